What follows belongs to an exercise in optimizing a design on an open flow for small area; a production flow would make more cautious choices. Where RTL was checked, it was by simulation tests only, not by an equivalence proof against the original. The runs stand in the order in which they began. Some may have run side by side, so a run need not build on the results above it, and the first need not be the original design. Some runs may be left out. An edit can pass the tests and still lose a function that they never use. Function not checked in runs 4 to 7: the RTL went through the layout flow alone.

$ cat config.mk
export PLATFORM = sky130hd
export DESIGN_NAME = snn_block_top
export DESIGN_NICKNAME = snn_block_top
export VERILOG_FILES = /design/flow/design.v
export SDC_FILE = /design/flow/constraint.sdc
export NUM_CORES = 4
export LEC_CHECK = 0
export CAP_MARGIN = 20
export CORE_MARGIN = 2
export CORE_UTILIZATION = 40
export SLEW_MARGIN = 20
$ cat constraint.sdc
create_clock -name core_clock -period 25.0 [get_ports {CLK}]
set_input_delay 5.0000 -clock core_clock [delete_from_list [all_inputs] [get_ports {CLK}]]
set_output_delay 5.0000 -clock core_clock [all_outputs]
set_load 0.01 [all_outputs]
$ cat design.v
package snn_pkg;
	localparam int NUM_NEURONS = 16;	 
	localparam int NUM_ROWS = 8;		 
	localparam int DATA_W = 8;			 
	typedef logic signed [7:0] weight_t;
	typedef logic signed [11:0] sum_t;	 
	typedef logic [2:0] row_t;
	typedef logic [3:0] nidx_t;
	typedef logic [1:0] grp_code_t;		 
	typedef logic [3:0] block_id_t;
	typedef struct packed {
		logic valid;
		block_id_t id;
		grp_code_t grp;
		logic [3:0] rows_used;
		logic [5:0] outputs;
	} block_cfg_t;
	function automatic int group_size(grp_code_t code);
		group_size = 1 << code;
	endfunction
endpackage
`timescale 1ns/1ps
module weight_loader #(
	parameter int NEURONS = 16,
	parameter int ROWS = 8
) (
	input logic CLK,
	input logic RESET_N,
	input logic W_VALID,
	input snn_pkg::weight_t WEIGHT_IN,
	output logic W_REQUEST,
	output logic W_SET_DONE,
	output logic wr_en,
	output snn_pkg::row_t wr_row,
	output snn_pkg::nidx_t wr_neuron,
	output snn_pkg::weight_t wr_data
);
	logic last_wr;
	assign wr_en = W_VALID & ~W_SET_DONE;	 
	assign wr_data = WEIGHT_IN;
	assign last_wr = wr_en && (wr_neuron == snn_pkg::nidx_t'(NEURONS - 1))
		&& (wr_row == snn_pkg::row_t'(ROWS - 1));
	always_ff @(posedge CLK or negedge RESET_N) begin
		if (!RESET_N) begin
			wr_neuron <= '0;
			wr_row <= '0;
			W_SET_DONE <= 1'b0;
			W_REQUEST <= 1'b0;
		end else begin
			W_REQUEST <= ~(W_SET_DONE | last_wr);	 
			if (last_wr)
				W_SET_DONE <= 1'b1;
			if (wr_en) begin
				if (wr_neuron == snn_pkg::nidx_t'(NEURONS - 1)) begin
					wr_neuron <= '0;
					wr_row <= wr_row + 1'b1;
				end else begin
					wr_neuron <= wr_neuron + 1'b1;
				end
			end
		end
	end
endmodule
`timescale 1ns/1ps
module weight_mem #(
	parameter int NEURONS = 16,
	parameter int ROWS = 8
) (
	input logic CLK,
	input logic wr_en,
	input snn_pkg::row_t wr_row,
	input snn_pkg::nidx_t wr_neuron,
	input snn_pkg::weight_t wr_data,
	input snn_pkg::row_t rd_row,
	output snn_pkg::weight_t [NEURONS-1:0] rd_weights
);
	snn_pkg::weight_t [NEURONS-1:0] mem [ROWS];
	always_ff @(posedge CLK) begin
		if (wr_en)
			mem[wr_row][wr_neuron] <= wr_data;
		rd_weights <= mem[rd_row];	 
	end
endmodule
`timescale 1ns/1ps
module front_ctrl #(
	parameter int BLOCK_ID = 0,
	parameter int NEURONS = 16
) (
	input logic CLK,
	input logic RESET_N,
	input snn_pkg::block_cfg_t CFG,
	input logic START,
	input logic EN,
	input logic [snn_pkg::DATA_W-1:0] DATA_IN,
	output snn_pkg::row_t rd_row,
	output logic [NEURONS-1:0] spikes,
	output logic acc_en,
	output logic clear,
	output logic FRONT_DONE,
	output snn_pkg::grp_code_t grp_code,
	output logic [5:0] outputs
);
	logic [3:0] rows_used_q;
	logic [3:0] beat_cnt;		 
	logic armed;				 
	logic beat;
	logic v1;
	logic v1_last;
	logic [snn_pkg::DATA_W-1:0] d1;
	always_ff @(posedge CLK or negedge RESET_N) begin
		if (!RESET_N) begin
			grp_code <= '0;
			rows_used_q <= '0;
			outputs <= '0;
		end else if (CFG.valid && (CFG.id == snn_pkg::block_id_t'(BLOCK_ID))) begin
			grp_code <= CFG.grp;
			rows_used_q <= CFG.rows_used;
			outputs <= CFG.outputs;
		end
	end
	assign beat = EN & armed & ~START & ~FRONT_DONE & (beat_cnt < rows_used_q);
	assign rd_row = snn_pkg::row_t'(beat_cnt);	 
	assign clear = START;
	assign acc_en = v1;
	always_ff @(posedge CLK or negedge RESET_N) begin
		if (!RESET_N) begin
			armed <= 1'b0;
			beat_cnt <= '0;
			v1 <= 1'b0;
			v1_last <= 1'b0;
			FRONT_DONE <= 1'b0;
		end else begin
			v1 <= beat;
			v1_last <= beat && (beat_cnt + 4'd1 == rows_used_q);
			if (START) begin
				armed <= 1'b1;
				beat_cnt <= '0;
				FRONT_DONE <= 1'b0;
			end else begin
				if (beat)
					beat_cnt <= beat_cnt + 4'd1;
				if (v1_last)
					FRONT_DONE <= 1'b1;	 
			end
		end
	end
	always_ff @(posedge CLK) begin
		d1 <= DATA_IN;	 
	end
	always_comb begin
		for (int i = 0; i < NEURONS; i++)
			spikes[i] = d1[i & (snn_pkg::group_size(grp_code) - 1)];
	end
endmodule
`timescale 1ns/1ps
module neuron_array #(
	parameter int NEURONS = 16
) (
	input logic CLK,
	input logic RESET_N,
	input logic clear,
	input logic acc_en,
	input logic [NEURONS-1:0] spikes,
	input snn_pkg::weight_t [NEURONS-1:0] weights,
	output snn_pkg::sum_t [NEURONS-1:0] sums
);
	always_ff @(posedge CLK or negedge RESET_N) begin
		if (!RESET_N) begin
			sums <= '0;
		end else if (clear) begin
			sums <= '0;	 
		end else if (acc_en) begin
			for (int i = 0; i < NEURONS; i++) begin
				if (spikes[i])
					sums[i] <= sums[i] + snn_pkg::sum_t'(signed'(weights[i]));
			end
		end
	end
endmodule
`timescale 1ns/1ps
module spike_readout #(
	parameter int NEURONS = 16
) (
	input logic CLK,
	input logic RESET_N,
	input logic REQUEST,
	input logic FRONT_DONE,
	input snn_pkg::sum_t [NEURONS-1:0] sums,
	input snn_pkg::grp_code_t grp_code,
	input logic [5:0] outputs,
	output logic OUT_SPIKE,
	output logic OUT_SPIKE_VALID,
	output logic BACK_DONE
);
	localparam int MAX_GROUP = 8;	 
	localparam int GSUM_W = 12 + $clog2(MAX_GROUP);	 
	typedef enum logic [1:0] {ST_IDLE, ST_EMIT, ST_DONE} rd_state_t;
	rd_state_t state;
	snn_pkg::sum_t [NEURONS-1:0] cap_sums;
	snn_pkg::grp_code_t cap_grp;
	logic [5:0] out_cnt;
	logic [5:0] out_last;
	logic [5:0] out_lim;
	logic signed [GSUM_W-1:0] grp_sum;
	logic accept;
	assign accept = REQUEST & FRONT_DONE;
	always_comb begin
		int unsigned max_out;
		max_out = NEURONS >> grp_code;
		out_lim = (outputs > max_out) ? 6'(max_out) : outputs;
	end
	always_ff @(posedge CLK or negedge RESET_N) begin
		if (!RESET_N) begin
			state <= ST_IDLE;
			out_cnt <= '0;
			out_last <= '0;
			cap_grp <= '0;
		end else if (accept) begin
			cap_grp <= grp_code;
			out_cnt <= '0;
			out_last <= out_lim - 6'd1;
			state <= (out_lim == '0) ? ST_DONE : ST_EMIT;
		end else if (state == ST_EMIT) begin
			out_cnt <= out_cnt + 6'd1;
			if (out_cnt == out_last)
				state <= ST_DONE;
		end
	end
	always_ff @(posedge CLK) begin
		if (accept)
			cap_sums <= sums;	 
	end
	always_comb begin
		int unsigned gs;
		int unsigned base;
		gs = snn_pkg::group_size(cap_grp);
		base = out_cnt << cap_grp;
		grp_sum = '0;
		for (int unsigned k = 0; k < MAX_GROUP; k++) begin
			if ((k < gs) && (base + k < NEURONS))
				grp_sum += GSUM_W'(signed'(cap_sums[base + k]));
		end
	end
	assign OUT_SPIKE_VALID = (state == ST_EMIT);
	assign OUT_SPIKE = OUT_SPIKE_VALID & ~grp_sum[GSUM_W-1];	 
	assign BACK_DONE = (state == ST_DONE);
endmodule
`timescale 1ns/1ps
module snn_block_top #(
	parameter int BLOCK_ID = 0,
	parameter int NEURONS = snn_pkg::NUM_NEURONS,
	parameter int ROWS = snn_pkg::NUM_ROWS
) (
	input logic CLK,
	input logic RESET_N,
	input logic [16:0] CFG,			 
	input logic W_VALID,
	input logic [7:0] WEIGHT_IN,		 
	output logic W_REQUEST,
	output logic W_SET_DONE,
	input logic START,
	input logic EN,
	input logic [snn_pkg::DATA_W-1:0] DATA_IN,
	input logic REQUEST,
	output logic FRONT_DONE,
	output logic OUT_SPIKE,
	output logic OUT_SPIKE_VALID,
	output logic BACK_DONE
);
	logic wr_en;
	snn_pkg::row_t wr_row;
	snn_pkg::nidx_t wr_neuron;
	snn_pkg::weight_t wr_data;
	snn_pkg::row_t rd_row;
	snn_pkg::weight_t [NEURONS-1:0] rd_weights;	 
	logic [NEURONS-1:0] spikes;
	logic acc_en;
	logic clear;
	snn_pkg::grp_code_t grp_code;
	logic [5:0] outputs;
	snn_pkg::sum_t [NEURONS-1:0] sums;
	weight_loader #(.NEURONS(NEURONS), .ROWS(ROWS)) i_loader (
		.CLK(CLK), .RESET_N(RESET_N), .W_VALID(W_VALID), .WEIGHT_IN(WEIGHT_IN),
		.W_REQUEST(W_REQUEST), .W_SET_DONE(W_SET_DONE), .wr_en(wr_en),
		.wr_row(wr_row), .wr_neuron(wr_neuron), .wr_data(wr_data)
	);
	weight_mem #(.NEURONS(NEURONS), .ROWS(ROWS)) i_mem (
		.CLK(CLK), .wr_en(wr_en), .wr_row(wr_row), .wr_neuron(wr_neuron),
		.wr_data(wr_data), .rd_row(rd_row), .rd_weights(rd_weights)
	);
	front_ctrl #(.BLOCK_ID(BLOCK_ID), .NEURONS(NEURONS)) i_front (
		.CLK(CLK), .RESET_N(RESET_N), .CFG(CFG), .START(START), .EN(EN),
		.DATA_IN(DATA_IN), .rd_row(rd_row), .spikes(spikes), .acc_en(acc_en),
		.clear(clear), .FRONT_DONE(FRONT_DONE), .grp_code(grp_code), .outputs(outputs)
	);
	neuron_array #(.NEURONS(NEURONS)) i_neurons (
		.CLK(CLK), .RESET_N(RESET_N), .clear(clear), .acc_en(acc_en),
		.spikes(spikes), .weights(rd_weights), .sums(sums)
	);
	spike_readout #(.NEURONS(NEURONS)) i_readout (
		.CLK(CLK), .RESET_N(RESET_N), .REQUEST(REQUEST), .FRONT_DONE(FRONT_DONE),
		.sums(sums), .grp_code(grp_code), .outputs(outputs), .OUT_SPIKE(OUT_SPIKE),
		.OUT_SPIKE_VALID(OUT_SPIKE_VALID), .BACK_DONE(BACK_DONE)
	);
endmodule
$ cat run.sh
#!/bin/bash
# synth_recipe.tcl (not shown) runs the flow's synth.tcl, then flattens the netlist and writes it again
# the make line also repeats each setting of config.mk as NAME=value (left out here)
make -C /OpenROAD-flow-scripts/flow DESIGN_CONFIG=/design/flow/config.mk WORK_HOME=/design/flow/orfs CLKGATE_MAP_FILE= SYNTH_SCRIPT=/design/flow/synth_recipe.tcl finish
==> results of run 1 <==
per-layer routing:
metal / GRT usage / vias up / part of all wire
met4: 0.273 / 14 / 0.097
met3: 0.111 / 1571 / 0.11
met2: 0.523 / 5224 / 0.43
met5: 0 / - / 0.00036
li1: - / 34200 / -
met1: 0.432 / 41000 / 0.37
area by class of cell:
class / count / area [um^2] / share of cell area
Antenna cell: 23 / 57.6 / 0.000525
Clock buffer: 240 / 4630 / 0.0422
Clock inverter: 74 / 947 / 0.00863
Inverter: 266 / 1020 / 0.00932
Multi-Input combinational cell: 6552 / 50600 / 0.461
Sequential cell: 1589 / 45200 / 0.412
Tap cell: 3220 / 4030 / 0.0367
Timing Repair Buffer: 411 / 3290 / 0.0300
worst min-delay path: stages, from the launching register on:
cell	delay (ns)
dfrtp_1	0.32
nor2_1	0.04
nor2_1	0.07
sequential cells by signal, summed over array words and instances, names as in the netlist:
register             cells
i_mem.mem             1024
i_neurons.sums         192
i_readout.cap_sums     192
i_mem.rd_weights       128
i_front.d1               8
i_front.outputs          6
i_readout.out_cnt        6
i_readout.out_last       6
i_front.beat_cnt         4
i_front.rows_used_q      4
i_loader.wr_neuron       4
i_loader.wr_row          3
i_front.grp_code         2
i_readout.cap_grp        2
i_readout.state          2
i_front.FRONT_DONE       1
i_front.armed            1
i_front.v1               1
i_front.v1_last          1
i_loader.W_REQUEST       1
i_loader.W_SET_DONE      1
metrics by stage:
step	util	setup WS, ns	hold slack (ns)	instance area (um^2)
floorplan	-	4.82	0.434	98800
finish	0.447	1.68	0.452	110000
CTS	0.446	1.91	0.452	110000
global placement	0.423	3.11	0.441	104000
global route	0.446	0.703	0.471	110000
detailed placement	0.423	2.96	0.455	104000
worst max path at each step:
stage	to
floorplan	OUT_SPIKE
global placement	OUT_SPIKE
detailed placement	OUT_SPIKE
CTS	OUT_SPIKE
global route	OUT_SPIKE
finish	OUT_SPIKE
kinds of logic after synthesis:
kind of cell,share of synthesized area
AO/OA/AOI/OAI,0.153
XOR/XNOR,0.0295
adder cells (fa/ha/maj),0.0502
buffers and inverters,0.0364
flip-flops,0.457
multiplexers,0.164
AND/OR/NAND/NOR,0.109
cells in the final DEF, fill, tap and decap left out, types with 136 or more instances in the layout:
master / synthesis / final
o21ai_0: 359 / 351
xnor2_1: 239 / 222
nor2_1: 778 / 763
nand2_1: 1040 / 1038
inv_1: 259 / 255
clkbuf_16: 0 / 168
ha_1: 355 / 353
edfxtp_1: 1216 / 1216
mux2i_1: 312 / 303
a21oi_1: 835 / 829
nand3_1: 153 / 152
buf_4: 9 / 360
mux2_2: 169 / 169
mux4_2: 498 / 498
dfxtp_1: 136 / 136
dfrtp_1: 237 / 232
==> flow_summary_export.csv, run 1 <==
group,metric,value,unit
global_route,grt_use_total,0.354,
timing,rsz0062_at_grt,"false",
final_layout,nets,9406,
global_route,overflow,0,
setup_path,timing.reg2reg.setup_slack,20.48,ns
global_route,grt_start_max_net_pins,115,
setup_path,r2r-start,"i_front.FRONT_DONE$_DFFE_PN0P_",
routing,post_drt_wl_per_cell,36.6,um
setup_path,worstSetupEndpointType,"primary output",
cts,clk_latency,0.85,ns
timing,worst_pin_slew,1.28,ns
cts,cts_buffer_depth,3,
yosys,synth_seq_cells,1589,
setup_path,cp.depth,63,
cts,numCtsBuffers,166,
yosys,yosys.area.top_type_share,0.370,
timing,clock.fmax,42.9,MHz
timing,finClkSkew,0.0628,ns
timing,tns,0,ns
outcome,status,"finished clean",
timing,hold_viol,0,
timing,setup_viol,0,
cts,clock_sinks,1589,
global_route,grt_pass1_vias,77700,
routing,firstDrtPassIters,12,
yosys,synth_edf_count,1216,
yosys,netlist_instances,9053,
yosys,synth.area.top_cells,"edfxtp_1 37%, mux4_2 11%, dfrtp_1 6.0%, ha_1 4.5%, a21oi_1 4.2%",
routing,viasPerCell,6.63,
worst_hold_path,worstHoldEndpoint,"i_front.FRONT_DONE$_DFFE_PN0P_",
timing,timing.final.crit_period,23.32,ns
cts,cts_resized,0,
setup_path,startpoint_type,"flip-flop",
timing,finalMaxSlewViolations,0,
floorplan,ios,45,
place,dp_hpwl,328000,um
yosys,yosys.cell_count.top_type,"edfxtp_1",
routing,num_vias,82100,
floorplan,die_h,501,um
yosys,synthDistinctLibCells,100,
routing,wl,453000,um
yosys,synth_common_cells,"1216 x edfxtp_1, 1040 x nand2_1, 835 x a21oi_1",
yosys,synth-main-ff-cell,"edfxtp_1",
setup_path,startpoint,"i_readout.cap_grp[0]$_DFFE_PN0P_",
setup_path,crit_buf_inv,5,
global_route,antenna_found_initial,37,
yosys,async_reset_ff_frac,0.149,
place,port-buffer-count,44,
routing,drc,0,
timing,slew_headroom,0.139,
cts,cts_root_buf,"clkbuf_16",
setup_path,cpPeakStageDelay,1.02,ns
floorplan,coreArea,246000,um^2
routing,drtIter0Drc,11800,
setup_path,cp_data_arrival_time,18.32,ns
run,maxCapViolations,0,
setup_path,path_delay_family,"compound AO/OA/AOI/OAI gates",
floorplan,std_cell_rows,182,
yosys,syn_area_per_cell,10.9,um^2
place,gp_congestion,1.13,
setup_path,rr_worst_depth,4,
cts,htreeDepth,4,
setup_path,critPathKind,"reg2out",
setup_path,crit_required,20.00,ns
cts,post-cts-setup-buffers,0,
place,dp.cells,12000,
worst_hold_path,hold_path_class,"reg2reg",
final_layout,final_cells,12400,
setup_path,cp_slowest_cell,"dfrtp_1",
cts,postCtsHoldBufs,0,
yosys,synth_largest_area_cell,"edfxtp_1",
floorplan,initial_core_util,0.402,
cts,clk_pin_slew,0.06,ns
floorplan,dieArea,251000,um^2
setup_path,crit_path_max_fanout,25,
global_route,grt_pass1_wl,624000,um
cts,cts_tree,"done",
yosys,ys_warn_count,5,
floorplan,die_w,501,um
yosys,ys_seq_area_frac,0.457,
worst_hold_path,holdCritStartpoint,"i_front.v1_last$_DFF_PN0_",
final_layout,area_growth,11.1,%
yosys,netlist_area,98800,um^2
setup_path,timing.rr.end,"i_readout.cap_sums[175]$_DFFE_PP_",
timing,period_share,0.933,
final_layout,n_fill_cell,22400,
worst_hold_path,hold_depth,2,
routing,drtAntennaViolNets,0,
final_layout,layout-drive-gt1-share,0.156,
Power of run 1 is left out: the tool's default activity adds up to more than one toggle a clock period on the data nets, which glitch-free logic cannot reach.
==> run 2: changes to the inputs <==
--- a/design.v
+++ b/design.v
@@ -69,4 +69,5 @@
 	input logic CLK,
+	input logic RESET_N,
 	input logic wr_en,
-	input snn_pkg::row_t wr_row,
+	input snn_pkg::row_t wr_row,		 
 	input snn_pkg::nidx_t wr_neuron,
@@ -76,7 +77,43 @@
 );
-	snn_pkg::weight_t [NEURONS-1:0] mem [ROWS];
+	localparam int HALF = NEURONS / 2;
+	logic [2:0] ph;
+	logic [2:0] ph1;
+	logic [NEURONS-1:0][ROWS-1:0][7:0] ring;
+	logic [HALF-1:0][7:0] pend;		 
+	logic [NEURONS-1:0] ins;
+	logic [ROWS-1:0] sel;			 
+	assign ph1 = ph + 3'd1;
+	always_ff @(posedge CLK or negedge RESET_N) begin
+		if (!RESET_N)
+			ph <= '0;
+		else
+			ph <= ph1;
+	end
+	always_comb begin
+		logic hi;
+		snn_pkg::row_t prow;
+		for (int p = 0; p < HALF; p++) begin
+			hi = (wr_neuron > 4'(p + HALF)) || (wr_neuron <= 4'(p));
+			prow = (wr_neuron > 4'(p)) ? wr_row : wr_row - 3'd1;
+			ins[p] = !hi && (prow == ph1);
+			ins[p + HALF] = hi && (prow == ph1);
+		end
+	end
 	always_ff @(posedge CLK) begin
 		if (wr_en)
-			mem[wr_row][wr_neuron] <= wr_data;
-		rd_weights <= mem[rd_row];	 
+			pend[wr_neuron[2:0]] <= wr_data;
+		for (int n = 0; n < NEURONS; n++) begin
+			ring[n][0] <= ins[n] ? pend[n % HALF] : ring[n][ROWS-1];
+			for (int k = 1; k < ROWS; k++)
+				ring[n][k] <= ring[n][k-1];
+		end
+		for (int k = 0; k < ROWS; k++)
+			sel[k] <= (3'(k) == ph1 - rd_row);
+	end
+	always_comb begin
+		for (int n = 0; n < NEURONS; n++) begin
+			rd_weights[n] = '0;
+			for (int k = 0; k < ROWS; k++)
+				rd_weights[n] |= ring[n][k] & {8{sel[k]}};
+		end
 	end
@@ -104,3 +141,2 @@
 	logic [3:0] beat_cnt;		 
-	logic armed;				 
 	logic beat;
@@ -120,3 +156,3 @@
 	end
-	assign beat = EN & armed & ~START & ~FRONT_DONE & (beat_cnt < rows_used_q);
+	assign beat = EN & ~START & ~FRONT_DONE & (beat_cnt < rows_used_q);
 	assign rd_row = snn_pkg::row_t'(beat_cnt);	 
@@ -126,4 +162,3 @@
 		if (!RESET_N) begin
-			armed <= 1'b0;
-			beat_cnt <= '0;
+			beat_cnt <= 4'd15;
 			v1 <= 1'b0;
@@ -135,3 +170,2 @@
 			if (START) begin
-				armed <= 1'b1;
 				beat_cnt <= '0;
@@ -159,3 +193,2 @@
 	input logic CLK,
-	input logic RESET_N,
 	input logic clear,
@@ -166,12 +199,8 @@
 );
-	always_ff @(posedge CLK or negedge RESET_N) begin
-		if (!RESET_N) begin
-			sums <= '0;
-		end else if (clear) begin
-			sums <= '0;	 
-		end else if (acc_en) begin
-			for (int i = 0; i < NEURONS; i++) begin
-				if (spikes[i])
-					sums[i] <= sums[i] + snn_pkg::sum_t'(signed'(weights[i]));
-			end
+	always_ff @(posedge CLK) begin
+		for (int i = 0; i < NEURONS; i++) begin
+			if (clear)
+				sums[i] <= '0;	 
+			else
+				sums[i] <= sums[i] + snn_pkg::sum_t'(signed'(weights[i] & {8{acc_en & spikes[i]}}));
 		end
@@ -194,18 +223,32 @@
 );
-	localparam int MAX_GROUP = 8;	 
-	localparam int GSUM_W = 12 + $clog2(MAX_GROUP);	 
-	typedef enum logic [1:0] {ST_IDLE, ST_EMIT, ST_DONE} rd_state_t;
-	rd_state_t state;
-	snn_pkg::sum_t [NEURONS-1:0] cap_sums;
-	snn_pkg::grp_code_t cap_grp;
-	logic [5:0] out_cnt;
-	logic [5:0] out_last;
-	logic [5:0] out_lim;
-	logic signed [GSUM_W-1:0] grp_sum;
 	logic accept;
+	logic [4:0] out_lim;
+	logic [4:0] rem;				 
+	logic seen;						 
+	logic [NEURONS-1:0] res;		 
+	logic [NEURONS-1:0] res_new;
+	logic signed [12:0] s2 [NEURONS/2];
+	logic signed [13:0] s4 [NEURONS/4];
+	logic signed [14:0] s8 [NEURONS/8];
 	assign accept = REQUEST & FRONT_DONE;
 	always_comb begin
-		int unsigned max_out;
-		max_out = NEURONS >> grp_code;
-		out_lim = (outputs > max_out) ? 6'(max_out) : outputs;
+		logic [4:0] max_out;
+		max_out = 5'(NEURONS >> grp_code);
+		out_lim = (outputs > 6'(max_out)) ? max_out : outputs[4:0];
+	end
+	always_comb begin
+		for (int j = 0; j < NEURONS/2; j++)
+			s2[j] = {sums[2*j][11], sums[2*j]} + {sums[2*j+1][11], sums[2*j+1]};
+		for (int j = 0; j < NEURONS/4; j++)
+			s4[j] = {s2[2*j][12], s2[2*j]} + {s2[2*j+1][12], s2[2*j+1]};
+		for (int j = 0; j < NEURONS/8; j++)
+			s8[j] = {s4[2*j][13], s4[2*j]} + {s4[2*j+1][13], s4[2*j+1]};
+		for (int j = 0; j < NEURONS; j++) begin
+			case (grp_code)
+				2'd0: res_new[j] = ~sums[j][11];
+				2'd1: res_new[j] = (j < NEURONS/2) ? ~s2[j % (NEURONS/2)][12] : 1'b0;
+				2'd2: res_new[j] = (j < NEURONS/4) ? ~s4[j % (NEURONS/4)][13] : 1'b0;
+				default: res_new[j] = (j < NEURONS/8) ? ~s8[j % (NEURONS/8)][14] : 1'b0;
+			endcase
+		end
 	end
@@ -213,15 +256,9 @@
 		if (!RESET_N) begin
-			state <= ST_IDLE;
-			out_cnt <= '0;
-			out_last <= '0;
-			cap_grp <= '0;
+			rem <= '0;
+			seen <= 1'b0;
 		end else if (accept) begin
-			cap_grp <= grp_code;
-			out_cnt <= '0;
-			out_last <= out_lim - 6'd1;
-			state <= (out_lim == '0) ? ST_DONE : ST_EMIT;
-		end else if (state == ST_EMIT) begin
-			out_cnt <= out_cnt + 6'd1;
-			if (out_cnt == out_last)
-				state <= ST_DONE;
+			rem <= out_lim;
+			seen <= 1'b1;
+		end else if (rem != '0) begin
+			rem <= rem - 5'd1;
 		end
@@ -230,18 +267,9 @@
 		if (accept)
-			cap_sums <= sums;	 
-	end
-	always_comb begin
-		int unsigned gs;
-		int unsigned base;
-		gs = snn_pkg::group_size(cap_grp);
-		base = out_cnt << cap_grp;
-		grp_sum = '0;
-		for (int unsigned k = 0; k < MAX_GROUP; k++) begin
-			if ((k < gs) && (base + k < NEURONS))
-				grp_sum += GSUM_W'(signed'(cap_sums[base + k]));
-		end
+			res <= res_new;
+		else
+			res <= res >> 1;
 	end
-	assign OUT_SPIKE_VALID = (state == ST_EMIT);
-	assign OUT_SPIKE = OUT_SPIKE_VALID & ~grp_sum[GSUM_W-1];	 
-	assign BACK_DONE = (state == ST_DONE);
+	assign OUT_SPIKE_VALID = (rem != '0);
+	assign OUT_SPIKE = OUT_SPIKE_VALID & res[0];
+	assign BACK_DONE = seen & (rem == '0);
 endmodule
@@ -287,4 +315,5 @@
 	weight_mem #(.NEURONS(NEURONS), .ROWS(ROWS)) i_mem (
-		.CLK(CLK), .wr_en(wr_en), .wr_row(wr_row), .wr_neuron(wr_neuron),
-		.wr_data(wr_data), .rd_row(rd_row), .rd_weights(rd_weights)
+		.CLK(CLK), .RESET_N(RESET_N), .wr_en(wr_en), .wr_row(wr_row),
+		.wr_neuron(wr_neuron), .wr_data(wr_data), .rd_row(rd_row),
+		.rd_weights(rd_weights)
 	);
@@ -296,3 +325,3 @@
 	neuron_array #(.NEURONS(NEURONS)) i_neurons (
-		.CLK(CLK), .RESET_N(RESET_N), .clear(clear), .acc_en(acc_en),
+		.CLK(CLK), .clear(clear), .acc_en(acc_en),
 		.spikes(spikes), .weights(rd_weights), .sums(sums)
==> run 2 against run 1 <==
Compared with the run above: still clean; routed wire length is 70% lower; sequential share of layout area is 5.7 points higher; hold slack worse by 0.11 ns; global-route usage is 15 points lower.
==> flow_summary_export.csv, run 2 <==
group,metric,value,unit
cts,clk_pin_slew,0.06,ns
cts,htreeDepth,4,
outcome,status,"finished clean",
setup_path,worstSetupEndpointType,"primary output",
final_layout,area_growth,13.2,%
setup_path,rr_worst_depth,19,
final_layout,final_cell_mix,"1240 x dfxtp_1, 378 x ha_1, 360 x nor2_1",
yosys,ys_seq_area_frac,0.530,
worst_hold_path,hold_path_class,"reg2reg",
cts,numCtsBuffers,138,
global_route,grt_pass1_wl,213000,um
global_route,grt_use_total,0.203,
worst_hold_path,hold_depth,0,
yosys,synth_seq_cells,1349,
routing,drtIter0Drc,2702,
timing,finClkSkew,0.0240,ns
cts,cts_tree,"done",
timing,worst_pin_slew,1.10,ns
yosys,netlist_instances,4748,
cts,post-cts-setup-buffers,0,
floorplan,die_h,366,um
cts,cts_resized,0,
yosys,async_reset_ff_frac,0.0274,
cts,postCtsHoldBufs,0,
setup_path,crit_path_max_fanout,8,
routing,firstDrtPassIters,6,
yosys,synth_common_cells,"1248 x dfxtp_1, 378 x ha_1, 360 x nor2_1",
yosys,yosys.cell_count.top_type,"dfxtp_1",
timing,tns,0,ns
final_layout,nets,5231,
timing,slew_headroom,0.264,
timing,clock.fmax,133,MHz
timing,finalMaxSlewViolations,0,
yosys,synth.area.top_cells,"dfxtp_1 48%, ha_1 9.0%, a22oi_1 4.5%, edfxtp_1 3.7%, xnor2_1 2.8%",
cts,clock_sinks,1349,
timing,hold_viol,0,
yosys,synthDistinctLibCells,81,
global_route,grt_start_max_net_pins,152,
setup_path,critPathKind,"reg2out",
yosys,ys_warn_count,8,
routing,num_vias,36300,
setup_path,cp_data_arrival_time,2.51,ns
floorplan,std_cell_rows,132,
final_layout,regMostFlops,"i_mem.ring",
setup_path,crit_required,20.00,ns
global_route,overflow,0,
yosys,synth_largest_area_cell,"dfxtp_1",
timing,period_share,0.301,
setup_path,startpoint_type,"flip-flop",
routing,drtAntennaViolNets,0,
floorplan,initial_core_util,0.404,
place,port-buffer-count,44,
timing,timing.final.crit_period,7.51,ns
final_layout,largest_reg_flops,1024,
place,dp_hpwl,94400,um
global_route,grt_pass1_vias,35900,
routing,drc,0,
global_route,antenna_found_initial,9,
floorplan,coreArea,130000,um^2
yosys,yosys.area.top_type_share,0.476,
yosys,netlist_area,52500,um^2
routing,wl,138000,um
routing,post_drt_wl_per_cell,20.8,um
floorplan,dieArea,134000,um^2
cts,cts_root_buf,"clkbuf_16",
cts,cts_buffer_depth,3,
place,gp_congestion,0.853,
timing,rsz0062_at_grt,"false",
floorplan,ios,45,
final_layout,layout-drive-gt1-share,0.0889,
routing,viasPerCell,5.47,
run,maxCapViolations,0,
final_layout,final_common_cell,"dfxtp_1",
yosys,syn_area_per_cell,11.1,um^2
yosys,synth-main-ff-cell,"dfxtp_1",
cts,clk_latency,0.78,ns
timing,setup_viol,0,
yosys,synth_edf_count,64,
floorplan,die_w,366,um
==> run 2: cell count changes in the layout (fill, tap and decap cells not counted), moves of 120 or more <==
cell / change
mux4_2: -495
a22oi_1: +259
dfxtp_1: +1104
dfrtp_1: -199
nand2_1: -890
nor2_1: -403
edfxtp_1: -1152
o21ai_0: -203
mux2i_1: -290
o22ai_1: -120
buf_4: -337
a21oi_1: -633
==> run 2: metal layers <==
metal / GRT usage / part of all wire / vias up
met1: 0.278 / 0.47 / 17600
met4: 0.0744 / 0.033 / 10
met5: 0 / 0.00045 / -
met3: 0.0323 / 0.052 / 228
li1: - / - / 17600
met2: 0.323 / 0.45 / 867
==> run 2: worst max-delay path: stages, from the launching register on <==
cell and delay (ns):
dfrtp_1 0.40, inv_1 0.07, ha_1 0.18, nand2_1 0.07, or2_2 0.37, nor2_1 0.13, clkdlybuf4s50_1 0.55
==> run 2: area by class of cell <==
type,count,area [um^2]
Fill cell,12100,70400
Multi-Input combinational cell,3074,23400
Timing Repair Buffer,73,732
Clock buffer,190,3890
Tap cell,1742,2180
Sequential cell,1349,27900
Inverter,149,559
Antenna cell,1,2.50
Clock inverter,59,737
==> run 2: path summary, 6_finish.rpt <==
path / startpoint / to / slack, ns
hold / removal: i_mem.ring[803]$_DFF_P_ / i_mem.ring[811]$_DFF_P_ / 0.34
setup reg to reg: i_front.grp_code[0]$_DFFE_PN0P_ / i_neurons.sums[82]$_SDFF_PP0_ / 19.56
setup / recovery: i_readout.rem[0]$_DFFE_PN0P_ / BACK_DONE / 17.49
hold reg to reg: i_mem.ring[803]$_DFF_P_ / i_mem.ring[811]$_DFF_P_ / 0.34
max in group asynchronous: RESET_N / i_front.outputs[1]$_DFFE_PN0P_ / 20.14
min in group asynchronous: RESET_N / i_loader.W_REQUEST$_DFF_PN0_ / 4.31
==> run 2: cell families (layout without fill, tap and decap cells) <==
group,count (synthesis),count (layout),share of synthesized area
AO/OA/AOI/OAI,1393,1393,0.189
adder cells (fa/ha/maj),407,407,0.101
buffers and inverters,325,471,0.0235
multiplexers,164,164,0.0372
XOR/XNOR,254,254,0.0430
other,0,1,0
flip-flops,1349,1349,0.530
AND/OR/NAND/NOR,856,856,0.0758
==> run 2: per-stage QoR <==
step	cells	util	hold WS [ns]	setup WS, ns	cell area, um^2
6_report	6637	0.458	0.340	17.49	59400
5_1_grt	6636	0.458	0.340	17.36	59400
4_1_cts	6636	0.457	0.333	17.39	59400
3_5_place_dp	6387	0.422	0.337	17.78	54800
3_3_place_gp	6387	0.422	0.331	17.79	54800
2_1_floorplan	4748	-	0.331	17.76	52500
Power of run 2 is not shown: the default activity estimate is doubtful for this run.
==> run 3: changes to the inputs <==
--- a/config.mk
+++ b/config.mk
@@ -7,2 +7,3 @@
 export LEC_CHECK = 0
+export ABC_AREA = 1
 export CAP_MARGIN = 20
@@ -10,2 +11,3 @@
 export CORE_UTILIZATION = 40
+export CTS_BUF_LIST = sky130_fd_sc_hd__clkbuf_4
 export SLEW_MARGIN = 20
==> run 3 against run 2 <==
Compared with the run above: cell area is 4.1% higher; critical path type unchanged; sequential share of layout area is 1.9 points lower; highest routed layer unchanged; fmax is 8.6% lower; largest cell class unchanged; clock skew is 0.077 ns higher.
==> flow_summary_export.csv, run 3 <==
group,metric,value,unit
outcome,status,"finished clean",
place,gp_congestion,0.905,
setup_path,timing.rr.end,"i_mem.pend[31]$_DFFE_PP_",
yosys,syn_area_per_cell,8.77,um^2
yosys,ys_seq_area_frac,0.502,
cts,clk_latency,1.30,ns
yosys,synth_edf_count,64,
place,dp.cells,8003,
yosys,synth-adder-area-share,0.0958,
timing,fin_ws,16.78,ns
timing,hold_viol,0,
yosys,muxShareOfSynthArea,0.000812,
final_layout,nets,7016,
final_layout,final_common_cell,"nand2_1",
yosys,synthSimpleGateAreaFrac,0.178,
yosys,yosys.cell_count.top_type,"nand2_1",
yosys,synthDistinctLibCells,61,
worst_hold_path,worstHoldEndpoint,"i_mem.ring[117]$_DFF_P_",
timing,worst_pin_slew,1.14,ns
routing,drtAntennaViolNets,0,
worst_hold_path,holdCritStartpoint,"i_mem.ring[109]$_DFF_P_",
final_layout,layout-drive-gt1-share,0.100,
yosys,synth_largest_area_cell,"dfxtp_1",
global_route,grt_pass1_wl,245000,um
yosys,ys_warn_count,8,
timing,setup_viol,0,
run,maxCapViolations,0,
final_layout,n_fill_cell,13400,
yosys,synth_common_cells,"1575 x nand2_1, 1248 x dfxtp_1, 518 x inv_1",
setup_path,worstSetupEndpointType,"primary output",
timing,finClkSkew,0.101,ns
final_layout,multi_input_area,24800,um^2
cts,cts_resized,0,
floorplan,initial_core_util,0.403,
yosys,netlist_instances,6320,
setup_path,cp_data_arrival_time,3.22,ns
floorplan,die_w,376,um
final_layout,final_cell_mix,"1575 x nand2_1, 1240 x dfxtp_1, 516 x inv_1",
yosys,synth.area.top_cells,"dfxtp_1 45%, nand2_1 11%, ha_1 8.5%, a21oi_1 4.5%, inv_1 3.5%",
cts,post-cts-setup-buffers,0,
floorplan,die_h,376,um
floorplan,std_cell_rows,136,
floorplan,ios,45,
yosys,synth-main-ff-cell,"dfxtp_1",
cts,cts_buffer_depth,4,
timing,clock.fmax,122,MHz
worst_hold_path,hold_path_class,"reg2reg",
place,place_ws,17.74,ns
final_layout,largest_reg_flops,1024,
setup_path,timing.reg2reg.setup_slack,20.02,ns
setup_path,crit_required,20.00,ns
floorplan,coreArea,137000,um^2
routing,num_vias,44700,
floorplan,dieArea,142000,um^2
yosys,async_reset_ff_frac,0.0274,
setup_path,cp_slowest_cell,"clkdlybuf4s50_1",
final_layout,regMostFlops,"i_mem.ring",
setup_path,crit_chain,"inv_1 -> ha_1 -> inv_1 -> or2_2 -> nor2_1 -> inv_1 -> nor2_1 -> inv_1 -> nor2_1 -> clkdlybuf4s50_1",
routing,post_drt_wl_per_cell,18.4,um
final_layout,seqCellArea,27900,um^2
global_route,overflow,0,
yosys,synth_seq_cells,1349,
global_route,grt_pass1_vias,43500,
routing,firstDrtPassIters,6,
timing,tns,0,ns
cts,cts_tree,"done",
routing,drc,0,
timing,slew_headroom,0.232,
cts,clk_pin_slew,0.06,ns
global_route,antenna_found_initial,7,
place,dp_hpwl,110000,um
timing,finalMaxSlewViolations,0,
setup_path,path_common_cell,"inv_1",
routing,wl,158000,um
final_layout,area_growth,11.6,%
setup_path,crit_buf_inv,5,
yosys,synth_compound_area_frac,0.150,
setup_path,cpPeakStageDelay,0.54,ns
routing,drtIter0Drc,3219,
yosys,synth_xor_area_frac,0.0229,
worst_hold_path,hold_depth,0,
timing,timing.final.crit_period,8.22,ns
routing,viasPerCell,5.20,
setup_path,critPathKind,"reg2out",
global_route,grt_use_total,0.222,
yosys,yosys.area.top_type_share,0.451,
timing,rsz0062_at_grt,"false",
place,port-buffer-count,44,
timing,hold_ws,0.280,ns
final_layout,final_cells,8606,
setup_path,r2r-start,"i_loader.wr_neuron[0]$_DFFE_PN0P_",
cts,numCtsBuffers,359,
timing,period_share,0.329,
setup_path,rr_worst_depth,8,
cts,clock_sinks,1349,
setup_path,path_delay_family,"buffers and inverters",
cts,cts_root_buf,"clkbuf_4",
setup_path,startpoint_type,"flip-flop",
setup_path,startpoint,"i_readout.rem[0]$_DFFE_PN0P_",
yosys,netlist_area,55400,um^2
yosys,synth_comb_area_leader,"simple AND/OR/NAND/NOR gates",
global_route,grt_start_max_net_pins,86,
cts,postCtsHoldBufs,0,
cts,htreeDepth,5,
setup_path,crit_path_max_fanout,3,
run 3: layer usage:
| layer | wire length [um] | vias to the layer above | track usage |
|---|---|---|---|
| met5 | 13 | - | 0 |
| met2 | 71300 | 1219 | 0.354 |
| met3 | 9910 | 202 | 0.0455 |
| met4 | 3290 | 2 | 0.0690 |
| li1 | - | 22300 | - |
| met1 | 73700 | 21000 | 0.300 |
run 3: area by class of cell:
cell class / instances / share of cell area
Clock buffer: 507 / 0.0615
Inverter: 531 / 0.0323
Sequential cell: 1349 / 0.451
Multi-Input combinational cell: 4260 / 0.401
Tap cell: 1794 / 0.0363
Antenna cell: 7 / 0.000283
Clock inverter: 89 / 0.00753
Timing Repair Buffer: 69 / 0.0102
run 3: stage by stage:
step | cell area [um^2] | util
3_3_place_gp | 57600 | 0.419
6_report | 61900 | 0.450
3_5_place_dp | 57600 | 0.419
2_1_floorplan | 55400 | -
5_1_grt | 61900 | 0.450
4_1_cts | 61800 | 0.450
run 3: worst max path at each step:
| stage | endpoint | depth (start not counted) | slack, ns |
|---|---|---|---|
| 3_5_place_dp | i_neurons.sums[68]$_SDFF_PP0_ | 5 | 17.74 |
| 3_3_place_gp | i_neurons.sums[149]$_SDFF_PP0_ | 5 | 17.77 |
| 5_1_grt | BACK_DONE | 10 | 16.40 |
| 6_report | BACK_DONE | 10 | 16.78 |
| 2_1_floorplan | i_loader.wr_neuron[1]$_DFFE_PN0P_ | 4 | 18.19 |
| 4_1_cts | BACK_DONE | 10 | 16.64 |
run 3: cell families (layout without fill, tap and decap cells):
family	count (synthesis)	in the layout
AOI/OAI and AO/OA	1355	1355
and+or+nand+nor	2355	2355
other	0	7
DFF	1349	1349
buffers and inverters	711	1196
xor gates and xnor gates	139	139
adders and majority gates	407	407
muxes	4	4
Power of run 3 is not shown: the default activity estimate is doubtful for this run.
==> run 4: changes to the inputs <==
--- a/design.v
+++ b/design.v
@@ -199,2 +199,15 @@
 );
+	logic [NEURONS-1:0][11:0] addend;
+	logic [NEURONS-1:0][11:0] nxt;
+	logic [NEURONS-1:0][12:0] cy;
+	always_comb begin
+		for (int i = 0; i < NEURONS; i++) begin
+			addend[i] = {{4{weights[i][7]}}, weights[i]} & {12{acc_en & spikes[i]}};
+			cy[i][0] = 1'b0;
+			for (int b = 0; b < 12; b++) begin
+				nxt[i][b] = sums[i][b] ^ addend[i][b] ^ cy[i][b];
+				cy[i][b+1] = (sums[i][b] & addend[i][b]) | (sums[i][b] & cy[i][b]) | (addend[i][b] & cy[i][b]);
+			end
+		end
+	end
 	always_ff @(posedge CLK) begin
@@ -204,3 +217,3 @@
 			else
-				sums[i] <= sums[i] + snn_pkg::sum_t'(signed'(weights[i] & {8{acc_en & spikes[i]}}));
+				sums[i] <= nxt[i];
 		end
@@ -229,5 +242,4 @@
 	logic [NEURONS-1:0] res_new;
-	logic signed [12:0] s2 [NEURONS/2];
-	logic signed [13:0] s4 [NEURONS/4];
-	logic signed [14:0] s8 [NEURONS/8];
+	logic [NEURONS/2-1:0][12:0] s2;
+	logic [NEURONS/4-1:0][13:0] s4;
 	assign accept = REQUEST & FRONT_DONE;
@@ -238,9 +250,36 @@
 	end
+	logic [NEURONS/2-1:0][13:0] c2;
+	logic [NEURONS/4-1:0][14:0] c4;
+	logic [NEURONS/8-1:0][15:0] c8;
+	logic [NEURONS/8-1:0] neg8;
 	always_comb begin
-		for (int j = 0; j < NEURONS/2; j++)
-			s2[j] = {sums[2*j][11], sums[2*j]} + {sums[2*j+1][11], sums[2*j+1]};
-		for (int j = 0; j < NEURONS/4; j++)
-			s4[j] = {s2[2*j][12], s2[2*j]} + {s2[2*j+1][12], s2[2*j+1]};
-		for (int j = 0; j < NEURONS/8; j++)
-			s8[j] = {s4[2*j][13], s4[2*j]} + {s4[2*j+1][13], s4[2*j+1]};
+		logic [12:0] a2, b2;
+		logic [13:0] a4, b4;
+		logic [14:0] a8, b8;
+		for (int j = 0; j < NEURONS/2; j++) begin
+			a2 = {sums[2*j][11], sums[2*j]};
+			b2 = {sums[2*j+1][11], sums[2*j+1]};
+			c2[j][0] = 1'b0;
+			for (int b = 0; b < 13; b++) begin
+				s2[j][b] = a2[b] ^ b2[b] ^ c2[j][b];
+				c2[j][b+1] = (a2[b] & b2[b]) | (a2[b] & c2[j][b]) | (b2[b] & c2[j][b]);
+			end
+		end
+		for (int j = 0; j < NEURONS/4; j++) begin
+			a4 = {s2[2*j][12], s2[2*j]};
+			b4 = {s2[2*j+1][12], s2[2*j+1]};
+			c4[j][0] = 1'b0;
+			for (int b = 0; b < 14; b++) begin
+				s4[j][b] = a4[b] ^ b4[b] ^ c4[j][b];
+				c4[j][b+1] = (a4[b] & b4[b]) | (a4[b] & c4[j][b]) | (b4[b] & c4[j][b]);
+			end
+		end
+		for (int j = 0; j < NEURONS/8; j++) begin
+			a8 = {s4[2*j][13], s4[2*j]};
+			b8 = {s4[2*j+1][13], s4[2*j+1]};
+			c8[j][0] = 1'b0;
+			for (int b = 0; b < 14; b++)
+				c8[j][b+1] = (a8[b] & b8[b]) | (a8[b] & c8[j][b]) | (b8[b] & c8[j][b]);
+			neg8[j] = a8[14] ^ b8[14] ^ c8[j][14];
+		end
 		for (int j = 0; j < NEURONS; j++) begin
@@ -250,3 +289,3 @@
 				2'd2: res_new[j] = (j < NEURONS/4) ? ~s4[j % (NEURONS/4)][13] : 1'b0;
-				default: res_new[j] = (j < NEURONS/8) ? ~s8[j % (NEURONS/8)][14] : 1'b0;
+				default: res_new[j] = (j < NEURONS/8) ? ~neg8[j % (NEURONS/8)] : 1'b0;
 			endcase
--- a/config.mk
+++ b/config.mk
@@ -7,7 +7,8 @@
 export LEC_CHECK = 0
-export ABC_AREA = 1
 export CAP_MARGIN = 20
 export CORE_MARGIN = 2
-export CORE_UTILIZATION = 40
-export CTS_BUF_LIST = sky130_fd_sc_hd__clkbuf_4
+export CORE_UTILIZATION = 60
+export CTS_BUF_LIST = sky130_fd_sc_hd__clkbuf_8
+export CTS_CLUSTER_DIAMETER = 60
+export CTS_CLUSTER_SIZE = 20
 export SLEW_MARGIN = 20
==> run 4 against run 3 <==
Compared with the run above: critical path type is now reg2reg; cell area shrank 19%; hold slack gained 0.043 ns; die area shrank 43%; via count shrank 38%.
==> flow_summary_export.csv, run 4 <==
group,metric,value,unit
routing,firstDrtPassIters,5,
floorplan,std_cell_rows,102,
final_layout,final_cell_mix,"1240 x dfxtp_1, 325 x a22oi_1, 301 x fa_1",
global_route,grt_start_max_net_pins,102,
setup_path,path_delay_family,"adder cells",
worst_hold_path,worstHoldEndpoint,"i_mem.ring[1018]$_DFF_P_",
global_route,grt_use_total,0.298,
routing,wl_met3,7130,um
cts,post-cts-setup-buffers,0,
timing,period_share,0.321,
setup_path,cp_slowest_cell,"fa_1",
setup_path,rr_worst_depth,24,
routing,top_layer,"met4",
setup_path,worstSetupEndpointType,"flip-flop",
routing,wl,119000,um
yosys,ys_warn_count,5,
yosys,netlist_area,46900,um^2
timing,fin_ws,16.99,ns
floorplan,coreArea,77300,um^2
cts,clk_latency,0.77,ns
setup_path,cp_data_arrival_time,8.65,ns
yosys,synth_edf_count,64,
yosys,synth.area.top_cells,"dfxtp_1 53%, fa_1 13%, a22oi_1 5.2%, edfxtp_1 4.1%, mux2_2 3.1%",
global_route,grt_pass1_wl,182000,um
global_route,antenna_found_initial,1,
cts,cts_buffer_depth,3,
yosys,synth-main-ff-cell,"dfxtp_1",
setup_path,cpPeakStageDelay,0.56,ns
cts,cts_resized,0,
routing,post_drt_wl_per_cell,25.7,um
floorplan,ios,45,
final_layout,largest_reg_flops,1024,
routing,drtIter0Drc,2077,
final_layout,area_growth,7.27,%
yosys,synth_largest_area_cell,"dfxtp_1",
setup_path,crit_chain,"ha_1 -> fa_1 -> fa_1 -> fa_1 -> fa_1 -> fa_1 -> fa_1 -> fa_1 -> fa_1 -> fa_1 -> fa_1 -> inv_1 -> fa_1 -> fa_1 -> inv_1 -> fa_1 -> inv_1 -> ha_1 -> a21o_1 -> a211oi_1 -> o211ai_1 -> o22ai_1 -> xnor2_1 -> o21ai_0",
final_layout,nets,3933,
final_layout,final_common_cell,"dfxtp_1",
routing,viasPerCell,5.98,
worst_hold_path,hold_path_class,"reg2reg",
timing,worst_pin_slew,1.17,ns
setup_path,timing.rr.end,"i_readout.res[1]$_DFF_P_",
final_layout,seqCellArea,27900,um^2
outcome,status,"finished clean",
timing,slew_headroom,0.218,
routing,drt-met1-wl,51600,um
cts,postCtsHoldBufs,0,
timing,tns,0,ns
setup_path,crit_path_max_fanout,3,
final_layout,multi_input_area,17600,um^2
final_layout,regMostFlops,"i_mem.ring",
place,port-buffer-count,44,
timing,finalMaxSlewViolations,0,
place,post_dp_cell_area,48300,um^2
timing,hold_viol,0,
timing,finClkSkew,0.0463,ns
floorplan,die_h,283,um
yosys,synthDistinctLibCells,74,
timing,setup_viol,0,
final_layout,n_fill_cell,5834,
routing,num_vias,27800,
yosys,synth_common_cells,"1248 x dfxtp_1, 325 x a22oi_1, 301 x fa_1",
timing,timing.final.crit_period,8.01,ns
cts,clock_sinks,1349,
timing,clock.fmax,125,MHz
routing,drtAntennaViolNets,0,
cts,clk_pin_slew,0.12,ns
yosys,syn_area_per_cell,13.3,um^2
final_layout,final_cell_area,50300,um^2
cts,htreeDepth,3,
timing,rsz0062_at_grt,"false",
floorplan,die_w,283,um
cts,cts_root_buf,"clkbuf_8",
place,place_ws,17.03,ns
yosys,synth_seq_cells,1349,
cts,numCtsBuffers,91,
setup_path,crit_buf_inv,3,
run,maxCapViolations,0,
global_route,grt_pass1_vias,29500,
setup_path,critPathKind,"reg2reg",
yosys,yosys.cell_count.top_type,"dfxtp_1",
floorplan,initial_core_util,0.606,
yosys,async_reset_ff_frac,0.0274,
yosys,netlist_instances,3531,
yosys,ys_seq_area_frac,0.594,
setup_path,startpoint_type,"flip-flop",
setup_path,path_common_cell,"fa_1",
yosys,yosys.area.top_type_share,0.533,
setup_path,r2r-start,"i_neurons.sums[144]$_SDFF_PP0_",
worst_hold_path,holdCritStartpoint,"i_mem.ring[1010]$_DFF_P_",
place,gp_congestion,0.854,
worst_hold_path,hold_depth,0,
setup_path,timing.reg2reg.setup_slack,16.99,ns
place,dp_hpwl,79400,um
routing,drc,0,
cts,cts_tree,"done",
floorplan,dieArea,80400,um^2
global_route,overflow,0,
setup_path,crit_required,25.64,ns
routing,route.met2.wl,56900,um
final_layout,layout-drive-gt1-share,0.0989,
[run 4: cell types whose count changed after synthesis, sizes merged, moves of 304 or more]
| cell | previous run | this run |
|---|---|---|
| a22oi | 0 | 325 |
| o21ai | 405 | 40 |
| nand2 | 1582 | 78 |
| inv | 525 | 221 |
| a21oi | 498 | 14 |
| ha | 378 | 61 |
[run 4: per-layer routing]
| metal | track usage | up-vias |
|---|---|---|
| li1 | - | 12400 |
| met1 | 0.408 | 14200 |
| met2 | 0.495 | 944 |
| met3 | 0.0455 | 207 |
| met4 | 0.0877 | 0 |
| met5 | 0 | - |
[run 4: cell type report]
type	count	share of cell area
Clock inverter	61	0.0118
Clock buffer	98	0.0268
Antenna cell	2	0.0000995
Timing Repair Buffer	76	0.0147
Tap cell	1040	0.0259
Sequential cell	1349	0.554
Inverter	221	0.0165
Multi-Input combinational cell	1793	0.350
[run 4: kinds of logic after synthesis]
group                      share of synthesized area
DFF                                            0.594
muxes                                         0.0389
and+or+nand+nor                               0.0459
adders and majority gates                      0.145
xor gates and xnor gates                      0.0113
AOI/OAI and AO/OA                              0.134
buffers and inverters                         0.0315
[run 4: worst max-delay path by stage]
stage / start / endpoint / slack (ns) / cells after the start
finish: i_neurons.sums[144]$_SDFF_PP0_ / i_readout.res[1]$_DFF_P_ / 16.99 / 24
global route: i_neurons.sums[144]$_SDFF_PP0_ / i_readout.res[1]$_DFF_P_ / 16.69 / 24
CTS: i_neurons.sums[144]$_SDFF_PP0_ / i_readout.res[1]$_DFF_P_ / 16.98 / 24
detailed placement: i_neurons.sums[96]$_SDFF_PP0_ / i_readout.res[1]$_DFF_P_ / 17.03 / 22
global placement: i_neurons.sums[144]$_SDFF_PP0_ / i_readout.res[1]$_DFF_P_ / 17.19 / 24
floorplan: i_neurons.sums[96]$_SDFF_PP0_ / i_readout.res[1]$_DFF_P_ / 17.56 / 22
[run 4: per-stage QoR]
stage	hold slack (ns)	utilization	std cells
final	0.323	0.650	4640
after global routing	0.338	0.650	4639
after CTS	0.340	0.650	4637
after detailed placement	0.337	0.625	4478
after global placement	0.332	0.624	4478
after floorplan	0.331	-	3531
Power of run 4 is not shown: the default activity estimate is doubtful for this run.
==> run 5: changes to the inputs <==
--- a/config.mk
+++ b/config.mk
@@ -9,6 +9,4 @@
 export CORE_MARGIN = 2
-export CORE_UTILIZATION = 60
+export CORE_UTILIZATION = 40
 export CTS_BUF_LIST = sky130_fd_sc_hd__clkbuf_8
-export CTS_CLUSTER_DIAMETER = 60
-export CTS_CLUSTER_SIZE = 20
 export SLEW_MARGIN = 20
==> run 5 against run 4 <==
Compared with the run above: still clean; worst setup slack improved by 0.056 ns; sequential cell count did not move; register-to-register slack improved by 0.19 ns; area after synthesis did not move; clock-buffer cell count rose by 152; critical path depth fell by 19; cell count rose by 15%; via count rose by 0.28%; fmax rose by 0.70%; highest routed layer is now met5.
==> flow_summary_export.csv, run 5 <==
group,metric,value,unit
outcome,status,"finished clean",
yosys,async_reset_ff_frac,0.0274,
setup_path,crit_required,20.00,ns
timing,slew_headroom,0.262,
yosys,yosys.cell_count.top_type,"dfxtp_1",
place,dp_hpwl,75500,um
cts,clk_latency,0.89,ns
global_route,antenna_found_initial,4,
final_layout,regMostFlops,"i_mem.ring",
yosys,synth_seq_cells,1349,
setup_path,crit_path_max_fanout,4,
final_layout,final_cells,5348,
final_layout,final_cell_mix,"1240 x dfxtp_1, 325 x a22oi_1, 301 x fa_1",
timing,rsz0062_at_grt,"false",
global_route,grt_use_total,0.196,
worst_hold_path,holdCritStartpoint,"i_mem.ring[855]$_DFF_P_",
floorplan,die_w,346,um
timing,worst_pin_slew,1.10,ns
cts,clock_sinks,1349,
yosys,synth-main-ff-cell,"dfxtp_1",
place,gp_congestion,0.816,
run,maxCapViolations,0,
timing,tns,0,ns
place,port-buffer-count,44,
setup_path,startpoint,"i_readout.rem[0]$_DFFE_PN0P_",
setup_path,startpoint_type,"flip-flop",
timing,clock.fmax,126,MHz
routing,post_drt_wl_per_cell,21.9,um
cts,post-cts-setup-buffers,0,
final_layout,largest_reg_flops,1024,
cts,postCtsHoldBufs,0,
setup_path,worstSetupEndpointType,"primary output",
cts,cts_root_buf,"clkbuf_8",
yosys,syn_area_per_cell,13.3,um^2
cts,cts_tree,"done",
routing,firstDrtPassIters,5,
timing,timing.final.crit_period,7.96,ns
routing,viasPerCell,5.21,
final_layout,area_growth,13.8,%
floorplan,std_cell_rows,125,
yosys,netlist_instances,3531,
place,dp.cells,4960,
setup_path,cp_data_arrival_time,2.96,ns
routing,wl,117000,um
routing,drc,0,
timing,finClkSkew,0.0770,ns
floorplan,ios,45,
yosys,synth_edf_count,64,
timing,period_share,0.318,
worst_hold_path,hold_depth,0,
cts,cts_resized,0,
cts,numCtsBuffers,207,
cts,clk_pin_slew,0.06,ns
timing,finalMaxSlewViolations,0,
yosys,synthDistinctLibCells,74,
final_layout,final_common_cell,"dfxtp_1",
yosys,synth_common_cells,"1248 x dfxtp_1, 325 x a22oi_1, 301 x fa_1",
cts,htreeDepth,4,
routing,wl_met3,7140,um
global_route,grt_pass1_wl,180000,um
yosys,ys_seq_area_frac,0.594,
yosys,netlist_area,46900,um^2
floorplan,dieArea,120000,um^2
setup_path,critPathKind,"reg2out",
routing,num_vias,27800,
routing,drtAntennaViolNets,0,
yosys,yosys.area.top_type_share,0.533,
routing,drtIter0Drc,1914,
routing,top_layer,"met5",
floorplan,die_h,346,um
global_route,grt_pass1_vias,29300,
global_route,overflow,0,
routing,route.met2.wl,52700,um
setup_path,r2r-start,"i_neurons.sums[60]$_SDFF_PP0_",
cts,cts_buffer_depth,3,
worst_hold_path,hold_path_class,"reg2reg",
yosys,ys_warn_count,5,
final_layout,layout-drive-gt1-share,0.134,
floorplan,coreArea,116000,um^2
yosys,synth.area.top_cells,"dfxtp_1 53%, fa_1 13%, a22oi_1 5.2%, edfxtp_1 4.1%, mux2_2 3.1%",
timing,hold_viol,0,
yosys,synth_largest_area_cell,"dfxtp_1",
final_layout,nets,4046,
floorplan,initial_core_util,0.403,
timing,setup_viol,0,
routing,drt-met1-wl,54000,um
setup_path,rr_worst_depth,23,
global_route,grt_start_max_net_pins,119,
==> run 5: through the flow <==
step                setup slack [ns]  hold slack (ns)  instance area [um^2]   util
finish                         17.04            0.307                 53300  0.459
global route                   16.81            0.314                 53300  0.459
CTS                            16.95            0.297                 53300  0.459
detailed placement             17.14            0.336                 48900  0.421
global placement               17.17            0.333                 48900  0.421
floorplan                      17.56            0.331                 46900      -
==> run 5: per-layer routing <==
metal / vias up / GRT usage
met5: - / 0
met4: 2 / 0.0720
met3: 205 / 0.0399
met2: 789 / 0.301
met1: 14100 / 0.275
li1: 12800 / -
==> run 5: logic make-up after synthesis <==
| family | after synthesis | share of synthesized area |
|---|---|---|
| multiplexers | 154 | 0.0389 |
| buffers and inverters | 389 | 0.0315 |
| AND/OR/NAND/NOR | 403 | 0.0459 |
| adder cells (fa/ha/maj) | 362 | 0.145 |
| XOR/XNOR | 58 | 0.0113 |
| AO/OA/AOI/OAI | 816 | 0.134 |
| flip-flops | 1349 | 0.594 |
==> run 5: cell type report <==
class	instances	area [um^2]
fill	10400	62900
sequential	1349	27900
clock inverter	137	961
multi-input combinational	1793	17600
antenna	1	2.50
inverter	221	830
tap	1524	1910
timing repair buffer	73	729
clock buffer	250	3440
==> run 5: final timing paths <==
check | slack, ns | to
hold / removal | 0.31 | i_mem.ring[863]$_DFF_P_
setup reg to reg | 17.18 | i_readout.res[0]$_DFF_P_
setup / recovery | 17.04 | BACK_DONE
hold reg to reg | 0.31 | i_mem.ring[863]$_DFF_P_
min in group asynchronous | 4.20 | i_front.outputs[3]$_DFFE_PN0P_
max in group asynchronous | 20.31 | i_loader.wr_neuron[2]$_DFFE_PN0P_
==> run 5: critical path, cell delays in order, from the launching register on <==
cell	delay [ns]
dfrtp_1	0.37
inv_1	0.11
ha_1	0.18
nor4b_1	0.59
and2_1	0.27
clkdlybuf4s50_1	0.56
Power of run 5 is not shown: the default activity estimate is doubtful for this run.
==> run 6: changes to the inputs <==
--- a/config.mk
+++ b/config.mk
@@ -9,4 +9,6 @@
 export CORE_MARGIN = 2
-export CORE_UTILIZATION = 40
+export CORE_UTILIZATION = 60
 export CTS_BUF_LIST = sky130_fd_sc_hd__clkbuf_8
+export CTS_CLUSTER_DIAMETER = 50
+export CTS_CLUSTER_SIZE = 16
 export SLEW_MARGIN = 20
==> run 6 against run 5 <==
Compared with the run above: still clean; global-route usage increased by 10 points; first-iteration DRC count increased by 7.5%; critical path depth increased by 19; cell count decreased by 12%; critical path type is now reg2reg.
==> flow_summary_export.csv, run 6 <==
group,metric,value,unit
yosys,synthDistinctLibCells,74,
yosys,synth_seq_cells,1349,
place,post_dp_cell_area,48300,um^2
setup_path,crit_path_max_fanout,3,
cts,htreeDepth,3,
routing,post_drt_wl_per_cell,25.6,um
cts,numCtsBuffers,117,
floorplan,die_w,283,um
setup_path,timing.rr.end,"i_readout.res[1]$_DFF_P_",
final_layout,multi_input_area,17600,um^2
final_layout,final_cell_mix,"1240 x dfxtp_1, 325 x a22oi_1, 301 x fa_1",
cts,clk_latency,0.79,ns
global_route,grt_pass1_vias,29800,
timing,setup_viol,0,
setup_path,startpoint_type,"flip-flop",
cts,cts_resized,0,
yosys,netlist_instances,3531,
timing,finalMaxSlewViolations,0,
final_layout,largest_reg_flops,1024,
setup_path,startpoint,"i_neurons.sums[144]$_SDFF_PP0_",
routing,num_vias,28000,
timing,rsz0062_at_grt,"false",
floorplan,die_h,283,um
setup_path,r2r-start,"i_neurons.sums[144]$_SDFF_PP0_",
timing,hold_viol,0,
cts,clk_pin_slew,0.09,ns
setup_path,crit_required,25.66,ns
yosys,yosys.cell_count.top_type,"dfxtp_1",
timing,timing.final.crit_period,7.99,ns
final_layout,layout-drive-gt1-share,0.111,
cts,cts_root_buf,"clkbuf_8",
worst_hold_path,holdCritStartpoint,"i_mem.ring[202]$_DFF_P_",
worst_hold_path,hold_path_class,"reg2reg",
worst_hold_path,worstHoldEndpoint,"i_mem.ring[210]$_DFF_P_",
setup_path,rr_worst_depth,24,
timing,worst_pin_slew,1.11,ns
yosys,yosys.area.top_type_share,0.533,
floorplan,ios,45,
timing,period_share,0.320,
yosys,synth_edf_count,64,
yosys,syn_area_per_cell,13.3,um^2
global_route,antenna_found_initial,1,
cts,clock_sinks,1349,
routing,firstDrtPassIters,5,
yosys,synth.area.top_cells,"dfxtp_1 53%, fa_1 13%, a22oi_1 5.2%, edfxtp_1 4.1%, mux2_2 3.1%",
final_layout,final_common_cell,"dfxtp_1",
final_layout,seqCellArea,27900,um^2
run,maxCapViolations,0,
yosys,ys_warn_count,5,
setup_path,critPathKind,"reg2reg",
final_layout,final_cell_area,51100,um^2
yosys,synth_common_cells,"1248 x dfxtp_1, 325 x a22oi_1, 301 x fa_1",
floorplan,dieArea,80400,um^2
final_layout,area_growth,9.03,%
cts,post-cts-setup-buffers,0,
floorplan,coreArea,77300,um^2
cts,cts_buffer_depth,3,
place,dp_hpwl,79400,um
global_route,grt_pass1_wl,183000,um
floorplan,std_cell_rows,102,
floorplan,initial_core_util,0.606,
global_route,grt_start_max_net_pins,102,
final_layout,n_fill_cell,5781,
place,gp_congestion,0.854,
yosys,async_reset_ff_frac,0.0274,
global_route,overflow,0,
global_route,grt_use_total,0.300,
cts,postCtsHoldBufs,0,
setup_path,timing.reg2reg.setup_slack,17.01,ns
routing,wl,120000,um
routing,viasPerCell,5.97,
yosys,ys_seq_area_frac,0.594,
setup_path,cp_data_arrival_time,8.65,ns
place,port-buffer-count,44,
routing,drtIter0Drc,2057,
outcome,status,"finished clean",
yosys,netlist_area,46900,um^2
yosys,synth_largest_area_cell,"dfxtp_1",
cts,cts_tree,"done",
final_layout,nets,3959,
routing,drc,0,
setup_path,worstSetupEndpointType,"flip-flop",
yosys,synth-main-ff-cell,"dfxtp_1",
worst_hold_path,hold_depth,0,
routing,drtAntennaViolNets,0,
final_layout,regMostFlops,"i_mem.ring",
timing,slew_headroom,0.260,
timing,finClkSkew,0.0408,ns
timing,tns,0,ns
timing,clock.fmax,125,MHz
[run 6: changes by cell type in the layout (fill, tap and decap cells not counted), moves of 4 or more]
cell and delta:
inv_6 +4, clkinv_4 +7, inv_8 +6, clkinv_2 -15, clkbuf_8 -120, inv_1 -52, bufinv_16 +6, clkinv_1 -7
[run 6: stage by stage]
stage | hold slack, ns | utilization | cells | setup WS [ns]
2_1_floorplan | 0.331 | - | 3531 | 17.56
3_3_place_gp | 0.332 | 0.624 | 4478 | 17.19
3_5_place_dp | 0.337 | 0.625 | 4478 | 17.03
4_1_cts | 0.334 | 0.660 | 4696 | 16.98
5_1_grt | 0.328 | 0.661 | 4698 | 16.70
6_report | 0.334 | 0.661 | 4698 | 17.01
[run 6: cell type report]
cell class,instances,share of cell area
tap,1040,0.0255
multi-input combinational,1793,0.344
clock buffer,130,0.0350
inverter,221,0.0162
antenna,1,0.0000490
timing repair buffer,76,0.0144
clock inverter,88,0.0192
sequential,1349,0.545
[run 6: cell families (layout without fill, tap and decap cells)]
kind of cell / count (synthesis) / in the layout / synth area share
compound gates: 816 / 816 / 0.134
xor+xnor: 58 / 58 / 0.0113
fa+ha+maj: 362 / 362 / 0.145
buf+inv: 389 / 515 / 0.0315
flops: 1349 / 1349 / 0.594
mux: 154 / 154 / 0.0389
other cells: 0 / 1 / 0
simple gates: 403 / 403 / 0.0459
[run 6: worst max path at each step]
| stage | endpoint | slack, ns |
|---|---|---|
| after floorplan | i_readout.res[1]$_DFF_P_ | 17.56 |
| after global placement | i_readout.res[1]$_DFF_P_ | 17.19 |
| after detailed placement | i_readout.res[1]$_DFF_P_ | 17.03 |
| after CTS | i_readout.res[1]$_DFF_P_ | 16.98 |
| after global routing | i_readout.res[1]$_DFF_P_ | 16.70 |
| final | i_readout.res[1]$_DFF_P_ | 17.01 |
[run 6: worst max-delay path: stages (launching register included)]
cell	delay, ns
dfxtp_1	0.33
ha_1	0.22
fa_1	0.45
fa_1	0.46
fa_1	0.46
fa_1	0.47
fa_1	0.46
fa_1	0.57
fa_1	0.49
fa_1	0.46
fa_1	0.46
fa_1	0.55
inv_1	0.06
fa_1	0.44
fa_1	0.37
inv_1	0.08
fa_1	0.24
inv_1	0.07
ha_1	0.21
a21o_1	0.17
a211oi_1	0.23
o211ai_1	0.15
o22ai_1	0.23
xnor2_1	0.14
o21ai_0	0.10
[run 6: per-layer routing]
layer	up-vias	global-route usage	wire (um)
met5	-	0	0
met3	221	0.0478	7220
met1	14400	0.406	51600
li1	12500	-	-
met4	0	0.0971	3880
met2	921	0.496	57300
Power of run 6 is not shown: the default activity estimate is doubtful for this run.
==> run 7: changes to the inputs <==
--- a/config.mk
+++ b/config.mk
@@ -10,5 +10,5 @@
 export CORE_UTILIZATION = 60
-export CTS_BUF_LIST = sky130_fd_sc_hd__clkbuf_8
-export CTS_CLUSTER_DIAMETER = 50
-export CTS_CLUSTER_SIZE = 16
+export CTS_BUF_LIST = sky130_fd_sc_hd__clkbuf_16
+export CTS_CLUSTER_DIAMETER = 60
+export CTS_CLUSTER_SIZE = 30
 export SLEW_MARGIN = 20
==> run 7 against run 6 <==
Compared with the run above: die area unchanged; worst setup slack worse by 0.0055 ns; core utilization up 0.086 points; non-clock buffer count unchanged; clock skew up 0.0059 ns; cell area up 0.13%; fmax about the same; first-iteration DRC count down 1.5%; via count down 1.3%; sequential share of layout area down 0.071 points; routed wire length down 0.89%; clock-buffer cell count down 49; critical endpoint unchanged; largest cell class unchanged; highest routed layer unchanged.
==> flow_summary_export.csv, run 7 <==
group,metric,value,unit
outcome,status,"finished clean",
global_route,grt_pass1_vias,29500,
yosys,yosys.cell_count.top_type,"dfxtp_1",
final_layout,regMostFlops,"i_mem.ring",
routing,drtAntennaViolNets,0,
yosys,synth.area.top_cells,"dfxtp_1 53%, fa_1 13%, a22oi_1 5.2%, edfxtp_1 4.1%, mux2_2 3.1%",
yosys,ys_warn_count,5,
routing,wl_met3,7860,um
routing,drt-met1-wl,50100,um
setup_path,crit_buf_inv,3,
timing,finClkSkew,0.0466,ns
cts,postCtsHoldBufs,0,
timing,finalMaxSlewViolations,0,
floorplan,die_h,283,um
setup_path,cp_data_arrival_time,8.54,ns
final_layout,diodes,0,
yosys,yosys.area.top_type_share,0.533,
yosys,netlist_area,46900,um^2
worst_hold_path,hold_path_class,"reg2reg",
setup_path,path_delay_family,"adder cells",
final_layout,area_growth,9.17,%
yosys,synth_common_cells,"1248 x dfxtp_1, 325 x a22oi_1, 301 x fa_1",
final_layout,final_common_cell,"dfxtp_1",
timing,slew_headroom,0.247,
setup_path,startpoint_type,"flip-flop",
yosys,synthDistinctLibCells,74,
place,port-buffer-count,44,
cts,cts_root_buf,"clkbuf_16",
setup_path,cpPeakStageDelay,0.56,ns
setup_path,worstSetupEndpointType,"flip-flop",
routing,route.met2.wl,55800,um
yosys,syn_area_per_cell,13.3,um^2
setup_path,crit_required,25.54,ns
yosys,netlist_instances,3531,
cts,htreeDepth,3,
place,dp.cells,4478,
place,gp_congestion,0.854,
cts,post-cts-setup-buffers,0,
cts,numCtsBuffers,79,
final_layout,layout-drive-gt1-share,0.0974,
global_route,antenna_found_initial,0,
floorplan,die_w,283,um
cts,cts_resized,0,
cts,cts_buffer_depth,3,
setup_path,path_common_cell,"fa_1",
routing,num_vias,27700,
final_layout,final_cells,4624,
routing,top_layer,"met4",
floorplan,std_cell_rows,102,
yosys,synth_largest_area_cell,"dfxtp_1",
final_layout,n_fill_cell,5749,
final_layout,nets,3921,
cts,cts_tree,"done",
routing,drtIter0Drc,2026,
run,maxCapViolations,0,
timing,setup_viol,0,
floorplan,coreArea,77300,um^2
timing,period_share,0.320,
final_layout,largest_reg_flops,1024,
floorplan,initial_core_util,0.606,
timing,timing.final.crit_period,8.00,ns
cts,clk_latency,0.67,ns
final_layout,final_cell_mix,"1240 x dfxtp_1, 325 x a22oi_1, 301 x fa_1",
yosys,ys_seq_area_frac,0.594,
routing,viasPerCell,5.99,
routing,drc,0,
setup_path,crit_chain,"ha_1 -> fa_1 -> fa_1 -> fa_1 -> fa_1 -> fa_1 -> fa_1 -> fa_1 -> fa_1 -> fa_1 -> fa_1 -> inv_1 -> fa_1 -> fa_1 -> inv_1 -> fa_1 -> inv_1 -> ha_1 -> a21o_1 -> a211oi_1 -> o211ai_1 -> o22ai_1 -> xnor2_1 -> o21ai_0",
global_route,grt_pass1_wl,181000,um
yosys,synth_seq_cells,1349,
routing,firstDrtPassIters,7,
cts,clock_sinks,1349,
setup_path,critPathKind,"reg2reg",
global_route,grt_use_total,0.299,
timing,tns,0,ns
yosys,async_reset_ff_frac,0.0274,
global_route,overflow,0,
timing,rsz0062_at_grt,"false",
timing,hold_viol,0,
routing,wl,119000,um
final_layout,multi_input_area,17600,um^2
cts,clk_pin_slew,0.10,ns
final_layout,seqCellArea,27900,um^2
timing,clock.fmax,125,MHz
floorplan,dieArea,80400,um^2
setup_path,crit_path_max_fanout,3,
place,dp_hpwl,79400,um
yosys,synth_edf_count,64,
routing,post_drt_wl_per_cell,25.7,um
global_route,grt_start_max_net_pins,102,
floorplan,ios,45,
setup_path,cp_slowest_cell,"fa_1",
timing,worst_pin_slew,1.13,ns
yosys,synth-main-ff-cell,"dfxtp_1",
## run 7: cell counts after synthesis
No cell type changed its count.
## run 7: path summary, 6_finish.rpt
check / cells after the start / end / slack, ns / startpoint
hold reg to reg: 0 / i_mem.ring[502]$_DFF_P_ / 0.33 / i_mem.ring[494]$_DFF_P_
setup reg to reg: 24 / i_readout.res[1]$_DFF_P_ / 17.00 / i_neurons.sums[144]$_SDFF_PP0_
hold / removal: 0 / i_mem.ring[502]$_DFF_P_ / 0.33 / i_mem.ring[494]$_DFF_P_
max in group asynchronous: 2 / i_loader.wr_neuron[1]$_DFFE_PN0P_ / 20.09 / RESET_N
setup / recovery: 24 / i_readout.res[1]$_DFF_P_ / 17.00 / i_neurons.sums[144]$_SDFF_PP0_
min in group asynchronous: 2 / i_front.outputs[5]$_DFFE_PN0P_ / 4.43 / RESET_N
## run 7: cell type report
cell class,count,share of cell area
inverters,221,0.0162
clock buffers,81,0.0396
repair buffers,76,0.0144
flip-flops and latches,1349,0.545
clock inverters,64,0.0159
multi-input cells,1793,0.344
well taps,1040,0.0254
## run 7: cells by family after synthesis
family | Yosys count | synth area share
muxes | 154 | 0.0389
AOI/OAI and AO/OA | 816 | 0.134
adders and majority gates | 362 | 0.145
xor gates and xnor gates | 58 | 0.0113
buffers and inverters | 389 | 0.0315
and+or+nand+nor | 403 | 0.0459
DFF | 1349 | 0.594
## run 7: stage by stage
stage / area, um^2 / worst slack (ns) / hold WS, ns / util
floorplan: 46900 / 17.56 / 0.331 / -
global placement: 48300 / 17.19 / 0.332 / 0.624
detailed placement: 48300 / 17.03 / 0.337 / 0.625
CTS: 51100 / 17.01 / 0.324 / 0.661
global route: 51200 / 16.70 / 0.332 / 0.662
finish: 51200 / 17.00 / 0.334 / 0.662
## run 7: routing by layer
layer  global-route usage  up-vias
li1                     -    12400
met1                0.395    14100
met2                0.486      923
met3               0.0580      239
met4                0.123        0
met5                    0        -
Power of run 7 is not shown: the default activity estimate is doubtful for this run.
==> run 8: changes to the inputs <==
--- a/design.v
+++ b/design.v
@@ -85,7 +85,4 @@
 	assign ph1 = ph + 3'd1;
-	always_ff @(posedge CLK or negedge RESET_N) begin
-		if (!RESET_N)
-			ph <= '0;
-		else
-			ph <= ph1;
+	always_ff @(posedge CLK) begin
+		ph <= ph1;
 	end
@@ -163,3 +160,2 @@
 			beat_cnt <= 4'd15;
-			v1 <= 1'b0;
 			v1_last <= 1'b0;
@@ -167,3 +163,2 @@
 		end else begin
-			v1 <= beat;
 			v1_last <= beat && (beat_cnt + 4'd1 == rows_used_q);
@@ -181,2 +176,3 @@
 	always_ff @(posedge CLK) begin
+		v1 <= beat;
 		d1 <= DATA_IN;	 
@@ -285,8 +281,12 @@
 		for (int j = 0; j < NEURONS; j++) begin
-			case (grp_code)
-				2'd0: res_new[j] = ~sums[j][11];
-				2'd1: res_new[j] = (j < NEURONS/2) ? ~s2[j % (NEURONS/2)][12] : 1'b0;
-				2'd2: res_new[j] = (j < NEURONS/4) ? ~s4[j % (NEURONS/4)][13] : 1'b0;
-				default: res_new[j] = (j < NEURONS/8) ? ~neg8[j % (NEURONS/8)] : 1'b0;
-			endcase
+			if (j < NEURONS/8)
+				res_new[j] = grp_code[1] ? (grp_code[0] ? ~neg8[j % (NEURONS/8)] : ~s4[j % (NEURONS/4)][13])
+					: (grp_code[0] ? ~s2[j % (NEURONS/2)][12] : ~sums[j][11]);
+			else if (j < NEURONS/4)
+				res_new[j] = grp_code[1] ? ~s4[j % (NEURONS/4)][13]
+					: (grp_code[0] ? ~s2[j % (NEURONS/2)][12] : ~sums[j][11]);
+			else if (j < NEURONS/2)
+				res_new[j] = grp_code[0] ? ~s2[j % (NEURONS/2)][12] : ~sums[j][11];
+			else
+				res_new[j] = ~sums[j][11];
 		end
--- a/config.mk
+++ b/config.mk
@@ -9,6 +9,6 @@
 export CORE_MARGIN = 2
-export CORE_UTILIZATION = 60
-export CTS_BUF_LIST = sky130_fd_sc_hd__clkbuf_16
-export CTS_CLUSTER_DIAMETER = 60
-export CTS_CLUSTER_SIZE = 30
+export CORE_UTILIZATION = 70
+export CTS_BUF_LIST = sky130_fd_sc_hd__clkbuf_8
+export CTS_CLUSTER_DIAMETER = 55
+export CTS_CLUSTER_SIZE = 18
 export SLEW_MARGIN = 20
==> run 8 against run 7 <==
Compared with the run above: hold slack worse by 0.0032 ns; critical path type unchanged; still clean on timing, DRC and antenna; via count is 1.9% higher; routed wire length is 2.9% lower; critical endpoint unchanged; critical path depth decreased by 3; sequential cell count unchanged; core utilization is 9.8 points higher; cell count is 2.7% lower; clock-buffer cell count rose by 22; clock skew rose by 0.00053 ns; highest routed layer unchanged; sequential share of layout area is 1.1 points higher.
==> flow_summary_export.csv, run 8 <==
group,metric,value,unit
timing,period_share,0.322,
final_layout,nets,3974,
place,dp_hpwl,77900,um
setup_path,path_common_cell,"fa_1",
yosys,netlist_area,46900,um^2
cts,cts_root_buf,"clkbuf_8",
setup_path,r2r-start,"i_neurons.sums[96]$_SDFF_PP0_",
final_layout,largest_reg_flops,1024,
final_layout,layout-drive-gt1-share,0.0969,
timing,finalMaxSlewViolations,0,
yosys,synth_largest_area_cell,"dfxtp_1",
floorplan,coreArea,66000,um^2
yosys,yosys.area.top_type_share,0.535,
routing,drtIter0Drc,2100,
timing,worst_pin_slew,1.08,ns
global_route,grt_pass1_vias,30400,
timing,clock.fmax,124,MHz
setup_path,cp-endpoint,"i_readout.res[1]$_DFF_P_",
place,post_dp_cell_area,48100,um^2
routing,viasPerCell,6.28,
run,maxCapViolations,0,
routing,wl,115000,um
global_route,overflow,0,
setup_path,startpoint_type,"flip-flop",
floorplan,initial_core_util,0.710,
floorplan,ios,45,
setup_path,cpPeakStageDelay,0.54,ns
setup_path,crit_required,25.66,ns
final_layout,final_common_cell,"dfxtp_1",
timing,tns,0,ns
yosys,yosys.cell_count.top_type,"dfxtp_1",
yosys,synth_edf_count,64,
floorplan,dieArea,69100,um^2
cts,cts_tree,"done",
timing,slew_headroom,0.280,
cts,cts_resized,0,
cts,clk_latency,0.75,ns
final_layout,seqCellArea,27800,um^2
setup_path,crit_chain,"ha_1 -> fa_1 -> fa_1 -> fa_1 -> fa_1 -> fa_1 -> fa_1 -> fa_1 -> fa_1 -> fa_1 -> fa_1 -> inv_1 -> fa_1 -> fa_1 -> fa_1 -> ha_1 -> nor2_1 -> o221ai_1 -> a2111oi_0 -> mux2i_1 -> nand3_1",
setup_path,timing.rr.end,"i_readout.res[1]$_DFF_P_",
final_layout,final_cell_area,50100,um^2
timing,timing.final.crit_period,8.05,ns
place,port-buffer-count,44,
cts,cts_buffer_depth,3,
final_layout,multi_input_area,17600,um^2
yosys,async_reset_ff_frac,0.0245,
timing,finClkSkew,0.0472,ns
floorplan,std_cell_rows,94,
floorplan,die_h,263,um
setup_path,startpoint,"i_neurons.sums[96]$_SDFF_PP0_",
setup_path,crit_path_max_fanout,3,
yosys,synth_common_cells,"1252 x dfxtp_1, 320 x a22oi_1, 301 x fa_1",
timing,rsz0062_at_grt,"false",
place,gp_congestion,0.866,
yosys,synth-main-ff-cell,"dfxtp_1",
routing,drc,0,
setup_path,rr_worst_depth,21,
cts,post-cts-setup-buffers,0,
worst_hold_path,hold_path_class,"reg2reg",
yosys,synth_seq_cells,1349,
yosys,syn_area_per_cell,13.2,um^2
global_route,grt_start_max_net_pins,119,
setup_path,cp_data_arrival_time,8.72,ns
yosys,synth.area.top_cells,"dfxtp_1 53%, fa_1 13%, a22oi_1 5.1%, edfxtp_1 4.1%, mux2_2 3.1%",
setup_path,critPathKind,"reg2reg",
cts,postCtsHoldBufs,0,
global_route,antenna_found_initial,1,
cts,clk_pin_slew,0.11,ns
final_layout,area_growth,6.89,%
global_route,grt_use_total,0.340,
timing,hold_viol,0,
yosys,ys_seq_area_frac,0.593,
cts,clock_sinks,1349,
yosys,netlist_instances,3560,
floorplan,die_w,263,um
cts,numCtsBuffers,97,
routing,num_vias,28200,
setup_path,cp_slowest_cell,"fa_1",
final_layout,regMostFlops,"i_mem.ring",
timing,setup_viol,0,
yosys,synthDistinctLibCells,65,
yosys,ys_warn_count,5,
global_route,grt_pass1_wl,180000,um
final_layout,n_fill_cell,4168,
routing,post_drt_wl_per_cell,25.7,um
outcome,status,"finished clean",
routing,firstDrtPassIters,5,
setup_path,worstSetupEndpointType,"flip-flop",
routing,drtAntennaViolNets,0,
setup_path,timing.reg2reg.setup_slack,16.95,ns
cts,htreeDepth,3,
final_layout,final_cell_mix,"1244 x dfxtp_1, 320 x a22oi_1, 301 x fa_1",
==> run 8: changes by cell type in the layout (fill, tap and decap cells not counted), sizes merged, moves of 6 or more <==
cell,previous run,this run
clkbuf,81,103
a21oi,14,30
o21ai,40,56
clkinv,22,9
nor2,77,90
nand2,78,86
a22o,154,147
bufinv,1,7
nand3,14,20
==> run 8: kinds of logic after synthesis <==
logic type / share of synthesized area
flops: 0.593
compound gates: 0.133
simple gates: 0.0479
buf+inv: 0.0313
fa+ha+maj: 0.144
mux: 0.0390
xor+xnor: 0.0116
==> run 8: through the flow <==
step                      std cells   util  hold WS [ns]  setup slack, ns
after detailed placement       4341  0.729         0.337            16.99
after floorplan                3560      -         0.331            17.52
after global routing           4498  0.759         0.336            16.59
final                          4499  0.759         0.331            16.95
after global placement         4341  0.729         0.332            17.25
after CTS                      4497  0.759         0.327            16.98
==> run 8: layer usage <==
layer | vias up | GRT usage | routed length [um]
met1 | 14400 | 0.458 | 48200
met4 | 0 | 0.147 | 4910
met3 | 241 | 0.0500 | 7310
met5 | - | 0 | 0
li1 | 12500 | - | -
met2 | 1058 | 0.556 | 55100
==> run 8: how the worst min path moves through the flow <==
stage,start,endpoint,slack [ns],depth (start not counted)
finish,i_mem.ring[430]$_DFF_P_,i_mem.ring[438]$_DFF_P_,0.33,0
CTS,i_mem.ring[430]$_DFF_P_,i_mem.ring[438]$_DFF_P_,0.33,0
floorplan,i_mem.ring[100]$_DFF_P_,i_mem.ring[108]$_DFF_P_,0.33,0
global placement,i_mem.ring[422]$_DFF_P_,i_mem.ring[430]$_DFF_P_,0.33,0
detailed placement,i_mem.ring[401]$_DFF_P_,i_mem.ring[409]$_DFF_P_,0.34,0
global route,i_mem.ring[239]$_DFF_P_,i_mem.ring[247]$_DFF_P_,0.34,0
==> run 8: worst max-delay path: cells and delay by family, from the launching register on <==
family | cells | cell delay [ns]
flops | 1 | 0.33
mux | 1 | 0.16
simple gates | 2 | 0.23
fa+ha+maj | 15 | 6.55
compound gates | 2 | 0.68
buf+inv | 1 | 0.05
==> run 8: area by class of cell <==
| class | instances | share of cell area |
|---|---|---|
| well taps | 864 | 0.0216 |
| repair buffers | 81 | 0.0148 |
| clock buffers | 103 | 0.0283 |
| inverters | 221 | 0.0166 |
| diodes | 2 | 0.0000999 |
| clock inverters | 53 | 0.0113 |
| flip-flops and latches | 1349 | 0.556 |
| multi-input cells | 1826 | 0.352 |
Power of run 8 is not shown: the default activity estimate is doubtful for this run.
==> run 9: changes to the inputs <==
==> flow/run.sh (new file) <==
#!/bin/bash
# The standard layout, with clock tree synthesis run without dummy loads.
set -euo pipefail
export CTS_ARGS="-sink_clustering_enable -repair_clock_nets -dont_use_dummy_load -buf_list sky130_fd_sc_hd__clkbuf_8 -sink_clustering_size 18 -sink_clustering_max_diameter 55"
bash standard.sh > standard.log 2>&1
==> standard.sh (new file) <==
#!/bin/bash
# synth_recipe.tcl (not shown) runs the flow's synth.tcl, then flattens the netlist and writes it again
# the make line also repeats each setting of config.mk as NAME=value (left out here)
make -C /OpenROAD-flow-scripts/flow DESIGN_CONFIG=/design/flow/config.mk WORK_HOME=/design/flow/orfs CLKGATE_MAP_FILE= SYNTH_SCRIPT=/design/flow/synth_recipe.tcl "${@:-finish}"
removed: run.sh
==> run 9 against run 8 <==
Compared with the run above: clock skew is 0.053 ns higher; sequential share of layout area increased by 0.73 points; register-to-register slack improved by 0.09 ns; clock-buffer cell count is 6 lower; area after synthesis stayed put; global-route usage fell by 0.089 points; first-iteration DRC count grew 1.4%; critical path depth unchanged; synthesized cell count stayed put; cell count is 1.3% lower; routed wire length is 0.56% lower; worst setup slack better by 0.093 ns; critical endpoint unchanged.
==> flow_summary_export.csv, run 9 <==
group,metric,value,unit
outcome,status,"finished clean",
routing,drc,0,
timing,period_share,0.318,
routing,wl,115000,um
timing,worst_pin_slew,1.08,ns
final_layout,final_cell_area,49500,um^2
setup_path,path_common_cell,"fa_1",
timing,slew_headroom,0.276,
run,maxCapViolations,0,
cts,cts_buffer_depth,3,
timing,fin_ws,17.04,ns
floorplan,initial_core_util,0.710,
cts,cts_resized,0,
final_layout,area_growth,5.50,%
timing,finClkSkew,0.0997,ns
setup_path,cp_slowest_cell,"fa_1",
place,post_dp_cell_area,48100,um^2
floorplan,ios,45,
yosys,synth_common_cells,"1252 x dfxtp_1, 320 x a22oi_1, 301 x fa_1",
yosys,netlist_area,46900,um^2
setup_path,cp_data_arrival_time,8.58,ns
routing,post_drt_wl_per_cell,25.9,um
cts,post-cts-setup-buffers,0,
yosys,netlist_instances,3560,
global_route,grt_use_total,0.339,
cts,cts_tree,"done",
place,dp_hpwl,77900,um
global_route,grt_start_max_net_pins,119,
routing,drtAntennaViolNets,0,
yosys,synth_seq_cells,1349,
cts,cts_root_buf,"clkbuf_8",
global_route,overflow,0,
setup_path,startpoint_type,"flip-flop",
final_layout,postLayoutCoreUtil,0.749,
timing,timing.final.crit_period,7.96,ns
yosys,synth-main-ff-cell,"dfxtp_1",
final_layout,layout-drive-gt1-share,0.0862,
yosys,synth_edf_count,64,
cts,numCtsBuffers,97,
timing,hold_viol,0,
cts,clk_pin_slew,0.10,ns
final_layout,nets,3974,
floorplan,die_h,263,um
routing,viasPerCell,6.31,
final_layout,final_common_cell,"dfxtp_1",
routing,num_vias,28000,
yosys,synth.area.top_cells,"dfxtp_1 53%, fa_1 13%, a22oi_1 5.1%, edfxtp_1 4.1%, mux2_2 3.1%",
routing,drtIter0Drc,2129,
yosys,synth_largest_area_cell,"dfxtp_1",
place,gp_congestion,0.866,
yosys,yosys.cell_count.top_type,"dfxtp_1",
yosys,ys_warn_count,5,
yosys,yosys.area.top_type_share,0.535,
yosys,ys_seq_area_frac,0.593,
place,port-buffer-count,44,
setup_path,crit_path_max_fanout,3,
setup_path,crit_required,25.62,ns
setup_path,timing.reg2reg.setup_slack,17.04,ns
floorplan,die_w,263,um
timing,clock.fmax,126,MHz
final_layout,largest_reg_flops,1024,
setup_path,worstSetupEndpointType,"flip-flop",
yosys,async_reset_ff_frac,0.0245,
cts,postCtsHoldBufs,0,
worst_hold_path,hold_path_class,"reg2reg",
place,place_ws,16.99,ns
floorplan,coreArea,66000,um^2
timing,setup_viol,0,
timing,rsz0062_at_grt,"false",
setup_path,crit_chain,"ha_1 -> fa_1 -> fa_1 -> fa_1 -> fa_1 -> fa_1 -> fa_1 -> fa_1 -> fa_1 -> fa_1 -> fa_1 -> inv_1 -> fa_1 -> fa_1 -> fa_1 -> ha_1 -> nor2_1 -> o221ai_1 -> a2111oi_0 -> mux2i_1 -> nand3_1",
floorplan,dieArea,69100,um^2
global_route,grt_pass1_wl,180000,um
yosys,syn_area_per_cell,13.2,um^2
setup_path,cpPeakStageDelay,0.54,ns
global_route,antenna_found_initial,1,
yosys,synthDistinctLibCells,65,
timing,finalMaxSlewViolations,0,
cts,clock_sinks,1349,
global_route,grt_pass1_vias,30300,
floorplan,std_cell_rows,94,
routing,firstDrtPassIters,6,
final_layout,regMostFlops,"i_mem.ring",
setup_path,critPathKind,"reg2reg",
timing,tns,0,ns
final_layout,final_cell_mix,"1244 x dfxtp_1, 320 x a22oi_1, 301 x fa_1",
cts,htreeDepth,3,
cts,clk_latency,0.75,ns
==> run 9: cell counts after synthesis <==
No cell type changed its count.
==> run 9: logic make-up (layout without fill, tap and decap cells) <==
| group | after synthesis | after routing | synth area share |
|---|---|---|---|
| buffers and inverters | 385 | 399 | 0.0313 |
| adder cells (fa/ha/maj) | 359 | 359 | 0.144 |
| XOR/XNOR | 59 | 59 | 0.0116 |
| multiplexers | 157 | 157 | 0.0390 |
| AO/OA/AOI/OAI | 824 | 824 | 0.133 |
| AND/OR/NAND/NOR | 427 | 427 | 0.0479 |
| flip-flops | 1349 | 1349 | 0.593 |
| other | 0 | 1 | 0 |
==> run 9: worst paths after layout <==
kind | from | endpoint | cells after the start
setup / recovery | i_neurons.sums[144]$_SDFF_PP0_ | i_readout.res[1]$_DFF_P_ | 21
hold / removal | i_mem.ring[239]$_DFF_P_ | i_mem.ring[247]$_DFF_P_ | 0
setup reg to reg | i_neurons.sums[144]$_SDFF_PP0_ | i_readout.res[1]$_DFF_P_ | 21
hold reg to reg | i_mem.ring[239]$_DFF_P_ | i_mem.ring[247]$_DFF_P_ | 0
max in group asynchronous | RESET_N | i_readout.rem[1]$_DFFE_PN0P_ | 1
min in group asynchronous | RESET_N | i_loader.wr_neuron[1]$_DFFE_PN0P_ | 1
==> run 9: critical path: cells and delay by family, from the launching register on <==
kind            cells  cell delay (ns)
mux                 1             0.15
fa+ha+maj          15             6.48
compound gates      2             0.61
flops               1             0.33
buf+inv             1             0.05
simple gates        2             0.23
==> run 9: per-stage QoR <==
step / hold slack, ns / std cells
5_1_grt: 0.266 / 4439
3_3_place_gp: 0.332 / 4341
6_report: 0.277 / 4439
3_5_place_dp: 0.337 / 4341
2_1_floorplan: 0.331 / 3560
4_1_cts: 0.282 / 4438
==> run 9: per-layer routing <==
layer / up-vias / track usage / wire length, um
met3: 236 / 0.0488 / 7110
met5: - / 0 / 0
li1: 12400 / - / -
met4: 0 / 0.140 / 4650
met1: 14300 / 0.457 / 47900
met2: 1019 / 0.559 / 55200
==> run 9: layout make-up <==
| type | instances | area [um^2] |
|---|---|---|
| clock buffers | 97 | 1340 |
| repair buffers | 81 | 739 |
| well taps | 864 | 1080 |
| diodes | 1 | 2.50 |
| inverters | 221 | 830 |
| flip-flops and latches | 1349 | 27800 |
| multi-input cells | 1826 | 17600 |
| fillers | 4255 | 16500 |
Power of run 9 is not shown: the default activity estimate is doubtful for this run.
==> run 10: changes to the inputs <==
==> flow/run.sh (replaced) <==
#!/bin/bash
# The standard layout (standard.sh) with two changes that leave the
# registers as the standard synthesis makes them:
#  - ABC maps the logic with an area-recovering script (abc_map.script, used in
#    place of ORFS's abc_speed.script; every other ORFS script is unchanged);
#  - clock tree synthesis leaves out dummy loads and uses clkbuf_8 clusters.
# standard.sh's output goes to standard.log; ORFS keeps each step's log under
# orfs/logs/.
set -euo pipefail
cd "$(dirname "$0")/.."
rm -rf scripts_local
cp -r "$FLOW_HOME/scripts" scripts_local
cp flow/abc_map.script scripts_local/abc_speed.script
export SCRIPTS_DIR="$PWD/scripts_local"
export CTS_ARGS="-sink_clustering_enable -repair_clock_nets -dont_use_dummy_load -buf_list sky130_fd_sc_hd__clkbuf_8 -sink_clustering_size 18 -sink_clustering_max_diameter 55"
bash standard.sh > standard.log 2>&1
==> flow/abc_map.script (new file) <==
&get -n
&st
&syn2
&dch -f
&nf -R 1000 -p -F 10 -A 6 -C 32
&put
==> run 10 against run 9 <==
Compared with the run above: area after synthesis fell by 3.3%; first-iteration DRC count rose by 43%; sequential share of layout area rose by 1.1 points; worst setup slack got worse by 0.11 ns; critical path depth rose by 2; register-to-register slack got worse by 0.11 ns; synthesized cell count fell by 8.5%; via count fell by 1.5%; core utilization rose by 0.61 points; fmax fell by 1.4%; highest routed layer unchanged.
==> flow_summary_export.csv, run 10 <==
group,metric,value,unit
outcome,status,"finished clean",
cts,cts_buffer_depth,3,
place,port-buffer-count,44,
yosys,netlist_instances,3257,
worst_hold_path,hold_path_class,"reg2reg",
setup_path,critPathKind,"reg2reg",
final_layout,layout-drive-gt1-share,0.0466,
routing,drtAntennaViolNets,0,
floorplan,std_cell_rows,93,
cts,clk_latency,0.74,ns
final_layout,seqCellArea,27800,um^2
timing,worst_pin_slew,1.15,ns
setup_path,cpPeakStageDelay,0.57,ns
routing,post_drt_wl_per_cell,25.4,um
place,gp_congestion,0.917,
cts,clock_sinks,1349,
yosys,syn_area_per_cell,13.9,um^2
yosys,yosys.area.top_type_share,0.553,
cts,clk_pin_slew,0.11,ns
yosys,synth.area.top_cells,"dfxtp_1 55%, fa_1 13%, a222oi_1 4.5%, edfxtp_1 4.2%, mux2_1 3.5%",
routing,drc,0,
yosys,async_reset_ff_frac,0.0245,
timing,period_share,0.323,
setup_path,startpoint_type,"flip-flop",
cts,postCtsHoldBufs,0,
cts,cts_resized,0,
floorplan,coreArea,64200,um^2
place,dp_hpwl,72400,um
cts,numCtsBuffers,90,
routing,viasPerCell,6.42,
cts,post-cts-setup-buffers,0,
floorplan,ios,45,
routing,wl,109000,um
setup_path,crit_required,25.56,ns
timing,slew_headroom,0.231,
global_route,grt_pass1_vias,29300,
final_layout,largest_reg_flops,1024,
global_route,grt_pass1_wl,171000,um
yosys,yosys.cell_count.top_type,"dfxtp_1",
routing,drtIter0Drc,3052,
setup_path,crit_chain,"ha_1 -> fa_1 -> fa_1 -> fa_1 -> fa_1 -> fa_1 -> fa_1 -> fa_1 -> fa_1 -> fa_1 -> fa_1 -> clkinv_1 -> fa_1 -> fa_1 -> fa_1 -> a22oi_1 -> o21ai_0 -> o21ai_0 -> clkinv_1 -> o21ai_0 -> a32oi_1 -> a211oi_1 -> nor2_1",
cts,cts_tree,"done",
routing,num_vias,27600,
global_route,antenna_found_initial,2,
yosys,ys_warn_count,5,
setup_path,worstSetupEndpointType,"flip-flop",
global_route,grt_use_total,0.335,
yosys,synth_largest_area_cell,"dfxtp_1",
setup_path,cp_data_arrival_time,8.63,ns
run,maxCapViolations,0,
global_route,overflow,0,
final_layout,nets,3837,
yosys,synth_seq_cells,1349,
yosys,ys_seq_area_frac,0.614,
setup_path,timing.reg2reg.setup_slack,16.93,ns
timing,timing.final.crit_period,8.07,ns
floorplan,dieArea,66800,um^2
timing,finClkSkew,0.0768,ns
setup_path,path_common_cell,"fa_1",
timing,finalMaxSlewViolations,0,
cts,cts_root_buf,"clkbuf_8",
setup_path,crit_path_max_fanout,2,
yosys,synth_common_cells,"1252 x dfxtp_1, 301 x fa_1, 216 x clkinv_1",
yosys,netlist_area,45300,um^2
final_layout,n_fill_cell,4139,
routing,firstDrtPassIters,9,
floorplan,die_w,258,um
global_route,grt_start_max_net_pins,81,
yosys,synth_edf_count,64,
floorplan,die_h,258,um
yosys,synth-main-ff-cell,"dfxtp_1",
yosys,synthDistinctLibCells,49,
final_layout,area_growth,7.12,%
floorplan,initial_core_util,0.705,
final_layout,final_common_cell,"dfxtp_1",
timing,hold_viol,0,
timing,rsz0062_at_grt,"false",
timing,setup_viol,0,
final_layout,postLayoutCoreUtil,0.756,
final_layout,multi_input_area,16700,um^2
final_layout,final_cell_mix,"1244 x dfxtp_1, 301 x fa_1, 216 x clkinv_1",
timing,clock.fmax,124,MHz
final_layout,regMostFlops,"i_mem.ring",
cts,htreeDepth,3,
timing,tns,0,ns
setup_path,cp_slowest_cell,"fa_1",
[run 10: worst max-delay path, delay by kind of cell, from the launching register on]
kind | cells | cell delay (ns)
compound gates | 6 | 0.95
fa+ha+maj | 14 | 6.33
buf+inv | 2 | 0.22
flops | 1 | 0.34
simple gates | 1 | 0.07
[run 10: final timing paths]
path / start / to / cells past startpoint
setup / recovery: i_neurons.sums[48]$_SDFF_PP0_ / i_readout.res[0]$_DFF_P_ / 23
hold / removal: i_mem.ring[742]$_DFF_P_ / i_mem.ring[750]$_DFF_P_ / 0
setup reg to reg: i_neurons.sums[48]$_SDFF_PP0_ / i_readout.res[0]$_DFF_P_ / 23
hold reg to reg: i_mem.ring[742]$_DFF_P_ / i_mem.ring[750]$_DFF_P_ / 0
max in group asynchronous: RESET_N / i_loader.W_SET_DONE$_DFFE_PN0P_ / 1
min in group asynchronous: RESET_N / i_front.outputs[1]$_DFFE_PN0P_ / 1
[run 10: layout make-up]
class,count,area share
Clock buffer,90,0.0255
Sequential cell,1349,0.574
Timing Repair Buffer,90,0.0171
Antenna cell,3,0.000155
Inverter,216,0.0167
Tap cell,855,0.0220
Multi-Input combinational cell,1692,0.345
[run 10: logic make-up after synthesis]
group                    count (synthesis)  synth area share
AO/OA/AOI/OAI                          701             0.124
XOR/XNOR                                53            0.0102
adder cells (fa/ha/maj)                359             0.149
buffers and inverters                  216            0.0179
flip-flops                            1349             0.614
multiplexers                           143            0.0354
AND/OR/NAND/NOR                        436            0.0491
[run 10: stage by stage]
step	cells	worst slack (ns)	hold slack, ns	instance area, um^2
after floorplan	3257	16.02	0.330	45300
after detailed placement	4202	16.99	0.335	47300
after global routing	4294	16.50	0.319	48500
after global placement	4202	17.00	0.332	47300
final	4295	16.93	0.324	48500
after CTS	4292	16.91	0.314	48500
[run 10: per-layer routing]
layer  share of wire  GRT usage  up-vias
met1            0.42      0.473    14000
met2            0.47      0.532     1243
li1                -          -    12100
met5               0          0        -
met3           0.078     0.0550      246
met4           0.037      0.121        0
Power of run 10 is not shown: the default activity estimate is doubtful for this run.
==> run 11: changes to the inputs <==
--- a/flow/run.sh
+++ b/flow/run.sh
@@ -1,7 +1,10 @@
 #!/bin/bash
-# The standard layout (standard.sh) with two changes that leave the
-# registers as the standard synthesis makes them:
+# The standard layout (standard.sh) with changes that leave the registers
+# as the standard synthesis makes them:
+#  - after Yosys extracts full adders, fixfa.py picks each adder's polarity
+#    (a full adder is self-dual) so fewer inverters sit around the adders;
 #  - ABC maps the logic with an area-recovering script (abc_map.script, used in
-#    place of ORFS's abc_speed.script; every other ORFS script is unchanged);
+#    place of ORFS's abc_speed.script);
 #  - clock tree synthesis leaves out dummy loads and uses clkbuf_8 clusters.
+# Every other ORFS script is used unchanged from a copy of $FLOW_HOME/scripts.
 # standard.sh's output goes to standard.log; ORFS keeps each step's log under
@@ -13,2 +16,4 @@
 cp flow/abc_map.script scripts_local/abc_speed.script
+cp flow/fixfa.py scripts_local/fixfa.py
+python3 flow/patch_synth.py scripts_local/synth.tcl > patch.log 2>&1
 export SCRIPTS_DIR="$PWD/scripts_local"
==> flow/fixfa.py (new file) <==
#!/usr/bin/env python3
"""Choose the polarity of each extracted full adder ($fa) so that fewer
inverters sit between adders and flip-flops. A full adder is self-dual:
FA(~a,~b,~c) = ~FA(a,b,c), so an adder may take complemented inputs and give
complemented outputs. Flipped adders get $_NOT_ cells on every input and
output; ABC later removes the inverter pairs this creates. Usage:
fixfa.py in.json out.json"""
import json, sys, random

src, dst = sys.argv[1], sys.argv[2]
d = json.load(open(src))
top = None
for name, m in d["modules"].items():
    if m.get("attributes", {}).get("top") not in (None, 0, "0", "00000000000000000000000000000000"):
        top = name
if top is None:
    top = [n for n, m in d["modules"].items() if m.get("cells")][0]
m = d["modules"][top]
cells = m["cells"]

drv = {}
for cn, c in cells.items():
    for p, bits in c["connections"].items():
        if c.get("port_directions", {}).get(p) == "output":
            for i, b in enumerate(bits):
                if isinstance(b, int):
                    drv[b] = (cn, p, i)

def root(b):
    par = 0
    while isinstance(b, int) and b in drv and cells[drv[b][0]]["type"] == "$_NOT_":
        b = cells[drv[b][0]]["connections"]["A"][0]
        par ^= 1
    return b, par

fas = [cn for cn, c in cells.items() if c["type"] == "$fa"
       and all(len(c["connections"][p]) == 1 for p in "ABCXY")]
idx = {cn: i for i, cn in enumerate(fas)}
# Each adder input pin: (fa index, root bit, parity, root kind, root fa index)
pins = []
for cn in fas:
    for p in "ABC":
        b = cells[cn]["connections"][p][0]
        r, par = root(b)
        if not isinstance(r, int):
            continue  # constant
        kind, g = "fixed", -1
        if r in drv:
            rc = cells[drv[r][0]]
            if rc["type"] == "$fa" and drv[r][0] in idx:
                kind, g = "fa", idx[drv[r][0]]
            elif not rc["type"].startswith("$_DFF") and not rc["type"].startswith("$dff") \
                    and not rc["type"].startswith("$_SDFF") and not rc["type"].startswith("$_DFFE") \
                    and not rc["type"].startswith("$adff") and not rc["type"].startswith("$_ALDFF"):
                kind = "logic"
        pins.append((idx[cn], r, par, kind, g))

flip = [0] * len(fas)
by_fa = [[] for _ in fas]
for k, (f, r, par, kind, g) in enumerate(pins):
    by_fa[f].append(k)
    if g >= 0:
        by_fa[g].append(k)

def cost():
    need = set()
    for f, r, par, kind, g in pins:
        if kind == "logic":
            continue
        want = par ^ flip[f]
        have = flip[g] if kind == "fa" else 0
        if want != have:
            need.add((r, want))
    return len(need)

best = cost()
start = best
random.seed(1)
order = list(range(len(fas)))
for it in range(30):
    improved = False
    random.shuffle(order)
    for f in order:
        flip[f] ^= 1
        c = cost()
        if c < best:
            best = c
            improved = True
        else:
            flip[f] ^= 1
    if not improved:
        break
# Pairs of linked adders (carry chains) flipped together
for it in range(10):
    improved = False
    for f, r, par, kind, g in pins:
        if kind != "fa":
            continue
        flip[f] ^= 1; flip[g] ^= 1
        c = cost()
        if c < best:
            best = c; improved = True
        else:
            flip[f] ^= 1; flip[g] ^= 1
    if not improved:
        break
print(f"fixfa: {len(fas)} adders, inverter roots {start} -> {best}, {sum(flip)} flipped")

nxt = max([b for c in cells.values() for bits in c["connections"].values() for b in bits if isinstance(b, int)] + [1]) + 1
def newbit():
    global nxt
    nxt += 1
    return nxt - 1
n = 0
for i, cn in enumerate(fas):
    if not flip[i]:
        continue
    c = cells[cn]
    for p in "ABC":
        b = c["connections"][p][0]
        nb = newbit()
        cells[f"$fafix_not_{n}"] = {"hide_name": 1, "type": "$_NOT_", "parameters": {}, "attributes": {},
            "port_directions": {"A": "input", "Y": "output"}, "connections": {"A": [b], "Y": [nb]}}
        n += 1
        c["connections"][p] = [nb]
    for p in "XY":
        b = c["connections"][p][0]
        nb = newbit()
        cells[f"$fafix_not_{n}"] = {"hide_name": 1, "type": "$_NOT_", "parameters": {}, "attributes": {},
            "port_directions": {"A": "input", "Y": "output"}, "connections": {"A": [nb], "Y": [b]}}
        n += 1
        c["connections"][p] = [nb]
d["modules"] = {top: m}
json.dump(d, open(dst, "w"))
==> flow/patch_synth.py (new file) <==
#!/usr/bin/env python3
"""Insert the adder polarity step (fixfa.py) into a copy of ORFS's synth.tcl,
right after extract_fa. Usage: patch_synth.py path/to/synth.tcl"""
import sys
p = sys.argv[1]
s = open(p).read()
anchor = "  extract_fa {*}[dont_use_extract_fa_args]\n"
assert s.count(anchor) == 1, "extract_fa line not found"
s = s.replace(anchor, anchor + """  opt_clean
  write_json $::env(RESULTS_DIR)/fa_pre.json
  exec python3 $::env(SCRIPTS_DIR)/fixfa.py $::env(RESULTS_DIR)/fa_pre.json $::env(RESULTS_DIR)/fa_post.json >@ stdout
  delete $::env(DESIGN_NAME)
  read_json $::env(RESULTS_DIR)/fa_post.json
  hierarchy -top $::env(DESIGN_NAME)
""")
open(p, "w").write(s)
==> run 11 against run 10 <==
Compared with the run above: still clean on timing, DRC and antenna; cell count shrank 3.2%; die area shrank 1.5%; sequential share of layout area grew 0.86 points; global-route usage grew 0.57 points; critical path depth grew 2; sequential cell count is the same; synthesized cell count shrank 3.8%; register-to-register slack gained 0.12 ns; cell area shrank 1.5%; area after synthesis shrank 1.5%; critical path type unchanged; critical endpoint unchanged; highest routed layer unchanged.
==> flow_summary_export.csv, run 11 <==
group,metric,value,unit
global_route,grt_pass1_wl,170000,um
routing,firstDrtPassIters,9,
timing,rsz0062_at_grt,"false",
yosys,synth.area.top_cells,"dfxtp_1 56%, fa_1 14%, a222oi_1 4.5%, edfxtp_1 4.3%, mux2_1 3.6%",
floorplan,die_h,256,um
final_layout,final_cell_mix,"1244 x dfxtp_1, 304 x fa_1, 199 x a222oi_1",
floorplan,std_cell_rows,92,
yosys,synth_edf_count,64,
outcome,status,"finished clean",
cts,postCtsHoldBufs,0,
routing,num_vias,27000,
setup_path,cp_slowest_cell,"fa_1",
routing,drt-met1-wl,43700,um
cts,cts_root_buf,"clkbuf_8",
yosys,synth_seq_cells,1349,
yosys,async_reset_ff_frac,0.0245,
place,port-buffer-count,44,
yosys,syn_area_per_cell,14.2,um^2
cts,numCtsBuffers,93,
routing,viasPerCell,6.49,
setup_path,r2r-start,"i_neurons.sums[12]$_SDFF_PP0_",
floorplan,die_w,256,um
setup_path,crit_path_max_fanout,2,
timing,hold_viol,0,
floorplan,initial_core_util,0.707,
global_route,antenna_found_initial,2,
setup_path,cpPeakStageDelay,0.50,ns
cts,cts_resized,0,
setup_path,crit_buf_inv,3,
setup_path,crit_required,25.60,ns
routing,wl_met3,10100,um
setup_path,critPathKind,"reg2reg",
worst_hold_path,hold_depth,0,
yosys,netlist_area,44600,um^2
setup_path,timing.reg2reg.setup_slack,17.05,ns
setup_path,timing.rr.end,"i_readout.res[0]$_DFF_P_",
timing,period_share,0.318,
yosys,synth_common_cells,"1252 x dfxtp_1, 304 x fa_1, 199 x a222oi_1",
cts,clk_pin_slew,0.10,ns
routing,post_drt_wl_per_cell,26.4,um
routing,drtAntennaViolNets,0,
final_layout,seqCellArea,27800,um^2
yosys,yosys.cell_count.top_type,"dfxtp_1",
yosys,yosys.area.top_type_share,0.562,
final_layout,nets,3712,
routing,drc,0,
setup_path,startpoint_type,"flip-flop",
yosys,netlist_instances,3133,
cts,clk_latency,0.74,ns
cts,htreeDepth,3,
routing,drtIter0Drc,3303,
yosys,ys_seq_area_frac,0.624,
yosys,synth-main-ff-cell,"dfxtp_1",
timing,setup_viol,0,
final_layout,n_fill_cell,4038,
floorplan,coreArea,63100,um^2
final_layout,area_growth,7.19,%
timing,finClkSkew,0.0725,ns
routing,route.met2.wl,51600,um
yosys,synth_largest_area_cell,"dfxtp_1",
cts,post-cts-setup-buffers,0,
final_layout,final_common_cell,"dfxtp_1",
setup_path,cp_data_arrival_time,8.55,ns
setup_path,path_common_cell,"fa_1",
routing,wl,110000,um
worst_hold_path,holdCritStartpoint,"i_mem.ring[920]$_DFF_P_",
place,dp_hpwl,72100,um
global_route,grt_start_max_net_pins,95,
place,gp_congestion,0.893,
cts,clock_sinks,1349,
worst_hold_path,hold_path_class,"reg2reg",
timing,finalMaxSlewViolations,0,
timing,timing.final.crit_period,7.95,ns
timing,worst_pin_slew,1.15,ns
final_layout,multi_input_area,16700,um^2
yosys,synthDistinctLibCells,46,
timing,clock.fmax,126,MHz
floorplan,dieArea,65800,um^2
timing,slew_headroom,0.234,
run,maxCapViolations,0,
routing,top_layer,"met4",
setup_path,worstSetupEndpointType,"flip-flop",
yosys,ys_warn_count,5,
cts,cts_buffer_depth,3,
timing,tns,0,ns
floorplan,ios,45,
setup_path,cp.depth,25,
cts,cts_tree,"done",
worst_hold_path,worstHoldEndpoint,"i_mem.ring[928]$_DFF_P_",
global_route,overflow,0,
setup_path,path_delay_family,"adder cells",
setup_path,rr_worst_depth,25,
global_route,grt_pass1_vias,28700,
final_layout,regMostFlops,"i_mem.ring",
final_layout,layout-drive-gt1-share,0.0468,
final_layout,largest_reg_flops,1024,
global_route,grt_use_total,0.341,
## run 11: logic make-up (layout without fill, tap and decap cells)
group | after synthesis | after routing | share of synthesized area
AND/OR/NAND/NOR | 485 | 485 | 0.0530
AO/OA/AOI/OAI | 702 | 702 | 0.121
multiplexers | 147 | 147 | 0.0369
adder cells (fa/ha/maj) | 359 | 359 | 0.152
XOR/XNOR | 53 | 53 | 0.0104
buffers and inverters | 37 | 214 | 0.00311
other | 1 | 4 | 0.0000841
flip-flops | 1349 | 1349 | 0.624
## run 11: worst max-delay path by stage
stage	to	from	slack (ns)
floorplan	i_loader.wr_row[1]$_DFFE_PN0P_	W_VALID	16.03
global placement	i_readout.res[0]$_DFF_P_	i_neurons.sums[48]$_SDFF_PP0_	17.15
detailed placement	i_readout.res[0]$_DFF_P_	i_neurons.sums[0]$_SDFF_PP0_	17.06
CTS	i_readout.res[0]$_DFF_P_	i_neurons.sums[12]$_SDFF_PP0_	17.03
global route	i_readout.res[0]$_DFF_P_	i_neurons.sums[12]$_SDFF_PP0_	16.74
finish	i_readout.res[0]$_DFF_P_	i_neurons.sums[12]$_SDFF_PP0_	17.05
## run 11: layer usage
layer  up-vias  track usage
li1      11800            -
met5         -            0
met4         0        0.130
met3       211       0.0601
met1     13600        0.470
met2      1372        0.547
## run 11: per-stage QoR
step | hold WS [ns] | area (um^2) | util | worst slack [ns] | cells
2_1_floorplan | 0.330 | 44600 | - | 16.03 | 3135
3_3_place_gp | 0.331 | 46500 | 0.737 | 17.15 | 4065
3_5_place_dp | 0.335 | 46500 | 0.737 | 17.06 | 4065
4_1_cts | 0.307 | 47800 | 0.758 | 17.03 | 4158
5_1_grt | 0.301 | 47800 | 0.758 | 16.74 | 4159
6_report | 0.304 | 47800 | 0.758 | 17.05 | 4159
## run 11: cell type report
cell class / instances / share of cell area
diodes: 1 / 0.0000523
clock buffers: 93 / 0.0268
inverters: 37 / 0.00290
multi-input cells: 1749 / 0.350
flip-flops and latches: 1349 / 0.582
well taps: 846 / 0.0221
repair buffers: 84 / 0.0162
Power of run 11 is not shown: the default activity estimate is doubtful for this run.
==> run 12: changes to the inputs <==
--- a/design.v
+++ b/design.v
@@ -85,4 +85,7 @@
 	assign ph1 = ph + 3'd1;
-	always_ff @(posedge CLK) begin
-		ph <= ph1;
+	always_ff @(posedge CLK or negedge RESET_N) begin
+		if (!RESET_N)
+			ph <= '0;
+		else
+			ph <= ph1;
 	end
@@ -258,3 +261,3 @@
 			c2[j][0] = 1'b0;
-			for (int b = 0; b < 13; b++) begin
+			for (int b = 0; b < 12; b++) begin
 				s2[j][b] = a2[b] ^ b2[b] ^ c2[j][b];
@@ -262,2 +265,4 @@
 			end
+			s2[j][12] = (a2[11] & b2[11]) | (a2[11] & s2[j][11]) | (b2[11] & s2[j][11]);
+			c2[j][13] = 1'b0;
 		end
@@ -267,3 +272,3 @@
 			c4[j][0] = 1'b0;
-			for (int b = 0; b < 14; b++) begin
+			for (int b = 0; b < 13; b++) begin
 				s4[j][b] = a4[b] ^ b4[b] ^ c4[j][b];
@@ -271,2 +276,4 @@
 			end
+			s4[j][13] = (a4[12] & b4[12]) | (a4[12] & s4[j][12]) | (b4[12] & s4[j][12]);
+			c4[j][14] = 1'b0;
 		end
@@ -276,5 +283,6 @@
 			c8[j][0] = 1'b0;
-			for (int b = 0; b < 14; b++)
+			for (int b = 0; b < 13; b++)
 				c8[j][b+1] = (a8[b] & b8[b]) | (a8[b] & c8[j][b]) | (b8[b] & c8[j][b]);
-			neg8[j] = a8[14] ^ b8[14] ^ c8[j][14];
+			neg8[j] = (a8[13] & b8[13]) | (a8[13] & ~c8[j][13]) | (b8[13] & ~c8[j][13]);
+			c8[j][15:14] = 2'b00;
 		end
==> run 12 against run 11 <==
Compared with the run above: first-iteration DRC count increased by 2.8%; worst setup slack worse by 0.33 ns; cell area is 0.25% lower; largest cell class unchanged; critical endpoint is now i_readout.res[1]$_DFF_P_; sequential share of layout area rose by 0.18 points; routed wire length down 1.2%.
==> flow_summary_export.csv, run 12 <==
group,metric,value,unit
setup_path,crit_chain,"ha_1 -> fa_1 -> fa_1 -> fa_1 -> fa_1 -> fa_1 -> fa_1 -> fa_1 -> fa_1 -> fa_1 -> fa_1 -> clkinv_1 -> fa_1 -> fa_1 -> fa_1 -> clkinv_1 -> maj3_1 -> maj3_1 -> mux4_2 -> mux2_1",
global_route,grt_pass1_wl,169000,um
final_layout,postLayoutCoreUtil,0.758,
cts,postCtsHoldBufs,0,
global_route,busiest_layer,"met2",
routing,wl,109000,um
worst_hold_path,holdCritStartpoint,"i_mem.ring[743]$_DFF_P_",
global_route,use_met2,0.518,
routing,viasPerCell,6.51,
final_layout,final_cell_mix,"1241 x dfxtp_1, 301 x fa_1, 204 x a222oi_1",
cts,post-cts-setup-buffers,0,
yosys,syn_area_per_cell,14.4,um^2
yosys,synth.area.top_cells,"dfxtp_1 56%, fa_1 14%, a222oi_1 4.6%, edfxtp_1 4.3%, mux2_1 3.5%",
floorplan,coreArea,63000,um^2
global_route,overflow,0,
global_route,grt_use_total,0.340,
timing,slew_headroom,0.281,
routing,drtIter0Drc,3394,
yosys,synth-main-ff-cell,"dfxtp_1",
setup_path,path_delay_family,"adder cells",
setup_path,crit_required,25.57,ns
cts,clk_latency,0.74,ns
setup_path,cpPeakStageDelay,0.49,ns
global_route,grt_start_max_net_pins,108,
floorplan,die_w,256,um
yosys,async_reset_ff_frac,0.0267,
routing,num_vias,26900,
timing,rsz0062_at_grt,"false",
timing,worst_pin_slew,1.07,ns
outcome,status,"finished clean",
cts,clock_sinks,1349,
yosys,synth_largest_area_cell,"dfxtp_1",
run,maxCapViolations,0,
yosys,synth_seq_cells,1349,
yosys,synthDistinctLibCells,48,
yosys,ys_seq_area_frac,0.626,
setup_path,startpoint_type,"flip-flop",
setup_path,worstSetupEndpointType,"flip-flop",
global_route,grt_use_met3,0.0873,
final_layout,layout-drive-gt1-share,0.0494,
setup_path,r2r-start,"i_neurons.sums[96]$_SDFF_PP0_",
routing,firstDrtPassIters,8,
timing,timing.final.crit_period,8.29,ns
timing,finalMaxSlewViolations,0,
setup_path,cp_slowest_cell,"fa_1",
timing,period_share,0.331,
global_route,met1_usage,0.472,
cts,numCtsBuffers,95,
final_layout,final_common_cell,"dfxtp_1",
setup_path,cp_data_arrival_time,8.85,ns
setup_path,crit_buf_inv,2,
final_layout,regMostFlops,"i_mem.ring",
routing,post_drt_wl_per_cell,26.3,um
setup_path,startpoint,"i_neurons.sums[96]$_SDFF_PP0_",
yosys,yosys.area.top_type_share,0.562,
floorplan,die_h,256,um
floorplan,dieArea,65600,um^2
cts,cts_root_buf,"clkbuf_8",
routing,drtAntennaViolNets,0,
cts,cts_buffer_depth,3,
final_layout,nets,3677,
floorplan,ios,45,
cts,cts_resized,0,
setup_path,path_common_cell,"fa_1",
final_layout,largest_reg_flops,1024,
setup_path,critPathKind,"reg2reg",
setup_path,crit_path_max_fanout,2,
global_route,antenna_found_initial,3,
yosys,synth_common_cells,"1249 x dfxtp_1, 301 x fa_1, 204 x a222oi_1",
yosys,netlist_instances,3094,
global_route,grt_pass1_vias,28600,
yosys,synth_edf_count,64,
yosys,ys_warn_count,5,
routing,drc,0,
place,port-buffer-count,44,
timing,finClkSkew,0.0777,ns
yosys,netlist_area,44500,um^2
timing,tns,0,ns
timing,clock.fmax,121,MHz
cts,cts_tree,"done",
floorplan,initial_core_util,0.706,
cts,clk_pin_slew,0.11,ns
timing,hold_viol,0,
cts,htreeDepth,3,
final_layout,area_growth,7.27,%
worst_hold_path,hold_path_class,"reg2reg",
place,dp_hpwl,71200,um
floorplan,std_cell_rows,92,
yosys,yosys.cell_count.top_type,"dfxtp_1",
place,gp_congestion,0.845,
timing,setup_viol,0,
run 12: changes by cell type in the layout (fill, tap and decap cells not counted), moves of 5 or more:
cell      delta
nand2_1     -19
o21ai_0     -11
nor2_1      -10
a32o_1       +8
buf_4        +8
a22oi_1      -7
a31oi_1      +7
o22ai_1      -7
maj3_1       +6
a222oi_1     +5
a41oi_1      -5
nand2b_1     -5
xnor2_1      -5
run 12: layout make-up:
type	instances	area (um^2)
fillers	3947	15300
well taps	846	1060
diodes	3	7.51
flip-flops and latches	1349	27900
clock buffers	95	1310
inverters	36	135
multi-input cells	1712	16500
repair buffers	90	786
run 12: path summary, 6_finish.rpt:
check | to | slack [ns] | cells past startpoint
min | i_mem.ring[751]$_DFF_P_ | 0.31 | 0
max reg2reg | i_readout.res[1]$_DFF_P_ | 16.72 | 20
min in group asynchronous | i_readout.rem[2]$_DFFE_PN0P_ | 4.39 | 1
max in group asynchronous | i_loader.wr_neuron[3]$_DFFE_PN0P_ | 20.00 | 1
max | i_readout.res[1]$_DFF_P_ | 16.72 | 20
min reg2reg | i_mem.ring[751]$_DFF_P_ | 0.31 | 0
run 12: metrics by stage:
step / setup WS [ns] / instance area [um^2] / hold WS (ns) / cells
6_report: 16.72 / 47700 / 0.309 / 4131
3_3_place_gp: 16.81 / 46400 / 0.332 / 4033
2_1_floorplan: 16.03 / 44500 / 0.330 / 3097
5_1_grt: 16.37 / 47700 / 0.301 / 4129
3_5_place_dp: 16.71 / 46400 / 0.334 / 4033
4_1_cts: 16.65 / 47700 / 0.307 / 4128
run 12: logic make-up (layout without fill, tap and decap cells):
group	Yosys count	count (layout)	share of synthesized area
xor gates and xnor gates	49	49	0.00965
other	1	7	0.0000843
and+or+nand+nor	460	460	0.0510
buffers and inverters	36	221	0.00304
AOI/OAI and AO/OA	694	694	0.122
adders and majority gates	360	360	0.152
muxes	145	145	0.0368
DFF	1349	1349	0.626
run 12: metal layers:
layer  wire length [um]  part of all wire
met5                  0                 0
met4               4610             0.042
met1              44000              0.41
met3              11400              0.10
met2              48600              0.45
Power of run 12 is not shown: the default activity estimate is doubtful for this run.
==> run 13: changes to the inputs <==
--- a/flow/run.sh
+++ b/flow/run.sh
@@ -19,3 +19,3 @@
 export SCRIPTS_DIR="$PWD/scripts_local"
-export CTS_ARGS="-sink_clustering_enable -repair_clock_nets -dont_use_dummy_load -buf_list sky130_fd_sc_hd__clkbuf_8 -sink_clustering_size 18 -sink_clustering_max_diameter 55"
+export CTS_ARGS="-sink_clustering_enable -repair_clock_nets -dont_use_dummy_load -buf_list sky130_fd_sc_hd__clkbuf_8 -sink_clustering_size 24 -sink_clustering_max_diameter 45"
 bash standard.sh > standard.log 2>&1
==> run 13 against run 12 <==
Compared with the run above: still clean on timing, DRC and antenna; die area unchanged; non-clock buffer count unchanged; register-to-register slack better by 0.07 ns; cell area up 1.0%; via count up 0.16%; clock-buffer cell count up 35.
==> flow_summary_export.csv, run 13 <==
group,metric,value,unit
outcome,status,"finished clean",
yosys,synth_largest_area_cell,"dfxtp_1",
cts,post-cts-setup-buffers,0,
floorplan,std_cell_rows,92,
setup_path,crit_required,25.64,ns
yosys,synth-main-ff-cell,"dfxtp_1",
place,place_ws,16.71,ns
yosys,ys_warn_count,5,
yosys,synthSimpleGateAreaFrac,0.0510,
yosys,syn_area_per_cell,14.4,um^2
yosys,synth-adder-area-share,0.152,
final_layout,n_fill_cell,3908,
yosys,netlist_instances,3094,
routing,drtIter0Drc,3762,
floorplan,ios,45,
timing,period_share,0.328,
setup_path,crit_path_max_fanout,2,
cts,cts_resized,0,
global_route,grt_pass1_vias,28800,
setup_path,cp_data_arrival_time,8.85,ns
timing,slew_headroom,0.287,
routing,drtAntennaViolNets,0,
final_layout,nets,3712,
final_layout,final_common_cell,"dfxtp_1",
final_layout,area_growth,8.35,%
cts,htreeDepth,4,
cts,clock_sinks,1349,
final_layout,final_cell_mix,"1241 x dfxtp_1, 301 x fa_1, 204 x a222oi_1",
routing,post_drt_wl_per_cell,26.3,um
routing,viasPerCell,6.47,
timing,rsz0062_at_grt,"false",
floorplan,die_w,256,um
yosys,synth_xor_area_frac,0.00965,
timing,tns,0,ns
global_route,overflow,0,
cts,cts_tree,"done",
yosys,muxShareOfSynthArea,0.0368,
final_layout,largest_reg_flops,1024,
global_route,grt_use_total,0.344,
routing,num_vias,26900,
yosys,synth_seq_cells,1349,
setup_path,critPathKind,"reg2reg",
floorplan,dieArea,65600,um^2
cts,numCtsBuffers,130,
timing,finClkSkew,0.0941,ns
cts,clk_pin_slew,0.08,ns
yosys,synth.area.top_cells,"dfxtp_1 56%, fa_1 14%, a222oi_1 4.6%, edfxtp_1 4.3%, mux2_1 3.5%",
yosys,synth_common_cells,"1249 x dfxtp_1, 301 x fa_1, 204 x a222oi_1",
timing,finalMaxSlewViolations,0,
place,gp_congestion,0.845,
yosys,synth_comb_area_leader,"adder cells",
yosys,synth_edf_count,64,
cts,postCtsHoldBufs,0,
floorplan,die_h,256,um
place,port-buffer-count,44,
timing,setup_viol,0,
timing,hold_viol,0,
floorplan,initial_core_util,0.706,
routing,firstDrtPassIters,8,
yosys,netlist_area,44500,um^2
timing,clock.fmax,122,MHz
setup_path,worstSetupEndpointType,"flip-flop",
run,maxCapViolations,0,
cts,clk_latency,0.80,ns
worst_hold_path,hold_path_class,"reg2reg",
routing,wl,109000,um
yosys,ys_seq_area_frac,0.626,
floorplan,coreArea,63000,um^2
yosys,async_reset_ff_frac,0.0267,
final_layout,regMostFlops,"i_mem.ring",
timing,fin_ws,16.79,ns
setup_path,startpoint_type,"flip-flop",
final_layout,layout-drive-gt1-share,0.0594,
yosys,yosys.cell_count.top_type,"dfxtp_1",
routing,drc,0,
global_route,grt_pass1_wl,171000,um
yosys,synthDistinctLibCells,48,
cts,cts_buffer_depth,3,
global_route,antenna_found_initial,2,
global_route,grt_start_max_net_pins,108,
yosys,synth_compound_area_frac,0.122,
cts,cts_root_buf,"clkbuf_8",
timing,timing.final.crit_period,8.21,ns
timing,worst_pin_slew,1.06,ns
yosys,yosys.area.top_type_share,0.562,
place,dp_hpwl,71200,um
run 13: cell types whose count changed in the layout (fill, tap and decap cells not counted):
cell	previous run	this run
clkbuf_8	95	130
diode_2	3	2
run 13: logic make-up (layout without fill, tap and decap cells):
kind of cell / count (synthesis) / after routing
buffers and inverters: 36 / 256
adder cells (fa/ha/maj): 360 / 360
AO/OA/AOI/OAI: 694 / 694
flip-flops: 1349 / 1349
XOR/XNOR: 49 / 49
multiplexers: 145 / 145
AND/OR/NAND/NOR: 460 / 460
other: 1 / 6
run 13: layer usage:
| layer | routed length [um] | vias up | GRT usage |
|---|---|---|---|
| met4 | 4420 | 0 | 0.146 |
| met3 | 12200 | 230 | 0.0977 |
| met1 | 43900 | 13500 | 0.472 |
| li1 | - | 11800 | - |
| met5 | 0 | - | 0 |
| met2 | 48900 | 1379 | 0.519 |
run 13: final cells by class:
cell class,count,area (um^2),area share
Multi-Input combinational cell,1712,16500,0.343
Tap cell,846,1060,0.0220
Timing Repair Buffer,90,786,0.0163
Inverter,36,135,0.00280
Antenna cell,2,5.00,0.000104
Sequential cell,1349,27900,0.578
Clock buffer,130,1790,0.0371
run 13: critical path, cell delays in order, from the launching register on:
cell and delay, ns:
dfxtp_1 0.33, ha_1 0.21, fa_1 0.45, fa_1 0.47
fa_1 0.48, fa_1 0.47, fa_1 0.47, fa_1 0.48
fa_1 0.46, fa_1 0.47, fa_1 0.46, fa_1 0.43
clkinv_1 0.08, fa_1 0.41, fa_1 0.44, fa_1 0.49
clkinv_1 0.05, maj3_1 0.35, maj3_1 0.36, mux4_2 0.45
mux2_1 0.29
run 13: worst paths after layout:
| path | start | endpoint | slack (ns) | depth (start not counted) |
|---|---|---|---|---|
| worst max-delay path | i_neurons.sums[96]$_SDFF_PP0_ | i_readout.res[1]$_DFF_P_ | 16.79 | 20 |
| worst min-delay path | i_mem.ring[902]$_DFF_P_ | i_mem.ring[910]$_DFF_P_ | 0.29 | 0 |
| worst max register to register | i_neurons.sums[96]$_SDFF_PP0_ | i_readout.res[1]$_DFF_P_ | 16.79 | 20 |
| worst min register to register | i_mem.ring[902]$_DFF_P_ | i_mem.ring[910]$_DFF_P_ | 0.29 | 0 |
| max in group asynchronous | RESET_N | i_loader.wr_row[1]$_DFFE_PN0P_ | 20.04 | 1 |
| min in group asynchronous | RESET_N | i_readout.rem[4]$_DFFE_PN0P_ | 4.35 | 1 |
run 13: per-stage QoR:
stage                      util  hold WS (ns)  cell area (um^2)  instances
after CTS                 0.765         0.294             48100       4163
after global placement    0.736         0.332             46400       4033
after floorplan               -         0.330             44500       3097
after global routing      0.765         0.291             48200       4164
final                     0.765         0.295             48200       4165
after detailed placement  0.736         0.334             46400       4033
Power of run 13 is not shown: the default activity estimate is doubtful for this run.
==> run 14: changes to the inputs <==
--- a/flow/run.sh
+++ b/flow/run.sh
@@ -7,2 +7,3 @@
 #    place of ORFS's abc_speed.script);
+#  - ports are buffered with buf_1 cells;
 #  - clock tree synthesis leaves out dummy loads and uses clkbuf_8 clusters.
@@ -19,3 +20,4 @@
 export SCRIPTS_DIR="$PWD/scripts_local"
-export CTS_ARGS="-sink_clustering_enable -repair_clock_nets -dont_use_dummy_load -buf_list sky130_fd_sc_hd__clkbuf_8 -sink_clustering_size 24 -sink_clustering_max_diameter 45"
+export BUFFER_PORTS_ARGS="-buffer_cell sky130_fd_sc_hd__buf_1"
+export CTS_ARGS="-sink_clustering_enable -repair_clock_nets -dont_use_dummy_load -buf_list sky130_fd_sc_hd__clkbuf_8 -sink_clustering_size 18 -sink_clustering_max_diameter 55"
 bash standard.sh > standard.log 2>&1
==> run 14 against run 13 <==
Compared with the run above: routed wire length decreased by 0.29%; core utilization shrank 1.2 points; non-clock buffer count rose by 3; clock-buffer cell count decreased by 38; critical endpoint unchanged; register-to-register slack got worse by 0.10 ns; cell area decreased by 1.6%; still clean; first-iteration DRC count shrank 10%.
==> flow_summary_export.csv, run 14 <==
group,metric,value,unit
setup_path,startpoint_type,"flip-flop",
yosys,synth_comb_area_leader,"adder cells",
setup_path,r2r-start,"i_neurons.sums[144]$_SDFF_PP0_",
timing,clock.fmax,120,MHz
timing,tns,0,ns
cts,cts_tree,"done",
yosys,synth_common_cells,"1249 x dfxtp_1, 301 x fa_1, 204 x a222oi_1",
timing,setup_viol,0,
final_layout,area_growth,6.60,%
setup_path,critPathKind,"reg2reg",
cts,htreeDepth,3,
setup_path,rr_worst_depth,18,
floorplan,ios,45,
yosys,async_reset_ff_frac,0.0267,
yosys,ys_seq_area_frac,0.626,
setup_path,crit_buf_inv,0,
yosys,netlist_instances,3094,
yosys,synth.area.top_cells,"dfxtp_1 56%, fa_1 14%, a222oi_1 4.6%, edfxtp_1 4.3%, mux2_1 3.5%",
routing,drtAntennaViolNets,0,
place,gp_congestion,0.864,
worst_hold_path,worstHoldEndpoint,"i_mem.ring[72]$_DFF_P_",
cts,postCtsHoldBufs,0,
setup_path,cp_slowest_cell,"fa_1",
yosys,yosys.cell_count.top_type,"dfxtp_1",
floorplan,die_h,256,um
yosys,synth_largest_area_cell,"dfxtp_1",
floorplan,initial_core_util,0.706,
yosys,synth-adder-area-share,0.152,
timing,hold_viol,0,
yosys,muxShareOfSynthArea,0.0368,
setup_path,timing.reg2reg.setup_slack,16.69,ns
cts,cts_resized,0,
routing,drtIter0Drc,3372,
yosys,synth_seq_cells,1349,
setup_path,cpPeakStageDelay,0.52,ns
worst_hold_path,hold_depth,0,
global_route,antenna_found_initial,5,
floorplan,coreArea,63000,um^2
yosys,yosys.area.top_type_share,0.562,
yosys,synth_xor_area_frac,0.00965,
timing,hold_ws,0.285,ns
global_route,grt_use_total,0.337,
yosys,synth_compound_area_frac,0.122,
timing,worst_pin_slew,1.17,ns
routing,drc,0,
worst_hold_path,holdCritStartpoint,"i_mem.ring[64]$_DFF_P_",
yosys,synth_edf_count,64,
setup_path,path_common_cell,"fa_1",
place,port-buffer-count,44,
setup_path,crit_chain,"ha_1 -> fa_1 -> fa_1 -> fa_1 -> fa_1 -> fa_1 -> fa_1 -> fa_1 -> fa_1 -> fa_1 -> fa_1 -> fa_1 -> fa_1 -> fa_1 -> maj3_1 -> maj3_1 -> mux4_2 -> mux2_1",
yosys,synthSimpleGateAreaFrac,0.0510,
routing,firstDrtPassIters,9,
setup_path,timing.rr.end,"i_readout.res[1]$_DFF_P_",
global_route,grt_pass1_wl,169000,um
final_layout,final_cell_mix,"1241 x dfxtp_1, 301 x fa_1, 204 x a222oi_1",
timing,rsz0062_at_grt,"false",
floorplan,dieArea,65600,um^2
floorplan,die_w,256,um
yosys,netlist_area,44500,um^2
global_route,met1_usage,0.486,
timing,finClkSkew,0.0915,ns
routing,viasPerCell,6.52,
setup_path,crit_path_max_fanout,2,
timing,finalMaxSlewViolations,0,
final_layout,largest_reg_flops,1024,
setup_path,crit_required,25.58,ns
place,dp_hpwl,72600,um
global_route,use_met2,0.525,
cts,clock_sinks,1349,
routing,num_vias,26900,
yosys,ys_warn_count,5,
setup_path,worstSetupEndpointType,"flip-flop",
floorplan,std_cell_rows,92,
outcome,status,"finished clean",
yosys,synthDistinctLibCells,48,
cts,clk_pin_slew,0.10,ns
final_layout,nets,3677,
final_layout,layout-drive-gt1-share,0.0484,
final_layout,final_common_cell,"dfxtp_1",
cts,cts_root_buf,"clkbuf_8",
cts,clk_latency,0.75,ns
global_route,grt_start_max_net_pins,97,
cts,post-cts-setup-buffers,0,
global_route,overflow,0,
routing,wl,109000,um
yosys,syn_area_per_cell,14.4,um^2
setup_path,cp_data_arrival_time,8.89,ns
cts,numCtsBuffers,92,
timing,timing.final.crit_period,8.31,ns
global_route,busiest_layer,"met2",
setup_path,path_delay_family,"adder cells",
worst_hold_path,hold_path_class,"reg2reg",
global_route,grt_pass1_vias,28500,
global_route,grt_use_met3,0.0599,
routing,post_drt_wl_per_cell,26.4,um
cts,cts_buffer_depth,3,
timing,slew_headroom,0.217,
timing,period_share,0.333,
yosys,synth-main-ff-cell,"dfxtp_1",
run,maxCapViolations,0,
final_layout,regMostFlops,"i_mem.ring",
run 14: worst max-delay path by stage:
stage,start,endpoint,slack (ns),cells past startpoint
detailed placement,i_neurons.sums[96]$_SDFF_PP0_,i_readout.res[1]$_DFF_P_,16.70,20
floorplan,W_VALID,i_loader.wr_row[1]$_DFFE_PN0P_,16.03,4
global route,i_neurons.sums[108]$_SDFF_PP0_,i_readout.res[1]$_DFF_P_,16.43,20
finish,i_neurons.sums[144]$_SDFF_PP0_,i_readout.res[1]$_DFF_P_,16.69,18
CTS,i_neurons.sums[108]$_SDFF_PP0_,i_readout.res[1]$_DFF_P_,16.65,20
global placement,i_neurons.sums[96]$_SDFF_PP0_,i_readout.res[1]$_DFF_P_,16.81,20
run 14: area by class of cell:
| type | count | area (um^2) |
|---|---|---|
| sequential | 1349 | 27900 |
| multi-input combinational | 1712 | 16500 |
| fill | 4038 | 15600 |
| clock buffer | 92 | 1270 |
| tap | 846 | 1060 |
| timing repair buffer | 93 | 538 |
| inverter | 36 | 135 |
| antenna | 5 | 12.5 |
run 14: logic make-up after synthesis:
family	after synthesis
flops	1349
compound gates	694
simple gates	460
fa+ha+maj	360
mux	145
xor+xnor	49
buf+inv	36
other cells	1
run 14: layer usage:
layer | share of wire | vias up | routed length, um
met5 | 0 | - | 0
met4 | 0.035 | 0 | 3800
met3 | 0.091 | 216 | 9960
met2 | 0.46 | 1299 | 49900
met1 | 0.42 | 13700 | 45400
li1 | - | 11800 | -
run 14: per-stage QoR:
step / instances / cell area (um^2) / utilization / setup WS (ns)
after floorplan: 3097 / 44500 / - / 16.03
after global placement: 4036 / 46100 / 0.732 / 16.81
after detailed placement: 4036 / 46100 / 0.732 / 16.70
after CTS: 4128 / 47400 / 0.752 / 16.65
after global routing: 4133 / 47400 / 0.753 / 16.43
final: 4133 / 47400 / 0.753 / 16.69
Power of run 14 is not shown: the default activity estimate is doubtful for this run.
==> run 15: changes to the inputs <==
--- a/config.mk
+++ b/config.mk
@@ -9,3 +9,3 @@
 export CORE_MARGIN = 2
-export CORE_UTILIZATION = 70
+export CORE_UTILIZATION = 80
 export CTS_BUF_LIST = sky130_fd_sc_hd__clkbuf_8
==> run 15 against run 14 <==
Compared with the run above: sequential share of layout area rose by 0.24 points; clock-buffer cell count fell by 5; critical path depth rose by 2; fmax rose by 0.76%; core utilization rose by 11 points; critical endpoint unchanged.
==> flow_summary_export.csv, run 15 <==
group,metric,value,unit
place,port-buffer-count,44,
yosys,synth_common_cells,"1249 x dfxtp_1, 301 x fa_1, 204 x a222oi_1",
global_route,grt_use_total,0.397,
cts,clock_sinks,1349,
setup_path,critPathKind,"reg2reg",
setup_path,cpPeakStageDelay,0.56,ns
cts,cts_resized,0,
place,dp_hpwl,72900,um
yosys,ys_seq_area_frac,0.626,
setup_path,crit_buf_inv,2,
final_layout,final_common_cell,"dfxtp_1",
cts,clk_pin_slew,0.11,ns
setup_path,path_common_cell,"fa_1",
timing,rsz0062_at_grt,"false",
place,dp.cells,3934,
setup_path,r2r-start,"i_neurons.sums[96]$_SDFF_PP0_",
yosys,syn_area_per_cell,14.4,um^2
routing,drtIter0Drc,3199,
timing,worst_pin_slew,1.09,ns
worst_hold_path,hold_depth,0,
cts,cts_tree,"done",
routing,top_layer,"met4",
floorplan,ios,45,
place,gp_congestion,0.864,
setup_path,crit_path_max_fanout,2,
final_layout,layout-drive-gt1-share,0.0471,
routing,drc,0,
timing,hold_viol,0,
cts,post-cts-setup-buffers,0,
routing,post_drt_wl_per_cell,27.5,um
routing,viasPerCell,6.83,
routing,num_vias,27500,
routing,wl_met3,11800,um
routing,drtAntennaViolNets,0,
final_layout,largest_reg_flops,1024,
yosys,netlist_instances,3094,
timing,period_share,0.330,
setup_path,cp_slowest_cell,"fa_1",
floorplan,die_w,240,um
floorplan,initial_core_util,0.809,
yosys,synth_largest_area_cell,"dfxtp_1",
global_route,grt_pass1_vias,29700,
yosys,async_reset_ff_frac,0.0267,
yosys,yosys.cell_count.top_type,"dfxtp_1",
final_layout,final_cell_area,47200,um^2
routing,wl,111000,um
floorplan,die_h,240,um
setup_path,crit_chain,"ha_1 -> fa_1 -> fa_1 -> fa_1 -> fa_1 -> fa_1 -> fa_1 -> fa_1 -> fa_1 -> fa_1 -> fa_1 -> clkinv_1 -> fa_1 -> fa_1 -> clkinv_1 -> maj3_1 -> maj3_1 -> maj3_1 -> mux4_2 -> mux2_1",
run,maxCapViolations,0,
cts,htreeDepth,3,
setup_path,startpoint,"i_neurons.sums[96]$_SDFF_PP0_",
timing,finClkSkew,0.0540,ns
setup_path,cp_data_arrival_time,8.85,ns
yosys,netlist_area,44500,um^2
timing,hold_ws,0.338,ns
outcome,status,"finished clean",
routing,drt-met1-wl,41800,um
global_route,grt_pass1_wl,171000,um
yosys,synth-main-ff-cell,"dfxtp_1",
setup_path,rr_worst_depth,20,
yosys,synth_seq_cells,1349,
place,post_dp_cell_area,46000,um^2
global_route,overflow,0,
timing,slew_headroom,0.275,
timing,finalMaxSlewViolations,0,
final_layout,area_growth,6.15,%
timing,clock.fmax,121,MHz
cts,numCtsBuffers,87,
floorplan,coreArea,55000,um^2
global_route,antenna_found_initial,1,
worst_hold_path,holdCritStartpoint,"i_mem.ring[452]$_DFF_P_",
final_layout,regMostFlops,"i_mem.ring",
routing,firstDrtPassIters,8,
timing,timing.final.crit_period,8.25,ns
yosys,synthDistinctLibCells,48,
yosys,synth.area.top_cells,"dfxtp_1 56%, fa_1 14%, a222oi_1 4.6%, edfxtp_1 4.3%, mux2_1 3.5%",
final_layout,final_cell_mix,"1241 x dfxtp_1, 301 x fa_1, 204 x a222oi_1",
setup_path,path_delay_family,"adder cells",
yosys,synth_edf_count,64,
timing,tns,0,ns
floorplan,dieArea,57500,um^2
cts,cts_root_buf,"clkbuf_8",
global_route,grt_start_max_net_pins,96,
cts,postCtsHoldBufs,0,
cts,cts_buffer_depth,3,
routing,route.met2.wl,51000,um
floorplan,std_cell_rows,86,
worst_hold_path,hold_path_class,"reg2reg",
final_layout,nets,3668,
timing,setup_viol,0,
cts,clk_latency,0.72,ns
yosys,yosys.area.top_type_share,0.562,
final_layout,final_cells,4024,
setup_path,crit_required,25.60,ns
setup_path,startpoint_type,"flip-flop",
yosys,ys_warn_count,5,
setup_path,worstSetupEndpointType,"flip-flop",
setup_path,cp.depth,20,
-- run 15: changes by cell type in the layout (fill, tap and decap cells not counted), sizes merged --
cell    before  now
clkbuf      93   89
diode        5    3
buf         92   87
-- run 15: cells by family after synthesis --
group,count (synthesis),share of synthesized area
AND/OR/NAND/NOR,460,0.0510
other,1,0.0000843
adder cells (fa/ha/maj),360,0.152
multiplexers,145,0.0368
flip-flops,1349,0.626
AO/OA/AOI/OAI,694,0.122
buffers and inverters,36,0.00304
XOR/XNOR,49,0.00965
-- run 15: metrics by stage --
step	utilization	setup slack (ns)
global route	0.858	16.45
finish	0.858	16.75
global placement	0.836	16.83
floorplan	-	16.03
CTS	0.858	16.71
detailed placement	0.836	16.72
-- run 15: cell type report --
class                   count  area, um^2
diodes                      3        7.51
fillers                  2666        7780
inverters                  36         135
well taps                 748         936
multi-input cells        1712       16600
repair buffers             89         508
flip-flops and latches   1349       27900
clock buffers              87        1200
-- run 15: worst paths after layout --
| path | endpoint | slack (ns) |
|---|---|---|
| setup / recovery | i_readout.res[1]$_DFF_P_ | 16.75 |
| hold / removal | i_mem.ring[460]$_DFF_P_ | 0.34 |
| setup reg to reg | i_readout.res[1]$_DFF_P_ | 16.75 |
| hold reg to reg | i_mem.ring[460]$_DFF_P_ | 0.34 |
| max in group asynchronous | i_loader.wr_row[1]$_DFFE_PN0P_ | 19.88 |
| min in group asynchronous | i_front.outputs[5]$_DFFE_PN0P_ | 4.44 |
-- run 15: routing by layer --
| layer | track usage | vias to the layer above |
|---|---|---|
| li1 | - | 11700 |
| met1 | 0.522 | 13900 |
| met2 | 0.622 | 1557 |
| met3 | 0.0987 | 345 |
| met4 | 0.200 | 0 |
| met5 | 0 | - |
-- run 15: worst reg2reg max path: stages (launching register included) --
cell,delay (ns)
dfxtp_1,0.33
ha_1,0.22
fa_1,0.47
fa_1,0.47
fa_1,0.46
fa_1,0.47
fa_1,0.47
fa_1,0.46
fa_1,0.46
fa_1,0.46
fa_1,0.47
fa_1,0.44
clkinv_1,0.08
fa_1,0.41
fa_1,0.56
clkinv_1,0.07
maj3_1,0.35
maj3_1,0.39
maj3_1,0.36
mux4_2,0.45
mux2_1,0.29
Power of run 15 is not shown: the default activity estimate is doubtful for this run.
==> run 16: changes to the inputs <==
--- a/flow/run.sh
+++ b/flow/run.sh
@@ -8,3 +8,3 @@
 #  - ports are buffered with buf_1 cells;
-#  - clock tree synthesis leaves out dummy loads and uses clkbuf_8 clusters.
+#  - clock tree synthesis leaves out dummy loads and uses clkbuf_4 clusters.
 # Every other ORFS script is used unchanged from a copy of $FLOW_HOME/scripts.
@@ -21,3 +21,3 @@
 export BUFFER_PORTS_ARGS="-buffer_cell sky130_fd_sc_hd__buf_1"
-export CTS_ARGS="-sink_clustering_enable -repair_clock_nets -dont_use_dummy_load -buf_list sky130_fd_sc_hd__clkbuf_8 -sink_clustering_size 18 -sink_clustering_max_diameter 55"
+export CTS_ARGS="-sink_clustering_enable -repair_clock_nets -dont_use_dummy_load -buf_list sky130_fd_sc_hd__clkbuf_4 -sink_clustering_size 10 -sink_clustering_max_diameter 40"
 bash standard.sh > standard.log 2>&1
==> run 16 against run 15 <==
Compared with the run above: routed wire length is 0.40% higher; die area stayed put; area after synthesis stayed put; global-route usage is 0.27 points higher; largest cell class unchanged.
==> flow_summary_export.csv, run 16 <==
group,metric,value,unit
yosys,synth.area.top_cells,"dfxtp_1 56%, fa_1 14%, a222oi_1 4.6%, edfxtp_1 4.3%, mux2_1 3.5%",
setup_path,cp_data_arrival_time,9.17,ns
cts,htreeDepth,4,
cts,cts_root_buf,"clkbuf_4",
yosys,async_reset_ff_frac,0.0267,
setup_path,r2r-start,"i_neurons.sums[96]$_SDFF_PP0_",
setup_path,startpoint,"i_neurons.sums[96]$_SDFF_PP0_",
worst_hold_path,hold_depth,0,
routing,drtIter0Drc,3197,
yosys,synth-main-ff-cell,"dfxtp_1",
timing,finalMaxSlewViolations,0,
place,gp_congestion,0.864,
timing,tns,0,ns
cts,numCtsBuffers,160,
yosys,synth_largest_area_cell,"dfxtp_1",
floorplan,initial_core_util,0.809,
setup_path,rr_worst_depth,20,
place,dp_hpwl,72900,um
yosys,netlist_instances,3094,
final_layout,final_common_cell,"dfxtp_1",
cts,cts_tree,"done",
cts,clock_sinks,1349,
floorplan,die_h,240,um
global_route,overflow,0,
yosys,syn_area_per_cell,14.4,um^2
yosys,ys_warn_count,5,
cts,cts_resized,0,
cts,clk_pin_slew,0.10,ns
global_route,antenna_found_initial,2,
final_layout,largest_reg_flops,1024,
yosys,synth_common_cells,"1249 x dfxtp_1, 301 x fa_1, 204 x a222oi_1",
setup_path,worstSetupEndpointType,"flip-flop",
yosys,yosys.cell_count.top_type,"dfxtp_1",
yosys,synthDistinctLibCells,48,
routing,viasPerCell,6.80,
final_layout,multi_input_area,16600,um^2
final_layout,regMostFlops,"i_mem.ring",
final_layout,seqCellArea,27900,um^2
run,maxCapViolations,0,
yosys,yosys.area.top_type_share,0.562,
timing,finClkSkew,0.0945,ns
routing,wl,111000,um
timing,setup_viol,0,
cts,cts_buffer_depth,3,
timing,worst_pin_slew,1.07,ns
cts,clk_latency,1.06,ns
final_layout,final_cell_area,47200,um^2
floorplan,dieArea,57500,um^2
global_route,grt_use_total,0.400,
timing,rsz0062_at_grt,"false",
final_layout,n_fill_cell,2692,
final_layout,final_cell_mix,"1241 x dfxtp_1, 301 x fa_1, 204 x a222oi_1",
yosys,netlist_area,44500,um^2
worst_hold_path,holdCritStartpoint,"i_mem.ring[590]$_DFF_P_",
setup_path,critPathKind,"reg2reg",
timing,slew_headroom,0.286,
routing,post_drt_wl_per_cell,27.1,um
place,port-buffer-count,44,
setup_path,startpoint_type,"flip-flop",
cts,post-cts-setup-buffers,0,
timing,timing.final.crit_period,8.31,ns
timing,hold_viol,0,
routing,firstDrtPassIters,10,
final_layout,nets,3742,
floorplan,die_w,240,um
cts,postCtsHoldBufs,0,
routing,num_vias,27900,
final_layout,area_growth,6.23,%
worst_hold_path,hold_path_class,"reg2reg",
yosys,synth_seq_cells,1349,
global_route,grt_pass1_vias,30200,
yosys,ys_seq_area_frac,0.626,
timing,period_share,0.332,
floorplan,std_cell_rows,86,
yosys,synth_edf_count,64,
setup_path,crit_path_max_fanout,2,
outcome,status,"finished clean",
final_layout,layout-drive-gt1-share,0.0681,
place,post_dp_cell_area,46000,um^2
routing,drtAntennaViolNets,0,
floorplan,coreArea,55000,um^2
floorplan,ios,45,
timing,clock.fmax,120,MHz
setup_path,crit_required,25.86,ns
routing,drc,0,
global_route,grt_start_max_net_pins,96,
global_route,grt_pass1_wl,172000,um
[run 16: final timing paths]
check	slack (ns)	endpoint
worst max-delay path	16.69	i_readout.res[1]$_DFF_P_
worst min-delay path	0.27	i_mem.ring[598]$_DFF_P_
worst max register to register	16.69	i_readout.res[1]$_DFF_P_
max in group asynchronous	20.61	i_loader.wr_neuron[1]$_DFFE_PN0P_
min in group asynchronous	3.86	i_front.rows_used_q[1]$_DFFE_PN0P_
worst min register to register	0.27	i_mem.ring[598]$_DFF_P_
[run 16: final cells by class]
type,count,area share
Timing Repair Buffer,90,0.0112
Tap cell,748,0.0198
Clock buffer,160,0.0254
Sequential cell,1349,0.590
Inverter,36,0.00286
Antenna cell,7,0.000371
Multi-Input combinational cell,1712,0.351
[run 16: through the flow]
stage / hold slack, ns / setup WS (ns) / instances / utilization
finish: 0.273 / 16.69 / 4102 / 0.859
global route: 0.286 / 16.39 / 4102 / 0.859
CTS: 0.277 / 16.65 / 4094 / 0.858
detailed placement: 0.336 / 16.72 / 3934 / 0.836
global placement: 0.331 / 16.83 / 3934 / 0.836
floorplan: 0.330 / 16.03 / 3097 / -
[run 16: kinds of logic (layout without fill, tap and decap cells)]
logic type | Yosys count | count (layout) | share of synthesized area
and+or+nand+nor | 460 | 460 | 0.0510
AOI/OAI and AO/OA | 694 | 694 | 0.122
xor gates and xnor gates | 49 | 49 | 0.00965
muxes | 145 | 145 | 0.0368
adders and majority gates | 360 | 360 | 0.152
other | 1 | 11 | 0.0000843
buffers and inverters | 36 | 286 | 0.00304
DFF | 1349 | 1349 | 0.626
[run 16: critical path: stages (launching register included)]
cell and delay [ns]:
dfxtp_1 0.33, ha_1 0.22, fa_1 0.47, fa_1 0.47, fa_1 0.46, fa_1 0.47
fa_1 0.47, fa_1 0.46, fa_1 0.46, fa_1 0.46, fa_1 0.46, fa_1 0.43
clkinv_1 0.07, fa_1 0.41, fa_1 0.56, clkinv_1 0.08, maj3_1 0.35, maj3_1 0.40
maj3_1 0.36, mux4_2 0.45, mux2_1 0.29
[run 16: layer usage]
metal / GRT usage / wire [um] / vias up
met1: 0.525 / 41400 / 14000
met4: 0.203 / 5380 / 0
met5: 0 / 0 / -
li1: - / - / 11900
met2: 0.625 / 52200 / 1671
met3: 0.100 / 12200 / 324
Power of run 16 is not shown: the default activity estimate is doubtful for this run.
==> run 17: changes to the inputs <==
--- a/flow/run.sh
+++ b/flow/run.sh
@@ -8,3 +8,3 @@
 #  - ports are buffered with buf_1 cells;
-#  - clock tree synthesis leaves out dummy loads and uses clkbuf_4 clusters.
+#  - clock tree synthesis leaves out dummy loads and uses clkbuf_8 clusters.
 # Every other ORFS script is used unchanged from a copy of $FLOW_HOME/scripts.
@@ -21,3 +21,3 @@
 export BUFFER_PORTS_ARGS="-buffer_cell sky130_fd_sc_hd__buf_1"
-export CTS_ARGS="-sink_clustering_enable -repair_clock_nets -dont_use_dummy_load -buf_list sky130_fd_sc_hd__clkbuf_4 -sink_clustering_size 10 -sink_clustering_max_diameter 40"
+export CTS_ARGS="-sink_clustering_enable -repair_clock_nets -dont_use_dummy_load -buf_list sky130_fd_sc_hd__clkbuf_8 -sink_clustering_size 18 -sink_clustering_max_diameter 55"
 bash standard.sh > standard.log 2>&1
--- a/config.mk
+++ b/config.mk
@@ -7,3 +7,3 @@
 export LEC_CHECK = 0
-export CAP_MARGIN = 20
+export CAP_MARGIN = 5
 export CORE_MARGIN = 2
@@ -13,2 +13,2 @@
 export CTS_CLUSTER_SIZE = 18
-export SLEW_MARGIN = 20
+export SLEW_MARGIN = 5
==> run 17 against run 16 <==
Compared with the run above: worst setup slack improved by 0.040 ns; highest routed layer unchanged; non-clock buffer count fell by 1; clock-buffer cell count fell by 73; sequential share of layout area rose by 0.088 points; routed wire length fell by 0.56%; core utilization fell by 0.13 points; critical path type unchanged; sequential cell count did not move; first-iteration DRC count rose by 8.6%.
==> flow_summary_export.csv, run 17 <==
group,metric,value,unit
place,gp_congestion,0.864,
global_route,overflow,0,
floorplan,die_h,240,um
yosys,async_reset_ff_frac,0.0267,
routing,drtIter0Drc,3473,
routing,drc,0,
cts,cts_resized,0,
cts,clk_pin_slew,0.11,ns
routing,wl,110000,um
final_layout,final_common_cell,"dfxtp_1",
timing,finClkSkew,0.0576,ns
cts,postCtsHoldBufs,0,
yosys,synth-main-ff-cell,"dfxtp_1",
global_route,grt_use_total,0.397,
global_route,antenna_found_initial,2,
yosys,synth_seq_cells,1349,
global_route,grt_start_max_net_pins,96,
yosys,synth_edf_count,64,
setup_path,startpoint_type,"flip-flop",
routing,num_vias,27400,
final_layout,multi_input_area,16500,um^2
floorplan,initial_core_util,0.809,
yosys,yosys.cell_count.top_type,"dfxtp_1",
floorplan,dieArea,57500,um^2
yosys,syn_area_per_cell,14.4,um^2
outcome,status,"finished clean",
timing,worst_pin_slew,1.25,ns
final_layout,final_cell_area,47200,um^2
final_layout,n_fill_cell,2621,
floorplan,ios,45,
cts,clock_sinks,1349,
yosys,synth.area.top_cells,"dfxtp_1 56%, fa_1 14%, a222oi_1 4.6%, edfxtp_1 4.3%, mux2_1 3.5%",
yosys,synthDistinctLibCells,48,
cts,cts_buffer_depth,3,
global_route,grt_pass1_wl,171000,um
place,dp.cells,3934,
yosys,yosys.area.top_type_share,0.562,
floorplan,die_w,240,um
cts,numCtsBuffers,87,
yosys,netlist_area,44500,um^2
timing,tns,0,ns
final_layout,seqCellArea,27900,um^2
timing,slew_headroom,0.162,
timing,timing.final.crit_period,8.27,ns
global_route,grt_pass1_vias,29900,
timing,finalMaxSlewViolations,0,
timing,setup_viol,0,
floorplan,std_cell_rows,86,
cts,htreeDepth,3,
place,dp_hpwl,72900,um
cts,clk_latency,0.74,ns
cts,cts_root_buf,"clkbuf_8",
routing,viasPerCell,6.81,
yosys,ys_warn_count,5,
final_layout,nets,3668,
setup_path,worstSetupEndpointType,"flip-flop",
final_layout,largest_reg_flops,1024,
timing,rsz0062_at_grt,"false",
routing,drtAntennaViolNets,0,
final_layout,area_growth,6.07,%
setup_path,critPathKind,"reg2reg",
place,port-buffer-count,44,
routing,post_drt_wl_per_cell,27.5,um
yosys,ys_seq_area_frac,0.626,
yosys,netlist_instances,3094,
timing,clock.fmax,121,MHz
final_layout,final_cells,4023,
setup_path,crit_required,25.59,ns
timing,period_share,0.331,
cts,post-cts-setup-buffers,0,
routing,firstDrtPassIters,13,
timing,hold_viol,0,
cts,cts_tree,"done",
place,post_dp_cell_area,46000,um^2
setup_path,cp_data_arrival_time,8.85,ns
worst_hold_path,hold_path_class,"reg2reg",
final_layout,layout-drive-gt1-share,0.0455,
yosys,synth_common_cells,"1249 x dfxtp_1, 301 x fa_1, 204 x a222oi_1",
final_layout,regMostFlops,"i_mem.ring",
setup_path,timing.reg2reg.setup_slack,16.73,ns
run,maxCapViolations,0,
floorplan,coreArea,55000,um^2
setup_path,crit_path_max_fanout,2,
final_layout,final_cell_mix,"1241 x dfxtp_1, 301 x fa_1, 204 x a222oi_1",
yosys,synth_largest_area_cell,"dfxtp_1",
run 17: cell counts after synthesis:
Identical to the previous run, type by type.
run 17: kinds of logic after synthesis:
| logic type | Yosys count | share of synthesized area |
|---|---|---|
| compound gates | 694 | 0.122 |
| xor+xnor | 49 | 0.00965 |
| fa+ha+maj | 360 | 0.152 |
| buf+inv | 36 | 0.00304 |
| flops | 1349 | 0.626 |
| mux | 145 | 0.0368 |
| other cells | 1 | 0.0000843 |
| simple gates | 460 | 0.0510 |
run 17: metal layers:
metal  global-route usage  routed length [um]  vias to the layer above  share of wire
met3               0.0985               11900                      351           0.11
li1                     -                   -                    11700              -
met5                    0                   0                        -              0
met2                0.631               51500                     1549           0.47
met4                0.196                5840                        0          0.053
met1                0.516               41200                    13700           0.37
run 17: stage by stage:
step,hold WS [ns],util,setup WS [ns]
after detailed placement,0.336,0.836,16.72
final,0.303,0.858,16.73
after global placement,0.331,0.836,16.83
after global routing,0.294,0.858,16.45
after floorplan,0.330,-,16.03
after CTS,0.299,0.858,16.67
run 17: area by class of cell:
type,count,share of cell area
Tap cell,748,0.0198
Clock buffer,87,0.0254
Timing Repair Buffer,89,0.0108
Sequential cell,1349,0.591
Multi-Input combinational cell,1712,0.350
Antenna cell,2,0.000106
Inverter,36,0.00286
run 17: path summary, 6_finish.rpt:
path / from / endpoint / cells past startpoint
min in group asynchronous: RESET_N / i_front.rows_used_q[1]$_DFFE_PN0P_ / 1
hold / removal: i_mem.ring[261]$_DFF_P_ / i_mem.ring[269]$_DFF_P_ / 0
setup / recovery: i_neurons.sums[144]$_SDFF_PP0_ / i_readout.res[1]$_DFF_P_ / 18
max in group asynchronous: RESET_N / i_loader.wr_neuron[1]$_DFFE_PN0P_ / 1
hold reg to reg: i_mem.ring[261]$_DFF_P_ / i_mem.ring[269]$_DFF_P_ / 0
setup reg to reg: i_neurons.sums[144]$_SDFF_PP0_ / i_readout.res[1]$_DFF_P_ / 18
run 17: worst max-delay path: stages, from the launching register on:
cell and delay (ns):
dfxtp_1 0.34, ha_1 0.22, fa_1 0.46, fa_1 0.46, fa_1 0.46, fa_1 0.46, fa_1 0.46, fa_1 0.46
fa_1 0.46, fa_1 0.46, fa_1 0.48, fa_1 0.48, fa_1 0.52, fa_1 0.46, fa_1 0.46, maj3_1 0.39
maj3_1 0.36, mux4_2 0.45, mux2_1 0.29
Power of run 17 is not shown: the default activity estimate is doubtful for this run.
==> run 18: changes to the inputs <==
--- a/flow/run.sh
+++ b/flow/run.sh
@@ -21,3 +21,3 @@
 export BUFFER_PORTS_ARGS="-buffer_cell sky130_fd_sc_hd__buf_1"
-export CTS_ARGS="-sink_clustering_enable -repair_clock_nets -dont_use_dummy_load -buf_list sky130_fd_sc_hd__clkbuf_8 -sink_clustering_size 18 -sink_clustering_max_diameter 55"
+export CTS_ARGS="-sink_clustering_enable -repair_clock_nets -dont_use_dummy_load -buf_list sky130_fd_sc_hd__clkbuf_8 -sink_clustering_size 20 -sink_clustering_max_diameter 50"
 bash standard.sh > standard.log 2>&1
--- a/config.mk
+++ b/config.mk
@@ -7,3 +7,3 @@
 export LEC_CHECK = 0
-export CAP_MARGIN = 5
+export CAP_MARGIN = 20
 export CORE_MARGIN = 2
@@ -13,2 +13,2 @@
 export CTS_CLUSTER_SIZE = 18
-export SLEW_MARGIN = 5
+export SLEW_MARGIN = 20
==> run 18 against run 17 <==
Compared with the run above: area after synthesis is the same; routed wire length grew 0.61%; core utilization rose by 0.17 points; clock-buffer cell count up 4; synthesized cell count unchanged; cell area rose by 0.20%; fmax fell by 0.64%; cell count is 0.15% higher; clock skew is 0.032 ns higher; critical path type unchanged; critical endpoint unchanged.
==> flow_summary_export.csv, run 18 <==
group,metric,value,unit
timing,timing.final.crit_period,8.32,ns
setup_path,worstSetupEndpointType,"flip-flop",
routing,firstDrtPassIters,10,
timing,tns,0,ns
timing,hold_ws,0.284,ns
cts,numCtsBuffers,91,
floorplan,coreArea,55000,um^2
yosys,synth_edf_count,64,
setup_path,startpoint_type,"flip-flop",
setup_path,cp-endpoint,"i_readout.res[1]$_DFF_P_",
setup_path,critPathKind,"reg2reg",
cts,cts_resized,0,
routing,num_vias,27500,
cts,htreeDepth,3,
place,gp_congestion,0.864,
setup_path,r2r-start,"i_neurons.sums[96]$_SDFF_PP0_",
cts,cts_tree,"done",
setup_path,timing.reg2reg.setup_slack,16.68,ns
routing,drt-met1-wl,41500,um
routing,drtIter0Drc,3296,
global_route,grt_use_total,0.397,
timing,hold_viol,0,
floorplan,die_h,240,um
setup_path,timing.rr.end,"i_readout.res[1]$_DFF_P_",
final_layout,layout-drive-gt1-share,0.0482,
routing,drc,0,
routing,drtAntennaViolNets,0,
yosys,netlist_instances,3094,
final_layout,final_common_cell,"dfxtp_1",
yosys,ys_warn_count,5,
cts,postCtsHoldBufs,0,
routing,top_layer,"met4",
yosys,synth-main-ff-cell,"dfxtp_1",
final_layout,final_cell_mix,"1241 x dfxtp_1, 301 x fa_1, 204 x a222oi_1",
floorplan,die_w,240,um
place,dp_hpwl,72900,um
global_route,grt_pass1_vias,29800,
setup_path,startpoint,"i_neurons.sums[96]$_SDFF_PP0_",
yosys,synth.area.top_cells,"dfxtp_1 56%, fa_1 14%, a222oi_1 4.6%, edfxtp_1 4.3%, mux2_1 3.5%",
routing,post_drt_wl_per_cell,27.6,um
yosys,synth_largest_area_cell,"dfxtp_1",
timing,setup_viol,0,
cts,cts_buffer_depth,3,
timing,rsz0062_at_grt,"false",
setup_path,crit_required,25.60,ns
routing,wl,111000,um
cts,clk_latency,0.75,ns
global_route,overflow,0,
yosys,syn_area_per_cell,14.4,um^2
timing,finalMaxSlewViolations,0,
routing,viasPerCell,6.83,
floorplan,dieArea,57500,um^2
yosys,synth_common_cells,"1249 x dfxtp_1, 301 x fa_1, 204 x a222oi_1",
timing,finClkSkew,0.0896,ns
cts,cts_root_buf,"clkbuf_8",
floorplan,ios,45,
yosys,ys_seq_area_frac,0.626,
yosys,yosys.area.top_type_share,0.562,
yosys,netlist_area,44500,um^2
place,port-buffer-count,44,
final_layout,postLayoutCoreUtil,0.860,
final_layout,final_cells,4029,
setup_path,crit_path_max_fanout,2,
global_route,grt_start_max_net_pins,96,
setup_path,cp_data_arrival_time,8.92,ns
final_layout,largest_reg_flops,1024,
yosys,yosys.cell_count.top_type,"dfxtp_1",
cts,clk_pin_slew,0.11,ns
cts,clock_sinks,1349,
floorplan,std_cell_rows,86,
timing,slew_headroom,0.277,
yosys,synth_seq_cells,1349,
global_route,antenna_found_initial,2,
final_layout,nets,3672,
place,dp.cells,3934,
yosys,async_reset_ff_frac,0.0267,
yosys,synthDistinctLibCells,48,
routing,route.met2.wl,52100,um
worst_hold_path,hold_path_class,"reg2reg",
final_layout,area_growth,6.28,%
floorplan,initial_core_util,0.809,
run,maxCapViolations,0,
global_route,grt_pass1_wl,171000,um
timing,period_share,0.333,
routing,wl_met3,12000,um
timing,clock.fmax,120,MHz
setup_path,rr_worst_depth,20,
final_layout,regMostFlops,"i_mem.ring",
timing,worst_pin_slew,1.09,ns
outcome,status,"finished clean",
cts,post-cts-setup-buffers,0,
[run 18: layer usage]
layer,up-vias,track usage
met2,1622,0.625
met4,0,0.194
met3,342,0.100
met1,13800,0.521
met5,-,0
li1,11700,-
[run 18: area by class of cell]
cell class,count,area (um^2)
repair buffers,89,508
inverters,36,135
multi-input cells,1712,16600
well taps,748,936
fillers,2628,7720
clock buffers,91,1250
diodes,4,10.0
flip-flops and latches,1349,27900
[run 18: worst min path at each step]
| stage | start | endpoint | depth (start not counted) |
|---|---|---|---|
| floorplan | i_mem.ring[71]$_DFF_P_ | i_mem.ring[79]$_DFF_P_ | 0 |
| global placement | i_mem.ring[935]$_DFF_P_ | i_mem.ring[943]$_DFF_P_ | 0 |
| detailed placement | i_mem.ring[225]$_DFF_P_ | i_mem.ring[233]$_DFF_P_ | 0 |
| CTS | i_mem.ring[590]$_DFF_P_ | i_mem.ring[598]$_DFF_P_ | 0 |
| global route | i_mem.ring[590]$_DFF_P_ | i_mem.ring[598]$_DFF_P_ | 0 |
| finish | i_mem.ring[590]$_DFF_P_ | i_mem.ring[598]$_DFF_P_ | 0 |
[run 18: cell families after synthesis]
family                   count (synthesis)  share of synthesized area
flip-flops                            1349                      0.626
AO/OA/AOI/OAI                          694                      0.122
AND/OR/NAND/NOR                        460                     0.0510
adder cells (fa/ha/maj)                360                      0.152
multiplexers                           145                     0.0368
XOR/XNOR                                49                    0.00965
buffers and inverters                   36                    0.00304
other                                    1                  0.0000843
[run 18: metrics by stage]
| stage | area [um^2] | setup WS, ns |
|---|---|---|
| 2_1_floorplan | 44500 | 16.03 |
| 6_report | 47300 | 16.68 |
| 3_5_place_dp | 46000 | 16.72 |
| 5_1_grt | 47300 | 16.41 |
| 3_3_place_gp | 46000 | 16.83 |
| 4_1_cts | 47200 | 16.64 |
[run 18: worst max-delay path, stage by stage (launching register included)]
cell and delay (ns):
dfxtp_1 0.34, ha_1 0.22, fa_1 0.47, fa_1 0.46
fa_1 0.46, fa_1 0.47, fa_1 0.47, fa_1 0.46
fa_1 0.47, fa_1 0.46, fa_1 0.49, fa_1 0.44
clkinv_1 0.07, fa_1 0.41, fa_1 0.56, clkinv_1 0.09
maj3_1 0.36, maj3_1 0.40, maj3_1 0.37, mux4_2 0.45
mux2_1 0.29
Power of run 18 is not shown: the default activity estimate is doubtful for this run.
==> run 19: changes to the inputs <==
--- a/design.v
+++ b/design.v
@@ -93,8 +93,9 @@
 		logic hi;
-		snn_pkg::row_t prow;
+		logic hit_cur, hit_prev;
+		hit_cur = (wr_row == ph1);
+		hit_prev = (wr_row - 3'd1 == ph1);
 		for (int p = 0; p < HALF; p++) begin
 			hi = (wr_neuron > 4'(p + HALF)) || (wr_neuron <= 4'(p));
-			prow = (wr_neuron > 4'(p)) ? wr_row : wr_row - 3'd1;
-			ins[p] = !hi && (prow == ph1);
-			ins[p + HALF] = hi && (prow == ph1);
+			ins[p] = !hi && hit_cur;
+			ins[p + HALF] = hi && ((wr_neuron > 4'(p)) ? hit_cur : hit_prev);
 		end
--- a/flow/run.sh
+++ b/flow/run.sh
@@ -21,3 +21,3 @@
 export BUFFER_PORTS_ARGS="-buffer_cell sky130_fd_sc_hd__buf_1"
-export CTS_ARGS="-sink_clustering_enable -repair_clock_nets -dont_use_dummy_load -buf_list sky130_fd_sc_hd__clkbuf_8 -sink_clustering_size 20 -sink_clustering_max_diameter 50"
+export CTS_ARGS="-sink_clustering_enable -repair_clock_nets -dont_use_dummy_load -buf_list sky130_fd_sc_hd__clkbuf_8 -sink_clustering_size 18 -sink_clustering_max_diameter 55"
 bash standard.sh > standard.log 2>&1
==> run 19 against run 18 <==
Compared with the run above: critical path type unchanged; sequential share of layout area rose by 0.22 points; clock-buffer cell count fell by 5; still clean on timing, DRC and antenna; fmax rose by 8.6%; area after synthesis fell by 0.18%; via count fell by 0.49%; cell area fell by 0.37%; routed wire length fell by 1.4%.
==> flow_summary_export.csv, run 19 <==
group,metric,value,unit
outcome,status,"finished clean",
global_route,antenna_found_initial,1,
floorplan,initial_core_util,0.807,
timing,finalMaxSlewViolations,0,
final_layout,layout-drive-gt1-share,0.0460,
floorplan,std_cell_rows,86,
global_route,grt_use_total,0.392,
setup_path,timing.rr.end,"i_readout.res[1]$_DFF_P_",
setup_path,startpoint,"i_neurons.sums[168]$_SDFF_PP0_",
final_layout,multi_input_area,16500,um^2
routing,drtIter0Drc,3582,
final_layout,final_common_cell,"dfxtp_1",
floorplan,die_h,240,um
timing,rsz0062_at_grt,"false",
floorplan,ios,45,
setup_path,rr_worst_depth,18,
setup_path,timing.reg2reg.setup_slack,17.34,ns
setup_path,critPathKind,"reg2reg",
cts,clk_latency,0.75,ns
timing,tns,0,ns
routing,wl,110000,um
floorplan,dieArea,57400,um^2
yosys,syn_area_per_cell,14.4,um^2
yosys,yosys.area.top_type_share,0.563,
cts,cts_root_buf,"clkbuf_8",
routing,num_vias,27400,
yosys,yosys.cell_count.top_type,"dfxtp_1",
final_layout,seqCellArea,27900,um^2
routing,drc,0,
timing,period_share,0.306,
yosys,async_reset_ff_frac,0.0267,
run,maxCapViolations,0,
place,port-buffer-count,44,
cts,clock_sinks,1349,
final_layout,largest_reg_flops,1024,
yosys,netlist_area,44400,um^2
setup_path,cp-endpoint,"i_readout.res[1]$_DFF_P_",
routing,firstDrtPassIters,10,
final_layout,area_growth,6.09,%
setup_path,worstSetupEndpointType,"flip-flop",
cts,postCtsHoldBufs,0,
floorplan,coreArea,55000,um^2
routing,viasPerCell,6.82,
worst_hold_path,hold_path_class,"reg2reg",
global_route,grt_pass1_wl,169000,um
yosys,synthDistinctLibCells,49,
yosys,synth_edf_count,64,
global_route,grt_start_max_net_pins,87,
yosys,synth_largest_area_cell,"dfxtp_1",
routing,drtAntennaViolNets,0,
timing,clock.fmax,131,MHz
yosys,ys_seq_area_frac,0.627,
yosys,synth.area.top_cells,"dfxtp_1 56%, fa_1 14%, a222oi_1 4.6%, edfxtp_1 4.3%, mux2_1 3.5%",
place,gp_congestion,0.879,
setup_path,cp_data_arrival_time,8.29,ns
timing,worst_pin_slew,1.20,ns
cts,numCtsBuffers,86,
cts,cts_tree,"done",
final_layout,final_cell_mix,"1241 x dfxtp_1, 301 x fa_1, 203 x a222oi_1",
routing,post_drt_wl_per_cell,27.3,um
timing,hold_viol,0,
global_route,grt_pass1_vias,29200,
yosys,netlist_instances,3083,
cts,cts_buffer_depth,3,
timing,finClkSkew,0.0861,ns
global_route,overflow,0,
final_layout,n_fill_cell,2720,
setup_path,r2r-start,"i_neurons.sums[168]$_SDFF_PP0_",
timing,timing.final.crit_period,7.66,ns
cts,htreeDepth,3,
setup_path,crit_path_max_fanout,2,
floorplan,die_w,240,um
yosys,synth_common_cells,"1249 x dfxtp_1, 301 x fa_1, 203 x a222oi_1",
timing,setup_viol,0,
final_layout,regMostFlops,"i_mem.ring",
setup_path,crit_required,25.63,ns
final_layout,nets,3655,
setup_path,startpoint_type,"flip-flop",
cts,post-cts-setup-buffers,0,
cts,clk_pin_slew,0.11,ns
timing,slew_headroom,0.196,
yosys,ys_warn_count,5,
place,dp_hpwl,73200,um
yosys,synth-main-ff-cell,"dfxtp_1",
cts,cts_resized,0,
yosys,synth_seq_cells,1349,
==> run 19: cells by family after synthesis <==
| family | after synthesis | synth area share |
|---|---|---|
| flops | 1349 | 0.627 |
| compound gates | 697 | 0.123 |
| simple gates | 454 | 0.0507 |
| fa+ha+maj | 355 | 0.151 |
| mux | 142 | 0.0359 |
| xor+xnor | 49 | 0.00967 |
| buf+inv | 36 | 0.00304 |
| other cells | 1 | 0.0000845 |
==> run 19: metrics by stage <==
step           area, um^2  instances  worst slack [ns]  utilization  hold slack (ns)
6_report            47100       4010             17.34        0.856            0.327
5_1_grt             47100       4007             17.09        0.856            0.325
4_1_cts             47100       4007             17.29        0.856            0.326
3_5_place_dp        45900       3921             17.30        0.835            0.335
3_3_place_gp        45900       3921             17.57        0.834            0.332
2_1_floorplan       44400       3086             15.98            -            0.330
==> run 19: worst min path at each step <==
stage | startpoint | depth (start not counted) | endpoint
5_1_grt | i_mem.ring[687]$_DFF_P_ | 0 | i_mem.ring[695]$_DFF_P_
6_report | i_mem.ring[245]$_DFF_P_ | 0 | i_mem.ring[253]$_DFF_P_
3_5_place_dp | i_mem.ring[346]$_DFF_P_ | 0 | i_mem.ring[354]$_DFF_P_
4_1_cts | i_mem.ring[245]$_DFF_P_ | 0 | i_mem.ring[253]$_DFF_P_
2_1_floorplan | i_mem.ring[130]$_DFF_P_ | 0 | i_mem.ring[138]$_DFF_P_
3_3_place_gp | i_mem.ring[879]$_DFF_P_ | 0 | i_mem.ring[887]$_DFF_P_
==> run 19: critical path: stages, from the launching register on <==
cell and delay, ns:
dfxtp_1 0.34, ha_1 0.22, fa_1 0.45, fa_1 0.50, fa_1 0.54, fa_1 0.49, fa_1 0.49, fa_1 0.49
fa_1 0.47, fa_1 0.48, fa_1 0.46, fa_1 0.47, fa_1 0.51, fa_1 0.42, fa_1 0.49, clkinv_1 0.08
a222oi_1 0.33, o21ai_0 0.20, a21oi_1 0.16
==> run 19: final cells by class <==
type / count / share of cell area
antenna: 3 / 0.000159
clock buffer: 86 / 0.0251
inverter: 36 / 0.00287
multi-input combinational: 1701 / 0.350
sequential: 1349 / 0.592
tap: 748 / 0.0199
timing repair buffer: 87 / 0.0105
==> run 19: routing by layer <==
layer | up-vias | GRT usage | wire (um)
met5 | - | 0 | 0
met4 | 0 | 0.181 | 5340
met3 | 323 | 0.0799 | 11200
met2 | 1558 | 0.622 | 51200
met1 | 13800 | 0.528 | 41800
li1 | 11700 | - | -
Power of run 19 is not shown: the default activity estimate is doubtful for this run.
==> run 20: changes to the inputs <==
==> run.sh (new file) <==
#!/bin/bash
# synth_recipe.tcl (not shown) runs the flow's synth.tcl, then flattens the netlist and writes it again
# the make line also repeats each setting of config.mk as NAME=value (left out here)
make -C /OpenROAD-flow-scripts/flow DESIGN_CONFIG=/design/flow/config.mk WORK_HOME=/design/flow/orfs CLKGATE_MAP_FILE= SYNTH_SCRIPT=/design/flow/synth_recipe.tcl finish
--- a/config.mk
+++ b/config.mk
@@ -9,3 +9,3 @@
 export CORE_MARGIN = 2
-export CORE_UTILIZATION = 80
+export CORE_UTILIZATION = 70
 export CTS_BUF_LIST = sky130_fd_sc_hd__clkbuf_8
removed: flow/run.sh
removed: flow/abc_map.script
removed: flow/fixfa.py
removed: flow/patch_synth.py
removed: standard.sh
==> run 20 against run 19 <==
Compared with the run above: routed wire length is 4.9% higher; hold slack better by 0.0085 ns; fmax is 2.6% lower; register-to-register slack worse by 0.20 ns; via count is 2.9% higher; die area is 20% higher; worst setup slack worse by 0.20 ns; core utilization is 10 points lower; first-iteration DRC count is 31% lower; sequential cell count stayed put; cell area is 5.7% higher.
==> flow_summary_export.csv, run 20 <==
group,metric,value,unit
outcome,status,"finished clean",
yosys,netlist_instances,3535,
yosys,synth_edf_count,64,
yosys,yosys.cell_count.top_type,"dfxtp_1",
final_layout,regMostFlops,"i_mem.ring",
floorplan,dieArea,68800,um^2
final_layout,final_cell_area,49800,um^2
yosys,netlist_area,46700,um^2
timing,worst_pin_slew,1.22,ns
setup_path,timing.rr.end,"i_readout.res[1]$_DFF_P_",
timing,tns,0,ns
floorplan,coreArea,65900,um^2
final_layout,final_common_cell,"dfxtp_1",
cts,htreeDepth,3,
timing,finalMaxSlewViolations,0,
cts,postCtsHoldBufs,0,
routing,drtIter0Drc,2459,
setup_path,cp_data_arrival_time,8.54,ns
setup_path,crit_buf_inv,0,
setup_path,crit_path_max_fanout,2,
cts,cts_buffer_depth,3,
setup_path,cp_slowest_cell,"fa_1",
cts,clk_pin_slew,0.11,ns
place,port-buffer-count,44,
setup_path,crit_chain,"ha_1 -> fa_1 -> fa_1 -> fa_1 -> fa_1 -> fa_1 -> fa_1 -> fa_1 -> fa_1 -> fa_1 -> fa_1 -> fa_1 -> fa_1 -> fa_1 -> nand2b_1 -> o21ai_0 -> a211o_1 -> or3_1 -> a21oi_1",
routing,drtAntennaViolNets,0,
final_layout,n_fill_cell,4214,
floorplan,die_w,262,um
worst_hold_path,worstHoldEndpoint,"i_mem.ring[21]$_DFF_P_",
final_layout,final_cell_mix,"1241 x dfxtp_1, 325 x a22oi_1, 297 x fa_1",
worst_hold_path,hold_path_class,"reg2reg",
final_layout,seqCellArea,27900,um^2
global_route,grt_use_total,0.334,
cts,numCtsBuffers,90,
timing,hold_viol,0,
yosys,ys_seq_area_frac,0.596,
global_route,grt_start_max_net_pins,118,
setup_path,worstSetupEndpointType,"flip-flop",
routing,drc,0,
timing,slew_headroom,0.184,
place,gp_congestion,0.873,
floorplan,initial_core_util,0.709,
routing,firstDrtPassIters,5,
final_layout,layout-drive-gt1-share,0.0960,
yosys,ys_warn_count,5,
cts,clk_latency,0.74,ns
place,dp_hpwl,76500,um
cts,cts_resized,0,
floorplan,die_h,262,um
final_layout,area_growth,6.52,%
yosys,synthDistinctLibCells,73,
setup_path,path_delay_family,"adder cells",
worst_hold_path,holdCritStartpoint,"i_mem.ring[13]$_DFF_P_",
setup_path,path_common_cell,"fa_1",
setup_path,crit_required,25.68,ns
worst_hold_path,hold_depth,0,
yosys,synth-main-ff-cell,"dfxtp_1",
timing,clock.fmax,127,MHz
timing,timing.final.crit_period,7.86,ns
cts,clock_sinks,1349,
routing,viasPerCell,6.30,
yosys,synth_largest_area_cell,"dfxtp_1",
routing,num_vias,28200,
setup_path,r2r-start,"i_neurons.sums[144]$_SDFF_PP0_",
floorplan,ios,45,
yosys,async_reset_ff_frac,0.0267,
yosys,synth_seq_cells,1349,
timing,setup_viol,0,
place,post_dp_cell_area,48000,um^2
yosys,yosys.area.top_type_share,0.535,
setup_path,rr_worst_depth,19,
global_route,grt_pass1_vias,29700,
timing,period_share,0.314,
global_route,grt_pass1_wl,177000,um
setup_path,cpPeakStageDelay,0.57,ns
global_route,overflow,0,
yosys,syn_area_per_cell,13.2,um^2
routing,post_drt_wl_per_cell,25.7,um
timing,rsz0062_at_grt,"false",
yosys,synth.area.top_cells,"dfxtp_1 54%, fa_1 13%, a22oi_1 5.2%, edfxtp_1 4.1%, mux2_2 3.2%",
final_layout,nets,3943,
setup_path,startpoint_type,"flip-flop",
cts,post-cts-setup-buffers,0,
setup_path,timing.reg2reg.setup_slack,17.14,ns
floorplan,std_cell_rows,94,
final_layout,multi_input_area,17500,um^2
cts,cts_tree,"done",
setup_path,critPathKind,"reg2reg",
cts,cts_root_buf,"clkbuf_8",
global_route,antenna_found_initial,4,
timing,finClkSkew,0.0405,ns
final_layout,largest_reg_flops,1024,
run,maxCapViolations,0,
yosys,synth_common_cells,"1249 x dfxtp_1, 325 x a22oi_1, 297 x fa_1",
routing,wl,115000,um
-- run 20: changes by cell type after synthesis, moves of 36 or more --
cell / previous run / this run
a221oi_1: 52 / 98
a222oi_1: 203 / 2
a22o_1: 50 / 144
a22oi_1: 92 / 325
buf_1: 0 / 38
clkbuf_1: 0 / 128
clkinv_1: 36 / 0
inv_1: 0 / 224
mux2_1: 136 / 0
mux2_2: 0 / 133
nand2_1: 169 / 71
-- run 20: cell type report --
type | count | area share
sequential | 1349 | 0.560
inverter | 224 | 0.0169
timing repair buffer | 90 | 0.0165
tap | 864 | 0.0217
clock inverter | 52 | 0.00762
antenna | 1 | 0.0000503
clock buffer | 96 | 0.0265
multi-input combinational | 1794 | 0.351
-- run 20: worst max-delay path by stage --
stage                                        start                       end  slack [ns]  depth (start not counted)
finish              i_neurons.sums[144]$_SDFF_PP0_  i_readout.res[1]$_DFF_P_       17.14                         19
global route        i_neurons.sums[144]$_SDFF_PP0_  i_readout.res[1]$_DFF_P_       16.85                         19
floorplan           i_neurons.sums[144]$_SDFF_PP0_  i_readout.res[1]$_DFF_P_       17.59                         19
CTS                 i_neurons.sums[144]$_SDFF_PP0_  i_readout.res[1]$_DFF_P_       17.08                         19
detailed placement  i_neurons.sums[144]$_SDFF_PP0_  i_readout.res[1]$_DFF_P_       17.13                         19
global placement    i_neurons.sums[144]$_SDFF_PP0_  i_readout.res[1]$_DFF_P_       17.19                         19
-- run 20: kinds of logic (layout without fill, tap and decap cells) --
| family | after synthesis | in the layout | synth area share |
|---|---|---|---|
| AO/OA/AOI/OAI | 831 | 831 | 0.135 |
| XOR/XNOR | 50 | 50 | 0.00972 |
| adder cells (fa/ha/maj) | 356 | 356 | 0.143 |
| buffers and inverters | 392 | 462 | 0.0316 |
| flip-flops | 1349 | 1349 | 0.596 |
| multiplexers | 156 | 156 | 0.0381 |
| other | 0 | 1 | 0 |
| AND/OR/NAND/NOR | 401 | 401 | 0.0465 |
-- run 20: metrics by stage --
step / util / worst slack (ns) / instances / hold slack [ns]
floorplan: - / 17.59 / 3535 / 0.331
finish: 0.756 / 17.14 / 4470 / 0.336
global route: 0.756 / 16.85 / 4470 / 0.340
global placement: 0.729 / 17.19 / 4320 / 0.332
CTS: 0.755 / 17.08 / 4468 / 0.330
detailed placement: 0.729 / 17.13 / 4320 / 0.337
-- run 20: metal layers --
layer / vias up / global-route usage / wire (um)
li1: 12400 / - / -
met1: 14400 / 0.458 / 48200
met2: 1047 / 0.545 / 54200
met3: 230 / 0.0457 / 7700
met4: 0 / 0.134 / 4860
met5: - / 0 / 0
Power of run 20 is not shown: the default activity estimate is doubtful for this run.

[afterwards: timing with drivers on the ports]
The results above use ideal ports. As a check the final layouts listed here were re-extracted and re-timed, cells and wires unchanged.
Step 1, drivers: a clkbuf_16 drives CLK and a buf_2 each remaining input, both assumed.
Step 2 adds t to the input delays and takes it off the output delays; t is the mean of the earliest and latest rising clock arrival at the registers after step 1. Input paths then give back, and output paths get back, about the clock's delay inside the block.
a / b / c = ideal / step 1 / step 2; a / b = the first two.
| run | t, ns | slack for setup (ns) | hold WS [ns] |
|---|---|---|---|
| run 1 | 0.918 | 1.683 / 1.592 / 2.510 | 0.452 / 0.452 / 0.452 |
| run 2 | 0.845 | 17.486 / 17.406 / 17.827 | 0.340 / 0.340 / 0.340 |
| run 3 | 1.320 | 16.780 / 16.710 / 17.684 | 0.280 / 0.280 / 0.280 |
| run 4 | 0.811 | 16.987 / 16.987 / 16.987 | 0.323 / 0.323 / 0.323 |
| run 5 | 0.919 | 17.043 / 16.978 / 17.176 | 0.307 / 0.307 / 0.307 |
| run 6 | 0.834 | 17.007 / 17.007 / 17.007 | 0.334 / 0.334 / 0.334 |
| run 7 | 0.722 | 17.002 / 17.002 / 17.002 | 0.334 / 0.334 / 0.334 |
| run 8 | 0.786 | 16.947 / 16.947 / 16.947 | 0.331 / 0.331 / 0.331 |
| run 9 | 0.762 | 17.039 / 17.039 / 17.039 | 0.277 / 0.277 / 0.277 |
| run 10 | 0.769 | 16.926 / 16.926 / 16.926 | 0.324 / 0.324 / 0.324 |
| run 11 | 0.774 | 17.050 / 17.050 / 17.050 | 0.304 / 0.304 / 0.304 |
| run 12 | 0.760 | 16.715 / 16.715 / 16.715 | 0.309 / 0.309 / 0.309 |
| run 13 | 0.822 | 16.789 / 16.789 / 16.789 | 0.295 / 0.295 / 0.295 |
| run 14 | 0.775 | 16.687 / 16.687 / 16.687 | 0.285 / 0.285 / 0.285 |
| run 15 | 0.760 | 16.750 / 16.750 / 16.750 | 0.338 / 0.338 / 0.338 |
| run 16 | 1.070 | 16.691 / 16.691 / 16.691 | 0.273 / 0.273 / 0.273 |
| run 17 | 0.776 | 16.731 / 16.731 / 16.731 | 0.303 / 0.303 / 0.303 |
| run 18 | 0.772 | 16.678 / 16.678 / 16.678 | 0.284 / 0.284 / 0.284 |
| run 19 | 0.764 | 17.340 / 17.340 / 17.340 | 0.327 / 0.327 / 0.327 |
| run 20 | 0.787 | 17.139 / 17.139 / 17.139 | 0.336 / 0.336 / 0.336 |
After both steps every run listed still meets setup and hold.
